From an optimization exercise on the open Yosys and OpenROAD flow, aimed at small area; shortcuts taken in it are not production practice.
RTL that was checked went through simulation tests only; none was proved equivalent to the original.
Order is by start time. A run may have started before the one above it ended, and the first run may already hold edits.
Not every run is shown, and edits may drop behaviour that the tests do not exercise.
The RTL of runs 3 to 6 was laid out without a check of its function.
The flow treats the clock pin as an ideal source, which a real chip does not have.
No activity file was given, so power comes from the tool's default toggle rates.

**design/flow/run.sh**
```bash
#!/bin/bash
# synth_recipe.tcl (not shown) runs the flow's synth.tcl, then flattens the netlist and writes it again
# the make line also repeats each setting of config.mk as NAME=value (left out here)
make -C /OpenROAD-flow-scripts/flow DESIGN_CONFIG=/design/flow/config.mk WORK_HOME=/design/flow/orfs CLKGATE_MAP_FILE= SYNTH_SCRIPT=/design/flow/synth_recipe.tcl finish
```
**design/flow/config.mk**
```make
export PLATFORM = sky130hd
export DESIGN_NAME = axi_adxl345
export DESIGN_NICKNAME = axi_adxl345
export VERILOG_FILES = /design/flow/design.v
export SDC_FILE = /design/flow/constraint.sdc
export NUM_CORES = 4
export LEC_CHECK = 0
export CAP_MARGIN = 40
export CORE_MARGIN = 2
export CORE_UTILIZATION = 40
export SLEW_MARGIN = 30
```
**design/flow/constraint.sdc**
```tcl
create_clock -name core_clock -period 10.0 [get_ports {S_AXI_LITE_ACLK}]
set_input_delay 2.0000 -clock core_clock [delete_from_list [all_inputs] [get_ports {S_AXI_LITE_ACLK}]]
set_output_delay 2.0000 -clock core_clock [all_outputs]
set_load 0.01 [all_outputs]
```
**design/flow/design.v**
```verilog
`timescale 1ns/1ps
package adxl_pkg;
    typedef logic [6-1:0]   axi_addr_t;
    typedef logic [32-1:0]   axi_data_t;
    typedef logic [32/8-1:0] axi_strb_t;
    typedef logic [7:0] byte_t;
    typedef logic [5:0] reg_addr_t;    
    typedef enum logic [2:0] {
        idle,
        check,
        send_write,
        next_addr,
        send_read,
        receive
    } seq_state_t;
endpackage
`timescale 1ns/1ps
module axil_slave (
    input  logic        S_AXI_LITE_ACLK,
    input  logic        S_AXI_LITE_ARESETN,
    input  adxl_pkg::axi_addr_t   awaddr,
    input  logic        awvalid,
    output logic        awready,
    input  adxl_pkg::axi_data_t   wdata,
    input  adxl_pkg::axi_strb_t   wstrb,
    input  logic        wvalid,
    output logic        wready,
    output logic [1:0]  bresp,
    output logic        bvalid,
    input  logic        bready,
    input  adxl_pkg::axi_addr_t   araddr,
    input  logic        arvalid,
    output logic        arready,
    output adxl_pkg::axi_data_t   rdata,
    output logic [1:0]  rresp,
    output logic        rvalid,
    input  logic        rready,
    output logic        bus_wr_en,
    output logic [3:0]  bus_wr_word,
    output adxl_pkg::axi_data_t   bus_wr_data,
    output adxl_pkg::axi_strb_t   bus_wr_strb,
    output logic [3:0]  bus_rd_word,
    input  adxl_pkg::axi_data_t   bus_rd_data
);
    logic       aw_en;
    logic       wr_accept;
    logic       rd_accept;
    logic [3:0] aw_word;
    logic [3:0] ar_word;
    assign wr_accept = ~awready && awvalid && wvalid && aw_en;
    assign rd_accept = ~arready && arvalid && ~rvalid;
    always_ff @(posedge S_AXI_LITE_ACLK) begin
        if (!S_AXI_LITE_ARESETN) begin
            awready <= 1'b0;
            wready  <= 1'b0;
            aw_en   <= 1'b1;
            bvalid  <= 1'b0;
        end else begin
            awready <= wr_accept;    
            wready  <= wr_accept;
            if (wr_accept)
                aw_en <= 1'b0;
            else if (bready && bvalid)
                aw_en <= 1'b1;    
            if (bus_wr_en)
                bvalid <= 1'b1;
            else if (bready)
                bvalid <= 1'b0;
        end
    end
    always_ff @(posedge S_AXI_LITE_ACLK) begin
        if (wr_accept)
            aw_word <= awaddr[5:2];
        if (rd_accept)
            ar_word <= araddr[5:2];
        if (arready && arvalid)
            rdata <= bus_rd_data;
    end
    always_ff @(posedge S_AXI_LITE_ACLK) begin
        if (!S_AXI_LITE_ARESETN) begin
            arready <= 1'b0;
            rvalid  <= 1'b0;
        end else begin
            arready <= rd_accept;
            if (arready && arvalid)
                rvalid <= 1'b1;
            else if (rready)
                rvalid <= 1'b0;
        end
    end
    assign bus_wr_en   = awready && awvalid && wready && wvalid;
    assign bus_wr_word = aw_word;
    assign bus_wr_data = wdata;
    assign bus_wr_strb = wstrb;
    assign bus_rd_word = ar_word;
    assign bresp = 2'b00;    
    assign rresp = 2'b00;
endmodule
`timescale 1ns/1ps
module adxl_reg_mirror (
    input  logic         S_AXI_LITE_ACLK,
    input  logic         S_AXI_LITE_ARESETN,
    output logic         pending_any,
    input  adxl_pkg::reg_addr_t    seq_addr,
    output logic         seq_pending,
    output adxl_pkg::byte_t        seq_byte,
    input  logic         clear_pending,
    input  logic         rx_wr,
    input  adxl_pkg::byte_t        rx_data,
    input  logic         bus_wr_en,
    input  logic [3:0]   bus_wr_word,
    input  adxl_pkg::axi_data_t    bus_wr_data,
    input  adxl_pkg::axi_strb_t    bus_wr_strb,
    input  logic [3:0]   bus_rd_word,
    output adxl_pkg::axi_data_t    bus_rd_data
);
    localparam logic [63:0] write_mask = 64'h0102_F7FF_E000_0000;
    adxl_pkg::byte_t       regs [64];
    logic [63:0] pending;
    logic [63:0] host_hit;
    logic [63:0] seq_hit;
    adxl_pkg::byte_t       host_byte [64];
    for (genvar i = 0; i < 64; i++) begin : g_byte
        localparam adxl_pkg::reg_addr_t byte_addr = adxl_pkg::reg_addr_t'(i);
        assign host_hit[i]  = bus_wr_en && (bus_wr_word == byte_addr[5:2])
                              && bus_wr_strb[byte_addr[1:0]] && write_mask[i];
        assign seq_hit[i]   = (seq_addr == byte_addr);
        assign host_byte[i] = bus_wr_data[8*(i%4) +: 8];
    end
    always_ff @(posedge S_AXI_LITE_ACLK) begin
        if (!S_AXI_LITE_ARESETN) begin
            for (int i = 0; i < 64; i++)
                regs[i] <= '0;
            pending <= '0;
        end else begin
            for (int i = 0; i < 64; i++) begin
                if (host_hit[i]) begin
                    regs[i]    <= host_byte[i];    
                    pending[i] <= 1'b1;
                end else begin
                    if (rx_wr && seq_hit[i])
                        regs[i] <= rx_data;
                    if (clear_pending && seq_hit[i])
                        pending[i] <= 1'b0;
                end
            end
        end
    end
    always_comb begin
        for (int b = 0; b < 4; b++)
            bus_rd_data[8*b +: 8] = regs[{bus_rd_word, 2'(b)}];
    end
    assign pending_any = |pending;
    assign seq_pending = pending[seq_addr];
    assign seq_byte    = regs[seq_addr];
endmodule
`timescale 1ns/1ps
module bus_sequencer (
    input  logic      S_AXI_LITE_ACLK,
    input  logic      S_AXI_LITE_ARESETN,
    input  logic      pending_any,
    output adxl_pkg::reg_addr_t seq_addr,
    input  logic      seq_pending,
    input  adxl_pkg::byte_t     seq_byte,
    output logic      clear_pending,
    output logic      rx_wr,
    output adxl_pkg::byte_t     rx_data,
    input  adxl_pkg::byte_t     rx_tdata,
    input  logic      rx_tvalid,
    input  logic      rx_tlast,
    output logic      cmd_push,
    output adxl_pkg::byte_t     cmd_data,
    output adxl_pkg::byte_t     cmd_user,
    output logic      cmd_last,
    input  logic      cmd_full
);
    localparam int                 timer_w    = $clog2(64);
    localparam logic [timer_w-1:0] timer_end  = timer_w'(64 - 1);
    localparam adxl_pkg::byte_t              write_user = {7'h53, 1'b0};
    localparam adxl_pkg::byte_t              read_user  = {7'h53, 1'b1};
    adxl_pkg::seq_state_t         state;
    logic [1:0]         word_cnt;    
    logic [timer_w-1:0] timer;
    logic               sending;
    logic               last_word;
    assign sending   = (state == adxl_pkg::send_write || state == adxl_pkg::send_read) && !cmd_full;
    assign last_word = (word_cnt == 2'd2);
    always_comb begin
        cmd_push = sending;
        cmd_last = (state == adxl_pkg::send_read) || last_word;
        if (state == adxl_pkg::send_read) begin
            cmd_user = read_user;
            cmd_data = adxl_pkg::byte_t'(6'h39);    
        end else begin
            cmd_user = write_user;
            case (word_cnt)
                2'd0:    cmd_data = 8'h02;
                2'd1:    cmd_data = adxl_pkg::byte_t'(seq_addr);
                default: cmd_data = seq_byte;
            endcase
        end
    end
    assign clear_pending = sending && (state == adxl_pkg::send_write) && last_word;
    assign rx_wr         = (state == adxl_pkg::receive) && rx_tvalid;
    assign rx_data       = rx_tdata;
    always_ff @(posedge S_AXI_LITE_ACLK) begin
        if (!S_AXI_LITE_ARESETN) begin
            state    <= adxl_pkg::idle;
            seq_addr <= '0;
            word_cnt <= '0;
            timer    <= '0;
        end else begin
            case (state)
                adxl_pkg::idle: begin
                    seq_addr <= '0;
                    if (pending_any)
                        state <= adxl_pkg::check;
                    else if (timer == timer_end)
                        state <= adxl_pkg::send_read;
                    else
                        timer <= timer + 1'b1;
                end
                adxl_pkg::check:
                    state <= seq_pending ? adxl_pkg::send_write : adxl_pkg::next_addr;
                adxl_pkg::send_write:
                    if (!cmd_full) begin
                        word_cnt <= word_cnt + 1'b1;
                        if (last_word) begin
                            word_cnt <= '0;
                            state    <= adxl_pkg::next_addr;
                        end
                    end
                adxl_pkg::next_addr:
                    if (seq_addr == 6'h39) begin
                        state <= adxl_pkg::idle;
                    end else begin
                        seq_addr <= seq_addr + 1'b1;
                        state    <= adxl_pkg::check;
                    end
                adxl_pkg::send_read:
                    if (!cmd_full)
                        state <= adxl_pkg::receive;
                adxl_pkg::receive: begin
                    timer <= '0;
                    if (rx_tvalid) begin
                        seq_addr <= seq_addr + 1'b1;    
                        if (rx_tlast)
                            state <= adxl_pkg::idle;
                    end
                end
                default:
                    state <= adxl_pkg::idle;
            endcase
        end
    end
endmodule
`timescale 1ns/1ps
module cmd_queue (
    input  logic  S_AXI_LITE_ACLK,
    input  logic  S_AXI_LITE_ARESETN,
    output adxl_pkg::byte_t M_AXIS_TDATA,
    output adxl_pkg::byte_t M_AXIS_TUSER,
    output logic  M_AXIS_TLAST,
    output logic  M_AXIS_TVALID,
    input  logic  M_AXIS_TREADY,
    input  logic  cmd_push,
    input  adxl_pkg::byte_t cmd_data,
    input  adxl_pkg::byte_t cmd_user,
    input  logic  cmd_last,
    output logic  cmd_full
);
    localparam int depth = 16;
    localparam int ptr_w = $clog2(depth);
    adxl_pkg::byte_t            data_mem [depth];
    adxl_pkg::byte_t            user_mem [depth];
    logic [depth-1:0] last_mem;
    logic [ptr_w-1:0] wr_ptr;
    logic [ptr_w-1:0] rd_ptr;
    logic [ptr_w:0]   count;
    logic             pop;
    assign pop           = M_AXIS_TVALID && M_AXIS_TREADY;
    assign M_AXIS_TVALID = (count != '0);
    assign M_AXIS_TDATA  = data_mem[rd_ptr];
    assign M_AXIS_TUSER  = user_mem[rd_ptr];
    assign M_AXIS_TLAST  = last_mem[rd_ptr];
    assign cmd_full      = (count == (ptr_w+1)'(depth));
    always_ff @(posedge S_AXI_LITE_ACLK) begin
        if (cmd_push) begin
            data_mem[wr_ptr] <= cmd_data;
            user_mem[wr_ptr] <= cmd_user;
            last_mem[wr_ptr] <= cmd_last;
        end
    end
    always_ff @(posedge S_AXI_LITE_ACLK) begin
        if (!S_AXI_LITE_ARESETN) begin
            wr_ptr <= '0;
            rd_ptr <= '0;
            count  <= '0;
        end else begin
            if (cmd_push)
                wr_ptr <= wr_ptr + 1'b1;    
            if (pop)
                rd_ptr <= rd_ptr + 1'b1;
            case ({cmd_push, pop})
                2'b10:   count <= count + 1'b1;
                2'b01:   count <= count - 1'b1;
                default: count <= count;
            endcase
        end
    end
endmodule
`timescale 1ns/1ps
module axi_adxl345 (
    input  logic       S_AXI_LITE_ACLK,
    input  logic       S_AXI_LITE_ARESETN,
    input  adxl_pkg::axi_addr_t  S_AXI_LITE_AWADDR,
    input  logic       S_AXI_LITE_AWVALID,
    output logic       S_AXI_LITE_AWREADY,
    input  adxl_pkg::axi_data_t  S_AXI_LITE_WDATA,
    input  adxl_pkg::axi_strb_t  S_AXI_LITE_WSTRB,
    input  logic       S_AXI_LITE_WVALID,
    output logic       S_AXI_LITE_WREADY,
    output logic [1:0] S_AXI_LITE_BRESP,
    output logic       S_AXI_LITE_BVALID,
    input  logic       S_AXI_LITE_BREADY,
    input  adxl_pkg::axi_addr_t  S_AXI_LITE_ARADDR,
    input  logic       S_AXI_LITE_ARVALID,
    output logic       S_AXI_LITE_ARREADY,
    output adxl_pkg::axi_data_t  S_AXI_LITE_RDATA,
    output logic [1:0] S_AXI_LITE_RRESP,
    output logic       S_AXI_LITE_RVALID,
    input  logic       S_AXI_LITE_RREADY,
    output adxl_pkg::byte_t      M_AXIS_TDATA,
    output adxl_pkg::byte_t      M_AXIS_TUSER,
    output logic       M_AXIS_TVALID,
    output logic       M_AXIS_TLAST,
    input  logic       M_AXIS_TREADY,
    input  adxl_pkg::byte_t      S_AXIS_TDATA,
    input  adxl_pkg::byte_t      S_AXIS_TUSER,
    input  logic       S_AXIS_TVALID,
    input  logic       S_AXIS_TLAST,
    output logic       S_AXIS_TREADY
);
    logic       bus_wr_en;
    logic [3:0] bus_wr_word;
    adxl_pkg::axi_data_t  bus_wr_data;
    adxl_pkg::axi_strb_t  bus_wr_strb;
    logic [3:0] bus_rd_word;
    adxl_pkg::axi_data_t  bus_rd_data;
    logic       cmd_push;
    adxl_pkg::byte_t      cmd_data;
    adxl_pkg::byte_t      cmd_user;
    logic       cmd_last;
    logic       cmd_full;
    logic      pending_any;
    adxl_pkg::reg_addr_t seq_addr;
    logic      seq_pending;
    adxl_pkg::byte_t     seq_byte;
    logic      clear_pending;
    logic      rx_wr;
    adxl_pkg::byte_t     rx_data;
    assign S_AXIS_TREADY = 1'b1;    
    axil_slave u_axil_slave (
        .S_AXI_LITE_ACLK    (S_AXI_LITE_ACLK),
        .S_AXI_LITE_ARESETN (S_AXI_LITE_ARESETN),
        .awaddr             (S_AXI_LITE_AWADDR),
        .awvalid            (S_AXI_LITE_AWVALID),
        .awready            (S_AXI_LITE_AWREADY),
        .wdata              (S_AXI_LITE_WDATA),
        .wstrb              (S_AXI_LITE_WSTRB),
        .wvalid             (S_AXI_LITE_WVALID),
        .wready             (S_AXI_LITE_WREADY),
        .bresp              (S_AXI_LITE_BRESP),
        .bvalid             (S_AXI_LITE_BVALID),
        .bready             (S_AXI_LITE_BREADY),
        .araddr             (S_AXI_LITE_ARADDR),
        .arvalid            (S_AXI_LITE_ARVALID),
        .arready            (S_AXI_LITE_ARREADY),
        .rdata              (S_AXI_LITE_RDATA),
        .rresp              (S_AXI_LITE_RRESP),
        .rvalid             (S_AXI_LITE_RVALID),
        .rready             (S_AXI_LITE_RREADY),
        .bus_wr_en          (bus_wr_en),
        .bus_wr_word        (bus_wr_word),
        .bus_wr_data        (bus_wr_data),
        .bus_wr_strb        (bus_wr_strb),
        .bus_rd_word        (bus_rd_word),
        .bus_rd_data        (bus_rd_data)
    );
    adxl_reg_mirror u_adxl_reg_mirror (
        .S_AXI_LITE_ACLK    (S_AXI_LITE_ACLK),
        .S_AXI_LITE_ARESETN (S_AXI_LITE_ARESETN),
        .pending_any        (pending_any),
        .seq_addr           (seq_addr),
        .seq_pending        (seq_pending),
        .seq_byte           (seq_byte),
        .clear_pending      (clear_pending),
        .rx_wr              (rx_wr),
        .rx_data            (rx_data),
        .bus_wr_en          (bus_wr_en),
        .bus_wr_word        (bus_wr_word),
        .bus_wr_data        (bus_wr_data),
        .bus_wr_strb        (bus_wr_strb),
        .bus_rd_word        (bus_rd_word),
        .bus_rd_data        (bus_rd_data)
    );
    bus_sequencer u_bus_sequencer (
        .S_AXI_LITE_ACLK    (S_AXI_LITE_ACLK),
        .S_AXI_LITE_ARESETN (S_AXI_LITE_ARESETN),
        .pending_any        (pending_any),
        .seq_addr           (seq_addr),
        .seq_pending        (seq_pending),
        .seq_byte           (seq_byte),
        .clear_pending      (clear_pending),
        .rx_wr              (rx_wr),
        .rx_data            (rx_data),
        .rx_tdata           (S_AXIS_TDATA),
        .rx_tvalid          (S_AXIS_TVALID),
        .rx_tlast           (S_AXIS_TLAST),
        .cmd_push           (cmd_push),
        .cmd_data           (cmd_data),
        .cmd_user           (cmd_user),
        .cmd_last           (cmd_last),
        .cmd_full           (cmd_full)
    );
    cmd_queue u_cmd_queue (
        .S_AXI_LITE_ACLK    (S_AXI_LITE_ACLK),
        .S_AXI_LITE_ARESETN (S_AXI_LITE_ARESETN),
        .M_AXIS_TDATA       (M_AXIS_TDATA),
        .M_AXIS_TUSER       (M_AXIS_TUSER),
        .M_AXIS_TLAST       (M_AXIS_TLAST),
        .M_AXIS_TVALID      (M_AXIS_TVALID),
        .M_AXIS_TREADY      (M_AXIS_TREADY),
        .cmd_push           (cmd_push),
        .cmd_data           (cmd_data),
        .cmd_user           (cmd_user),
        .cmd_last           (cmd_last),
        .cmd_full           (cmd_full)
    );
endmodule
```
==> results of run 1 <==
-- power breakdown --
| part | internal [W] | total, W | switching, W |
|---|---|---|---|
| Sequential | 0.00335 | 0.00341 | 0.0000584 |
| Clock | 0.00181 | 0.00327 | 0.00146 |
| Combinational | 0.000331 | 0.000870 | 0.000539 |
-- per-stage QoR --
step | power [W] | setup slack [ns] | area (sq um)
final | 0.00755 | 4.19 | 44400
after detailed placement | 0.00434 | 4.54 | 41400
after global routing | 0.00777 | 4.24 | 44300
after floorplan | 0.00399 | 5.69 | 38500
after global placement | 0.00431 | 4.18 | 41000
after CTS | 0.00756 | 4.51 | 44300
-- state kept, by name, indices dropped and copies added, names as in the netlist, 4 cells and up, named ones only --
name	cells
u_adxl_reg_mirror.regs	512
u_cmd_queue.data_mem	128
u_axil_slave.rdata	32
u_adxl_reg_mirror.pending	20
u_cmd_queue.last_mem	16
u_cmd_queue.user_mem	16
u_bus_sequencer.seq_addr	6
u_bus_sequencer.timer	6
u_cmd_queue.count	5
u_axil_slave.ar_word	4
u_axil_slave.aw_word	4
u_cmd_queue.rd_ptr	4
u_cmd_queue.wr_ptr	4
-- worst max-delay path: stages (launching register included) --
cell      delay, ns
dfxtp_1        0.72
inv_1          0.35
ha_1           0.53
nand3b_1       0.44
nor2_1         0.08
buf_4          0.23
a22oi_1        0.70
nand4_1        0.32
or4_1          0.62
o41ai_2        0.79
o211ai_1       0.45
buf_4          0.31
-- layer usage --
| layer | GRT usage | up-vias |
|---|---|---|
| li1 | - | 14900 |
| met1 | 0.560 | 18200 |
| met2 | 0.651 | 2482 |
| met3 | 0.119 | 702 |
| met4 | 0.373 | 22 |
| met5 | 0.00242 | - |
-- worst max path at each step --
stage	to	from	slack, ns	cells past startpoint
floorplan	M_AXIS_TDATA[0]	register	5.69	4
global placement	u_cmd_queue.data_mem[6][4]$_DFFE_PP_	u_bus_sequencer.seq_addr[0]$_SDFFE_PN0P_	4.18	10
detailed placement	u_cmd_queue.data_mem[12][4]$_DFFE_PP_	u_bus_sequencer.seq_addr[0]$_SDFFE_PN0P_	4.54	11
CTS	u_cmd_queue.data_mem[11][4]$_DFFE_PP_	u_bus_sequencer.seq_addr[0]$_SDFFE_PN0P_	4.51	11
global route	u_cmd_queue.data_mem[4][4]$_DFFE_PP_	u_bus_sequencer.seq_addr[0]$_SDFFE_PN0P_	4.24	11
finish	u_cmd_queue.data_mem[7][4]$_DFFE_PP_	u_bus_sequencer.seq_addr[0]$_SDFFE_PN0P_	4.19	11
-- kinds of logic (layout without fill, tap and decap cells) --
group / Yosys count / after routing / synth area share
xor+xnor: 19 / 19 / 0.00432
other cells: 2 / 26 / 0.000195
compound gates: 1030 / 1030 / 0.208
fa+ha+maj: 17 / 17 / 0.00572
flops: 771 / 771 / 0.453
mux: 343 / 343 / 0.107
simple gates: 1407 / 1407 / 0.183
buf+inv: 350 / 466 / 0.0386
-- cell type report --
cell class,instances,area (sq um)
Fill cell,9031,50800
Multi-Input combinational cell,2828,19900
Sequential cell,771,17400
Timing Repair Buffer,281,2460
Clock buffer,118,2440
Tap cell,1265,1580
Clock inverter,43,412
Inverter,24,90.1
Antenna cell,14,35.0
-- synth_stat cells (10+ instances only) --
library cell / number
nor4_1: 19
a21boi_0: 180
inv_1: 24
dfxtp_1: 571
a32oi_1: 10
clkbuf_1: 237
buf_1: 46
mux2i_1: 286
or4_1: 11
nand2b_1: 14
xnor2_1: 12
a22oi_1: 359
edfxtp_1: 200
nor2b_1: 210
nor3_2: 26
mux4_2: 53
a221oi_1: 34
buf_2: 12
o22a_1: 28
nand4_1: 69
nor2_1: 131
nor3_1: 33
buf_4: 20
and3_1: 45
a2111oi_0: 11
and2_1: 17
buf_6: 11
ha_1: 16
a22o_1: 32
o211a_1: 161
o21ai_0: 99
a21oi_1: 55
nand3_1: 277
nand2_1: 503
==> out/qor.csv, run 1 <==
stage,metric,value,unit
setup_path,nature of the critical path endpoint,register,
yosys,sequential fraction of the synthesis area,0.453,
run_status,status,"complete, no violations",
timing,Slew headroom,0.269,
timing,TNS Setup,0,ns
cts,clk latency of the worst-skew pair,0.73,ns
route,via count,36200,
floorplanning,FP Rows,113,
timing,Hold Worst Slack,0.467,ns
cts,TritonCTS clock tree,done,
yosys,Yosys top cell by area,dfxtp_1,
route,residual DRC count,0,
floorplanning,Die Y,314,microns
timing,# setup viols final,0,
setup_path,kind of critical path,register to register,
timing,final slew viol count,0,
hold_path,Hold Crit Class,register to register,
finish,post-layout util,0.466,
setup_path,Critical R2R Capture,u_cmd_queue.data_mem[7][4]$_DFFE_PP_,
yosys,Yosys top cell area share,0.297,
floorplanning,Die Wd,314,microns
setup_path,Worst R2R Start,u_bus_sequencer.seq_addr[0]$_SDFFE_PN0P_,
timing,clk_skew,0.0427,ns
timing,Tmin final,5.81,ns
yosys,synthesized flop and latch total,771,
yosys,post-synth cell types,81,
route,vias per std cell,6.78,
setup_path,Setup crit start kind,register,
pwr,leakage,16.1,nW
grt,first-pass GRT wire length,301,mm
pwr,Pwr Density,170,nW/um^2
route,Antenna Nets Post-Route,0,
cts,CTS Buf Count,86,
place,Inst Count DP,5164,
cts,setup bufs post-CTS,0,
timing,Least-Margin Pin Slew,1.10,ns
timing,Max Clk Rate,172,MHz
setup_path,FF-to-FF path depth,11,
hold_path,hold depth,2,
route,DR pass1 iterations,9,
grt,grt ovf,0,
floorplanning,io pins,134,
cts,H-tree depth,3,
yosys,Main synth FF type,dfxtp_1,
yosys,largest cells by area after synthesis,"dfxtp_1, edfxtp_1, mux2i_1, a22oi_1, nand2_1",
floorplanning,die area,98700,sq um
timing,"Hold Vio Cnt, Final",0,
cts,clock buffer depth,3,
place,hpwl dp,168,mm
route,wire per inst,42.4,microns
route,Starting DRT DRC Count,5773,
yosys,Post-synth EDFFs,200,
finish,share of cells above drive strength 1,0.122,
cts,Post-CTS Hold Fix Bufs,0,
setup_path,worst-path fanout max,13,
yosys,Post-Syn Area,38500,sq um
route,wl on met1,87.7,mm
place,Final GP Congestion,1.09,
grt,initial antenna violation count,24,
yosys,average size of a mapped cell,9.77,sq um
place,IO Port Bufs,109,
pwr,IR Drop Worst-Case VDD,0.126,mV
finish,Syn-to-layout area delta,15.3,%
setup_path,Worst EP required,10.44,ns
route,DR WL met3,22.1,mm
timing,crit share post-route,0.581,
finish,Post-Layout Cell Count,5344,
finish,"most common cell after layout, fill and taps aside",dfxtp_1,
cts,CTS sink count,771,
cts,"Clk pin slew, worst setup/hold paths",0.06,ns
hold_path,hold endpoint,u_adxl_reg_mirror.regs[0][5]$_SDFFE_PN0P_,
grt,largest net degree at the start of global routing,208,
setup_path,Worst Path Arrival,6.25,ns
timing,RSZ-0062 raised after global routing,false,
grt,number of global-route vias before repair,33000,
cts,PostCTS Resize Cnt,0,
floorplanning,Initial Util,0.404,
finish,Layout Nets,4083,
yosys,Gate Count Post-Synth,3939,
flow_run,Max Cap Viol,0,
floorplanning,core region area,95200,sq um
cts,Root Driver,clkbuf_16,
setup_path,Reg2Reg Setup Slack,4.19,ns
yosys,Async SR Flop Fraction,0,
route,top sig layer,met5,
route,final WL,227,mm
grt,Global Route Usage Sum,0.450,
route,WL met2,94.1,mm
yosys,Syn. warnings,6,
hold_path,Hold Startpoint,u_adxl_reg_mirror.regs[0][5]$_SDFFE_PN0P_,
finish,"commonest cells after routing, fill and taps aside","dfxtp_1, nand2_1, a22oi_1",
==> run 2, diff against run 1 <==
==> design/flow/design.v (replaced) <==
`timescale 1ns/1ps
package adxl_pkg;
    typedef logic [6-1:0]   axi_addr_t;
    typedef logic [32-1:0]   axi_data_t;
    typedef logic [32/8-1:0] axi_strb_t;
    typedef logic [7:0] byte_t;
    typedef logic [5:0] reg_addr_t;    
    typedef enum logic [2:0] {
        idle,
        check,
        send_write,
        next_addr,
        send_read,
        receive
    } seq_state_t;
endpackage
`timescale 1ns/1ps
module axil_slave (
    input  logic        S_AXI_LITE_ACLK,
    input  logic        rst,
    input  logic        awvalid,
    output logic        awready,
    input  logic        wvalid,
    output logic        bvalid,
    input  logic        bready,
    input  logic        arvalid,
    output logic        arready,
    output logic        rvalid,
    input  logic        rready,
    output logic        bus_wr_en,
    output logic        bus_rd_en
);
    logic aw_en;
    logic wr_accept;
    logic rd_accept;
    assign wr_accept = ~awready && awvalid && wvalid && aw_en;
    assign rd_accept = ~arready && arvalid && ~rvalid;
    assign bus_wr_en = awready && awvalid && wvalid;
    assign bus_rd_en = arready && arvalid;
    always_ff @(posedge S_AXI_LITE_ACLK) begin
        if (rst) begin
            awready <= 1'b0;
            aw_en   <= 1'b1;
            bvalid  <= 1'b0;
            arready <= 1'b0;
            rvalid  <= 1'b0;
        end else begin
            awready <= wr_accept;
            if (wr_accept)
                aw_en <= 1'b0;
            else if (bready && bvalid)
                aw_en <= 1'b1;
            if (bus_wr_en)
                bvalid <= 1'b1;
            else if (bready)
                bvalid <= 1'b0;
            arready <= rd_accept;
            if (bus_rd_en)
                rvalid <= 1'b1;
            else if (rready)
                rvalid <= 1'b0;
        end
    end
endmodule
`timescale 1ns/1ps
module adxl_reg_mirror (
    input  logic         S_AXI_LITE_ACLK,
    input  logic         rst,
    output logic         pending_any,
    input  logic [5:0]   seq_addr,
    output logic         seq_pending,
    output logic [7:0]   seq_byte,
    input  logic         clear_pending,
    input  logic         rx_wr,
    input  logic [7:0]   rx_data,
    input  logic         bus_wr_en,
    input  logic [3:0]   bus_wr_word,
    input  logic [31:0]  bus_wr_data,
    input  logic [3:0]   bus_wr_strb,
    input  logic [3:0]   bus_rd_word,
    output logic [31:0]  bus_rd_data
);
    localparam logic [63:0] write_mask = 64'h0102_F7FF_E000_0000;
    logic [7:0]  regs [64];
    logic [63:0] pending;
    logic [63:0] seq_hit;
    logic [63:0] host_hit;
    logic [63:0] rx_hit;
    logic [7:0]  rx_byte;
    logic        host_wr;
    logic [7:0]  seq_or [65];
    logic        pend_or [65];
    assign host_wr = bus_wr_en && !rst;
    assign rx_byte = rst ? 8'h00 : rx_data;
    for (genvar i = 0; i < 64; i++) begin : g_byte
        assign seq_hit[i] = (seq_addr == 6'(i));
        assign rx_hit[i]  = rx_wr && seq_hit[i];
        if (write_mask[i]) begin : g_wr
            assign host_hit[i] = host_wr && (bus_wr_word == 4'(i / 4))
                                 && bus_wr_strb[i % 4];
            always_ff @(posedge S_AXI_LITE_ACLK) begin
                if (rst || host_hit[i] || rx_hit[i])
                    regs[i] <= host_hit[i] ? bus_wr_data[8*(i%4) +: 8] : rx_byte;
                if (rst || host_hit[i] || (clear_pending && seq_hit[i]))
                    pending[i] <= host_hit[i];
            end
            assign seq_or[i+1]  = seq_or[i] | (seq_hit[i] ? regs[i] : 8'h00);
            assign pend_or[i+1] = pend_or[i] | (seq_hit[i] && pending[i]);
        end else begin : g_ro
            assign host_hit[i] = 1'b0;
            assign pending[i]  = 1'b0;
            always_ff @(posedge S_AXI_LITE_ACLK) begin
                if (rst || rx_hit[i])
                    regs[i] <= rx_byte;
            end
            assign seq_or[i+1]  = seq_or[i];
            assign pend_or[i+1] = pend_or[i];
        end
    end
    assign seq_or[0]   = 8'h00;
    assign pend_or[0]  = 1'b0;
    assign seq_byte    = seq_or[64];
    assign seq_pending = pend_or[64];
    assign pending_any = |pending;
    always_comb begin
        for (int b = 0; b < 4; b++)
            bus_rd_data[8*b +: 8] = regs[{bus_rd_word, 2'(b)}];
    end
endmodule
`timescale 1ns/1ps
module bus_sequencer (
    input  logic       S_AXI_LITE_ACLK,
    input  logic       rst,
    input  logic       pending_any,
    output logic [5:0] seq_addr,
    input  logic       seq_pending,
    input  logic [7:0] seq_byte,
    output logic       clear_pending,
    output logic       rx_wr,
    input  logic       rx_tvalid,
    input  logic       rx_tlast,
    output logic       cmd_push,
    output logic [7:0] cmd_entry,
    input  logic       cmd_full
);
    adxl_pkg::seq_state_t state;
    logic [1:0] word_cnt;
    logic [5:0] timer;
    logic       last_word;
    logic       in_read;
    assign last_word = (word_cnt == 2'd2);
    assign in_read   = (state == adxl_pkg::send_read);
    assign cmd_push  = (state == adxl_pkg::send_write || in_read) && !cmd_full;
    assign cmd_entry = last_word ? seq_byte : {in_read, 1'b0, seq_addr};
    assign clear_pending = cmd_push && (state == adxl_pkg::send_write) && last_word;
    assign rx_wr         = (state == adxl_pkg::receive) && rx_tvalid;
    always_ff @(posedge S_AXI_LITE_ACLK) begin
        if (rst) begin
            state    <= adxl_pkg::idle;
            seq_addr <= '0;
            word_cnt <= '0;
            timer    <= '0;
        end else begin
            case (state)
                adxl_pkg::idle: begin
                    seq_addr <= '0;
                    if (pending_any)
                        state <= adxl_pkg::check;
                    else if (timer == 6'd63)
                        state <= adxl_pkg::send_read;
                    else
                        timer <= timer + 1'b1;
                end
                adxl_pkg::check:
                    state <= seq_pending ? adxl_pkg::send_write : adxl_pkg::next_addr;
                adxl_pkg::send_write:
                    if (!cmd_full) begin
                        word_cnt <= word_cnt + 1'b1;
                        if (last_word) begin
                            word_cnt <= '0;
                            state    <= adxl_pkg::next_addr;
                        end
                    end
                adxl_pkg::next_addr:
                    if (seq_addr == 6'h39) begin
                        state <= adxl_pkg::idle;
                    end else begin
                        seq_addr <= seq_addr + 1'b1;
                        state    <= adxl_pkg::check;
                    end
                adxl_pkg::send_read:
                    if (!cmd_full)
                        state <= adxl_pkg::receive;
                adxl_pkg::receive: begin
                    timer <= '0;
                    if (rx_tvalid) begin
                        seq_addr <= seq_addr + 1'b1;
                        if (rx_tlast)
                            state <= adxl_pkg::idle;
                    end
                end
                default:
                    state <= adxl_pkg::idle;
            endcase
        end
    end
endmodule
`timescale 1ns/1ps
module cmd_queue (
    input  logic       S_AXI_LITE_ACLK,
    input  logic       rst,
    output logic [7:0] M_AXIS_TDATA,
    output logic [7:0] M_AXIS_TUSER,
    output logic       M_AXIS_TLAST,
    output logic       M_AXIS_TVALID,
    input  logic       M_AXIS_TREADY,
    input  logic       cmd_push,
    input  logic [7:0] cmd_entry,
    output logic       cmd_full
);
    logic [7:0] mem [16];
    logic [3:0] wr_ptr;
    logic [3:0] rd_ptr;
    logic [1:0] head_pos;
    logic [7:0] head;
    logic       head_read;
    logic       pop;
    assign head          = mem[rd_ptr];
    assign head_read     = (head_pos == 2'd0) && head[7];
    assign pop           = M_AXIS_TVALID && M_AXIS_TREADY;
    assign M_AXIS_TVALID = (wr_ptr != rd_ptr) || cmd_full;
    assign M_AXIS_TDATA  = (head_pos != 2'd0) ? head
                         : (head[7] ? 8'(6'h39) : 8'h02);
    assign M_AXIS_TUSER  = {7'h53, head_read};
    assign M_AXIS_TLAST  = (head_pos == 2'd2) || head_read;
    always_ff @(posedge S_AXI_LITE_ACLK) begin
        if (cmd_push)
            mem[wr_ptr] <= cmd_entry;
    end
    always_ff @(posedge S_AXI_LITE_ACLK) begin
        if (rst) begin
            wr_ptr   <= '0;
            rd_ptr   <= '0;
            cmd_full <= 1'b0;
            head_pos <= '0;
        end else begin
            if (cmd_push)
                wr_ptr <= wr_ptr + 1'b1;
            if (pop) begin
                rd_ptr <= rd_ptr + 1'b1;
                head_pos <= (head_read || head_pos == 2'd2) ? 2'd0 : head_pos + 1'b1;
            end
            if (cmd_push && !pop)
                cmd_full <= (4'(wr_ptr + 1'b1) == rd_ptr);
            else if (pop && !cmd_push)
                cmd_full <= 1'b0;
        end
    end
endmodule
`timescale 1ns/1ps
module axi_adxl345 (
    input  logic       S_AXI_LITE_ACLK,
    input  logic       S_AXI_LITE_ARESETN,
    input  adxl_pkg::axi_addr_t  S_AXI_LITE_AWADDR,
    input  logic       S_AXI_LITE_AWVALID,
    output logic       S_AXI_LITE_AWREADY,
    input  adxl_pkg::axi_data_t  S_AXI_LITE_WDATA,
    input  adxl_pkg::axi_strb_t  S_AXI_LITE_WSTRB,
    input  logic       S_AXI_LITE_WVALID,
    output logic       S_AXI_LITE_WREADY,
    output logic [1:0] S_AXI_LITE_BRESP,
    output logic       S_AXI_LITE_BVALID,
    input  logic       S_AXI_LITE_BREADY,
    input  adxl_pkg::axi_addr_t  S_AXI_LITE_ARADDR,
    input  logic       S_AXI_LITE_ARVALID,
    output logic       S_AXI_LITE_ARREADY,
    output adxl_pkg::axi_data_t  S_AXI_LITE_RDATA,
    output logic [1:0] S_AXI_LITE_RRESP,
    output logic       S_AXI_LITE_RVALID,
    input  logic       S_AXI_LITE_RREADY,
    output adxl_pkg::byte_t      M_AXIS_TDATA,
    output adxl_pkg::byte_t      M_AXIS_TUSER,
    output logic       M_AXIS_TVALID,
    output logic       M_AXIS_TLAST,
    input  logic       M_AXIS_TREADY,
    input  adxl_pkg::byte_t      S_AXIS_TDATA,
    input  adxl_pkg::byte_t      S_AXIS_TUSER,
    input  logic       S_AXIS_TVALID,
    input  logic       S_AXIS_TLAST,
    output logic       S_AXIS_TREADY
);
    logic        rst;
    logic        bus_wr_en;
    logic        bus_rd_en;
    logic [31:0] bus_rd_data;
    logic        cmd_push;
    logic [7:0]  cmd_entry;
    logic        cmd_full;
    logic        pending_any;
    logic [5:0]  seq_addr;
    logic        seq_pending;
    logic [7:0]  seq_byte;
    logic        clear_pending;
    logic        rx_wr;
    assign rst              = !S_AXI_LITE_ARESETN;
    assign S_AXIS_TREADY    = 1'b1;
    assign S_AXI_LITE_WREADY = S_AXI_LITE_AWREADY;
    assign S_AXI_LITE_BRESP = 2'b00;
    assign S_AXI_LITE_RRESP = 2'b00;
    axil_slave u_axil_slave (
        .S_AXI_LITE_ACLK (S_AXI_LITE_ACLK),
        .rst             (rst),
        .awvalid         (S_AXI_LITE_AWVALID),
        .awready         (S_AXI_LITE_AWREADY),
        .wvalid          (S_AXI_LITE_WVALID),
        .bvalid          (S_AXI_LITE_BVALID),
        .bready          (S_AXI_LITE_BREADY),
        .arvalid         (S_AXI_LITE_ARVALID),
        .arready         (S_AXI_LITE_ARREADY),
        .rvalid          (S_AXI_LITE_RVALID),
        .rready          (S_AXI_LITE_RREADY),
        .bus_wr_en       (bus_wr_en),
        .bus_rd_en       (bus_rd_en)
    );
    always_ff @(posedge S_AXI_LITE_ACLK) begin
        if (bus_rd_en)
            S_AXI_LITE_RDATA <= bus_rd_data;
    end
    adxl_reg_mirror u_adxl_reg_mirror (
        .S_AXI_LITE_ACLK (S_AXI_LITE_ACLK),
        .rst             (rst),
        .pending_any     (pending_any),
        .seq_addr        (seq_addr),
        .seq_pending     (seq_pending),
        .seq_byte        (seq_byte),
        .clear_pending   (clear_pending),
        .rx_wr           (rx_wr),
        .rx_data         (S_AXIS_TDATA),
        .bus_wr_en       (bus_wr_en),
        .bus_wr_word     (S_AXI_LITE_AWADDR[5:2]),
        .bus_wr_data     (S_AXI_LITE_WDATA),
        .bus_wr_strb     (S_AXI_LITE_WSTRB),
        .bus_rd_word     (S_AXI_LITE_ARADDR[5:2]),
        .bus_rd_data     (bus_rd_data)
    );
    bus_sequencer u_bus_sequencer (
        .S_AXI_LITE_ACLK (S_AXI_LITE_ACLK),
        .rst             (rst),
        .pending_any     (pending_any),
        .seq_addr        (seq_addr),
        .seq_pending     (seq_pending),
        .seq_byte        (seq_byte),
        .clear_pending   (clear_pending),
        .rx_wr           (rx_wr),
        .rx_tvalid       (S_AXIS_TVALID),
        .rx_tlast        (S_AXIS_TLAST),
        .cmd_push        (cmd_push),
        .cmd_entry       (cmd_entry),
        .cmd_full        (cmd_full)
    );
    cmd_queue u_cmd_queue (
        .S_AXI_LITE_ACLK (S_AXI_LITE_ACLK),
        .rst             (rst),
        .M_AXIS_TDATA    (M_AXIS_TDATA),
        .M_AXIS_TUSER    (M_AXIS_TUSER),
        .M_AXIS_TLAST    (M_AXIS_TLAST),
        .M_AXIS_TVALID   (M_AXIS_TVALID),
        .M_AXIS_TREADY   (M_AXIS_TREADY),
        .cmd_push        (cmd_push),
        .cmd_entry       (cmd_entry),
        .cmd_full        (cmd_full)
    );
endmodule
==> out/qor.csv, run 2 <==
stage,metric,value,unit
finish,Largest regs,"u_adxl_reg_mirror.regs (512), u_cmd_queue.mem (128), S_AXI_LITE_RDATA (32)",
route,Antenna Nets Post-Route,0,
yosys,largest cells by area after synthesis,"edfxtp_1, mux2_2, a22oi_1, dfxtp_1, mux4_2",
pwr,Reg power frac,0.506,
yosys,Post-Syn Area,32100,sq um
setup_path,kind of critical path,register to primary output,
cts,clock buffer depth,3,
cts,CTS sink count,729,
finish,"commonest cells after routing, fill and taps aside","edfxtp_1, nand2_1, mux2_2",
pwr,P_int,0.00550,W
floorplanning,Initial Util,0.405,
floorplanning,Die Y,287,microns
timing,"Hold Vio Cnt, Final",0,
cts,Root Driver,clkbuf_16,
yosys,average size of a mapped cell,14.4,sq um
floorplanning,io pins,134,
yosys,Gate Count Post-Synth,2220,
place,Final GP Congestion,0.996,
cts,clk latency of the worst-skew pair,0.66,ns
cts,PostCTS Resize Cnt,0,
finish,share of cells above drive strength 1,0.194,
yosys,Async SR Flop Fraction,0,
finish,"most common cell after layout, fill and taps aside",edfxtp_1,
route,via count,22400,
cts,H-tree depth,3,
setup_path,Critical R2R Capture,u_cmd_queue.mem[14][1]$_DFFE_PP_,
route,Starting DRT DRC Count,3338,
finish,register area,21500,sq um
yosys,Syn. warnings,23,
setup_path,worst-path fanout max,31,
floorplanning,FP Rows,103,
timing,final worst slack,4.69,ns
grt,initial antenna violation count,2,
grt,first-pass GRT wire length,161,mm
route,final WL,117,mm
pwr,Sw Share,0.249,
finish,multi-input logic area,9760,sq um
pwr,total power,0.00733,W
yosys,Post-synth EDFFs,692,
pwr,P_sw,0.00183,W
place,hpwl dp,79.2,mm
timing,# setup viols final,0,
pwr,combinational share of power,0.103,
route,residual DRC count,0,
timing,Slew headroom,0.400,
pwr,Pwr Density,197,nW/um^2
finish,Fillers,6862,
floorplanning,core region area,79100,sq um
cts,setup bufs post-CTS,0,
yosys,synthesized flop and latch total,729,
timing,Least-Margin Pin Slew,0.893,ns
yosys,Main synth FF type,edfxtp_1,
timing,Max Clk Rate,188,MHz
cts,TritonCTS clock tree,done,
setup_path,nature of the critical path endpoint,primary output,
setup_path,Worst Path Arrival,3.31,ns
pwr,Clk pwr share,0.392,
finish,Top reg by flops,u_adxl_reg_mirror.regs,
pwr,leakage,12.7,nW
hold_path,Hold Crit Class,register to register,
yosys,synth cell count leaders,"edfxtp_1, nand2_1, mux2_2, a22oi_1, o21ai_0",
yosys,Yosys top cell by area,edfxtp_1,
setup_path,Critical Path End,M_AXIS_TDATA[1],
setup_path,Worst R2R Start,u_bus_sequencer.seq_addr[0]$_SDFFE_PN0P_,
yosys,most common cell in the synthesized netlist,edfxtp_1,
timing,crit share post-route,0.531,
timing,clk_skew,0.0437,ns
setup_path,Worst EP required,8.00,ns
setup_path,Reg2Reg Setup Slack,6.06,ns
cts,CTS Buf Count,77,
route,vias per std cell,6.44,
setup_path,Setup crit start kind,register,
route,wire per inst,33.5,microns
timing,TNS Setup,0,ns
floorplanning,die area,82500,sq um
grt,Global Route Usage Sum,0.277,
yosys,post-synth cell types,86,
yosys,Yosys top cell area share,0.648,
route,DR pass1 iterations,6,
grt,grt ovf,0,
floorplanning,Die Wd,287,microns
pwr,IR Drop Worst-Case VDD,0.131,mV
finish,Syn-to-layout area delta,16.3,%
grt,number of global-route vias before repair,21000,
run_status,status,"complete, no violations",
timing,Tmin final,5.31,ns
grt,largest net degree at the start of global routing,77,
cts,Post-CTS Hold Fix Bufs,0,
cts,"Clk pin slew, worst setup/hold paths",0.06,ns
flow_run,Max Cap Viol,0,
timing,final slew viol count,0,
finish,Layout Nets,2455,
place,IO Port Bufs,109,
finish,max FFs per register,512,
setup_path,FF-to-FF path depth,9,
timing,RSZ-0062 raised after global routing,false,
place,dpl ws,4.68,ns
yosys,sequential fraction of the synthesis area,0.671,
==> run 2: cell types whose count changed after synthesis, moves of 190 or more <==
cell      before  now
a22oi_1      359  132
nand3_1      277   55
nor2b_1      210   20
dfxtp_1      571   37
nand2_1      503  167
edfxtp_1     200  692
mux2i_1      286   23
==> run 2: worst min-delay path by stage <==
stage / from / to / slack (ns) / cells after the start
CTS: u_axil_slave.arready$_SDFF_PN0_ / u_axil_slave.arready$_SDFF_PN0_ / 0.45 / 1
detailed placement: u_axil_slave.arready$_SDFF_PN0_ / u_axil_slave.arready$_SDFF_PN0_ / 0.45 / 1
finish: u_axil_slave.rvalid$_SDFFE_PN0P_ / u_axil_slave.arready$_SDFF_PN0_ / 0.45 / 1
floorplan: u_axil_slave.aw_en$_SDFFE_PN1P_ / u_axil_slave.aw_en$_SDFFE_PN1P_ / 0.43 / 2
global placement: u_axil_slave.arready$_SDFF_PN0_ / u_axil_slave.arready$_SDFF_PN0_ / 0.43 / 1
global route: u_axil_slave.arready$_SDFF_PN0_ / u_axil_slave.arready$_SDFF_PN0_ / 0.48 / 1
==> run 2: final cells by class <==
type,count,share of cell area
diodes,1,0.0000671
clock buffers,95,0.0552
clock inverters,47,0.0117
inverters,44,0.00463
multi-input cells,1283,0.262
flip-flops and latches,729,0.577
well taps,1050,0.0352
repair buffers,235,0.0542
==> run 2: critical path, stage by stage (launching register included) <==
cell	delay [ns]
dfxtp_1	0.31
buf_4	0.41
mux4_1	0.63
mux2i_1	0.19
mux2i_1	0.24
o31ai_1	0.28
clkdlybuf4s50_1	0.59
==> run 2: through the flow <==
| step | std cells | hold slack, ns | area [sq um] | util |
|---|---|---|---|---|
| finish | 3484 | 0.453 | 37300 | 0.471 |
| global placement | 3309 | 0.426 | 34500 | 0.436 |
| detailed placement | 3335 | 0.446 | 34700 | 0.439 |
| CTS | 3477 | 0.453 | 37200 | 0.470 |
| global route | 3483 | 0.485 | 37300 | 0.471 |
| floorplan | 2230 | 0.433 | 32100 | - |
==> run 2: power by group through the flow <==
| stage | sequential, W | clock, W | combinational, W |
|---|---|---|---|
| floorplan | 0.00366 | 0 | 0.000477 |
| global placement | 0.00376 | 0 | 0.000728 |
| detailed placement | 0.00377 | 0 | 0.000744 |
| CTS | 0.00370 | 0.00289 | 0.000747 |
| global route | 0.00372 | 0.00301 | 0.000797 |
| finish | 0.00371 | 0.00287 | 0.000753 |
==> run 2: cell families (layout without fill, tap and decap cells) <==
logic type      count (synthesis)  after routing  synth area share
mux                           199            199            0.0841
simple gates                  501            501            0.0802
fa+ha+maj                      11             11           0.00429
buf+inv                       218            421            0.0307
other cells                     2             13          0.000234
xor+xnor                       17             17           0.00464
compound gates                543            543             0.125
flops                         729            729             0.671
==> run 2: metal layers <==
layer  up-vias  GRT usage  part of all wire
met5         -          0           0.00011
li1       9189          -                 -
met1     11400      0.376              0.39
met3       283     0.0472             0.096
met4         2      0.131             0.055
met2      1507      0.435              0.46
==> run 3, diff against run 2 <==
--- a/design/flow/design.v
+++ b/design/flow/design.v
@@ -134,13 +134,13 @@
     input  logic       pending_any,
     output logic [5:0] seq_addr,
     input  logic       seq_pending,
-    input  logic [7:0] seq_byte,
     output logic       clear_pending,
     output logic       rx_wr,
     input  logic       rx_tvalid,
     input  logic       rx_tlast,
     output logic       cmd_push,
-    output logic [7:0] cmd_entry,
+    output logic       cmd_read,
+    output logic [1:0] cmd_pos,
     input  logic       cmd_full
 );
     adxl_pkg::seq_state_t state;
@@ -151,7 +151,8 @@
     assign last_word = (word_cnt == 2'd2);
     assign in_read   = (state == adxl_pkg::send_read);
     assign cmd_push  = (state == adxl_pkg::send_write || in_read) && !cmd_full;
-    assign cmd_entry = last_word ? seq_byte : {in_read, 1'b0, seq_addr};
+    assign cmd_read  = in_read;
+    assign cmd_pos   = word_cnt;
     assign clear_pending = cmd_push && (state == adxl_pkg::send_write) && last_word;
     assign rx_wr         = (state == adxl_pkg::receive) && rx_tvalid;
     always_ff @(posedge S_AXI_LITE_ACLK) begin
@@ -215,40 +216,60 @@
     output logic       M_AXIS_TVALID,
     input  logic       M_AXIS_TREADY,
     input  logic       cmd_push,
-    input  logic [7:0] cmd_entry,
+    input  logic       cmd_read,
+    input  logic [1:0] cmd_pos,
+    input  logic [5:0] cmd_addr,
+    input  logic [7:0] cmd_data,
     output logic       cmd_full
 );
-    logic [7:0] mem [16];
-    logic [3:0] wr_ptr;
-    logic [3:0] rd_ptr;
-    logic [1:0] head_pos;
-    logic [7:0] head;
-    logic       head_read;
-    logic       pop;
-    assign head          = mem[rd_ptr];
-    assign head_read     = (head_pos == 2'd0) && head[7];
+    logic [15:0] read_mark;
+    logic [5:0]  addr_mem [6];
+    logic [7:0]  data_mem [6];
+    logic [3:0]  wr_ptr;
+    logic [3:0]  rd_ptr;
+    logic [2:0]  cmd_wr;
+    logic [2:0]  cmd_rd;
+    logic [1:0]  head_pos;
+    logic        head_read;
+    logic        pop;
+    assign head_read     = (head_pos == 2'd0) && read_mark[rd_ptr];
     assign pop           = M_AXIS_TVALID && M_AXIS_TREADY;
     assign M_AXIS_TVALID = (wr_ptr != rd_ptr) || cmd_full;
-    assign M_AXIS_TDATA  = (head_pos != 2'd0) ? head
-                         : (head[7] ? 8'(6'h39) : 8'h02);
+    always_comb begin
+        case (head_pos)
+            2'd0:    M_AXIS_TDATA = read_mark[rd_ptr] ? 8'(6'h39) : 8'h02;
+            2'd1:    M_AXIS_TDATA = {2'b00, addr_mem[cmd_rd]};
+            default: M_AXIS_TDATA = data_mem[cmd_rd];
+        endcase
+    end
     assign M_AXIS_TUSER  = {7'h53, head_read};
     assign M_AXIS_TLAST  = (head_pos == 2'd2) || head_read;
     always_ff @(posedge S_AXI_LITE_ACLK) begin
         if (cmd_push)
-            mem[wr_ptr] <= cmd_entry;
+            read_mark[wr_ptr] <= cmd_read;
+        if (cmd_push && cmd_pos == 2'd1)
+            addr_mem[cmd_wr] <= cmd_addr;
+        if (cmd_push && cmd_pos == 2'd2)
+            data_mem[cmd_wr] <= cmd_data;
     end
     always_ff @(posedge S_AXI_LITE_ACLK) begin
         if (rst) begin
             wr_ptr   <= '0;
             rd_ptr   <= '0;
+            cmd_wr   <= '0;
+            cmd_rd   <= '0;
             cmd_full <= 1'b0;
             head_pos <= '0;
         end else begin
             if (cmd_push)
                 wr_ptr <= wr_ptr + 1'b1;
+            if (cmd_push && cmd_pos == 2'd2)
+                cmd_wr <= (cmd_wr == 3'd5) ? 3'd0 : cmd_wr + 1'b1;
             if (pop) begin
-                rd_ptr <= rd_ptr + 1'b1;
+                rd_ptr   <= rd_ptr + 1'b1;
                 head_pos <= (head_read || head_pos == 2'd2) ? 2'd0 : head_pos + 1'b1;
+                if (head_pos == 2'd2)
+                    cmd_rd <= (cmd_rd == 3'd5) ? 3'd0 : cmd_rd + 1'b1;
             end
             if (cmd_push && !pop)
                 cmd_full <= (4'(wr_ptr + 1'b1) == rd_ptr);
@@ -294,7 +315,8 @@
     logic        bus_rd_en;
     logic [31:0] bus_rd_data;
     logic        cmd_push;
-    logic [7:0]  cmd_entry;
+    logic        cmd_read;
+    logic [1:0]  cmd_pos;
     logic        cmd_full;
     logic        pending_any;
     logic [5:0]  seq_addr;
@@ -349,13 +371,13 @@
         .pending_any     (pending_any),
         .seq_addr        (seq_addr),
         .seq_pending     (seq_pending),
-        .seq_byte        (seq_byte),
         .clear_pending   (clear_pending),
         .rx_wr           (rx_wr),
         .rx_tvalid       (S_AXIS_TVALID),
         .rx_tlast        (S_AXIS_TLAST),
         .cmd_push        (cmd_push),
-        .cmd_entry       (cmd_entry),
+        .cmd_read        (cmd_read),
+        .cmd_pos         (cmd_pos),
         .cmd_full        (cmd_full)
     );
     cmd_queue u_cmd_queue (
@@ -367,7 +389,10 @@
         .M_AXIS_TVALID   (M_AXIS_TVALID),
         .M_AXIS_TREADY   (M_AXIS_TREADY),
         .cmd_push        (cmd_push),
-        .cmd_entry       (cmd_entry),
+        .cmd_read        (cmd_read),
+        .cmd_pos         (cmd_pos),
+        .cmd_addr        (seq_addr),
+        .cmd_data        (seq_byte),
         .cmd_full        (cmd_full)
     );
 endmodule
--- a/design/flow/config.mk
+++ b/design/flow/config.mk
@@ -5,6 +5,7 @@
 export SDC_FILE = /design/flow/constraint.sdc
 export NUM_CORES = 4
 export LEC_CHECK = 0
+export ABC_AREA = 1
 export CAP_MARGIN = 40
 export CORE_MARGIN = 2
 export CORE_UTILIZATION = 40
==> out/qor.csv, run 3 <==
stage,metric,value,unit
cts,CTS sink count,706,
place,hpwl dp,76.6,mm
timing,Least-Margin Pin Slew,0.849,ns
finish,Fillers,7021,
setup_path,Worst Path Arrival,3.49,ns
finish,"most common cell after layout, fill and taps aside",edfxtp_1,
route,final WL,106,mm
cts,Post-CTS Hold Fix Bufs,0,
finish,"commonest cells after routing, fill and taps aside","edfxtp_1, nand2_1, o21ai_0",
hold_path,Hold Crit Class,register to register,
timing,TNS Setup,0,ns
cts,Root Driver,clkbuf_16,
setup_path,kind of critical path,register to primary output,
floorplanning,core region area,77300,sq um
finish,max FFs per register,512,
setup_path,Reg2Reg Setup Slack,6.47,ns
grt,routing usage on met1,0.357,
pwr,total power,0.00739,W
setup_path,crit-path leading delay family,buffers and inverters,
setup_path,worst path bufs/invs,4,
place,Inst Count DP,3982,
cts,setup bufs post-CTS,0,
pwr,Pwr Density,202,nW/um^2
finish,post-layout util,0.472,
grt,grt met3 use,0.0554,
timing,final slew viol count,0,
yosys,post-synth cell types,53,
timing,Max Clk Rate,182,MHz
grt,GR peak layer,met2,
timing,RSZ-0062 raised after global routing,false,
grt,number of global-route vias before repair,22100,
cts,PostCTS Resize Cnt,0,
floorplanning,Die Y,283,microns
timing,clk_skew,0.0241,ns
place,Final GP Congestion,1.04,
route,Antenna Nets Post-Route,0,
yosys,synthesized flop and latch total,706,
grt,first-pass GRT wire length,151,mm
setup_path,worst-path fanout max,43,
floorplanning,io pins,134,
route,via count,23400,
cts,TritonCTS clock tree,done,
yosys,Compound-Gate Fraction of Synth Area,0.120,
timing,# setup viols final,0,
cts,clock buffer depth,3,
yosys,largest cells by area after synthesis,"edfxtp_1, nand2_1, o21ai_0, inv_1, dfxtp_1",
yosys,sequential fraction of the synthesis area,0.666,
yosys,synth cell count leaders,"edfxtp_1, nand2_1, o21ai_0, inv_1, nor2_1",
timing,"Hold Vio Cnt, Final",0,
yosys,Yosys top cell by area,edfxtp_1,
grt,Global Route Usage Sum,0.258,
route,vias per std cell,5.66,
pwr,leakage,13.3,nW
setup_path,"critical path, cell by cell",buf_4 -> inv_1 -> buf_4 -> nor2_1 -> o32ai_1 -> nand2_1 -> o21ai_0 -> nand2_1 -> nand3_1 -> clkdlybuf4s50_1,
yosys,Yosys top cell area share,0.639,
route,residual DRC count,0,
timing,Hold Worst Slack,0.442,ns
grt,largest net degree at the start of global routing,58,
finish,Layout Nets,3117,
grt,initial antenna violation count,6,
floorplanning,FP Rows,102,
yosys,simple-gate share of the synthesized area,0.148,
setup_path,Worst EP required,8.00,ns
flow_run,Max Cap Viol,0,
setup_path,Setup crit start kind,register,
cts,"Clk pin slew, worst setup/hold paths",0.06,ns
finish,Syn-to-layout area delta,17.2,%
place,IO Port Bufs,109,
setup_path,nature of the critical path endpoint,primary output,
yosys,area share of fa/ha/maj cells after synthesis,0.00602,
floorplanning,Initial Util,0.403,
timing,Slew headroom,0.430,
run_status,status,"complete, no violations",
route,wire per inst,25.5,microns
cts,clk latency of the worst-skew pair,0.64,ns
yosys,Syn. warnings,23,
yosys,largest family of logic cells by synthesized area,simple AND/OR/NAND/NOR gates,
finish,Top reg by flops,u_adxl_reg_mirror.regs,
yosys,post-synthesis mux area share,0.00100,
yosys,Main synth FF type,edfxtp_1,
setup_path,crit-path max cell delay,0.54,ns
setup_path,crit path max-delay cell type,inv_1,
yosys,average size of a mapped cell,10.9,sq um
yosys,xor and xnor area share after synthesis,0.00333,
route,Starting DRT DRC Count,2993,
grt,grt met2 use,0.396,
cts,H-tree depth,3,
yosys,Post-Syn Area,31200,sq um
yosys,most common cell in the synthesized netlist,edfxtp_1,
yosys,Post-synth EDFFs,664,
pwr,IR Drop Worst-Case VDD,0.123,mV
yosys,Async SR Flop Fraction,0,
timing,crit share post-route,0.549,
finish,Post-Layout Cell Count,4132,
timing,Tmin final,5.49,ns
finish,Largest regs,"u_adxl_reg_mirror.regs (512), u_cmd_queue.data_mem (48), u_cmd_queue.addr_mem (36)",
floorplanning,die area,80200,sq um
finish,share of cells above drive strength 1,0.0900,
grt,grt ovf,0,
cts,CTS Buf Count,77,
yosys,Gate Count Post-Synth,2869,
route,DR pass1 iterations,9,
floorplanning,Die Wd,283,microns
[run 3: changes by cell type after synthesis, moves of 36 or more]
| cell | before | now |
|---|---|---|
| inv_1 | 41 | 274 |
| mux2_2 | 136 | 1 |
| o31ai_1 | 4 | 40 |
| nand2_1 | 167 | 642 |
| nor2_1 | 92 | 186 |
| nand3_1 | 55 | 98 |
| a211oi_1 | 5 | 42 |
| a22oi_1 | 132 | 2 |
| nand4_1 | 24 | 68 |
| o21ai_0 | 113 | 351 |
| o22ai_1 | 1 | 57 |
[run 3: power by group]
part | total [W] | switching [W] | internal (W)
sequential | 0.00358 | 0.000128 | 0.00345
combinational | 0.000964 | 0.000643 | 0.000321
clock | 0.00285 | 0.00119 | 0.00166
total | 0.00739 | 0.00196 | 0.00543
[run 3: worst paths after layout]
path,from,to,cells past startpoint
worst min-delay path,u_axil_slave.arready$_SDFF_PN0_,u_axil_slave.arready$_SDFF_PN0_,1
worst min register to register,u_axil_slave.arready$_SDFF_PN0_,u_axil_slave.arready$_SDFF_PN0_,1
worst max register to register,u_bus_sequencer.seq_addr[0]$_SDFFE_PN0P_,u_cmd_queue.data_mem[0][5]$_DFFE_PP_,7
worst max-delay path,register,M_AXIS_TDATA[4],10
[run 3: cell families (layout without fill, tap and decap cells)]
| logic type | count (synthesis) | count (layout) |
|---|---|---|
| adders and majority gates | 15 | 15 |
| AOI/OAI and AO/OA | 620 | 620 |
| xor gates and xnor gates | 11 | 11 |
| muxes | 3 | 3 |
| DFF | 706 | 706 |
| and+or+nand+nor | 1092 | 1092 |
| buffers and inverters | 420 | 630 |
| other | 2 | 15 |
[run 3: area by class of cell]
cell class                      instances  area (sq um)  share of cell area
Sequential cell                       706         20800               0.569
Multi-Input combinational cell       1753          8840               0.242
Clock buffer                           96          2060              0.0564
Timing Repair Buffer                  202          2000              0.0546
Tap cell                             1040          1300              0.0356
Inverter                              288          1080              0.0297
Clock inverter                         44           473              0.0129
Antenna cell                            3          7.51            0.000205
[run 3: layer usage]
metal | part of all wire | vias up
li1 | - | 10500
met1 | 0.42 | 11400
met2 | 0.45 | 1271
met3 | 0.096 | 219
met4 | 0.040 | 4
met5 | 0.00022 | -
[run 3: worst register-to-register path, delay by kind of cell, from the launching register on]
family / cells / cell delay, ns
AOI/OAI and AO/OA: 1 / 0.36
adders and majority gates: 1 / 0.43
buffers and inverters: 1 / 0.29
DFF: 1 / 0.53
and+or+nand+nor: 4 / 1.65
[run 3: metrics by stage]
step / setup slack, ns / cell area, sq um
after floorplan: 6.31 / 31200
after global placement: 4.33 / 33500
after global routing: 4.23 / 36500
after CTS: 4.48 / 36500
after detailed placement: 4.83 / 33900
final: 4.51 / 36500
==> run 4, diff against run 3 <==
--- a/design/flow/design.v
+++ b/design/flow/design.v
@@ -85,21 +85,27 @@
     logic [63:0] pending;
     logic [63:0] seq_hit;
     logic [63:0] host_hit;
-    logic [63:0] rx_hit;
     logic [7:0]  rx_byte;
     logic        host_wr;
     logic [7:0]  seq_or [65];
     logic        pend_or [65];
+    logic [7:0]  rx_lo;
+    logic [7:0]  rx_hi;
+    logic [63:0] rx_en;
     assign host_wr = bus_wr_en && !rst;
     assign rx_byte = rst ? 8'h00 : rx_data;
+    for (genvar j = 0; j < 8; j++) begin : g_pre
+        assign rx_lo[j] = rst || (seq_addr[2:0] == 3'(j));
+        assign rx_hi[j] = rst || (rx_wr && seq_addr[5:3] == 3'(j));
+    end
     for (genvar i = 0; i < 64; i++) begin : g_byte
         assign seq_hit[i] = (seq_addr == 6'(i));
-        assign rx_hit[i]  = rx_wr && seq_hit[i];
+        assign rx_en[i]   = rx_lo[i % 8] && rx_hi[i / 8];
         if (write_mask[i]) begin : g_wr
             assign host_hit[i] = host_wr && (bus_wr_word == 4'(i / 4))
                                  && bus_wr_strb[i % 4];
             always_ff @(posedge S_AXI_LITE_ACLK) begin
-                if (rst || host_hit[i] || rx_hit[i])
+                if (rx_en[i] || host_hit[i])
                     regs[i] <= host_hit[i] ? bus_wr_data[8*(i%4) +: 8] : rx_byte;
                 if (rst || host_hit[i] || (clear_pending && seq_hit[i]))
                     pending[i] <= host_hit[i];
@@ -110,7 +116,7 @@
             assign host_hit[i] = 1'b0;
             assign pending[i]  = 1'b0;
             always_ff @(posedge S_AXI_LITE_ACLK) begin
-                if (rst || rx_hit[i])
+                if (rx_en[i])
                     regs[i] <= rx_byte;
             end
             assign seq_or[i+1]  = seq_or[i];
==> design/flow/flow/run.sh (new file) <==
#!/bin/bash
# Standard synthesis, then ABC re-maps its combinational logic for area
# (registers untouched), then the standard layout with small port buffers and
# a clock tree without dummy loads. Each tool's output goes to its own log.
set -euo pipefail
W=$(pwd)
R=$W/orfs/results/$FLOW_PLATFORM/axi_adxl345/base
LIB=$FLOW_HOME/platforms/$FLOW_PLATFORM/lib/sky130_fd_sc_hd__tt_025C_1v80.lib
YOSYS=$(command -v yosys || echo "$FLOW_HOME/../tools/install/yosys/bin/yosys")

bash standard.sh synth > "$W/log_1_standard_synth.log" 2>&1
cp "$R/1_2_yosys.v" "$W/standard_netlist.v"

python3 "$W/flow/comb_lib.py" "$LIB" "$W/comb.lib" > "$W/log_2_comb_lib.log" 2>&1
sed -e "s#@LIB@#$LIB#g" -e "s#@COMB@#$W/comb.lib#g" -e "s#@IN@#$W/standard_netlist.v#g" \
    -e "s#@OUT@#$W/remap.v#g" -e "s#@TOP@#$FLOW_TOP#g" "$W/flow/remap.ys" > "$W/remap_run.ys"
"$YOSYS" -l "$W/log_3_remap.log" -q "$W/remap_run.ys" > /dev/null 2>&1
rm -f "$W/comb.lib"
cp "$W/remap.v" "$R/1_2_yosys.v"

bash standard.sh \
    BUFFER_PORTS_ARGS="-buffer_cell sky130_fd_sc_hd__buf_1" \
    CTS_ARGS="$(cat "$W/flow/cts_args")" \
    finish > "$W/log_4_standard_layout.log" 2>&1
==> design/flow/flow/comb_lib.py (new file) <==
# Writes a copy of a liberty file holding only its combinational cells, so
# that Yosys can read their functions while the flip-flops stay black boxes.
import re
import sys

src = open(sys.argv[1]).read()
starts = [m.start() for m in re.finditer(r'\n\s*cell\s*\(', src)]
head = src[:starts[0]]
cells = []
pos = starts[0]
for s in starts:
    if s < pos:
        continue
    depth = 0
    k = src.index('{', s)
    while True:
        c = src[k]
        if c == '{':
            depth += 1
        elif c == '}':
            depth -= 1
            if depth == 0:
                break
        k += 1
    cells.append(src[s:k + 1])
    pos = k + 1
comb = [c for c in cells if not re.search(r'\b(ff|latch|statetable)\s*\(', c)]
open(sys.argv[2], 'w').write(head + ''.join(comb) + '\n}\n')
print(f"{len(cells)} cells, {len(comb)} combinational")
==> design/flow/flow/cts_args (new file) <==
-sink_clustering_enable -repair_clock_nets -dont_use_dummy_load -buf_list sky130_fd_sc_hd__clkbuf_16 -sink_clustering_size 30 -sink_clustering_max_diameter 80
==> design/flow/flow/remap.ys (new file) <==
# Re-map the combinational logic of the standard synthesis with ABC's
# default (area-leaning) script. Flip-flops are black boxes here, so every
# register keeps its name and cell type.
read_liberty -lib @LIB@
read_liberty -overwrite -ignore_miss_func @COMB@
read_verilog @IN@
hierarchy -check -top @TOP@
flatten
opt_clean
stat -liberty @LIB@
abc -liberty @LIB@ -dont_use *probe* -dont_use *lpflow*
setundef -zero
splitnets
opt_clean -purge
hilomap -singleton -hicell sky130_fd_sc_hd__conb_1 HI -locell sky130_fd_sc_hd__conb_1 LO
insbuf -buf sky130_fd_sc_hd__buf_4 A X
stat -liberty @LIB@
write_verilog -noattr -nohex -nodec @OUT@
# read the result back against the library alone and check it
design -reset
read_liberty -lib @LIB@
read_verilog @OUT@
hierarchy -check -top @TOP@
check -assert -mapped
==> design/flow/standard.sh (new file) <==
#!/bin/bash
# synth_recipe.tcl (not shown) runs the flow's synth.tcl, then flattens the netlist and writes it again
# the make line also repeats each setting of config.mk as NAME=value (left out here)
make -C /OpenROAD-flow-scripts/flow DESIGN_CONFIG=/design/flow/config.mk WORK_HOME=/design/flow/orfs CLKGATE_MAP_FILE= SYNTH_SCRIPT=/design/flow/synth_recipe.tcl "${@:-finish}"
==> design/flow/config.mk (replaced) <==
export PLATFORM = sky130hd
export DESIGN_NAME = axi_adxl345
export DESIGN_NICKNAME = axi_adxl345
export VERILOG_FILES = /design/flow/design.v
export SDC_FILE = /design/flow/constraint.sdc
export NUM_CORES = 4
export LEC_CHECK = 0
export CAP_MARGIN = 20
export CORE_MARGIN = 2
export CORE_UTILIZATION = 50
export GPL_TIMING_DRIVEN = 0
export SLEW_MARGIN = 20
removed: design/flow/run.sh
==> out/qor.csv, run 4 <==
stage,metric,value,unit
yosys,Post-Syn Area,29600,sq um
place,Final GP Congestion,0.997,
cts,setup bufs post-CTS,0,
timing,TNS Setup,0,ns
setup_path,"critical path, cell by cell",buf_2 -> buf_12 -> and3_1 -> nand3_1 -> nor4_1 -> nand2_1 -> o21ai_1 -> buf_4,
pwr,Pwr Density,167,nW/um^2
finish,"most common cell after layout, fill and taps aside",edfxtp_1,
finish,register area,20800,sq um
cts,PostCTS Resize Cnt,0,
timing,# setup viols final,0,
pwr,Reg power frac,0.628,
cts,Root Driver,clkbuf_16,
timing,crit share post-route,0.556,
floorplanning,Die Wd,247,microns
setup_path,crit path max-delay cell type,nor4_1,
cts,H-tree depth,2,
setup_path,Worst Path Arrival,5.87,ns
finish,Syn-to-layout area delta,11.3,%
cts,clock buffer depth,3,
setup_path,Setup crit start kind,primary input,
pwr,total power,0.00548,W
cts,Post-CTS Hold Fix Bufs,0,
pwr,combinational share of power,0.092,
route,final WL,109,mm
setup_path,worst path bufs/invs,3,
finish,Top reg by flops,u_adxl_reg_mirror.regs,
yosys,Gate Count Post-Synth,2237,
floorplanning,core region area,58800,sq um
timing,clk_skew,0.0434,ns
route,Starting DRT DRC Count,3582,
timing,final slew viol count,0,
route,via count,22100,
grt,initial antenna violation count,3,
pwr,Sw Share,0.246,
route,DR pass1 iterations,9,
finish,max FFs per register,512,
grt,number of global-route vias before repair,20400,
floorplanning,Die Y,247,microns
setup_path,Worst EP required,10.31,ns
pwr,IR Drop Worst-Case VDD,0.127,mV
grt,largest net degree at the start of global routing,45,
run_status,status,"complete, no violations",
finish,Largest regs,"u_adxl_reg_mirror.regs (512), u_cmd_queue.data_mem (48), u_cmd_queue.addr_mem (36)",
setup_path,nature of the critical path endpoint,register,
setup_path,crit-path max cell delay,0.90,ns
timing,Slew headroom,0.182,
yosys,average size of a mapped cell,13.2,sq um
cts,"Clk pin slew, worst setup/hold paths",0.10,ns
timing,RSZ-0062 raised after global routing,false,
grt,Global Route Usage Sum,0.356,
finish,share of cells above drive strength 1,0.0770,
floorplanning,FP Rows,89,
finish,"commonest cells after routing, fill and taps aside","edfxtp_1, nor2_1, a21oi_1",
route,residual DRC count,0,
route,DR WL met3,12.8,mm
finish,Fillers,4929,
pwr,Clk pwr share,0.280,
floorplanning,die area,61100,sq um
route,wire per inst,33.6,microns
grt,grt ovf,0,
grt,first-pass GRT wire length,152,mm
flow_run,Max Cap Viol,0,
route,wl on met1,42.2,mm
cts,clk latency of the worst-skew pair,0.60,ns
cts,CTS sink count,706,
pwr,leakage,10.8,nW
timing,Max Clk Rate,180,MHz
hold_path,Hold Crit Class,register to register,
cts,CTS Buf Count,35,
setup_path,crit-path leading delay family,simple AND/OR/NAND/NOR gates,
setup_path,kind of critical path,primary input to register,
route,vias per std cell,6.84,
timing,Tmin final,5.56,ns
finish,multi-input logic area,8770,sq um
setup_path,worst-path fanout max,40,
yosys,Syn. warnings,23,
route,top sig layer,met5,
timing,Least-Margin Pin Slew,1.22,ns
place,IO Port Bufs,109,
floorplanning,Initial Util,0.503,
pwr,P_sw,0.00135,W
cts,TritonCTS clock tree,done,
pwr,P_int,0.00413,W
place,hpwl dp,78.0,mm
route,Antenna Nets Post-Route,0,
finish,Layout Nets,2529,
floorplanning,io pins,134,
timing,"Hold Vio Cnt, Final",0,
route,WL met2,48.5,mm
run 4: per-stage QoR:
step / instance area [sq um] / setup WS [ns] / hold WS [ns] / util / std cells
6_report: 32900 / 4.44 / 0.450 / 0.560 / 3229
5_1_grt: 32900 / 4.31 / 0.474 / 0.560 / 3226
4_1_cts: 32900 / 4.54 / 0.447 / 0.559 / 3225
3_5_place_dp: 32000 / 3.91 / 0.435 / 0.544 / 3190
3_3_place_gp: 31000 / -0.890 / 0.417 / 0.527 / 3129
2_1_floorplan: 29600 / 5.10 / 0.418 / - / 2247
run 4: worst paths after layout:
| path | start | end | slack [ns] | depth (start not counted) |
|---|---|---|---|---|
| worst max-delay path | S_AXI_LITE_ARESETN | u_adxl_reg_mirror.regs[33][5]$_DFFE_PP_ | 4.44 | 8 |
| worst min-delay path | u_axil_slave.aw_en$_SDFFE_PN1P_ | u_axil_slave.awready$_SDFF_PN0_ | 0.45 | 2 |
| worst min register to register | u_axil_slave.aw_en$_SDFFE_PN1P_ | u_axil_slave.awready$_SDFF_PN0_ | 0.45 | 2 |
| worst max register to register | u_bus_sequencer.state[0]$_SDFFE_PN0P_ | u_adxl_reg_mirror.regs[6][4]$_DFFE_PP_ | 6.26 | 5 |
run 4: cell type report:
class | instances | share of cell area
timing repair buffer | 171 | 0.0366
antenna | 3 | 0.000228
tap | 773 | 0.0294
multi-input combinational | 1477 | 0.267
clock buffer | 35 | 0.0266
buffer | 13 | 0.00297
sequential | 706 | 0.632
inverter | 51 | 0.00612
run 4: per-layer routing:
| layer | global-route usage | vias up |
|---|---|---|
| met4 | 0.146 | 2 |
| li1 | - | 9263 |
| met5 | 0 | - |
| met2 | 0.540 | 1593 |
| met3 | 0.0710 | 231 |
| met1 | 0.506 | 11000 |
run 4: worst min-delay path, delay by kind of cell (launching register included):
family           cells  cell delay [ns]
DFF                  1             0.32
and+or+nand+nor      2             0.09
run 4: power groups by stage:
| stage | sequential [W] | clock (W) | combinational (W) |
|---|---|---|---|
| 5_1_grt | 0.00345 | 0.00163 | 0.000530 |
| 3_3_place_gp | 0.00351 | 0 | 0.000453 |
| 3_5_place_dp | 0.00350 | 0 | 0.000487 |
| 4_1_cts | 0.00344 | 0.00153 | 0.000489 |
| 2_1_floorplan | 0.00346 | 0 | 0.000251 |
| 6_report | 0.00344 | 0.00154 | 0.000501 |
==> run 5, diff against run 4 <==
--- a/design/flow/flow/run.sh
+++ b/design/flow/flow/run.sh
@@ -13,7 +13,7 @@
 
 python3 "$W/flow/comb_lib.py" "$LIB" "$W/comb.lib" > "$W/log_2_comb_lib.log" 2>&1
 sed -e "s#@LIB@#$LIB#g" -e "s#@COMB@#$W/comb.lib#g" -e "s#@IN@#$W/standard_netlist.v#g" \
-    -e "s#@OUT@#$W/remap.v#g" -e "s#@TOP@#$FLOW_TOP#g" "$W/flow/remap.ys" > "$W/remap_run.ys"
+    -e "s#@OUT@#$W/remap.v#g" -e "s#@TOP@#$FLOW_TOP#g" -e "s#@ABC@#$W/flow/abc_area.script#g" "$W/flow/remap.ys" > "$W/remap_run.ys"
 "$YOSYS" -l "$W/log_3_remap.log" -q "$W/remap_run.ys" > /dev/null 2>&1
 rm -f "$W/comb.lib"
 cp "$W/remap.v" "$R/1_2_yosys.v"
==> design/flow/flow/abc_area.script (new file) <==
strash
&get -n
&fraig -x
&put
dc2
strash
&get -n
&dch -f
&nf -R 1000 -F 8 -C 32
&put
--- a/design/flow/flow/remap.ys
+++ b/design/flow/flow/remap.ys
@@ -8,7 +8,7 @@
 flatten
 opt_clean
 stat -liberty @LIB@
-abc -liberty @LIB@ -dont_use *probe* -dont_use *lpflow*
+abc -script @ABC@ -liberty @LIB@ -dont_use *probe* -dont_use *lpflow*
 setundef -zero
 splitnets
 opt_clean -purge
--- a/design/flow/config.mk
+++ b/design/flow/config.mk
@@ -5,6 +5,7 @@
 export SDC_FILE = /design/flow/constraint.sdc
 export NUM_CORES = 4
 export LEC_CHECK = 0
+export ABC_AREA = 1
 export CAP_MARGIN = 20
 export CORE_MARGIN = 2
 export CORE_UTILIZATION = 50
==> out/qor.csv, run 5 <==
stage,metric,value,unit
grt,Global Route Usage Sum,0.331,
hold_path,Hold Crit Class,register to register,
setup_path,crit-path max cell delay,0.97,ns
pwr,leakage,10.3,nW
floorplanning,Initial Util,0.506,
route,residual DRC count,0,
floorplanning,FP Rows,87,
cts,CTS sink count,706,
cts,TritonCTS clock tree,done,
setup_path,kind of critical path,primary input to register,
setup_path,crit-path leading delay family,simple AND/OR/NAND/NOR gates,
floorplanning,io pins,134,
yosys,Syn. warnings,23,
finish,"commonest cells after routing, fill and taps aside","edfxtp_1, nor2_1, a21oi_1",
finish,Fillers,4668,
run_status,status,"complete, no violations",
timing,Max Clk Rate,187,MHz
floorplanning,Die Wd,243,microns
place,Final GP Congestion,0.992,
timing,Slew headroom,0.169,
setup_path,"critical path, cell by cell",buf_2 -> buf_12 -> nand4_1 -> nor4_1 -> nand2_1 -> o21ai_1 -> buf_4,
route,via count,20400,
yosys,average size of a mapped cell,14.4,sq um
finish,"most common cell after layout, fill and taps aside",edfxtp_1,
setup_path,nature of the critical path endpoint,register,
setup_path,Setup crit start kind,primary input,
route,final WL,99.1,mm
timing,# setup viols final,0,
finish,Largest regs,"u_adxl_reg_mirror.regs (512), u_cmd_queue.data_mem (48), u_cmd_queue.addr_mem (36)",
setup_path,Reg2Reg Setup Slack,6.17,ns
route,wire per inst,33.5,microns
timing,clk_skew,0.0556,ns
timing,Least-Margin Pin Slew,1.24,ns
grt,first-pass GRT wire length,139,mm
grt,grt ovf,0,
timing,final slew viol count,0,
place,hpwl dp,69.0,mm
finish,Post-Layout Cell Count,2957,
setup_path,worst-path fanout max,28,
finish,post-layout util,0.561,
cts,clock buffer depth,3,
route,Antenna Nets Post-Route,0,
cts,setup bufs post-CTS,0,
cts,clk latency of the worst-skew pair,0.61,ns
finish,max FFs per register,512,
pwr,IR Drop Worst-Case VDD,0.133,mV
finish,Layout Nets,2271,
grt,number of global-route vias before repair,18900,
route,DR pass1 iterations,7,
cts,"Clk pin slew, worst setup/hold paths",0.09,ns
cts,CTS Buf Count,37,
cts,PostCTS Resize Cnt,0,
setup_path,worst path bufs/invs,3,
timing,crit share post-route,0.534,
finish,share of cells above drive strength 1,0.0770,
cts,Post-CTS Hold Fix Bufs,0,
finish,Top reg by flops,u_adxl_reg_mirror.regs,
grt,initial antenna violation count,11,
finish,fin area,31600,sq um
route,Starting DRT DRC Count,3914,
cts,H-tree depth,2,
place,IO Port Bufs,109,
timing,Hold Worst Slack,0.445,ns
setup_path,crit path max-delay cell type,nor4_1,
finish,Syn-to-layout area delta,11.0,%
route,vias per std cell,6.88,
flow_run,Max Cap Viol,0,
place,Inst Count DP,2914,
pwr,Pwr Density,181,nW/um^2
floorplanning,die area,58900,sq um
timing,RSZ-0062 raised after global routing,false,
setup_path,Worst EP required,10.30,ns
place,placed cell area,30700,sq um
cts,Root Driver,clkbuf_16,
timing,Tmin final,5.34,ns
yosys,Gate Count Post-Synth,1980,
timing,"Hold Vio Cnt, Final",0,
yosys,Post-Syn Area,28500,sq um
floorplanning,Die Y,243,microns
floorplanning,core region area,56400,sq um
setup_path,Worst Path Arrival,5.64,ns
grt,largest net degree at the start of global routing,45,
pwr,total power,0.00574,W
## run 5: layout make-up
cell class              count  area (sq um)  share of cell area
multi-input cells        1226          7660               0.242
plain buffers              13          97.6             0.00309
repair buffers            168          1030              0.0326
flip-flops and latches    706         20800               0.657
clock buffers              37           926              0.0293
well taps                 756           946              0.0299
diodes                      6          15.0            0.000475
inverters                  45           179             0.00566
## run 5: final timing paths
check                                                     start                                       to  depth (start not counted)
worst max-delay path                         S_AXI_LITE_ARESETN  u_adxl_reg_mirror.regs[36][6]$_DFFE_PP_                          7
worst min register to register  u_axil_slave.aw_en$_SDFFE_PN1P_          u_axil_slave.awready$_SDFF_PN0_                          2
worst min-delay path            u_axil_slave.aw_en$_SDFFE_PN1P_          u_axil_slave.awready$_SDFF_PN0_                          2
worst max register to register  u_axil_slave.awready$_SDFF_PN0_  u_adxl_reg_mirror.regs[36][6]$_DFFE_PP_                          5
## run 5: through the flow
step                      setup TNS (ns)  setup WS [ns]
after floorplan                        0           4.68
after global placement             -7.96          -1.01
after detailed placement               0           4.23
after CTS                              0           4.82
after global routing                   0           4.64
final                                  0           4.66
## run 5: power breakdown
group / total, W / switching (W) / internal [W]
clock network: 0.00158 / 0.000917 / 0.000665
logic: 0.000601 / 0.000415 / 0.000186
registers: 0.00355 / 0.000126 / 0.00343
## run 5: per-layer routing
layer	global-route usage	part of all wire	wire length [microns]
met5	0	0.00054	54
met4	0.119	0.038	3770
met3	0.0627	0.11	11100
met2	0.531	0.47	47100
met1	0.452	0.38	37200
## run 5: worst register-to-register path, stage by stage, from the launching register on
cell     delay (ns)
dfxtp_1        0.38
nand4_1        0.64
nor4_1         0.99
nand2_1        0.72
o21ai_1        0.55
buf_4          0.27
==> run 6, diff against run 5 <==
--- a/design/flow/design.v
+++ b/design/flow/design.v
@@ -104,9 +104,14 @@
         if (write_mask[i]) begin : g_wr
             assign host_hit[i] = host_wr && (bus_wr_word == 4'(i / 4))
                                  && bus_wr_strb[i % 4];
+            logic take_rx;
+            logic keep;
+            assign take_rx = rx_en[i] && !host_hit[i];
+            assign keep    = !rx_en[i] && !host_hit[i];
             always_ff @(posedge S_AXI_LITE_ACLK) begin
-                if (rx_en[i] || host_hit[i])
-                    regs[i] <= host_hit[i] ? bus_wr_data[8*(i%4) +: 8] : rx_byte;
+                regs[i] <= ({8{host_hit[i]}} & bus_wr_data[8*(i%4) +: 8])
+                         | ({8{take_rx}} & rx_byte)
+                         | ({8{keep}} & regs[i]);
                 if (rst || host_hit[i] || (clear_pending && seq_hit[i]))
                     pending[i] <= host_hit[i];
             end
@@ -116,8 +121,7 @@
             assign host_hit[i] = 1'b0;
             assign pending[i]  = 1'b0;
             always_ff @(posedge S_AXI_LITE_ACLK) begin
-                if (rx_en[i])
-                    regs[i] <= rx_byte;
+                regs[i] <= ({8{rx_en[i]}} & rx_byte) | ({8{!rx_en[i]}} & regs[i]);
             end
             assign seq_or[i+1]  = seq_or[i];
             assign pend_or[i+1] = pend_or[i];
==> design/flow/flow/cts_args (replaced) <==
-sink_clustering_enable -repair_clock_nets -dont_use_dummy_load -buf_list sky130_fd_sc_hd__clkbuf_16 -sink_clustering_size 20 -sink_clustering_max_diameter 80
==> design/flow/flow/remap.ys (replaced) <==
# Re-map the combinational logic of the standard synthesis with an
# area-oriented ABC script. Flip-flops are black boxes here, so every
# register keeps its name and cell type.
read_liberty -lib @LIB@
read_liberty -overwrite -ignore_miss_func @COMB@
read_verilog @IN@
hierarchy -check -top @TOP@
flatten
opt_clean
stat -liberty @LIB@
abc -script @ABC@ -liberty @LIB@ -dont_use *probe* -dont_use *lpflow*
setundef -zero
splitnets
opt_clean -purge
hilomap -hicell sky130_fd_sc_hd__conb_1 HI -locell sky130_fd_sc_hd__conb_1 LO
insbuf -buf sky130_fd_sc_hd__buf_1 A X
stat -liberty @LIB@
write_verilog -noattr -nohex -nodec @OUT@
# read the result back against the library alone and check it
design -reset
read_liberty -lib @LIB@
read_verilog @OUT@
hierarchy -check -top @TOP@
check -assert -mapped
==> out/qor.csv, run 6 <==
stage,metric,value,unit
cts,clk latency of the worst-skew pair,0.60,ns
cts,"Clk pin slew, worst setup/hold paths",0.09,ns
grt,number of global-route vias before repair,19900,
pwr,Pwr Density,197,nW/um^2
timing,Least-Margin Pin Slew,1.26,ns
finish,Syn-to-layout area delta,12.3,%
yosys,average size of a mapped cell,13.9,sq um
setup_path,crit-path max cell delay,0.86,ns
route,DR pass1 iterations,13,
cts,setup bufs post-CTS,0,
setup_path,Worst EP required,10.50,ns
floorplanning,Initial Util,0.505,
timing,Hold Worst Slack,0.440,ns
place,Final GP Congestion,1.03,
finish,"commonest cells after routing, fill and taps aside","edfxtp_1, a222oi_1, dfxtp_1",
timing,clk_skew,0.0465,ns
yosys,Gate Count Post-Synth,2003,
pwr,IR Drop Worst-Case VDD,0.128,mV
floorplanning,FP Rows,86,
timing,# setup viols final,0,
route,vias per std cell,7.03,
finish,share of cells above drive strength 1,0.0718,
setup_path,Setup crit start kind,primary input,
timing,final worst slack,4.89,ns
timing,RSZ-0062 raised after global routing,false,
floorplanning,die area,57500,sq um
timing,TNS Setup,0,ns
route,final WL,97.7,mm
place,IO Port Bufs,109,
cts,clock buffer depth,3,
timing,final slew viol count,0,
pwr,total power,0.00615,W
floorplanning,io pins,134,
floorplanning,Die Y,240,microns
cts,Root Driver,clkbuf_16,
route,Starting DRT DRC Count,4448,
setup_path,"critical path, cell by cell",buf_2 -> nand4_1 -> or3b_1 -> nor3b_1 -> and2_0 -> nor3_1 -> a222oi_1 -> clkinv_1,
yosys,Post-Syn Area,27800,sq um
yosys,Syn. warnings,23,
setup_path,Worst Path Arrival,5.61,ns
cts,CTS Buf Count,42,
place,placed cell area,30200,sq um
hold_path,Hold Crit Class,register to register,
setup_path,worst-path fanout max,14,
route,wire per inst,33.0,microns
flow_run,Max Cap Viol,0,
timing,Slew headroom,0.155,
setup_path,kind of critical path,primary input to register,
floorplanning,core region area,55100,sq um
grt,grt ovf,0,
route,Antenna Nets Post-Route,0,
route,residual DRC count,0,
setup_path,crit path max-delay cell type,and2_0,
timing,Max Clk Rate,196,MHz
finish,Layout Nets,2290,
setup_path,nature of the critical path endpoint,register,
place,hpwl dp,69.2,mm
pwr,leakage,10.1,nW
cts,CTS sink count,706,
place,dpl ws,4.43,ns
finish,"most common cell after layout, fill and taps aside",edfxtp_1,
finish,fin area,31200,sq um
route,via count,20800,
grt,initial antenna violation count,3,
floorplanning,Die Wd,240,microns
grt,first-pass GRT wire length,139,mm
cts,H-tree depth,2,
cts,Post-CTS Hold Fix Bufs,0,
cts,PostCTS Resize Cnt,0,
timing,"Hold Vio Cnt, Final",0,
cts,TritonCTS clock tree,done,
grt,largest net degree at the start of global routing,43,
setup_path,crit-path leading delay family,simple AND/OR/NAND/NOR gates,
setup_path,worst path bufs/invs,2,
run_status,status,"complete, no violations",
grt,Global Route Usage Sum,0.336,
timing,Tmin final,5.11,ns
timing,crit share post-route,0.511,
==> run 6: worst paths after layout <==
kind / startpoint / to / slack [ns] / depth (start not counted)
worst max-delay path: S_AXI_LITE_ARESETN / u_adxl_reg_mirror.regs[38][5]$_DFF_P_ / 4.89 / 8
worst min-delay path: u_axil_slave.arready$_SDFF_PN0_ / u_axil_slave.arready$_SDFF_PN0_ / 0.44 / 1
worst max register to register: u_bus_sequencer.seq_addr[2]$_SDFFE_PN0P_ / u_cmd_queue.data_mem[1][2]$_DFFE_PP_ / 6.11 / 6
worst min register to register: u_axil_slave.arready$_SDFF_PN0_ / u_axil_slave.arready$_SDFF_PN0_ / 0.44 / 1
==> run 6: layout make-up <==
| class | count | area, sq um |
|---|---|---|
| fillers | 4486 | 23900 |
| flip-flops and latches | 706 | 19200 |
| multi-input cells | 1163 | 8310 |
| repair buffers | 169 | 1240 |
| clock buffers | 42 | 1050 |
| well taps | 748 | 936 |
| inverters | 121 | 464 |
| plain buffers | 13 | 48.8 |
| diodes | 2 | 5.00 |
==> run 6: metal layers <==
layer	vias up	global-route usage	wire length (microns)
met5	-	0	13
met2	1443	0.529	44500
met4	2	0.140	4770
li1	8804	-	-
met3	267	0.0704	11200
met1	10300	0.458	37200
==> run 6: stage by stage <==
stage,util,cells
6_report,0.567,2964
5_1_grt,0.567,2962
4_1_cts,0.567,2962
3_5_place_dp,0.548,2920
3_3_place_gp,0.529,2860
2_1_floorplan,-,2003
==> run 6: where the power goes <==
group | internal (W) | total, W | switching [W]
registers | 0.00340 | 0.00368 | 0.000278
logic | 0.000284 | 0.000799 | 0.000515
clock network | 0.000748 | 0.00167 | 0.000917
==> run 7, diff against run 6 <==
--- a/design/flow/design.v
+++ b/design/flow/design.v
@@ -30,26 +30,20 @@
     output logic        bus_wr_en,
     output logic        bus_rd_en
 );
-    logic aw_en;
     logic wr_accept;
     logic rd_accept;
-    assign wr_accept = ~awready && awvalid && wvalid && aw_en;
+    assign wr_accept = ~awready && ~bvalid && awvalid && wvalid;
     assign rd_accept = ~arready && arvalid && ~rvalid;
     assign bus_wr_en = awready && awvalid && wvalid;
     assign bus_rd_en = arready && arvalid;
     always_ff @(posedge S_AXI_LITE_ACLK) begin
         if (rst) begin
             awready <= 1'b0;
-            aw_en   <= 1'b1;
             bvalid  <= 1'b0;
             arready <= 1'b0;
             rvalid  <= 1'b0;
         end else begin
             awready <= wr_accept;
-            if (wr_accept)
-                aw_en <= 1'b0;
-            else if (bready && bvalid)
-                aw_en <= 1'b1;
             if (bus_wr_en)
                 bvalid <= 1'b1;
             else if (bready)
==> out/qor.csv, run 7 <==
stage,metric,value,unit
run_status,status,"complete, no violations",
timing,clk_skew,0.0375,ns
timing,Max Clk Rate,190,MHz
setup_path,Critical R2R Capture,u_cmd_queue.data_mem[1][6]$_DFFE_PP_,
place,hpwl dp,68.9,mm
timing,Slew headroom,0.184,
route,top sig layer,met5,
setup_path,nature of the critical path endpoint,register,
finish,Fillers,4518,
setup_path,Reg2Reg Setup Slack,6.05,ns
pwr,combinational share of power,0.127,
finish,share of cells above drive strength 1,0.0782,
timing,Tmin final,5.26,ns
hold_path,Hold Startpoint,u_axil_slave.rvalid$_SDFFE_PN0P_,
timing,final worst slack,4.74,ns
cts,TritonCTS clock tree,done,
floorplanning,io pins,134,
pwr,P_sw,0.00167,W
setup_path,Worst Path Arrival,5.74,ns
setup_path,kind of critical path,primary input to register,
setup_path,Setup crit start kind,primary input,
grt,first-pass GRT wire length,140,mm
route,final WL,99.0,mm
cts,H-tree depth,2,
pwr,Pwr Density,195,nW/um^2
hold_path,Hold Crit Class,register to register,
route,WL met2,45.0,mm
yosys,Gate Count Post-Synth,2010,
floorplanning,Initial Util,0.505,
grt,number of global-route vias before repair,19700,
cts,setup bufs post-CTS,0,
route,wl on met1,37.7,mm
route,Starting DRT DRC Count,4380,
route,Antenna Nets Post-Route,0,
place,IO Port Bufs,109,
floorplanning,die area,57500,sq um
route,wire per inst,33.3,microns
pwr,Sw Share,0.274,
grt,initial antenna violation count,4,
finish,Layout Nets,2300,
hold_path,hold depth,1,
pwr,leakage,10.1,nW
route,vias per std cell,7.08,
cts,PostCTS Resize Cnt,0,
pwr,IR Drop Worst-Case VDD,0.161,mV
timing,final slew viol count,0,
yosys,average size of a mapped cell,13.8,sq um
floorplanning,Die Y,240,microns
flow_run,Max Cap Viol,0,
finish,"most common cell after layout, fill and taps aside",edfxtp_1,
route,DR pass1 iterations,10,
route,residual DRC count,0,
timing,RSZ-0062 raised after global routing,false,
cts,clk latency of the worst-skew pair,0.62,ns
timing,"Hold Vio Cnt, Final",0,
cts,"Clk pin slew, worst setup/hold paths",0.08,ns
pwr,Clk pwr share,0.275,
floorplanning,Die Wd,240,microns
setup_path,worst-path fanout max,38,
finish,"commonest cells after routing, fill and taps aside","edfxtp_1, a222oi_1, nor2_1",
timing,TNS Setup,0,ns
hold_path,hold endpoint,u_axil_slave.arready$_SDFF_PN0_,
place,dpl ws,4.15,ns
grt,largest net degree at the start of global routing,52,
timing,crit share post-route,0.526,
cts,clock buffer depth,3,
yosys,Syn. warnings,23,
floorplanning,core region area,55100,sq um
yosys,Post-Syn Area,27800,sq um
grt,Global Route Usage Sum,0.341,
cts,Root Driver,clkbuf_16,
floorplanning,FP Rows,86,
timing,Least-Margin Pin Slew,1.22,ns
setup_path,FF-to-FF path depth,6,
route,DR WL met3,11.7,mm
finish,Syn-to-layout area delta,12.2,%
pwr,P_int,0.00442,W
place,Final GP Congestion,0.991,
cts,CTS sink count,705,
pwr,Reg power frac,0.598,
setup_path,Worst R2R Start,u_bus_sequencer.seq_addr[2]$_SDFFE_PN0P_,
timing,# setup viols final,0,
grt,grt ovf,0,
cts,CTS Buf Count,42,
cts,Post-CTS Hold Fix Bufs,0,
setup_path,Worst EP required,10.48,ns
route,via count,21000,
==> run 7: metrics by stage <==
step / hold WS [ns] / util / power [W] / cells / instance area, sq um
6_report: 0.443 / 0.567 / 0.00610 / 2973 / 31200
5_1_grt: 0.462 / 0.567 / 0.00628 / 2972 / 31200
4_1_cts: 0.445 / 0.566 / 0.00608 / 2971 / 31200
3_5_place_dp: 0.430 / 0.547 / 0.00447 / 2929 / 30100
3_3_place_gp: 0.416 / 0.529 / 0.00441 / 2867 / 29200
2_1_floorplan: 0.437 / - / 0.00406 / 2010 / 27800
==> run 7: metal layers <==
layer | GRT usage | vias up
li1 | - | 8799
met1 | 0.474 | 10400
met2 | 0.528 | 1514
met3 | 0.0665 | 285
met4 | 0.143 | 8
met5 | 0 | -
==> run 7: cell type report <==
class	instances	area (sq um)	share of cell area
sequential	705	19200	0.614
buffer	13	48.8	0.00156
clock buffer	42	1050	0.0337
timing repair buffer	172	1180	0.0380
antenna	1	2.50	0.0000802
inverter	79	307	0.00982
tap	748	936	0.0300
multi-input combinational	1213	8530	0.273
==> run 7: worst max-delay path, cell delays in order <==
cell and delay, ns:
buf_2 0.29, buf_12 0.25, buf_16 0.19, and3_1 0.24, nand3_1 0.11, nor3_1 0.76, and2_0 0.85, nor3_1 0.26
buf_4 0.25, a222oi_1 0.35, clkinv_1 0.14
==> run 7: worst max path at each step <==
stage                               from                               endpoint  slack (ns)  depth (start not counted)
finish                S_AXI_LITE_ARESETN  u_adxl_reg_mirror.regs[37][6]$_DFF_P_        4.74                         11
global route          S_AXI_LITE_ARESETN  u_adxl_reg_mirror.regs[37][6]$_DFF_P_        4.71                         11
CTS                   S_AXI_LITE_ARESETN  u_adxl_reg_mirror.regs[33][4]$_DFF_P_        4.78                         10
detailed placement    S_AXI_LITE_ARESETN  u_adxl_reg_mirror.regs[33][4]$_DFF_P_        4.15                         10
global placement    S_AXI_LITE_ARADDR[4]          S_AXI_LITE_RDATA[9]$_DFFE_PP_       -0.44                          5
floorplan           S_AXI_LITE_ARADDR[5]          S_AXI_LITE_RDATA[3]$_DFFE_PP_        4.73                          4
==> run 7: power groups by stage <==
stage               Combinational, W  Clock (W)  Sequential [W]
floorplan                   0.000482          0         0.00358
global placement            0.000708          0         0.00371
detailed placement          0.000764          0         0.00370
CTS                         0.000766    0.00168         0.00364
global route                0.000841    0.00178         0.00366
finish                      0.000774    0.00167         0.00365
==> run 8, diff against run 7 <==
==> design/flow/flow/run.sh (replaced) <==
#!/bin/bash
# Standard synthesis, then ABC re-maps its combinational logic for area
# (registers untouched; several ABC scripts are tried and the smallest
# netlist is kept), then the standard layout with small port buffers and a
# clock tree without dummy loads. Each tool's output goes to its own log.
set -euo pipefail
W=$(pwd)
R=$W/orfs/results/$FLOW_PLATFORM/axi_adxl345/base
LIB=$FLOW_HOME/platforms/$FLOW_PLATFORM/lib/sky130_fd_sc_hd__tt_025C_1v80.lib
YOSYS=$(command -v yosys || echo "$FLOW_HOME/../tools/install/yosys/bin/yosys")

bash standard.sh synth > "$W/log_1_standard_synth.log" 2>&1
cp "$R/1_2_yosys.v" "$W/standard_netlist.v"

python3 "$W/flow/comb_lib.py" "$LIB" "$W/comb.lib" > "$W/log_2_comb_lib.log" 2>&1

# candidate ABC scripts: the plain one and deepsyn with a few seeds
cp "$W/flow/abc_base.script" "$W/abc_0.script"
for s in 1 2 3; do
    sed -e "s#@T@#100#" -e "s#@S@#$s#" "$W/flow/abc_deep.script" > "$W/abc_$s.script"
done
for k in 0 1 2 3; do
    sed -e "s#@LIB@#$LIB#g" -e "s#@COMB@#$W/comb.lib#g" -e "s#@IN@#$W/standard_netlist.v#g" \
        -e "s#@OUT@#$W/remap_$k.v#g" -e "s#@TOP@#$FLOW_TOP#g" -e "s#@ABC@#$W/abc_$k.script#g" \
        "$W/flow/remap.ys" > "$W/remap_$k.ys"
    ( timeout 900 "$YOSYS" -l "$W/log_3_remap_$k.log" -q "$W/remap_$k.ys" > /dev/null 2>&1 || true ) &
done
wait
best=$(python3 "$W/flow/pick.py" "$W" 0 1 2 3 2> "$W/log_3_remap_areas.log")
echo "picked remap_$best" > "$W/log_3_remap_pick.log"
rm -f "$W/comb.lib"
cp "$W/remap_$best.v" "$R/1_2_yosys.v"

bash standard.sh \
    BUFFER_PORTS_ARGS="-buffer_cell sky130_fd_sc_hd__buf_1" \
    CTS_ARGS="$(cat "$W/flow/cts_args")" \
    finish > "$W/log_4_standard_layout.log" 2>&1
==> design/flow/flow/abc_base.script (new file) <==
strash
&get -n
&fraig -x
&put
dc2
strash
&get -n
&dch -f
&nf -R 1000 -F 8 -C 32
&put
==> design/flow/flow/abc_deep.script (new file) <==
strash
&get -n
&fraig -x
&deepsyn -T @T@ -S @S@
&put
strash
&get -n
&dch -f
&nf -R 1000 -F 8 -C 32
&put
==> design/flow/flow/pick.py (new file) <==
# Prints the index of the re-mapped netlist with the smallest cell area
# among those whose Yosys run finished and passed its check.
import re
import sys

work = sys.argv[1]
best = None
for k in sys.argv[2:]:
    try:
        log = open(f"{work}/log_3_remap_{k}.log").read()
    except OSError:
        continue
    if "End of script" not in log or "Found and reported 0 problems" not in log:
        continue
    areas = re.findall(r"Chip area for module .*?: ([\d.]+)", log)
    if len(areas) < 2:
        continue
    area = float(areas[-1])
    print(f"remap_{k}: {area}", file=sys.stderr)
    if best is None or area < best[0]:
        best = (area, k)
if best is None:
    sys.exit("no re-mapped netlist")
print(best[1])
--- a/design/flow/config.mk
+++ b/design/flow/config.mk
@@ -8,6 +8,6 @@
 export ABC_AREA = 1
 export CAP_MARGIN = 20
 export CORE_MARGIN = 2
-export CORE_UTILIZATION = 50
+export CORE_UTILIZATION = 62
 export GPL_TIMING_DRIVEN = 0
 export SLEW_MARGIN = 20
removed: design/flow/flow/abc_area.script
==> out/qor.csv, run 8 <==
stage,metric,value,unit
run_status,status,"complete, no violations",
cts,TritonCTS clock tree,done,
finish,share of cells above drive strength 1,0.0636,
cts,H-tree depth,2,
setup_path,Worst R2R Start,u_bus_sequencer.state[0]$_SDFFE_PN0P_,
timing,Least-Margin Pin Slew,1.20,ns
cts,CTS Buf Count,42,
route,Starting DRT DRC Count,4903,
place,IO Port Bufs,109,
route,Antenna Nets Post-Route,0,
setup_path,FF-to-FF path depth,9,
grt,first-pass GRT wire length,144,mm
timing,Slew headroom,0.196,
timing,Max Clk Rate,180,MHz
finish,Fillers,3067,
floorplanning,Die Y,215,microns
setup_path,kind of critical path,register to primary output,
timing,TNS Setup,0,ns
timing,clk_skew,0.0469,ns
pwr,IR Drop Worst-Case VDD,0.163,mV
setup_path,Worst EP required,8.00,ns
cts,clock buffer depth,3,
place,hpwl dp,69.4,mm
floorplanning,Initial Util,0.626,
timing,final slew viol count,0,
finish,"commonest cells after routing, fill and taps aside","edfxtp_1, dfxtp_1, a222oi_1",
route,vias per std cell,7.69,
finish,fin area,30600,sq um
setup_path,Critical R2R Capture,u_adxl_reg_mirror.regs[34][3]$_DFF_P_,
setup_path,Setup crit start kind,register,
finish,"most common cell after layout, fill and taps aside",edfxtp_1,
hold_path,Hold Startpoint,u_axil_slave.rvalid$_SDFFE_PN0P_,
floorplanning,core region area,44000,sq um
route,residual DRC count,0,
yosys,Gate Count Post-Synth,2060,
cts,Post-CTS Hold Fix Bufs,0,
yosys,Syn. warnings,23,
route,via count,22000,
timing,RSZ-0062 raised after global routing,false,
floorplanning,Die Wd,215,microns
route,wire per inst,35.1,microns
grt,number of global-route vias before repair,20800,
finish,Layout Nets,2340,
finish,Syn-to-layout area delta,11.2,%
cts,clk latency of the worst-skew pair,0.61,ns
grt,initial antenna violation count,7,
setup_path,Critical path origin,u_cmd_queue.rd_ptr[0]$_SDFFE_PN0P_,
cts,Root Driver,clkbuf_16,
flow_run,Max Cap Viol,0,
setup_path,nature of the critical path endpoint,primary output,
timing,Hold Worst Slack,0.458,ns
floorplanning,die area,46100,sq um
timing,"Hold Vio Cnt, Final",0,
hold_path,hold depth,1,
yosys,average size of a mapped cell,13.4,sq um
cts,CTS sink count,705,
cts,setup bufs post-CTS,0,
setup_path,Reg2Reg Setup Slack,6.17,ns
floorplanning,io pins,134,
pwr,Pwr Density,185,nW/um^2
yosys,Post-Syn Area,27500,sq um
cts,"Clk pin slew, worst setup/hold paths",0.08,ns
place,Final GP Congestion,1.01,
grt,Global Route Usage Sum,0.431,
hold_path,Hold Crit Class,register to register,
timing,Tmin final,5.56,ns
floorplanning,FP Rows,77,
timing,# setup viols final,0,
pwr,leakage,10.0,nW
hold_path,hold endpoint,u_axil_slave.arready$_SDFF_PN0_,
grt,grt ovf,0,
timing,crit share post-route,0.556,
route,DR pass1 iterations,11,
grt,largest net degree at the start of global routing,51,
cts,PostCTS Resize Cnt,0,
route,final WL,101,mm
setup_path,Worst Path Arrival,3.56,ns
setup_path,worst-path fanout max,13,
place,placed cell area,29500,sq um
[run 8: how the worst max path moves through the flow]
stage | endpoint | slack [ns]
5_1_grt | M_AXIS_TDATA[5] | 4.36
3_5_place_dp | u_adxl_reg_mirror.regs[56][7]$_DFF_P_ | 4.44
6_report | M_AXIS_TDATA[5] | 4.44
3_3_place_gp | S_AXI_LITE_RDATA[10]$_DFFE_PP_ | 0.61
2_1_floorplan | S_AXI_LITE_RDATA[13]$_DFFE_PP_ | 4.86
4_1_cts | M_AXIS_TDATA[5] | 4.53
[run 8: power breakdown]
group	leakage, nW	internal, W	total [W]	switching, W
clock	0.518	0.000748	0.00167	0.000921
sequential	6.53	0.00332	0.00348	0.000167
combinational	2.99	0.000161	0.000522	0.000360
[run 8: layer usage]
| metal | GRT usage | vias to the layer above | share of wire |
|---|---|---|---|
| li1 | - | 8899 | - |
| met1 | 0.576 | 10600 | 0.34 |
| met3 | 0.114 | 411 | 0.15 |
| met5 | 0 | - | 0.00013 |
| met2 | 0.661 | 2061 | 0.45 |
| met4 | 0.211 | 2 | 0.058 |
[run 8: critical path, cell delays in order, from the launching register on]
cell and delay, ns:
dfxtp_1 0.58, nand2b_1 0.26, nor2_1 0.06, nor4_1 0.34
nor2_1 0.07, o21ai_0 0.44, nor3b_1 0.79, or4_1 0.26
buf_1 0.17
[run 8: area by class of cell]
type,count,area [sq um],share of cell area
tap,592,741,0.0242
buffer,13,48.8,0.00159
clock buffer,42,1050,0.0343
timing repair buffer,162,1050,0.0345
inverter,95,367,0.0120
antenna,5,12.5,0.000409
multi-input combinational,1247,8180,0.267
sequential,705,19200,0.626
[run 8: through the flow]
| stage | total power (W) | utilization | std cells | setup slack (ns) |
|---|---|---|---|---|
| 4_1_cts | 0.00561 | 0.694 | 2854 | 4.53 |
| 6_report | 0.00567 | 0.695 | 2861 | 4.44 |
| 3_3_place_gp | 0.00399 | 0.652 | 2761 | 0.610 |
| 2_1_floorplan | 0.00374 | - | 2060 | 4.86 |
| 5_1_grt | 0.00577 | 0.695 | 2859 | 4.36 |
| 3_5_place_dp | 0.00403 | 0.671 | 2812 | 4.44 |
==> run 9, diff against run 8 <==
--- a/design/flow/flow/run.sh
+++ b/design/flow/flow/run.sh
@@ -14,19 +14,23 @@
 
 python3 "$W/flow/comb_lib.py" "$LIB" "$W/comb.lib" > "$W/log_2_comb_lib.log" 2>&1
 
-# candidate ABC scripts: the plain one and deepsyn with a few seeds
+# candidate ABC scripts: the plain one (0) and deepsyn with a few seeds
 cp "$W/flow/abc_base.script" "$W/abc_0.script"
-for s in 1 2 3; do
-    sed -e "s#@T@#100#" -e "s#@S@#$s#" "$W/flow/abc_deep.script" > "$W/abc_$s.script"
+k=1
+for s in 0 1 2 8; do
+    sed -e "s#@T@#60#" -e "s#@S@#$s#" "$W/flow/abc_deep.script" > "$W/abc_$k.script"
+    k=$((k + 1))
 done
-for k in 0 1 2 3; do
+remap() {
     sed -e "s#@LIB@#$LIB#g" -e "s#@COMB@#$W/comb.lib#g" -e "s#@IN@#$W/standard_netlist.v#g" \
-        -e "s#@OUT@#$W/remap_$k.v#g" -e "s#@TOP@#$FLOW_TOP#g" -e "s#@ABC@#$W/abc_$k.script#g" \
-        "$W/flow/remap.ys" > "$W/remap_$k.ys"
-    ( timeout 900 "$YOSYS" -l "$W/log_3_remap_$k.log" -q "$W/remap_$k.ys" > /dev/null 2>&1 || true ) &
-done
+        -e "s#@OUT@#$W/remap_$1.v#g" -e "s#@TOP@#$FLOW_TOP#g" -e "s#@ABC@#$W/abc_$1.script#g" \
+        "$W/flow/remap.ys" > "$W/remap_$1.ys"
+    timeout 900 "$YOSYS" -l "$W/log_3_remap_$1.log" -q "$W/remap_$1.ys" > /dev/null 2>&1 || true
+}
+for k in 1 2 3 4; do remap $k & done
 wait
-best=$(python3 "$W/flow/pick.py" "$W" 0 1 2 3 2> "$W/log_3_remap_areas.log")
+remap 0
+best=$(python3 "$W/flow/pick.py" "$W" 0 1 2 3 4 2> "$W/log_3_remap_areas.log")
 echo "picked remap_$best" > "$W/log_3_remap_pick.log"
 rm -f "$W/comb.lib"
 cp "$W/remap_$best.v" "$R/1_2_yosys.v"
==> out/qor.csv, run 9 <==
stage,metric,value,unit
pwr,P_int,0.00420,W
timing,TNS Setup,0,ns
finish,Post-Layout Cell Count,2853,
floorplanning,Initial Util,0.630,
finish,"most common cell after layout, fill and taps aside",edfxtp_1,
route,vias per std cell,7.59,
grt,grt ovf,0,
flow_run,Max Cap Viol,0,
pwr,P_sw,0.00142,W
timing,clk_skew,0.0353,ns
timing,Slew headroom,0.136,
pwr,Sw Share,0.253,
floorplanning,Die Y,214,microns
grt,Global Route Usage Sum,0.418,
setup_path,Critical R2R Capture,u_cmd_queue.data_mem[1][7]$_DFFE_PP_,
floorplanning,die area,45700,sq um
floorplanning,Die Wd,214,microns
yosys,average size of a mapped cell,13.2,sq um
route,DR pass1 iterations,8,
setup_path,nature of the critical path endpoint,primary output,
place,placed cell area,29200,sq um
cts,CTS Buf Count,41,
route,residual DRC count,0,
timing,RSZ-0062 raised after global routing,false,
pwr,leakage,9.92,nW
finish,Syn-to-layout area delta,10.9,%
timing,Tmin final,5.43,ns
place,Inst Count DP,2810,
timing,# setup viols final,0,
setup_path,Worst Path Arrival,3.43,ns
floorplanning,io pins,134,
hold_path,Hold Crit Class,register to register,
finish,share of cells above drive strength 1,0.0604,
setup_path,Worst EP required,8.00,ns
finish,fin area,30200,sq um
floorplanning,core region area,43300,sq um
finish,"commonest cells after routing, fill and taps aside","edfxtp_1, dfxtp_1, a21oi_1",
pwr,IR Drop Worst-Case VDD,0.190,mV
yosys,Syn. warnings,23,
grt,largest net degree at the start of global routing,45,
cts,PostCTS Resize Cnt,0,
setup_path,Setup crit start kind,register,
run_status,status,"complete, no violations",
hold_path,hold endpoint,u_axil_slave.arready$_SDFF_PN0_,
route,via count,21600,
hold_path,Hold Startpoint,u_axil_slave.arready$_SDFF_PN0_,
grt,number of global-route vias before repair,20100,
setup_path,kind of critical path,register to primary output,
pwr,Pwr Density,186,nW/um^2
cts,clock buffer depth,3,
grt,initial antenna violation count,0,
route,Antenna Nets Post-Route,0,
cts,setup bufs post-CTS,0,
place,hpwl dp,66.3,mm
setup_path,Worst R2R Start,u_bus_sequencer.seq_addr[1]$_SDFFE_PN0P_,
pwr,Clk pwr share,0.291,
setup_path,FF-to-FF path depth,5,
yosys,Post-Syn Area,27300,sq um
setup_path,Reg2Reg Setup Slack,6.39,ns
place,IO Port Bufs,109,
cts,Root Driver,clkbuf_16,
cts,"Clk pin slew, worst setup/hold paths",0.08,ns
timing,Max Clk Rate,184,MHz
cts,Post-CTS Hold Fix Bufs,0,
floorplanning,FP Rows,76,
pwr,total power,0.00562,W
pwr,combinational share of power,0.087,
timing,crit share post-route,0.543,
grt,first-pass GRT wire length,135,mm
timing,final slew viol count,0,
hold_path,hold depth,1,
cts,H-tree depth,2,
place,Final GP Congestion,1.02,
route,final WL,95.9,mm
timing,Least-Margin Pin Slew,1.29,ns
yosys,Gate Count Post-Synth,2067,
route,wire per inst,33.6,microns
timing,"Hold Vio Cnt, Final",0,
finish,Layout Nets,2343,
setup_path,worst-path fanout max,15,
finish,Fillers,2999,
cts,clk latency of the worst-skew pair,0.62,ns
route,Starting DRT DRC Count,4371,
cts,TritonCTS clock tree,done,
pwr,Reg power frac,0.622,
cts,CTS sink count,705,
-- run 9: power groups by stage --
stage	Clock [W]	Combinational, W	Sequential (W)
2_1_floorplan	0	0.000276	0.00346
3_3_place_gp	0	0.000437	0.00355
3_5_place_dp	0	0.000468	0.00355
4_1_cts	0.00161	0.000469	0.00349
5_1_grt	0.00170	0.000518	0.00350
6_report	0.00164	0.000488	0.00350
-- run 9: worst max-delay path, cell delays in order, from the launching register on --
cell and delay, ns:
dfxtp_1 0.67, nor2b_1 0.84, a222oi_1 0.23, a211oi_1 0.35, o21ai_0 0.24, a311oi_1 0.31
buf_1 0.19
-- run 9: area by class of cell --
type | instances | area (sq um) | share of cell area
timing repair buffer | 159 | 1010 | 0.0334
buffer | 13 | 48.8 | 0.00161
clock buffer | 41 | 1030 | 0.0339
sequential | 705 | 19200 | 0.634
multi-input combinational | 1309 | 8100 | 0.268
inverter | 40 | 159 | 0.00525
tap | 585 | 732 | 0.0242
antenna | 1 | 2.50 | 0.0000828
-- run 9: layer usage --
metal,wire [microns],GRT usage
met4,5280,0.212
met2,44200,0.651
met5,0,0
met1,33800,0.556
met3,12600,0.0987
-- run 9: worst max-delay path by stage --
stage                               startpoint                                     to  slack (ns)  cells after the start
after global placement    S_AXI_LITE_ARADDR[4]         S_AXI_LITE_RDATA[18]$_DFFE_PP_        0.46                      4
after detailed placement    S_AXI_LITE_ARESETN  u_adxl_reg_mirror.regs[33][1]$_DFF_P_        4.74                      6
after global routing                  register                        M_AXIS_TDATA[4]        4.46                      5
after floorplan           S_AXI_LITE_ARADDR[5]          S_AXI_LITE_RDATA[9]$_DFFE_PP_        4.74                      4
final                                 register                        M_AXIS_TDATA[1]        4.57                      6
after CTS                             register                        M_AXIS_TDATA[4]        4.56                      5
-- run 9: per-stage QoR --
stage                util  hold slack, ns  worst slack, ns
floorplan               -           0.429             4.74
global placement    0.657           0.418            0.465
detailed placement  0.674           0.430             4.74
CTS                 0.698           0.445             4.56
global route        0.699           0.468             4.46
finish              0.699           0.441             4.57
==> run 10, diff against run 9 <==
--- a/design/flow/design.v
+++ b/design/flow/design.v
@@ -92,6 +92,16 @@
         assign rx_lo[j] = rst || (seq_addr[2:0] == 3'(j));
         assign rx_hi[j] = rst || (rx_wr && seq_addr[5:3] == 3'(j));
     end
+    logic [3:0]  hold_lo;
+    logic [15:0] hold_hi;
+    logic        rx_idle;
+    assign rx_idle = !rst && !rx_wr;
+    for (genvar j = 0; j < 4; j++) begin : g_hlo
+        assign hold_lo[j] = rx_idle || (seq_addr[1:0] != 2'(j));
+    end
+    for (genvar j = 0; j < 16; j++) begin : g_hhi
+        assign hold_hi[j] = rx_idle || (seq_addr[5:2] != 4'(j));
+    end
     for (genvar i = 0; i < 64; i++) begin : g_byte
         assign seq_hit[i] = (seq_addr == 6'(i));
         assign rx_en[i]   = rx_lo[i % 8] && rx_hi[i / 8];
@@ -114,8 +124,10 @@
         end else begin : g_ro
             assign host_hit[i] = 1'b0;
             assign pending[i]  = 1'b0;
+            logic keep;
+            assign keep = !rst && (hold_lo[i % 4] || hold_hi[i / 4]);
             always_ff @(posedge S_AXI_LITE_ACLK) begin
-                regs[i] <= ({8{rx_en[i]}} & rx_byte) | ({8{!rx_en[i]}} & regs[i]);
+                regs[i] <= ({8{rx_en[i]}} & rx_byte) | ({8{keep}} & regs[i]);
             end
             assign seq_or[i+1]  = seq_or[i];
             assign pend_or[i+1] = pend_or[i];
==> out/qor.csv, run 10 <==
stage,metric,value,unit
timing,"Hold Vio Cnt, Final",0,
setup_path,Critical Path End,u_adxl_reg_mirror.regs[37][6]$_DFF_P_,
cts,clock buffer depth,3,
cts,setup bufs post-CTS,0,
setup_path,worst-path fanout max,40,
cts,Post-CTS Hold Fix Bufs,0,
timing,clk_skew,0.0365,ns
timing,Tmin final,5.72,ns
route,final WL,103,mm
pwr,IR Drop Worst-Case VDD,0.146,mV
setup_path,Worst EP required,10.47,ns
finish,"commonest cells after routing, fill and taps aside","dfxtp_1, nor2_1, a21oi_1",
finish,share of cells above drive strength 1,0.0569,
cts,"Clk pin slew, worst setup/hold paths",0.08,ns
setup_path,FF-to-FF path depth,8,
pwr,Clk pwr share,0.290,
pwr,total power,0.00565,W
timing,final slew viol count,0,
grt,grt ovf,0,
setup_path,crit-path leading delay family,simple AND/OR/NAND/NOR gates,
route,DR pass1 iterations,14,
setup_path,crit-path most repeated cell,clkinv_1,
finish,Syn-to-layout area delta,11.7,%
finish,fin area,30400,sq um
floorplanning,Initial Util,0.631,
cts,PostCTS Resize Cnt,0,
route,Starting DRT DRC Count,5239,
pwr,P_int,0.00413,W
grt,initial antenna violation count,5,
floorplanning,io pins,134,
timing,Max Clk Rate,175,MHz
floorplanning,FP Rows,76,
cts,H-tree depth,2,
pwr,P_sw,0.00152,W
setup_path,Reg2Reg Setup Slack,6.08,ns
finish,Top reg by flops,u_adxl_reg_mirror.regs,
timing,TNS Setup,0,ns
timing,Slew headroom,0.153,
setup_path,Setup crit start kind,primary input,
setup_path,Worst Path Arrival,6.19,ns
floorplanning,die area,45600,sq um
route,residual DRC count,0,
finish,max FFs per register,512,
finish,Layout Nets,3009,
pwr,Sw Share,0.269,
run_status,status,"complete, no violations",
grt,number of global-route vias before repair,24100,
pwr,Reg power frac,0.601,
route,vias per std cell,7.33,
grt,first-pass GRT wire length,149,mm
setup_path,Critical path origin,S_AXI_LITE_ARESETN,
hold_path,Hold Crit Class,register to register,
finish,Largest regs,"u_adxl_reg_mirror.regs (512), u_cmd_queue.data_mem (48), u_cmd_queue.addr_mem (36)",
place,hpwl dp,71.5,mm
finish,"most common cell after layout, fill and taps aside",dfxtp_1,
yosys,Gate Count Post-Synth,2722,
place,placed cell area,29300,sq um
cts,CTS sink count,705,
cts,Root Driver,clkbuf_16,
yosys,Syn. warnings,23,
setup_path,crit path max-delay cell type,nor4_1,
setup_path,kind of critical path,primary input to register,
setup_path,WP depth,9,
setup_path,worst path bufs/invs,3,
timing,# setup viols final,0,
finish,post-layout util,0.705,
floorplanning,core region area,43200,sq um
route,via count,25800,
cts,TritonCTS clock tree,done,
setup_path,Critical R2R Capture,u_adxl_reg_mirror.regs[37][6]$_DFF_P_,
route,wire per inst,29.2,microns
cts,clk latency of the worst-skew pair,0.60,ns
setup_path,Worst R2R Start,u_axil_slave.awready$_SDFF_PN0_,
cts,CTS Buf Count,41,
pwr,leakage,10.9,nW
yosys,average size of a mapped cell,10.0,sq um
yosys,Post-Syn Area,27200,sq um
floorplanning,Die Y,214,microns
grt,Global Route Usage Sum,0.443,
timing,Least-Margin Pin Slew,1.26,ns
setup_path,crit-path max cell delay,0.97,ns
timing,RSZ-0062 raised after global routing,false,
setup_path,"critical path, cell by cell",buf_2 -> nand4_1 -> clkinv_1 -> nand2_1 -> nor4_1 -> and2_0 -> nor2_1 -> a222oi_1 -> clkinv_1,
hold_path,hold depth,1,
pwr,combinational share of power,0.109,
flow_run,Max Cap Viol,0,
place,Final GP Congestion,1.03,
timing,crit share post-route,0.572,
route,Antenna Nets Post-Route,0,
finish,Fillers,3290,
floorplanning,Die Wd,214,microns
setup_path,nature of the critical path endpoint,register,
grt,largest net degree at the start of global routing,56,
pwr,Pwr Density,186,nW/um^2
place,IO Port Bufs,109,
## run 10: cell types whose count changed in the layout (fill, tap and decap cells not counted), moves of 56 or more
cell,change
a221o_1,+89
dfxtp_1,+352
o22ai_1,-159
nand2_1,+137
a222oi_1,+75
o21ai_0,+119
edfxtp_1,-352
nor2_1,+207
clkinv_1,+56
a21oi_1,+101
## run 10: routing by layer
layer,share of wire,wire length (microns),global-route usage
met4,0.066,6810,0.251
met1,0.36,37000,0.574
met5,0.00022,23,0
met2,0.44,44700,0.686
met3,0.14,14100,0.105
## run 10: layout make-up
cell class | count | area (sq um) | area share
sequential | 705 | 15600 | 0.514
multi-input combinational | 1916 | 11500 | 0.378
timing repair buffer | 170 | 1150 | 0.0378
clock buffer | 41 | 1030 | 0.0337
tap | 585 | 732 | 0.0241
inverter | 88 | 330 | 0.0109
buffer | 13 | 48.8 | 0.00160
antenna | 3 | 7.51 | 0.000247
## run 10: how the worst min path moves through the flow
| stage | start | endpoint | slack (ns) |
|---|---|---|---|
| after floorplan | u_adxl_reg_mirror.regs[18][0]$_DFF_P_ | u_adxl_reg_mirror.regs[18][0]$_DFF_P_ | 0.42 |
| after global placement | u_axil_slave.rvalid$_SDFFE_PN0P_ | u_axil_slave.arready$_SDFF_PN0_ | 0.42 |
| after detailed placement | u_axil_slave.arready$_SDFF_PN0_ | u_axil_slave.arready$_SDFF_PN0_ | 0.43 |
| after CTS | u_axil_slave.bvalid$_SDFFE_PN0P_ | u_axil_slave.awready$_SDFF_PN0_ | 0.43 |
| after global routing | u_axil_slave.rvalid$_SDFFE_PN0P_ | u_axil_slave.arready$_SDFF_PN0_ | 0.47 |
| final | u_axil_slave.bvalid$_SDFFE_PN0P_ | u_axil_slave.awready$_SDFF_PN0_ | 0.43 |
## run 10: power by group through the flow
stage	sequential, W	clock, W	combinational, W
floorplan	0.00335	0	0.000381
global placement	0.00343	0	0.000542
detailed placement	0.00344	0	0.000592
CTS	0.00338	0.00162	0.000595
global route	0.00341	0.00172	0.000667
finish	0.00339	0.00164	0.000617
## run 10: per-stage QoR
| step | hold WS [ns] | setup slack (ns) | cells |
|---|---|---|---|
| 3_3_place_gp | 0.417 | 0.150 | 3416 |
| 3_5_place_dp | 0.432 | 4.03 | 3474 |
| 2_1_floorplan | 0.424 | 4.85 | 2722 |
| 4_1_cts | 0.432 | 4.66 | 3515 |
| 6_report | 0.432 | 4.28 | 3521 |
| 5_1_grt | 0.471 | 4.34 | 3520 |
==> run 11, diff against run 10 <==
--- a/design/flow/design.v
+++ b/design/flow/design.v
@@ -260,13 +260,31 @@
     end
     assign M_AXIS_TUSER  = {7'h53, head_read};
     assign M_AXIS_TLAST  = (head_pos == 2'd2) || head_read;
-    always_ff @(posedge S_AXI_LITE_ACLK) begin
-        if (cmd_push)
-            read_mark[wr_ptr] <= cmd_read;
-        if (cmd_push && cmd_pos == 2'd1)
-            addr_mem[cmd_wr] <= cmd_addr;
-        if (cmd_push && cmd_pos == 2'd2)
-            data_mem[cmd_wr] <= cmd_data;
+    logic push_a;
+    logic push_d;
+    assign push_a = cmd_push && cmd_pos == 2'd1;
+    assign push_d = cmd_push && cmd_pos == 2'd2;
+    for (genvar j = 0; j < 16; j++) begin : g_mark
+        logic take;
+        logic keep;
+        assign take = cmd_push && wr_ptr == 4'(j);
+        assign keep = !cmd_push || (wr_ptr[0] != 1'(j % 2)) || (wr_ptr[3:1] != 3'(j / 2));
+        always_ff @(posedge S_AXI_LITE_ACLK)
+            read_mark[j] <= (take && cmd_read) || (keep && read_mark[j]);
+    end
+    for (genvar j = 0; j < 6; j++) begin : g_slot
+        logic take_a;
+        logic take_d;
+        logic keep_a;
+        logic keep_d;
+        assign take_a = push_a && cmd_wr == 3'(j);
+        assign take_d = push_d && cmd_wr == 3'(j);
+        assign keep_a = !push_a || (cmd_wr[0] != 1'(j % 2)) || (cmd_wr[2:1] != 2'(j / 2));
+        assign keep_d = !push_d || (cmd_wr[0] != 1'(j % 2)) || (cmd_wr[2:1] != 2'(j / 2));
+        always_ff @(posedge S_AXI_LITE_ACLK) begin
+            addr_mem[j] <= ({6{take_a}} & cmd_addr) | ({6{keep_a}} & addr_mem[j]);
+            data_mem[j] <= ({8{take_d}} & cmd_data) | ({8{keep_d}} & data_mem[j]);
+        end
     end
     always_ff @(posedge S_AXI_LITE_ACLK) begin
         if (rst) begin
--- a/design/flow/flow/run.sh
+++ b/design/flow/flow/run.sh
@@ -14,10 +14,11 @@
 
 python3 "$W/flow/comb_lib.py" "$LIB" "$W/comb.lib" > "$W/log_2_comb_lib.log" 2>&1
 
-# candidate ABC scripts: the plain one (0) and deepsyn with a few seeds
+# candidate ABC scripts: two plain ones (0, 1) and deepsyn with a few seeds
 cp "$W/flow/abc_base.script" "$W/abc_0.script"
-k=1
-for s in 0 1 2 8; do
+cp "$W/flow/abc_base2.script" "$W/abc_1.script"
+k=2
+for s in 0 1 3; do
     sed -e "s#@T@#60#" -e "s#@S@#$s#" "$W/flow/abc_deep.script" > "$W/abc_$k.script"
     k=$((k + 1))
 done
==> design/flow/flow/abc_base2.script (new file) <==
strash
&get -n
&fraig -x
&put
dc2
dc2
strash
&get -n
&dch -f
&nf -R 1000 -F 8 -C 32
&put
==> design/flow/flow/cts_args (replaced) <==
-sink_clustering_enable -repair_clock_nets -dont_use_dummy_load -buf_list sky130_fd_sc_hd__clkbuf_16 -sink_clustering_size 25 -sink_clustering_max_diameter 80
==> out/qor.csv, run 11 <==
stage,metric,value,unit
place,Final GP Congestion,1.02,
place,IO Port Bufs,109,
pwr,combinational share of power,0.150,
pwr,P_int,0.00417,W
pwr,leakage,11.2,nW
hold_path,Hold Crit Class,register to register,
finish,Top reg by flops,u_adxl_reg_mirror.regs,
cts,clk latency of the worst-skew pair,0.60,ns
cts,CTS Buf Count,36,
yosys,average size of a mapped cell,9.61,sq um
finish,"most common cell after layout, fill and taps aside",dfxtp_1,
yosys,Post-Syn Area,27000,sq um
cts,Root Driver,clkbuf_16,
setup_path,kind of critical path,primary input to register,
timing,RSZ-0062 raised after global routing,false,
pwr,IR Drop Worst-Case VDD,0.157,mV
floorplanning,FP Rows,76,
pwr,P_sw,0.00177,W
pwr,total power,0.00594,W
timing,clk_skew,0.0455,ns
pwr,Sw Share,0.298,
flow_run,Max Cap Viol,0,
grt,first-pass GRT wire length,150,mm
cts,TritonCTS clock tree,done,
route,Starting DRT DRC Count,4958,
setup_path,nature of the critical path endpoint,register,
finish,"commonest cells after routing, fill and taps aside","dfxtp_1, nor2_1, a21oi_1",
cts,"Clk pin slew, worst setup/hold paths",0.09,ns
grt,Global Route Usage Sum,0.444,
grt,number of global-route vias before repair,24500,
setup_path,Worst EP required,10.49,ns
floorplanning,Die Wd,213,microns
grt,largest net degree at the start of global routing,65,
floorplanning,core region area,43000,sq um
finish,fin area,30100,sq um
pwr,Reg power frac,0.590,
floorplanning,die area,45200,sq um
yosys,Syn. warnings,25,
floorplanning,Initial Util,0.628,
place,hpwl dp,71.3,mm
route,Antenna Nets Post-Route,0,
setup_path,worst-path fanout max,15,
timing,final slew viol count,0,
finish,max FFs per register,512,
setup_path,Setup crit start kind,primary input,
cts,Post-CTS Hold Fix Bufs,0,
finish,Layout Nets,3089,
pwr,Clk pwr share,0.260,
timing,Slew headroom,0.170,
floorplanning,io pins,134,
route,wire per inst,28.2,microns
setup_path,Worst Path Arrival,5.61,ns
route,residual DRC count,0,
timing,"Hold Vio Cnt, Final",0,
timing,crit share post-route,0.512,
timing,Least-Margin Pin Slew,1.24,ns
yosys,Gate Count Post-Synth,2808,
run_status,status,"complete, no violations",
route,via count,26000,
cts,CTS sink count,702,
finish,Syn-to-layout area delta,11.8,%
cts,clock buffer depth,3,
pwr,Pwr Density,197,nW/um^2
route,DR pass1 iterations,13,
timing,# setup viols final,0,
grt,initial antenna violation count,3,
grt,grt ovf,0,
route,vias per std cell,7.22,
cts,PostCTS Resize Cnt,0,
cts,setup bufs post-CTS,0,
finish,Largest regs,"u_adxl_reg_mirror.regs (512), u_cmd_queue.data_mem (48), u_cmd_queue.addr_mem (36)",
finish,share of cells above drive strength 1,0.0597,
timing,Max Clk Rate,195,MHz
timing,Tmin final,5.12,ns
route,final WL,102,mm
place,placed cell area,29200,sq um
floorplanning,Die Y,213,microns
cts,H-tree depth,2,
==> run 11: critical path: stages <==
cell,delay [ns]
buf_2,0.43
nand4_1,0.54
or3b_1,0.59
nor3b_1,0.66
nand2_1,0.33
clkinv_1,0.35
a21oi_1,0.27
a221o_1,0.41
==> run 11: final timing paths <==
check | slack, ns | to | cells after the start | from
worst min register to register | 0.45 | u_axil_slave.awready$_SDFF_PN0_ | 1 | u_axil_slave.bvalid$_SDFFE_PN0P_
worst max-delay path | 4.88 | u_adxl_reg_mirror.regs[38][6]$_DFF_P_ | 8 | S_AXI_LITE_ARESETN
worst min-delay path | 0.45 | u_axil_slave.awready$_SDFF_PN0_ | 1 | u_axil_slave.bvalid$_SDFFE_PN0P_
worst max register to register | 5.97 | u_cmd_queue.data_mem[1][2]$_DFF_P_ | 7 | u_bus_sequencer.seq_addr[2]$_SDFFE_PN0P_
==> run 11: layout make-up <==
class	count	area [sq um]
sequential	702	14600
fill	3301	12800
multi-input combinational	2060	12500
timing repair buffer	169	1210
clock buffer	36	901
tap	585	732
inverter	33	124
buffer	13	48.8
antenna	4	10.0
==> run 11: power by group through the flow <==
stage	clock network (W)	registers, W	logic, W
2_1_floorplan	0	0.00342	0.000576
3_3_place_gp	0	0.00352	0.000794
3_5_place_dp	0	0.00354	0.000859
4_1_cts	0.00153	0.00348	0.000865
5_1_grt	0.00163	0.00353	0.000968
6_report	0.00154	0.00350	0.000891
==> run 11: per-layer routing <==
| layer | part of all wire | wire, microns | track usage | up-vias |
|---|---|---|---|---|
| met1 | 0.36 | 36600 | 0.560 | 12300 |
| met2 | 0.43 | 44000 | 0.672 | 2005 |
| met4 | 0.068 | 6870 | 0.272 | 2 |
| li1 | - | - | - | 11200 |
| met5 | 0.000098 | 10 | 0 | - |
| met3 | 0.14 | 14200 | 0.131 | 439 |
==> run 11: stage by stage <==
stage	hold WS (ns)	util	setup slack [ns]	std cells	TNS, ns
detailed placement	0.433	0.679	4.51	3561	0
finish	0.449	0.701	4.88	3602	0
global route	0.474	0.701	4.90	3598	0
global placement	0.417	0.654	-0.0928	3502	-0.0928
CTS	0.447	0.700	4.84	3597	0
floorplan	0.424	-	4.87	2808	0
==> run 12, diff against run 11 <==
==> design/flow/flow/run.sh (replaced) <==
#!/bin/bash
# Standard synthesis; then ABC re-maps its combinational logic for area in a
# few ways (registers untouched); each candidate netlist is placed and given
# its clock tree, and the one with the smallest cell area goes through the
# standard layout, with small port buffers and a clock tree without dummy
# loads. Each tool's output goes to its own log.
set -euo pipefail
W=$(pwd)
BASE=results/$FLOW_PLATFORM/axi_adxl345/base
R=$W/orfs/$BASE
LIB=$FLOW_HOME/platforms/$FLOW_PLATFORM/lib/sky130_fd_sc_hd__tt_025C_1v80.lib
YOSYS=$(command -v yosys || echo "$FLOW_HOME/../tools/install/yosys/bin/yosys")
BUF_ARGS="-buffer_cell sky130_fd_sc_hd__buf_1"
CTS="$(cat "$W/flow/cts_args")"

bash standard.sh synth > "$W/log_1_standard_synth.log" 2>&1
cp "$R/1_2_yosys.v" "$W/standard_netlist.v"

python3 "$W/flow/comb_lib.py" "$LIB" "$W/comb.lib" > "$W/log_2_comb_lib.log" 2>&1

# candidate ABC scripts: two plain ones (0, 1) and deepsyn with a few seeds
cp "$W/flow/abc_base.script" "$W/abc_0.script"
cp "$W/flow/abc_base2.script" "$W/abc_1.script"
k=2
for s in 0 1 2 3 4 8; do
    sed -e "s#@T@#60#" -e "s#@S@#$s#" "$W/flow/abc_deep.script" > "$W/abc_$k.script"
    k=$((k + 1))
done
remap() {
    sed -e "s#@LIB@#$LIB#g" -e "s#@COMB@#$W/comb.lib#g" -e "s#@IN@#$W/standard_netlist.v#g" \
        -e "s#@OUT@#$W/remap_$1.v#g" -e "s#@TOP@#$FLOW_TOP#g" -e "s#@ABC@#$W/abc_$1.script#g" \
        "$W/flow/remap.ys" > "$W/remap_$1.ys"
    timeout 900 "$YOSYS" -l "$W/log_3_remap_$1.log" -q "$W/remap_$1.ys" > /dev/null 2>&1 || true
}
for k in 2 3 4 5; do remap $k & done
wait
for k in 6 7 0 1; do remap $k & done
wait
rm -f "$W/comb.lib"

# place each candidate up to its clock tree, in a copy of the standard work
# folder, and note its cell area (without tap cells)
place() {
    local E=$W/eval_$1
    rm -rf "$E"
    mkdir -p "$E"
    cp -a "$W/orfs" "$E/orfs"
    rm -f "$E/orfs/$BASE/1_synth."*
    cp "$W/remap_$1.v" "$E/orfs/$BASE/1_2_yosys.v"
    touch "$E/orfs/$BASE/1_2_yosys.v"
    timeout 1200 make -C "$FLOW_HOME" DESIGN_CONFIG="$W/config.mk" WORK_HOME="$E/orfs" \
        CLKGATE_MAP_FILE= SYNTH_SCRIPT="$W/synth_recipe.tcl" NUM_CORES=1 \
        BUFFER_PORTS_ARGS="$BUF_ARGS" CTS_ARGS="$CTS" cts > "$W/log_5_eval_$1.log" 2>&1 || true
}
ks=$(python3 "$W/flow/pick.py" --all "$W" 0 1 2 3 4 5 6 7 2> "$W/log_3_remap_areas.log")
n=0
for k in $ks; do
    place $k &
    n=$((n + 1))
    if [ $((n % 4)) -eq 0 ]; then wait; fi
done
wait
best=$(python3 "$W/flow/pick.py" --placed "$W" $ks 2> "$W/log_5_eval_areas.log")
echo "picked remap_$best" > "$W/log_6_pick.log"
for k in $ks; do rm -rf "$W/eval_$k"; done
cp "$W/remap_$best.v" "$R/1_2_yosys.v"

bash standard.sh \
    BUFFER_PORTS_ARGS="$BUF_ARGS" \
    CTS_ARGS="$CTS" \
    finish > "$W/log_4_standard_layout.log" 2>&1
==> design/flow/flow/pick.py (replaced) <==
# pick.py --all WORK K...: prints the candidates whose re-mapped netlist was
#   written and passed its check, smallest synthesis area first.
# pick.py --placed WORK K...: prints the candidate whose placed layout with
#   its clock tree has the smallest cell area (tap cells left out).
import re
import sys

mode, work, ks = sys.argv[1], sys.argv[2], sys.argv[3:]


def remap_area(k):
    try:
        log = open(f"{work}/log_3_remap_{k}.log").read()
    except OSError:
        return None
    if "End of script" not in log or "Found and reported 0 problems" not in log:
        return None
    areas = re.findall(r"Chip area for module .*?: ([\d.]+)", log)
    return float(areas[-1]) if len(areas) >= 2 else None


def placed_area(k):
    d = {}
    try:
        for name in ("2_1_floorplan", "2_3_floorplan_tapcell", "4_1_cts"):
            txt = open(f"{work}/eval_{k}/orfs/logs/sky130hd/axi_adxl345/base/{name}.log").read()
            d[name] = float(re.findall(r"Design area ([\d.]+) um\^2", txt)[-1])
    except (OSError, IndexError):
        return None
    return d["4_1_cts"] - (d["2_3_floorplan_tapcell"] - d["2_1_floorplan"])


if mode == "--all":
    got = [(remap_area(k), k) for k in ks]
    got = sorted((a, k) for a, k in got if a is not None)
    for a, k in got:
        print(f"remap_{k}: {a}", file=sys.stderr)
    if not got:
        sys.exit("no re-mapped netlist")
    print(" ".join(k for _, k in got))
else:
    got = [(placed_area(k), k) for k in ks]
    for a, k in got:
        print(f"remap_{k}: {a}", file=sys.stderr)
    got = sorted((a, k) for a, k in got if a is not None)
    if not got:
        # fall back on the smallest synthesis area
        print(ks[0])
    else:
        print(got[0][1])
==> out/qor.csv, run 12 <==
stage,metric,value,unit
finish,Fillers,3356,
route,DR pass1 iterations,14,
finish,Largest regs,"u_adxl_reg_mirror.regs (512), u_cmd_queue.data_mem (48), u_cmd_queue.addr_mem (36)",
cts,"Clk pin slew, worst setup/hold paths",0.09,ns
setup_path,worst-path fanout max,14,
yosys,average size of a mapped cell,9.55,sq um
pwr,P_int,0.00394,W
floorplanning,Initial Util,0.629,
floorplanning,core region area,43100,sq um
setup_path,kind of critical path,register to primary output,
finish,Post-Layout Cell Count,3613,
setup_path,Critical path origin,u_cmd_queue.cmd_rd[0]$_SDFFE_PN0P_,
place,Inst Count DP,3575,
timing,Slew headroom,0.118,
timing,crit share post-route,0.518,
floorplanning,io pins,134,
cts,CTS Buf Count,34,
timing,Tmin final,5.18,ns
route,wire per inst,29.1,microns
hold_path,hold depth,1,
yosys,Gate Count Post-Synth,2835,
pwr,Pwr Density,182,nW/um^2
setup_path,crit path max-delay cell type,and2_0,
place,dpl ws,4.63,ns
finish,"most common cell after layout, fill and taps aside",dfxtp_1,
place,IO Port Bufs,109,
hold_path,Hold Startpoint,u_axil_slave.arready$_SDFF_PN0_,
pwr,Clk pwr share,0.276,
setup_path,Setup crit start kind,register,
setup_path,crit-path leading delay family,compound AO/OA/AOI/OAI gates,
grt,first-pass GRT wire length,152,mm
yosys,Syn. warnings,25,
pwr,Sw Share,0.279,
timing,RSZ-0062 raised after global routing,false,
pwr,combinational share of power,0.113,
route,via count,26400,
cts,CTS sink count,702,
cts,H-tree depth,2,
route,final WL,105,mm
grt,largest net degree at the start of global routing,57,
run_status,status,"complete, no violations",
grt,Global Route Usage Sum,0.452,
finish,Syn-to-layout area delta,10.5,%
timing,"Hold Vio Cnt, Final",0,
finish,share of cells above drive strength 1,0.0479,
route,Antenna Nets Post-Route,0,
setup_path,nature of the critical path endpoint,primary output,
cts,Post-CTS Hold Fix Bufs,0,
setup_path,Worst Path Arrival,3.18,ns
yosys,Post-Syn Area,27100,sq um
cts,TritonCTS clock tree,done,
setup_path,FF-to-FF path depth,7,
setup_path,crit-path max cell delay,0.53,ns
floorplanning,FP Rows,76,
pwr,Reg power frac,0.611,
hold_path,Hold Crit Class,register to register,
route,residual DRC count,0,
route,vias per std cell,7.32,
floorplanning,Die Y,213,microns
pwr,P_sw,0.00152,W
setup_path,WP depth,7,
setup_path,Worst EP required,8.00,ns
place,Final GP Congestion,1.07,
timing,Max Clk Rate,193,MHz
cts,clock buffer depth,3,
setup_path,Worst R2R Start,u_bus_sequencer.seq_addr[3]$_SDFFE_PN0P_,
pwr,leakage,11.0,nW
pwr,IR Drop Worst-Case VDD,0.186,mV
flow_run,Max Cap Viol,0,
timing,final worst slack,4.82,ns
timing,final slew viol count,0,
finish,"commonest cells after routing, fill and taps aside","dfxtp_1, nor2_1, nand2_1",
cts,Root Driver,clkbuf_16,
timing,clk_skew,0.0427,ns
timing,Least-Margin Pin Slew,1.32,ns
floorplanning,Die Wd,213,microns
finish,max FFs per register,512,
grt,grt ovf,0,
floorplanning,die area,45400,sq um
cts,setup bufs post-CTS,0,
setup_path,"critical path, cell by cell",and2_0 -> a22o_1 -> a221oi_1 -> o22ai_1 -> a221o_1 -> a211o_1 -> buf_1,
cts,clk latency of the worst-skew pair,0.60,ns
route,Starting DRT DRC Count,5243,
place,hpwl dp,72.6,mm
grt,initial antenna violation count,9,
setup_path,worst path bufs/invs,1,
cts,PostCTS Resize Cnt,0,
finish,Top reg by flops,u_adxl_reg_mirror.regs,
finish,Layout Nets,3100,
grt,number of global-route vias before repair,24600,
timing,# setup viols final,0,
## run 12: layout make-up
class | count | area (sq um) | share of cell area
antenna | 4 | 10.0 | 0.000334
multi-input combinational | 2036 | 12400 | 0.416
sequential | 702 | 14600 | 0.487
clock buffer | 34 | 851 | 0.0284
buffer | 13 | 48.8 | 0.00163
timing repair buffer | 155 | 960 | 0.0321
tap | 585 | 732 | 0.0245
inverter | 84 | 315 | 0.0105
## run 12: path summary, 6_finish.rpt
path	to	slack [ns]
worst max register to register	u_cmd_queue.data_mem[5][6]$_DFF_P_	5.81
worst min register to register	u_axil_slave.arready$_SDFF_PN0_	0.45
worst min-delay path	u_axil_slave.arready$_SDFF_PN0_	0.45
worst max-delay path	M_AXIS_TDATA[4]	4.82
## run 12: metrics by stage
stage / hold WS (ns) / power [W] / setup TNS (ns) / cell area, sq um / utilization
5_1_grt: 0.463 / 0.00559 / 0 / 29900 / 0.695
4_1_cts: 0.445 / 0.00540 / 0 / 29900 / 0.694
3_3_place_gp: 0.419 / 0.00391 / -0.406 / 28200 / 0.655
6_report: 0.449 / 0.00546 / 0 / 29900 / 0.695
2_1_floorplan: 0.416 / 0.00367 / 0 / 27100 / -
3_5_place_dp: 0.427 / 0.00397 / 0 / 29000 / 0.674
## run 12: metal layers
| layer | vias up | GRT usage | share of wire |
|---|---|---|---|
| met1 | 12500 | 0.563 | 0.36 |
| met2 | 2153 | 0.693 | 0.43 |
| met3 | 555 | 0.126 | 0.14 |
| met5 | - | 0 | 0.00054 |
| met4 | 8 | 0.283 | 0.071 |
| li1 | 11300 | - | - |
## run 12: power by group through the flow
stage / Clock (W) / Sequential (W) / Combinational, W
after global routing: 0.00157 / 0.00335 / 0.000666
after CTS: 0.00148 / 0.00332 / 0.000598
after global placement: 0 / 0.00337 / 0.000548
after detailed placement: 0 / 0.00338 / 0.000594
final: 0.00150 / 0.00334 / 0.000617
after floorplan: 0 / 0.00329 / 0.000385
==> run 13, diff against run 12 <==
--- a/design/flow/config.mk
+++ b/design/flow/config.mk
@@ -8,6 +8,6 @@
 export ABC_AREA = 1
 export CAP_MARGIN = 20
 export CORE_MARGIN = 2
-export CORE_UTILIZATION = 62
+export CORE_UTILIZATION = 65
 export GPL_TIMING_DRIVEN = 0
 export SLEW_MARGIN = 20
==> out/qor.csv, run 13 <==
stage,metric,value,unit
run_status,status,"complete, no violations",
cts,clk latency of the worst-skew pair,0.59,ns
finish,"most common cell after layout, fill and taps aside",dfxtp_1,
route,final WL,106,mm
cts,H-tree depth,2,
grt,first-pass GRT wire length,155,mm
setup_path,WP depth,9,
cts,CTS sink count,702,
floorplanning,Die Wd,208,microns
setup_path,FF-to-FF path depth,7,
timing,Tmin final,5.33,ns
finish,"commonest cells after routing, fill and taps aside","dfxtp_1, nor2_1, nand2_1",
setup_path,kind of critical path,primary input to register,
cts,Root Driver,clkbuf_16,
pwr,P_int,0.00394,W
timing,Slew headroom,0.108,
cts,TritonCTS clock tree,done,
grt,grt met2 use,0.728,
grt,initial antenna violation count,6,
route,Antenna Nets Post-Route,0,
cts,PostCTS Resize Cnt,0,
cts,CTS Buf Count,34,
pwr,leakage,11.0,nW
grt,GR peak layer,met2,
cts,setup bufs post-CTS,0,
timing,crit share post-route,0.533,
finish,Layout Nets,3100,
hold_path,Hold Crit Class,register to register,
setup_path,crit-path max cell delay,0.76,ns
timing,"Hold Vio Cnt, Final",0,
setup_path,Critical Path End,u_adxl_reg_mirror.regs[29][5]$_DFF_P_,
route,residual DRC count,0,
setup_path,crit path max-delay cell type,and2_0,
yosys,average size of a mapped cell,9.55,sq um
timing,Least-Margin Pin Slew,1.33,ns
setup_path,Critical R2R Capture,u_cmd_queue.data_mem[5][6]$_DFF_P_,
cts,"Clk pin slew, worst setup/hold paths",0.10,ns
finish,share of cells above drive strength 1,0.0486,
finish,Largest regs,"u_adxl_reg_mirror.regs (512), u_cmd_queue.data_mem (48), u_cmd_queue.addr_mem (36)",
timing,clk_skew,0.0279,ns
floorplanning,die area,43300,sq um
grt,grt ovf,0,
route,vias per std cell,7.49,
timing,TNS Setup,0,ns
grt,largest net degree at the start of global routing,57,
cts,Post-CTS Hold Fix Bufs,0,
floorplanning,core region area,41000,sq um
pwr,Reg power frac,0.611,
timing,Max Clk Rate,188,MHz
route,Starting DRT DRC Count,6218,
floorplanning,Initial Util,0.660,
setup_path,Worst EP required,10.47,ns
cts,clock buffer depth,3,
pwr,total power,0.00546,W
finish,Post-Layout Cell Count,3561,
pwr,Sw Share,0.279,
setup_path,worst-path fanout max,17,
setup_path,Worst R2R Start,u_bus_sequencer.seq_addr[4]$_SDFFE_PN0P_,
grt,Global Route Usage Sum,0.474,
setup_path,"critical path, cell by cell",buf_2 -> nand3_1 -> nor2_1 -> nand3_1 -> nor3b_1 -> and2_0 -> nor3_1 -> a222oi_1 -> clkinv_1,
setup_path,crit-path leading delay family,simple AND/OR/NAND/NOR gates,
timing,final slew viol count,0,
yosys,Gate Count Post-Synth,2835,
place,IO Port Bufs,109,
setup_path,nature of the critical path endpoint,register,
grt,grt met3 use,0.124,
finish,Fillers,2924,
grt,routing usage on met1,0.602,
pwr,combinational share of power,0.115,
route,DR pass1 iterations,13,
finish,max FFs per register,512,
timing,RSZ-0062 raised after global routing,false,
pwr,IR Drop Worst-Case VDD,0.148,mV
timing,Hold Worst Slack,0.460,ns
setup_path,worst path bufs/invs,2,
route,via count,26700,
flow_run,Max Cap Viol,0,
setup_path,Worst Path Arrival,5.80,ns
floorplanning,FP Rows,74,
finish,Top reg by flops,u_adxl_reg_mirror.regs,
finish,post-layout util,0.729,
place,Inst Count DP,3521,
grt,number of global-route vias before repair,25100,
pwr,P_sw,0.00152,W
setup_path,crit-path most repeated cell,nand3_1,
setup_path,Setup crit start kind,primary input,
timing,# setup viols final,0,
floorplanning,Die Y,208,microns
pwr,Clk pwr share,0.274,
finish,Syn-to-layout area delta,10.4,%
floorplanning,io pins,134,
place,Final GP Congestion,1.07,
yosys,Syn. warnings,25,
setup_path,Reg2Reg Setup Slack,6.02,ns
pwr,Pwr Density,183,nW/um^2
place,hpwl dp,72.5,mm
yosys,Post-Syn Area,27100,sq um
setup_path,Critical path origin,S_AXI_LITE_ARESETN,
route,wire per inst,29.7,microns
==> run 13: area by class of cell <==
class,instances,area [sq um],share of cell area
Antenna cell,5,12.5,0.000418
Multi-Input combinational cell,2036,12400,0.416
Buffer,13,48.8,0.00163
Timing Repair Buffer,155,987,0.0330
Clock buffer,34,851,0.0285
Tap cell,532,666,0.0223
Sequential cell,702,14600,0.487
Inverter,84,315,0.0105
==> run 13: how the worst min path moves through the flow <==
| stage | startpoint | end | slack, ns | depth (start not counted) |
|---|---|---|---|---|
| 2_1_floorplan | u_cmd_queue.addr_mem[1][4]$_DFF_P_ | u_cmd_queue.addr_mem[1][4]$_DFF_P_ | 0.42 | 2 |
| 3_3_place_gp | u_axil_slave.rvalid$_SDFFE_PN0P_ | u_axil_slave.arready$_SDFF_PN0_ | 0.41 | 1 |
| 3_5_place_dp | u_cmd_queue.data_mem[3][1]$_DFF_P_ | u_cmd_queue.data_mem[3][1]$_DFF_P_ | 0.44 | 1 |
| 4_1_cts | u_cmd_queue.data_mem[3][1]$_DFF_P_ | u_cmd_queue.data_mem[3][1]$_DFF_P_ | 0.46 | 1 |
| 5_1_grt | u_cmd_queue.data_mem[3][1]$_DFF_P_ | u_cmd_queue.data_mem[3][1]$_DFF_P_ | 0.48 | 1 |
| 6_report | u_cmd_queue.data_mem[3][1]$_DFF_P_ | u_cmd_queue.data_mem[3][1]$_DFF_P_ | 0.46 | 1 |
==> run 13: power groups by stage <==
stage / Clock (W) / Combinational [W] / Sequential, W
4_1_cts: 0.00148 / 0.000602 / 0.00332
6_report: 0.00150 / 0.000627 / 0.00334
3_3_place_gp: 0 / 0.000548 / 0.00336
5_1_grt: 0.00157 / 0.000673 / 0.00335
3_5_place_dp: 0 / 0.000597 / 0.00338
2_1_floorplan: 0 / 0.000385 / 0.00329
==> run 13: layer usage <==
metal / vias up / routed length (microns)
met4: 4 / 8300
met2: 2337 / 45500
met3: 637 / 15700
li1: 11300 / -
met1: 12400 / 36200
met5: - / 26
==> run 13: per-stage QoR <==
stage | setup WS, ns | area, sq um
floorplan | 4.72 | 27100
global placement | 0.104 | 28200
detailed placement | 4.43 | 29000
CTS | 5.03 | 29800
global route | 4.78 | 29900
finish | 4.67 | 29900

==> what the ideal ports hide <==
The flow's constraints put no driver on any port. The routed layouts listed below were extracted and timed again, unchanged, in two steps.
Step 1 assumes that a clkbuf_16 drives the clock port and a buf_2 every other input.
Step 2 moves the port delays by t, midway between the first and last clock arrival at a register: inputs arrive t later, outputs are due t later. That takes back most of the time a late clock gives input paths.
a / b / c = no drivers / after step 1 / after step 2; a / b = the first two.
| run | shift t [ns] | setup WS [ns] | slew at the worst register clock pin (ns) |
|---|---|---|---|
| run 1 | 0.779 | 4.186 / 4.186 / 4.186 | 0.08 / 0.08 |
| run 2 | 0.698 | 4.686 / 4.625 / 4.599 | 0.07 / 0.07 |
| run 3 | 0.695 | 4.510 / 4.446 / 4.706 | 0.06 / 0.06 |
| run 4 | 0.633 | 4.439 / 4.478 / 3.846 | 0.12 / 0.12 |
| run 5 | 0.650 | 4.664 / 4.706 / 4.056 | 0.11 / 0.11 |
| run 6 | 0.647 | 4.886 / 4.928 / 4.282 | 0.09 / 0.09 |
| run 7 | 0.649 | 4.738 / 4.777 / 4.128 | 0.10 / 0.10 |
| run 8 | 0.649 | 4.440 / 4.381 / 4.301 | 0.09 / 0.09 |
| run 9 | 0.661 | 4.566 / 4.506 / 4.666 | 0.09 / 0.09 |
| run 10 | 0.645 | 4.282 / 4.319 / 3.673 | 0.09 / 0.09 |
| run 11 | 0.643 | 4.878 / 4.916 / 4.272 | 0.11 / 0.11 |
| run 12 | 0.641 | 4.820 / 4.760 / 4.443 | 0.11 / 0.11 |
| run 13 | 0.637 | 4.673 / 4.711 / 4.075 | 0.11 / 0.11 |
After both steps every run listed still meets setup and hold. For run 7, which loses most, drivers alone change the setup slack by +0.039 ns; drivers and shift together by -0.610 ns.
